Context: an optimization exercise on an open-source flow, tuned for small area, a short achievable clock period and few clock cycles per item. The choices shown serve that exercise and are no tape-out recipe. Where RTL was checked, it was by simulation tests only, not by an equivalence proof against the original. The runs stand in the order in which they began. Some may have run side by side, so a run need not build on the results above it, and the first need not be the original design. The series may have gaps, and a smaller design here may also do less where the tests do not look. Only the layout flow was run in runs 3 to 5; the RTL was not checked for function there. Power and IR drop assume default switching activity.

[flow/run.sh]
#!/bin/bash
# synth_recipe.tcl (not shown) runs the flow's synth.tcl, then flattens the netlist and writes it again
# the make line also repeats each setting of config.mk as NAME=value (left out here)
make -C /OpenROAD-flow-scripts/flow DESIGN_CONFIG=/design/flow/config.mk WORK_HOME=/design/flow/orfs CLKGATE_MAP_FILE= SYNTH_SCRIPT=/design/flow/synth_recipe.tcl finish
[flow/config.mk]
export PLATFORM = sky130hd
export DESIGN_NAME = address_region_dispatch_table
export DESIGN_NICKNAME = address_region_dispatch_table
export VERILOG_FILES = /design/flow/design.v
export SDC_FILE = /design/flow/constraint.sdc
export NUM_CORES = 4
export LEC_CHECK = 0
export CAP_MARGIN = 20
export CORE_MARGIN = 2
export CORE_UTILIZATION = 40
export SLEW_MARGIN = 20
[flow/constraint.sdc]
create_clock -name core_clock -period 6.0 [get_ports {clk}]
set_input_delay 1.2000 -clock core_clock [delete_from_list [all_inputs] [get_ports {clk}]]
set_output_delay 1.2000 -clock core_clock [all_outputs]
set_load 0.01 [all_outputs]
[flow/design.v]
`timescale 1ns / 1ps
`default_nettype none
package ardt_pkg;
	localparam int ENTRIES    = 16;
	localparam int ADDR_WIDTH = 32;
	localparam int TAG_WIDTH  = 16;
	localparam int SLOT_W     = (ENTRIES > 1) ? $clog2(ENTRIES) : 1;
	localparam int OPCODE_W    = 2;
	localparam int FIELD_ADDR_W = 32;
	localparam int FIELD_LEN_W  = 32;
	localparam int FIELD_TAG_W  = 16;
	localparam int TICKET_W     = 4;
	localparam int STATUS_W     = 2;
	localparam logic [OPCODE_W-1:0] OP_REGISTER   = 2'd0;
	localparam logic [OPCODE_W-1:0] OP_UNREGISTER = 2'd1;
	localparam logic [OPCODE_W-1:0] OP_DISPATCH   = 2'd2;
	typedef enum logic [STATUS_W-1:0] {
		STAT_OK       = 2'd0,
		STAT_MISS     = 2'd1,
		STAT_ZERO_LEN = 2'd2,
		STAT_FULL     = 2'd3
	} ardt_status_t;
	typedef logic [SLOT_W-1:0]     ardt_slot_t;
	typedef logic [ADDR_WIDTH-1:0] ardt_addr_t;
	typedef logic [TAG_WIDTH-1:0]  ardt_tag_t;
	typedef struct packed {
		logic       rd_en;
		ardt_slot_t rd_addr;
		logic       wr_en;
		ardt_slot_t wr_addr;
	} ardt_mem_ctl_t;
	typedef struct packed {
		ardt_status_t           status;
		logic [TICKET_W-1:0]    ticket_out;
		logic [FIELD_TAG_W-1:0] tag_out;
	} ardt_result_t;
	typedef enum logic [2:0] {
		ST_IDLE,
		ST_FIND,
		ST_SCAN,
		ST_UNREG,
		ST_EMIT
	} ardt_state_t;
endpackage
`default_nettype wire
`timescale 1ns / 1ps
`default_nettype none
module ardt_range_cmp (
	input  ardt_pkg::ardt_addr_t fault,
	input  ardt_pkg::ardt_addr_t base,
	input  ardt_pkg::ardt_addr_t len,
	output logic                 hit
);
	ardt_pkg::ardt_addr_t offset;
	assign offset = fault - base;
	assign hit    = offset < len;
endmodule
`default_nettype wire
`timescale 1ns / 1ps
`default_nettype none
module ardt_slot_mem (
	input  logic                    clk,
	input  ardt_pkg::ardt_mem_ctl_t ctl,
	input  ardt_pkg::ardt_addr_t    wr_base,
	input  ardt_pkg::ardt_addr_t    wr_len,
	input  ardt_pkg::ardt_tag_t     wr_tag,
	output ardt_pkg::ardt_addr_t    rd_base,
	output ardt_pkg::ardt_addr_t    rd_len,
	output ardt_pkg::ardt_tag_t     rd_tag
);
	ardt_pkg::ardt_addr_t base_mem [ardt_pkg::ENTRIES];
	ardt_pkg::ardt_addr_t len_mem  [ardt_pkg::ENTRIES];
	ardt_pkg::ardt_tag_t  tag_mem  [ardt_pkg::ENTRIES];
	ardt_pkg::ardt_addr_t rd_base_q;
	ardt_pkg::ardt_addr_t rd_len_q;
	ardt_pkg::ardt_tag_t  rd_tag_q;
	always_ff @(posedge clk) begin
		if (ctl.wr_en) begin
			base_mem[ctl.wr_addr] <= wr_base;
			len_mem[ctl.wr_addr]  <= wr_len;
			tag_mem[ctl.wr_addr]  <= wr_tag;
		end
	end
	always_ff @(posedge clk) begin
		if (ctl.rd_en) begin
			rd_base_q <= base_mem[ctl.rd_addr];
			rd_len_q  <= len_mem[ctl.rd_addr];
			rd_tag_q  <= tag_mem[ctl.rd_addr];
		end
	end
	assign rd_base = rd_base_q;
	assign rd_len  = rd_len_q;
	assign rd_tag  = rd_tag_q;
endmodule
`default_nettype wire
`timescale 1ns / 1ps
`default_nettype none
module ardt_ctrl (
	input  logic                    clk,
	input  logic                    arst_n,
	input  logic                    req_valid,
	output logic                    req_ready,
	input  logic [1:0]              req_opcode,
	input  logic [31:0]             req_address,
	input  logic [31:0]             req_length,
	input  logic [15:0]             req_handler_tag,
	input  logic [3:0]              req_ticket,
	output ardt_pkg::ardt_mem_ctl_t mem_ctl,
	output ardt_pkg::ardt_addr_t    item_addr,
	output ardt_pkg::ardt_addr_t    item_len,
	output ardt_pkg::ardt_tag_t     item_tag,
	input  ardt_pkg::ardt_tag_t     rd_tag,
	input  logic                    range_hit,
	input  logic                    out_free,
	output ardt_pkg::ardt_result_t  res,
	output logic                    res_vld
);
	localparam logic [ardt_pkg::SLOT_W:0] SCAN_END  = ardt_pkg::ENTRIES;
	localparam ardt_pkg::ardt_slot_t      LAST_SLOT = ardt_pkg::ENTRIES - 1;
	ardt_pkg::ardt_state_t        state_q, state_d;
	logic [ardt_pkg::ENTRIES-1:0] valid_q;
	logic [ardt_pkg::SLOT_W:0]    scan_q;
	logic               cmp_pend_s1;
	ardt_pkg::ardt_slot_t         cmp_idx_s1;
	ardt_pkg::ardt_slot_t         unreg_idx_q;
	ardt_pkg::ardt_addr_t         addr_q;
	ardt_pkg::ardt_addr_t         len_q;
	ardt_pkg::ardt_tag_t          tag_q;
	ardt_pkg::ardt_result_t       res_q, res_d;
	logic               res_load;
	ardt_pkg::ardt_slot_t scan_idx;
	ardt_pkg::ardt_slot_t tk_idx;
	ardt_pkg::ardt_addr_t in_len;
	logic       accept;
	logic       tk_in_range;
	logic       unreg_ok;
	logic       free_here;
	logic       find_last;
	logic       scan_more;
	logic       scan_hit;
	logic       scan_miss;
	assign req_ready   = (state_q == ardt_pkg::ST_IDLE);
	assign accept      = req_valid && req_ready;
	assign scan_idx    = scan_q[ardt_pkg::SLOT_W-1:0];
	assign tk_idx      = req_ticket;
	assign in_len      = req_length;
	assign tk_in_range = {28'd0, req_ticket} < ardt_pkg::ENTRIES;
	assign unreg_ok    = tk_in_range && valid_q[tk_idx];
	assign free_here   = !valid_q[scan_idx];
	assign find_last   = (scan_idx == LAST_SLOT);
	assign scan_more   = (scan_q != SCAN_END);
	assign scan_hit    = cmp_pend_s1 && valid_q[cmp_idx_s1] && range_hit;
	assign scan_miss   = cmp_pend_s1 && !scan_hit && (cmp_idx_s1 == LAST_SLOT);
	always_comb begin
		state_d = state_q;
		unique case (state_q)
			ardt_pkg::ST_IDLE: begin
				if (accept) begin
					unique case (req_opcode)
						ardt_pkg::OP_REGISTER:   state_d = (in_len == '0) ? ardt_pkg::ST_EMIT : ardt_pkg::ST_FIND;
						ardt_pkg::OP_UNREGISTER: state_d = unreg_ok ? ardt_pkg::ST_UNREG : ardt_pkg::ST_EMIT;
						ardt_pkg::OP_DISPATCH:   state_d = ardt_pkg::ST_SCAN;
						default:       state_d = ardt_pkg::ST_EMIT;
					endcase
				end
			end
			ardt_pkg::ST_FIND: begin
				if (free_here || find_last) state_d = ardt_pkg::ST_EMIT;
			end
			ardt_pkg::ST_SCAN: begin
				if (scan_hit || scan_miss) state_d = ardt_pkg::ST_EMIT;
			end
			ardt_pkg::ST_UNREG: state_d = ardt_pkg::ST_EMIT;
			ardt_pkg::ST_EMIT: begin
				if (out_free) state_d = ardt_pkg::ST_IDLE;
			end
			default: state_d = ardt_pkg::ST_IDLE;
		endcase
	end
	always_comb begin
		mem_ctl  = '0;
		res_load = 1'b0;
		res_d.status     = ardt_pkg::STAT_MISS;
		res_d.ticket_out = '0;
		res_d.tag_out    = '0;
		res_vld  = 1'b0;
		unique case (state_q)
			ardt_pkg::ST_IDLE: begin
				if (accept) begin
					mem_ctl.rd_en   = (req_opcode == ardt_pkg::OP_UNREGISTER) && unreg_ok;
					mem_ctl.rd_addr = tk_idx;
					res_load        = 1'b1;
					if (req_opcode == ardt_pkg::OP_REGISTER) begin
						res_d.status = ardt_pkg::STAT_ZERO_LEN;
					end else if (req_opcode == ardt_pkg::OP_UNREGISTER) begin
						res_d.ticket_out = req_ticket;
					end
				end
			end
			ardt_pkg::ST_FIND: begin
				mem_ctl.wr_en   = free_here;
				mem_ctl.wr_addr = scan_idx;
				if (free_here) begin
					res_load         = 1'b1;
					res_d.status     = ardt_pkg::STAT_OK;
					res_d.ticket_out = scan_idx;
					res_d.tag_out    = tag_q;
				end else if (find_last) begin
					res_load     = 1'b1;
					res_d.status = ardt_pkg::STAT_FULL;
				end
			end
			ardt_pkg::ST_SCAN: begin
				mem_ctl.rd_en   = scan_more;
				mem_ctl.rd_addr = scan_idx;
				if (scan_hit) begin
					res_load         = 1'b1;
					res_d.status     = ardt_pkg::STAT_OK;
					res_d.ticket_out = cmp_idx_s1;
					res_d.tag_out    = rd_tag;
				end else if (scan_miss) begin
					res_load = 1'b1;
				end
			end
			ardt_pkg::ST_UNREG: begin
				res_load         = 1'b1;
				res_d.status     = ardt_pkg::STAT_OK;
				res_d.ticket_out = unreg_idx_q;
				res_d.tag_out    = rd_tag;
			end
			ardt_pkg::ST_EMIT: res_vld = 1'b1;
			default: res_vld = 1'b0;
		endcase
	end
	always_ff @(posedge clk or negedge arst_n) begin
		if (!arst_n) begin
			state_q     <= ardt_pkg::ST_IDLE;
			valid_q     <= '0;
			scan_q      <= '0;
			cmp_pend_s1 <= 1'b0;
		end else begin
			state_q     <= state_d;
			cmp_pend_s1 <= (state_q == ardt_pkg::ST_SCAN) && scan_more;
			if (state_q == ardt_pkg::ST_FIND && free_here) valid_q[scan_idx] <= 1'b1;
			if (state_q == ardt_pkg::ST_UNREG) valid_q[unreg_idx_q] <= 1'b0;
			if (accept) begin
				scan_q <= '0;
			end else if (state_q == ardt_pkg::ST_FIND || (state_q == ardt_pkg::ST_SCAN && scan_more)) begin
				scan_q <= scan_q + 1'b1;
			end
		end
	end
	always_ff @(posedge clk) begin
		cmp_idx_s1 <= scan_idx;
		if (accept) begin
			addr_q      <= req_address;
			len_q       <= in_len;
			tag_q       <= req_handler_tag;
			unreg_idx_q <= tk_idx;
		end
		if (res_load) res_q <= res_d;
	end
	assign item_addr = addr_q;
	assign item_len  = len_q;
	assign item_tag  = tag_q;
	assign res       = res_q;
endmodule
`default_nettype wire
`timescale 1ns / 1ps
`default_nettype none
module address_region_dispatch_table (
	input  logic        clk,
	input  logic        arst_n,
	input  logic        req_valid,
	output logic        req_ready,
	input  logic [1:0]  req_opcode,
	input  logic [31:0] req_address,
	input  logic [31:0] req_length,
	input  logic [15:0] req_handler_tag,
	input  logic [3:0]  req_ticket,
	output logic        rsp_valid,
	input  logic        rsp_ready,
	output logic [1:0]  rsp_status,
	output logic [3:0]  rsp_ticket_out,
	output logic [15:0] rsp_tag_out
);
	ardt_pkg::ardt_mem_ctl_t mem_ctl;
	ardt_pkg::ardt_addr_t    item_addr;
	ardt_pkg::ardt_addr_t    item_len;
	ardt_pkg::ardt_tag_t     item_tag;
	ardt_pkg::ardt_addr_t    rd_base;
	ardt_pkg::ardt_addr_t    rd_len;
	ardt_pkg::ardt_tag_t     rd_tag;
	logic          range_hit;
	logic          out_free;
	ardt_pkg::ardt_result_t  res;
	logic          res_vld;
	logic          out_vld_q;
	ardt_pkg::ardt_result_t  out_res_q;
	ardt_ctrl u_ctrl (
		.clk       (clk),
		.arst_n    (arst_n),
		.req_valid       (req_valid),
		.req_ready       (req_ready),
		.req_opcode      (req_opcode),
		.req_address     (req_address),
		.req_length      (req_length),
		.req_handler_tag (req_handler_tag),
		.req_ticket      (req_ticket),
		.mem_ctl   (mem_ctl),
		.item_addr (item_addr),
		.item_len  (item_len),
		.item_tag  (item_tag),
		.rd_tag    (rd_tag),
		.range_hit (range_hit),
		.out_free  (out_free),
		.res       (res),
		.res_vld   (res_vld)
	);
	ardt_slot_mem u_slot_mem (
		.clk     (clk),
		.ctl     (mem_ctl),
		.wr_base (item_addr),
		.wr_len  (item_len),
		.wr_tag  (item_tag),
		.rd_base (rd_base),
		.rd_len  (rd_len),
		.rd_tag  (rd_tag)
	);
	ardt_range_cmp u_range_cmp (
		.fault (item_addr),
		.base  (rd_base),
		.len   (rd_len),
		.hit   (range_hit)
	);
	assign out_free = !out_vld_q || rsp_ready;
	always_ff @(posedge clk or negedge arst_n) begin
		if (!arst_n) begin
			out_vld_q <= 1'b0;
		end else if (res_vld && out_free) begin
			out_vld_q <= 1'b1;
		end else if (rsp_ready) begin
			out_vld_q <= 1'b0;
		end
	end
	always_ff @(posedge clk) begin
		if (res_vld && out_free) out_res_q <= res;
	end
	assign rsp_valid      = out_vld_q;
	assign rsp_status     = out_res_q.status;
	assign rsp_ticket_out = out_res_q.ticket_out;
	assign rsp_tag_out    = out_res_q.tag_out;
endmodule
`default_nettype wire
==> results of run 1 <==
-- cell type report --
class                      instances  area share
timing repair buffer             210     0.03420
inverter                          78    0.004212
sequential                      1518      0.6478
clock inverter                    87     0.01046
clock buffer                     192     0.05822
tap                             2030     0.03623
antenna                            1  0.00003570
multi-input combinational       2358      0.2088
-- cells in the mapped netlist, types with 18 or more instances --
master,instances
buf_2,34
nand2_1,685
a22o_1,19
a311oi_1,161
edfxtp_1,1488
nor3_1,19
and2_1,309
a21oi_1,224
a211oi_1,405
dfrtp_1,26
clkbuf_1,234
and2_0,18
a31oi_1,177
inv_1,78
a21o_1,23
nor2_1,50
ha_1,71
o21ai_0,25
xnor2_1,24
-- flip-flops by register name, indices dropped and copies added (netlist names) --
register	count
u_ctrl.res_q	22
u_ctrl.state_q	3
u_slot_mem.len_mem	512
u_slot_mem.base_mem	512
u_ctrl.scan_q	5
out_vld_q	1
u_ctrl.cmp_idx_s1	4
u_ctrl.len_q	32
u_ctrl.cmp_pend_s1	1
u_ctrl.unreg_idx_q	4
out_res_q	22
u_ctrl.tag_q	16
u_ctrl.valid_q	16
u_slot_mem.rd_base_q	32
u_slot_mem.rd_len_q	32
u_slot_mem.rd_tag_q	16
u_ctrl.addr_q	32
u_slot_mem.tag_mem	256
-- cells by family (layout without fill, tap and decap cells) --
group                    Yosys count  in the layout  share of synthesized area
other                              0              1                          0
AO/OA/AOI/OAI                   1073           1073                     0.1220
multiplexers                      14             14                   0.005510
buffers and inverters            364            567                    0.02347
adder cells (fa/ha/maj)           72             72                    0.01482
flip-flops                      1518           1518                     0.7407
AND/OR/NAND/NOR                 1165           1165                    0.08867
XOR/XNOR                          34             34                   0.004857
-- worst max-delay path by stage --
stage          cells after the start        startpoint                    endpoint
4_1_cts                           22  u_ctrl.addr_q[0]            u_ctrl.res_q[14]
3_3_place_gp                      22  u_ctrl.addr_q[0]            u_ctrl.res_q[15]
3_5_place_dp                      22  u_ctrl.addr_q[0]            u_ctrl.res_q[15]
5_1_grt                           23  u_ctrl.addr_q[0]            u_ctrl.res_q[14]
6_report                          22  u_ctrl.addr_q[0]            u_ctrl.res_q[14]
2_1_floorplan                     10  u_ctrl.scan_q[0]  u_slot_mem.base_mem[10][0]
-- metal layers --
| metal | up-vias | global-route usage | part of all wire |
|---|---|---|---|
| li1 | 16520 | - | - |
| met5 | - | 0 | 0.00013 |
| met2 | 1011 | 0.3073 | 0.47 |
| met4 | 2 | 0.05187 | 0.022 |
| met3 | 202 | 0.02867 | 0.054 |
| met1 | 18480 | 0.2715 | 0.45 |
-- power by group through the flow --
stage | clock, W | combinational [W] | sequential [W]
after detailed placement | 0 | 0.00609 | 0.0137
after floorplan | 0 | 0.00419 | 0.0134
after CTS | 0.00940 | 0.00612 | 0.0135
final | 0.00921 | 0.00609 | 0.0135
after global routing | 0.00979 | 0.00674 | 0.0136
after global placement | 0 | 0.00603 | 0.0137
-- stage by stage --
stage	instance area, µm²	hold slack [ns]
after floorplan	61330	0.3422
after global placement	65280	0.4085
after detailed placement	65280	0.4056
after CTS	70100	0.4190
after global routing	70100	0.4241
final	70100	0.4178
==> results.txt, run 1 <==
- Synth top area share: 0.7288
- Gp weighted congestion: ~0.86
- Clk network pwr share: 0.320
- Comb pwr share: 0.211
- Max frequency: 183.5 MHz
- Drt via density: 5.594
- Num CTS Buffers: between 150 and 200
- Min-Delay Startpoint: u_ctrl.res_q[14]
- Clock sink total: 1518
- Initial antenna violation count: 2
- Most common cell after layout, fill and taps aside: edfxtp_1
- Max clock buf depth: 3
- CP required: 6.46 ns
- Fill cell count: 13110
- Vias in the first global route: ~35000
- CTS tree: done
- WS Path Type: register to register
- Tcrit/Tclk final: 0.9085
- NumNets Final: 4483
- First-pass GRT wire length: 225500 µm
- Async SR Flop Fraction: 0.01713
- Synth Register Bits: approximately 1500
- Gr usage total: 0.1913
- GRT overflow: 0
- Dpl cells: 6194
- Sw Pwr: 0.008580 W
- Final Hold Viols: 0
- Seq/Total Area, Yosys: 0.7407
- Setup TNS: 0 ns
- Area grow syn2layout: 14.33%
- Drt pass-1 iters: 5
- Part of the power in registers: 0.469
- Static Leakage: 22.47 nW
- Internal: 0.02023 W
- Reg2Reg Depth: 22
- Yosys top cell by area: edfxtp_1
- CP max-delay cell: edfxtp_1
- Chip height: between 300 and 400 µm
- Pre-CTS setup slack: 0.6205 ns
- Most frequent cells in the layout: edfxtp_1 (1488), nand2_1 (684), a211oi_1 (405)
- Buf+Inv Stages, Crit Path: 4
- Library cells used by synthesis: 67
- IO buf count: approximately 110
- Share of cells above drive strength 1: 0.07945
- Clock slew at reported path FFs: around 0.060 ns
- Critical path, cell by cell: inv_1 -> ha_1 -> inv_1 -> fa_1 -> a211oi_1 -> nor4_1 -> or2_1 -> nor2_1 -> o41ai_1 -> a211o_1 -> a21oi_1 -> xnor2_1 -> ha_1 -> a21o_1 -> a21o_1 -> a21oi_1 -> o21ai_0 -> a221oi_2 -> buf_4 -> nor4b_1 -> nor2_2 -> buf_4
- Power density over the cells: 411.0 nW/µm²
- Io pins: around 110
- Worst Setup End Kind: register
- Hold Path End: out_res_q[14]
- FF/Latch Area: around 45000 µm²
- Worst reg2reg startpoint: u_ctrl.addr_q[0]
- Area of the multi-input gates: about 15000 µm²
- MaxCap Viol Count: 0
- Tmin final: 5.451 ns
- Setup Skew: 0.02512 ns
- Final setup violation count: 0
- Initial DRC Count: 3314
- Startpoint type of the worst setup path: register
- Cts hold-fix bufs: 0
- Delay-heaviest family, CP: compound AO/OA/AOI/OAI gates
- Mapped Area: 61310 µm²
- Critical path peak fanout: 17
- Avg Inst Size Synth: 14.46 µm²
- Max-slew violations: 0
- R2R setup slack: 0.55 ns
- Fin cells: 6474
- Warnings from Yosys: 3
- # Post-CTS Setup Buffers: 0
- Tightest Pin Transition: 1.054 ns
- Final WL: 152400 µm
- Core box area: 152100 µm²
- Initial Util: 0.4032
- Post-DRT Antenna Nets: 0
- Largest net degree at the start of global routing: 152
- Routed WL per cell: 23.53 µm
- Synth area leaders: edfxtp_1 (73%), a211oi_1 (5.0%), nand2_1 (4.2%)
- Worst Setup Slack, final: 0.5491 ns
- Num rows: between 100 and 150
- Net Sw Frac: 0.2978
- Power Total: 0.02881 W
- CP max stage delay: 0.60 ns
- Critical Path AT: between 5 and 6 ns
- Via count: 36210
- Worst reg2reg path endpoint: u_ctrl.res_q[14]
- Synth Flop Type: edfxtp_1
- Root Buffer: clkbuf_16
- # DRC: 0
- Status: no timing/DRC/antenna violations
- Clock Latency Late Sink: 0.79 ns
- Unrepaired setup endpoints after global routing: false
- CTS resizes: 0
- H-tree depth: 4
- Hold Crit Class: register to register
- Total die area: 156400 µm²
- Final Core Density: 0.4609
- Number of flops mapped to enable cells by yosys: between 1000 and 1500
- Max VDD drop: 0.0002703 V
- Slew headroom: 0.2957
- Die W: 395.5 µm
- Gate Count Post-Synth: approximately 4200
- Hold Path Cell Cnt: 0
- Post-DP HPWL: 78820 µm
- Post-Syn Nets: 4402
Testbench counts, summed over its fixed seeds: cycles 140,066, items 16,000.
==> run 2, diff against run 1 <==
==> flow/design.v (replaced) <==
`timescale 1ns / 1ps
`default_nettype none
package ardt_pkg;
	localparam int ENTRIES    = 16;
	localparam int ADDR_WIDTH = 32;
	localparam int TAG_WIDTH  = 16;
	localparam int SLOT_W     = 4;
	localparam logic [1:0] OP_REGISTER   = 2'd0;
	localparam logic [1:0] OP_UNREGISTER = 2'd1;
	localparam logic [1:0] OP_DISPATCH   = 2'd2;
	localparam logic [1:0] STAT_OK       = 2'd0;
	localparam logic [1:0] STAT_MISS     = 2'd1;
	localparam logic [1:0] STAT_ZERO_LEN = 2'd2;
	localparam logic [1:0] STAT_FULL     = 2'd3;
endpackage
`default_nettype wire
`timescale 1ns / 1ps
`default_nettype none
module ardt_range_cmp (
	input  logic [31:0] addr,
	input  logic [31:0] base,
	input  logic [31:0] lim,
	input  logic        wrap,
	output logic        hit
);
	logic ge_base;
	logic lt_end;
	assign ge_base = (addr >= base);
	assign lt_end  = (addr < lim);
	assign hit     = wrap ? (ge_base | lt_end) : (ge_base & lt_end);
endmodule
`default_nettype wire
`timescale 1ns / 1ps
`default_nettype none
module ardt_slot_mem (
	input  logic             clk,
	input  logic [15:0]      wr_sel,
	input  logic [31:0]      wr_base,
	input  logic [31:0]      wr_lim,
	input  logic             wr_wrap,
	input  logic [15:0]      wr_tag,
	output logic [16*32-1:0] base_o,
	output logic [16*32-1:0] lim_o,
	output logic [15:0]      wrap_o,
	output logic [16*16-1:0] tag_o
);
	logic [31:0] base_q [16];
	logic [31:0] lim_q  [16];
	logic        wrap_q [16];
	logic [15:0] tag_q  [16];
	always_ff @(posedge clk) begin
		for (int i = 0; i < 16; i++) begin
			if (wr_sel[i]) begin
				base_q[i] <= wr_base;
				lim_q[i]  <= wr_lim;
				wrap_q[i] <= wr_wrap;
				tag_q[i]  <= wr_tag;
			end
		end
	end
	always_comb begin
		for (int i = 0; i < 16; i++) begin
			base_o[i*32 +: 32] = base_q[i];
			lim_o[i*32 +: 32]  = lim_q[i];
			wrap_o[i]          = wrap_q[i];
			tag_o[i*16 +: 16]  = tag_q[i];
		end
	end
endmodule
`default_nettype wire
`timescale 1ns / 1ps
`default_nettype none
module ardt_ctrl (
	input  logic        clk,
	input  logic        arst_n,
	input  logic        accept,
	output logic        req_ready,
	input  logic        push,
	input  logic [21:0] push_data,
	output logic        rsp_valid,
	input  logic        rsp_ready,
	output logic [21:0] rsp_data
);
	logic [21:0] ent_q [4];
	logic [3:0]  occ_q;      
	logic [2:0]  cnt_q;
	logic        ready_q;
	logic        pop;
	logic [2:0]  cnt_d;
	assign pop       = occ_q[0] && rsp_ready;
	assign rsp_valid = occ_q[0];
	assign rsp_data  = ent_q[0];
	assign req_ready = ready_q;
	always_comb begin
		cnt_d = cnt_q;
		if (accept && !pop) cnt_d = cnt_q + 3'd1;
		else if (!accept && pop) cnt_d = cnt_q - 3'd1;
	end
	always_ff @(posedge clk or negedge arst_n) begin
		if (!arst_n) begin
			occ_q   <= '0;
			cnt_q   <= '0;
			ready_q <= 1'b0;
		end else begin
			cnt_q   <= cnt_d;
			ready_q <= (cnt_d != 3'd4);
			if (pop && !push)      occ_q <= {1'b0, occ_q[3:1]};
			else if (push && !pop) occ_q <= {occ_q[2:0], 1'b1};
		end
	end
	always_ff @(posedge clk) begin
		for (int i = 0; i < 4; i++) begin
			if (pop) begin
				if (push && occ_q[i] && (i == 3 || !occ_q[i+1])) ent_q[i] <= push_data;
				else if (i < 3) ent_q[i] <= ent_q[i+1];
			end else begin
				if (push && !occ_q[i] && (i == 0 || occ_q[i-1])) ent_q[i] <= push_data;
			end
		end
	end
endmodule
`default_nettype wire
`timescale 1ns / 1ps
`default_nettype none
module address_region_dispatch_table (
	input  logic        clk,
	input  logic        arst_n,
	input  logic        req_valid,
	output logic        req_ready,
	input  logic [1:0]  req_opcode,
	input  logic [31:0] req_address,
	input  logic [31:0] req_length,
	input  logic [15:0] req_handler_tag,
	input  logic [3:0]  req_ticket,
	output logic        rsp_valid,
	input  logic        rsp_ready,
	output logic [1:0]  rsp_status,
	output logic [3:0]  rsp_ticket_out,
	output logic [15:0] rsp_tag_out
);
	logic accept;
	assign accept = req_valid && req_ready;
	logic        r_v;
	logic [1:0]  r_op;
	logic [31:0] r_addr;
	logic [31:0] r_len;
	logic [15:0] r_tag;
	logic [3:0]  r_tk;
	always_ff @(posedge clk or negedge arst_n) begin
		if (!arst_n) r_v <= 1'b0;
		else         r_v <= accept;
	end
	always_ff @(posedge clk) begin
		r_op   <= req_opcode;
		r_addr <= req_address;
		r_len  <= req_length;
		r_tag  <= req_handler_tag;
		r_tk   <= req_ticket;
	end
	logic [15:0]      valid_q;
	logic [15:0]      wr_sel;
	logic [16*32-1:0] base_a;
	logic [16*32-1:0] lim_a;
	logic [15:0]      wrap_a;
	logic [16*16-1:0] tag_a;
	logic [31:0]      wr_lim;
	logic             wr_wrap;
	assign {wr_wrap, wr_lim} = {1'b0, r_addr} + {1'b0, r_len};
	ardt_slot_mem u_slot_mem (
		.clk     (clk),
		.wr_sel  (wr_sel),
		.wr_base (r_addr),
		.wr_lim  (wr_lim),
		.wr_wrap (wr_wrap),
		.wr_tag  (r_tag),
		.base_o  (base_a),
		.lim_o   (lim_a),
		.wrap_o  (wrap_a),
		.tag_o   (tag_a)
	);
	logic        is_reg, is_unreg, is_disp, len_zero;
	logic [15:0] hit;
	logic [15:0] free_first;
	logic [15:0] tk_dec;
	logic [15:0] cand;
	logic [1:0]  st_none;
	assign is_reg   = (r_op == ardt_pkg::OP_REGISTER);
	assign is_unreg = (r_op == ardt_pkg::OP_UNREGISTER);
	assign is_disp  = (r_op == ardt_pkg::OP_DISPATCH);
	assign len_zero = (r_len == 32'd0);
	for (genvar i = 0; i < 16; i++) begin : g_cmp
		logic h;
		ardt_range_cmp u_cmp (
			.addr (r_addr),
			.base (base_a[i*32 +: 32]),
			.lim  (lim_a[i*32 +: 32]),
			.wrap (wrap_a[i]),
			.hit  (h)
		);
		assign hit[i] = h && valid_q[i];
	end
	always_comb begin
		for (int i = 0; i < 16; i++) begin
			free_first[i] = !valid_q[i];
			for (int j = 0; j < i; j++) if (!valid_q[j]) free_first[i] = 1'b0;
			tk_dec[i] = (r_tk == 4'(i));
		end
	end
	assign wr_sel = (r_v && is_reg && !len_zero) ? free_first : 16'd0;
	always_comb begin
		if (is_disp)                    cand = hit;
		else if (is_reg && !len_zero)   cand = ~valid_q;
		else if (is_unreg)              cand = tk_dec & valid_q;
		else                            cand = 16'd0;
	end
	always_comb begin
		if (is_reg) st_none = len_zero ? ardt_pkg::STAT_ZERO_LEN : ardt_pkg::STAT_FULL;
		else        st_none = ardt_pkg::STAT_MISS;
	end
	always_ff @(posedge clk or negedge arst_n) begin
		if (!arst_n) begin
			valid_q <= '0;
		end else if (r_v) begin
			if (is_reg && !len_zero) valid_q <= valid_q | free_first;
			else if (is_unreg)       valid_q <= valid_q & ~tk_dec;
		end
	end
	logic        s_v;
	logic [15:0] s_cand;
	logic [1:0]  s_st;
	logic        s_unreg;
	logic [3:0]  s_tk;
	always_ff @(posedge clk or negedge arst_n) begin
		if (!arst_n) s_v <= 1'b0;
		else         s_v <= r_v;
	end
	always_ff @(posedge clk) begin
		s_cand  <= cand;
		s_st    <= st_none;
		s_unreg <= is_unreg;
		s_tk    <= r_tk;
	end
	logic [15:0] pick;
	logic [3:0]  pick_idx;
	logic [15:0] pick_tag;
	logic [21:0] res;
	always_comb begin
		pick_idx = 4'd0;
		pick_tag = 16'd0;
		for (int i = 0; i < 16; i++) begin
			pick[i] = s_cand[i];
			for (int j = 0; j < i; j++) if (s_cand[j]) pick[i] = 1'b0;
			if (pick[i]) pick_idx = pick_idx | 4'(i);
			pick_tag = pick_tag | ({16{pick[i]}} & tag_a[i*16 +: 16]);
		end
	end
	assign res[21:20] = (s_cand != 16'd0) ? ardt_pkg::STAT_OK : s_st;
	assign res[19:16] = s_unreg ? s_tk : pick_idx;
	assign res[15:0]  = pick_tag;
	logic [21:0] rsp_data;
	ardt_ctrl u_ctrl (
		.clk       (clk),
		.arst_n    (arst_n),
		.accept    (accept),
		.req_ready (req_ready),
		.push      (s_v),
		.push_data (res),
		.rsp_valid (rsp_valid),
		.rsp_ready (rsp_ready),
		.rsp_data  (rsp_data)
	);
	assign rsp_status     = rsp_data[21:20];
	assign rsp_ticket_out = rsp_data[19:16];
	assign rsp_tag_out    = rsp_data[15:0];
endmodule
`default_nettype wire
==> run 2 against run 1 <==
Clock power is 11% higher. Count of clock-buffer cells in the layout rose by 39. Sequential power down 6%. Setup slack improved by 1.2 ns. Synthesized cell count grew 37%. Via count grew 29%. Clock skew fell by 0.0040 ns. Sequential share of layout area fell by 13 points. Non-clock buffer count is 43 higher. Global-route usage rose by 1.3 points. Highest routed layer is now met4.
==> results.txt, run 2 <==
- Status: no timing/DRC/antenna violations
- Post-DRT Antenna Nets: 0 (unchanged)
- Drt pass-1 iters: 8 (+3)
- Dpl cells: 8491 (+37%)
- Core box area: 185200 µm² (+22%)
- Num CTS Buffers: 169 (+9.0%)
- Max clock buf depth: 3 (unchanged)
- Commonest cells in the netlist: edfxtp_1 (1384), inv_1 (1051), ha_1 (1043)
- Clock slew at reported path FFs: 0.06 ns (about the same)
- Post-Syn Nets: 6942 (+58%)
- Warnings from Yosys: 10 (+7)
- Critical path peak fanout: 18 (+1)
- Yosys top cell by area: edfxtp_1
- Largest registers: u_slot_mem.base_q x512, u_slot_mem.lim_q x512, u_slot_mem.tag_q x256
- Area of the multi-input gates: 26280 µm² (+80%)
- Number of flops mapped to enable cells by yosys: 1384 (-7.0%)
- MaxCap Viol Count: 0 (unchanged)
- Final WL: 194600 µm (+28%)
- Gate Count Post-Synth: 5808 (+37%)
- Fin cells: 8808 (+36%)
- Initial DRC Count: 3806 (+15%)
- Setup TNS: 0 ns (unchanged)
- Async SR Flop Fraction: 0.01712 (about the same)
- Max-slew violations: 0 (unchanged)
- Num rows: 158 (+10%)
- Final Core Density: 0.4619 (+0.0009200)
- Ant. Diodes: 0 (-1)
- Comb pwr share: 0.125 (-0.086)
- Startpoint type of the worst setup path: register
- Routed WL per cell: 22.09 µm (-6.1%)
- Unrepaired setup endpoints after global routing: false
- Mapped Area: 74570 µm² (+22%)
- Cts hold-fix bufs: 0 (unchanged)
- CTS resizes: 0 (unchanged)
- Final Hold Viols: 0 (unchanged)
- Tmin final: 4.205 ns (-1.246 ns)
- Via count: 46800 (+29%)
- Initial Util: 0.4026 (-0.0005937)
- Part of the power in registers: 0.485 (+0.016)
- Cell with the most instances after synthesis: edfxtp_1
- Sw Pwr: 0.006782 W (-21%)
- Initial antenna violation count: 15 (+13)
- Avg Inst Size Synth: 12.84 µm² (-11%)
- Library cells used by synthesis: 82 (+22%)
- Io pins: 114 (unchanged)
- Total die area: 189900 µm² (+21%)
- Max frequency: 237.8 MHz (+30%)
- Most frequent cells in the layout: edfxtp_1 (1384), inv_1 (1051), ha_1 (1043)
- Power density over the cells: 306.2 nW/µm² (-25%)
- Gr usage total: 0.2039 (+0.01263)
- Hold Crit Class: register to register
- # Post-CTS Setup Buffers: 0 (unchanged)
- CTS tree: done
- Fill cell count: 16430 (+25%)
- Share of cells above drive strength 1: 0.07775 (-0.001701)
- IO buf count: 113 (unchanged)
- Area grow syn2layout: 14.73%
- Tightest Pin Transition: 1.098 ns (+0.04432 ns)
- Critical Path AT: 4.67 ns (-1.24 ns)
- Internal: 0.01941 W (-4.0%)
- FF/Latch Area: 44430 µm² (-2.2%)
- Static Leakage: 36.35 nW (+62%)
- Placed cell areas: 80090 µm² (+23%)
- Root Buffer: clkbuf_16
- CP required: 6.47 ns (about the same)
- Drt via density: 5.313 (-5.0%)
- Final Instance Area: 85550 µm² (+22%)
- WS Path Type: register to register
- Slew headroom: 0.2656 (-0.03015)
- Most common cell after layout, fill and taps aside: edfxtp_1
- Vias in the first global route: 46350 (+34%)
- H-tree depth: 4 (unchanged)
- Gp weighted congestion: 0.8830 (+2.4%)
- GRT overflow: 0 (unchanged)
- Chip height: 435.8 µm (+10%)
- Die W: 435.8 µm (+10%)
- Worst Setup Slack, final: 1.795 ns (+1.246 ns)
- Pre-CTS setup slack: 1.736 ns (+1.115 ns)
- Net Sw Frac: 0.2589 (-0.03894)
- Clock sink total: 1519 (+0.066%)
- First-pass GRT wire length: 291300 µm (+29%)
- Tcrit/Tclk final: 0.7009 (-0.2076)
- Largest net degree at the start of global routing: 82 (-46%)
- Clk network pwr share: 0.390 (+0.070)
- Synth Flop Type: edfxtp_1
- Synth Register Bits: 1519 (+0.066%)
- Seq/Total Area, Yosys: 0.5953 (-0.1454)
- Worst Setup End Kind: register
- NumNets Final: 7316 (+63%)
- Setup Skew: 0.02112 ns (-0.003995 ns)
- Max VDD drop: 0.0002857 V (+5.7%)
- Synth top area share: 0.5573 (-0.1714)
- Synth area leaders: edfxtp_1 (56%), ha_1 (18%), inv_1 (5.3%)
- Clock Latency Late Sink: 0.82 ns (+0.03 ns)
- Final setup violation count: 0 (unchanged)
- # DRC: 0 (unchanged)
- Post-DP HPWL: 131400 µm (+67%)
[run 2: cell count changes in the layout (fill, tap and decap cells not counted), moves of 156 or more]
cell,delta
nor2_1,+176
a211oi_1,-349
nand2_1,-505
ha_1,+972
o21ai_0,+198
a21o_1,+212
a311oi_1,-156
and2_1,-303
inv_1,+974
[run 2: power groups by stage]
| stage | Combinational, W | Clock (W) | Sequential [W] |
|---|---|---|---|
| after floorplan | 0.00177 | 0 | 0.0129 |
| after global placement | 0.00320 | 0 | 0.0129 |
| after detailed placement | 0.00328 | 0 | 0.0129 |
| after CTS | 0.00330 | 0.0104 | 0.0127 |
| after global routing | 0.00364 | 0.0108 | 0.0127 |
| final | 0.00329 | 0.0102 | 0.0127 |
[run 2: cell families after synthesis]
| group | count (synthesis) | synth area share |
|---|---|---|
| AOI/OAI and AO/OA | 1215 | 0.1068 |
| xor gates and xnor gates | 28 | 0.003289 |
| adders and majority gates | 1054 | 0.1766 |
| buffers and inverters | 1102 | 0.05599 |
| DFF | 1519 | 0.5953 |
| muxes | 16 | 0.002383 |
| and+or+nand+nor | 874 | 0.05957 |
[run 2: layer usage]
| layer | global-route usage | vias to the layer above | share of wire |
|---|---|---|---|
| met2 | 0.3322 | 1269 | 0.47 |
| li1 | - | 22180 | - |
| met1 | 0.2783 | 23080 | 0.44 |
| met4 | 0.05903 | 0 | 0.027 |
| met5 | 0 | - | 0 |
| met3 | 0.03600 | 268 | 0.062 |
[run 2: per-stage QoR]
stage	total power, W	hold WS [ns]
3_3_place_gp	0.01611	0.4478
6_report	0.02620	0.4671
4_1_cts	0.02643	0.4699
3_5_place_dp	0.01620	0.4575
5_1_grt	0.02720	0.4915
2_1_floorplan	0.01464	0.3290
[run 2: final timing paths]
check                                startpoint  slack [ns]              endpoint  cells after the start
worst max-delay path                  r_addr[2]        1.79  u_slot_mem.wrap_q[0]                     10
worst min-delay path            u_ctrl.cnt_q[2]        0.47       u_ctrl.cnt_q[2]                      1
worst max register to register        r_addr[2]        1.79  u_slot_mem.wrap_q[0]                     10
worst min register to register  u_ctrl.cnt_q[2]        0.47       u_ctrl.cnt_q[2]                      1
max in group asynchronous                arst_n        4.89           valid_q[10]                      2
min in group asynchronous                arst_n        0.77       u_ctrl.cnt_q[2]                      2
[run 2: worst max-delay path, stage by stage (launching register included)]
cell	delay [ns]
dfxtp_2	0.66
ha_1	0.39
nand2b_1	0.13
a21oi_1	0.11
o41ai_1	0.56
a21oi_1	0.22
o31ai_1	0.51
o21ai_1	0.27
a311oi_1	0.46
o21ai_1	0.13
a21o_1	0.40
[run 2: final cells by class]
type / instances / area share
inverter: 1052 / 0.04616
tap: 2480 / 0.03627
clock buffer: 231 / 0.05442
sequential: 1519 / 0.5194
multi-input combinational: 3187 / 0.3071
clock inverter: 86 / 0.009272
timing repair buffer: 253 / 0.02738
Testbench counts for the RTL of run 2, summed over its fixed seeds: cycles 16,024, items 16,000.
==> run 3, diff against run 2 <==
--- a/flow/design.v
+++ b/flow/design.v
@@ -24,10 +24,30 @@
 	output logic        hit
 );
 	logic ge_base;
-	logic lt_end;
-	assign ge_base = (addr >= base);
-	assign lt_end  = (addr < lim);
-	assign hit     = wrap ? (ge_base | lt_end) : (ge_base & lt_end);
+	logic ge_end;
+	ardt_ge u_ge_base (.a(addr), .b(base), .ge(ge_base));
+	ardt_ge u_ge_end  (.a(addr), .b(lim),  .ge(ge_end));
+	assign hit = wrap ? (ge_base | !ge_end) : (ge_base & !ge_end);
+endmodule
+module ardt_ge (
+	input  logic [31:0] a,
+	input  logic [31:0] b,
+	output logic        ge
+);
+	always_comb begin
+		logic [31:0] g, p;
+		g = a & ~b;
+		p = a | ~b;
+		for (int w = 1; w < 32; w = w * 2) begin
+			for (int i = 0; i < 32; i++) begin
+				if ((i % (2 * w)) == (2 * w - 1)) begin
+					g[i] = g[i] | (p[i] & g[i - w]);
+					p[i] = p[i] & p[i - w];
+				end
+			end
+		end
+		ge = g[31] | p[31];
+	end
 endmodule
 `default_nettype wire
 `timescale 1ns / 1ps
@@ -81,20 +101,20 @@
 	input  logic        rsp_ready,
 	output logic [21:0] rsp_data
 );
-	logic [21:0] ent_q [4];
-	logic [3:0]  occ_q;      
-	logic [2:0]  cnt_q;
+	logic [21:0] ent0_q, ent1_q, ent2_q;
+	logic [2:0]  occ_q;      
+	logic [1:0]  cnt_q;
 	logic        ready_q;
 	logic        pop;
-	logic [2:0]  cnt_d;
+	logic [1:0]  cnt_d;
 	assign pop       = occ_q[0] && rsp_ready;
 	assign rsp_valid = occ_q[0];
-	assign rsp_data  = ent_q[0];
+	assign rsp_data  = ent0_q;
 	assign req_ready = ready_q;
 	always_comb begin
 		cnt_d = cnt_q;
-		if (accept && !pop) cnt_d = cnt_q + 3'd1;
-		else if (!accept && pop) cnt_d = cnt_q - 3'd1;
+		if (accept && !pop) cnt_d = cnt_q + 2'd1;
+		else if (!accept && pop) cnt_d = cnt_q - 2'd1;
 	end
 	always_ff @(posedge clk or negedge arst_n) begin
 		if (!arst_n) begin
@@ -103,19 +123,20 @@
 			ready_q <= 1'b0;
 		end else begin
 			cnt_q   <= cnt_d;
-			ready_q <= (cnt_d != 3'd4);
-			if (pop && !push)      occ_q <= {1'b0, occ_q[3:1]};
-			else if (push && !pop) occ_q <= {occ_q[2:0], 1'b1};
+			ready_q <= (cnt_d != 2'd3);
+			if (pop && !push)      occ_q <= {1'b0, occ_q[2:1]};
+			else if (push && !pop) occ_q <= {occ_q[1:0], 1'b1};
 		end
 	end
 	always_ff @(posedge clk) begin
-		for (int i = 0; i < 4; i++) begin
-			if (pop) begin
-				if (push && occ_q[i] && (i == 3 || !occ_q[i+1])) ent_q[i] <= push_data;
-				else if (i < 3) ent_q[i] <= ent_q[i+1];
-			end else begin
-				if (push && !occ_q[i] && (i == 0 || occ_q[i-1])) ent_q[i] <= push_data;
-			end
+		if (pop) begin
+			ent0_q <= (push && !occ_q[1]) ? push_data : ent1_q;
+			ent1_q <= (push && occ_q[1] && !occ_q[2]) ? push_data : ent2_q;
+			if (push && occ_q[2]) ent2_q <= push_data;
+		end else if (push) begin
+			if (!occ_q[0])                ent0_q <= push_data;
+			if (occ_q[0] && !occ_q[1])    ent1_q <= push_data;
+			if (occ_q[1] && !occ_q[2])    ent2_q <= push_data;
 		end
 	end
 endmodule
@@ -140,23 +161,6 @@
 );
 	logic accept;
 	assign accept = req_valid && req_ready;
-	logic        r_v;
-	logic [1:0]  r_op;
-	logic [31:0] r_addr;
-	logic [31:0] r_len;
-	logic [15:0] r_tag;
-	logic [3:0]  r_tk;
-	always_ff @(posedge clk or negedge arst_n) begin
-		if (!arst_n) r_v <= 1'b0;
-		else         r_v <= accept;
-	end
-	always_ff @(posedge clk) begin
-		r_op   <= req_opcode;
-		r_addr <= req_address;
-		r_len  <= req_length;
-		r_tag  <= req_handler_tag;
-		r_tk   <= req_ticket;
-	end
 	logic [15:0]      valid_q;
 	logic [15:0]      wr_sel;
 	logic [16*32-1:0] base_a;
@@ -165,14 +169,14 @@
 	logic [16*16-1:0] tag_a;
 	logic [31:0]      wr_lim;
 	logic             wr_wrap;
-	assign {wr_wrap, wr_lim} = {1'b0, r_addr} + {1'b0, r_len};
+	assign {wr_wrap, wr_lim} = {1'b0, req_address} + {1'b0, req_length};
 	ardt_slot_mem u_slot_mem (
 		.clk     (clk),
 		.wr_sel  (wr_sel),
-		.wr_base (r_addr),
+		.wr_base (req_address),
 		.wr_lim  (wr_lim),
 		.wr_wrap (wr_wrap),
-		.wr_tag  (r_tag),
+		.wr_tag  (req_handler_tag),
 		.base_o  (base_a),
 		.lim_o   (lim_a),
 		.wrap_o  (wrap_a),
@@ -184,14 +188,14 @@
 	logic [15:0] tk_dec;
 	logic [15:0] cand;
 	logic [1:0]  st_none;
-	assign is_reg   = (r_op == ardt_pkg::OP_REGISTER);
-	assign is_unreg = (r_op == ardt_pkg::OP_UNREGISTER);
-	assign is_disp  = (r_op == ardt_pkg::OP_DISPATCH);
-	assign len_zero = (r_len == 32'd0);
+	assign is_reg   = (req_opcode == ardt_pkg::OP_REGISTER);
+	assign is_unreg = (req_opcode == ardt_pkg::OP_UNREGISTER);
+	assign is_disp  = (req_opcode == ardt_pkg::OP_DISPATCH);
+	assign len_zero = (req_length == 32'd0);
 	for (genvar i = 0; i < 16; i++) begin : g_cmp
 		logic h;
 		ardt_range_cmp u_cmp (
-			.addr (r_addr),
+			.addr (req_address),
 			.base (base_a[i*32 +: 32]),
 			.lim  (lim_a[i*32 +: 32]),
 			.wrap (wrap_a[i]),
@@ -203,10 +207,10 @@
 		for (int i = 0; i < 16; i++) begin
 			free_first[i] = !valid_q[i];
 			for (int j = 0; j < i; j++) if (!valid_q[j]) free_first[i] = 1'b0;
-			tk_dec[i] = (r_tk == 4'(i));
-		end
-	end
-	assign wr_sel = (r_v && is_reg && !len_zero) ? free_first : 16'd0;
+			tk_dec[i] = (req_ticket == 4'(i));
+		end
+	end
+	assign wr_sel = (accept && is_reg && !len_zero) ? free_first : 16'd0;
 	always_comb begin
 		if (is_disp)                    cand = hit;
 		else if (is_reg && !len_zero)   cand = ~valid_q;
@@ -220,7 +224,7 @@
 	always_ff @(posedge clk or negedge arst_n) begin
 		if (!arst_n) begin
 			valid_q <= '0;
-		end else if (r_v) begin
+		end else if (accept) begin
 			if (is_reg && !len_zero) valid_q <= valid_q | free_first;
 			else if (is_unreg)       valid_q <= valid_q & ~tk_dec;
 		end
@@ -232,13 +236,13 @@
 	logic [3:0]  s_tk;
 	always_ff @(posedge clk or negedge arst_n) begin
 		if (!arst_n) s_v <= 1'b0;
-		else         s_v <= r_v;
+		else         s_v <= accept;
 	end
 	always_ff @(posedge clk) begin
 		s_cand  <= cand;
 		s_st    <= st_none;
 		s_unreg <= is_unreg;
-		s_tk    <= r_tk;
+		s_tk    <= req_ticket;
 	end
 	logic [15:0] pick;
 	logic [3:0]  pick_idx;
--- a/flow/config.mk
+++ b/flow/config.mk
@@ -5,7 +5,9 @@
 export SDC_FILE = /design/flow/constraint.sdc
 export NUM_CORES = 4
 export LEC_CHECK = 0
+export ABC_CLOCK_PERIOD_IN_PS = 2500
 export CAP_MARGIN = 20
 export CORE_MARGIN = 2
 export CORE_UTILIZATION = 40
+export SETUP_SLACK_MARGIN = 3.4
 export SLEW_MARGIN = 20
==> run 3 against run 2 <==
Die area shrank 16%. Non-clock buffer count grew 521. Utilization grew 7.3 points. Critical path depth grew 7. Clock power shrank 9%. Design area shrank 2.7%. Routed wire length grew 22%. Area after synthesis shrank 16%. Setup slack gained 0.45 ns. Combinational power grew 16%. Register-to-register slack gained 0.93 ns. Critical path type is now input pin to register. Critical endpoint is now u_slot_mem.lim_q[5][27].
==> results.txt, run 3 <==
- Clock Latency Late Sink: 0.84 ns (+0.02 ns)
- Max-slew violations: 0 (unchanged)
- Static Leakage: 28.42 nW (-22%)
- Mapped Area: 62500 µm² (-16%)
- Number of flops mapped to enable cells by yosys: 1362 (-1.6%)
- Io pins: 114 (unchanged)
- Worst Setup End Kind: register
- Post-DRT Antenna Nets: 0 (unchanged)
- Final setup violation count: 0 (unchanged)
- Critical path peak fanout: 8 (-10)
- Die W: 399.3 µm (-8.4%)
- Tcrit/Tclk final: 0.6251 (-0.07580)
- Status: no timing/DRC/antenna violations
- Max frequency: 266.6 MHz (+12%)
- Hold Crit Class: register to register
- MaxCap Viol Count: 0 (unchanged)
- Tightest Pin Transition: 1.326 ns (+0.2274 ns)
- Worst reg2reg startpoint: u_slot_mem.lim_q[15][8]
- Num rows: 145 (-8.2%)
- Area of the multi-input gates: 21740 µm² (-17%)
- IO buf count: 113 (unchanged)
- Delay-heaviest family, CP: compound AO/OA/AOI/OAI gates
- Async SR Flop Fraction: 0.01634 (-0.0007813)
- Synth top area share: 0.6544 (+0.09702)
- Cts hold-fix bufs: 0 (unchanged)
- Vias in the first global route: 43620 (-5.9%)
- Gp weighted congestion: 0.9178 (+3.9%)
- Warnings from Yosys: 8 (-2)
- Synth area leaders: edfxtp_1 (65%), maj3_1 (6.1%), nand2b_1 (1.6%)
- Unrepaired setup endpoints after global routing: true
- Slew headroom: 0.1069 (-0.1587)
- CTS tree: done
- Total die area: 159400 µm² (-16%)
- Startpoint type of the worst setup path: input pin
- Yosys top cell by area: edfxtp_1
- Initial antenna violation count: 8 (-7)
- Setup Skew: 0.05939 ns (+0.03826 ns)
- Setup TNS: 0 ns (unchanged)
- FF/Latch Area: 41960 µm² (-5.6%)
- CP max stage delay: 0.34 ns (-0.32 ns)
- Hold slack: 0.4780 ns (+0.01090 ns)
- Routed WL per cell: 31.83 µm (+44%)
- Crit path top cell by count: buf_6
- CP max-delay cell: ha_1
- Synth Flop Type: edfxtp_1
- Final Hold Viols: 0 (unchanged)
- Root Buffer: clkbuf_16
- Post-DP HPWL: 122900 µm (-6.5%)
- Most frequent cells in the layout: edfxtp_1 (1362), maj3_1 (278), buf_4 (259)
- GRT overflow: 0 (unchanged)
- Power density over the cells: 296.9 nW/µm² (-3.1%)
- Max clock buf depth: 3 (unchanged)
- WS Path Type: input pin to register
- Most common cell after layout, fill and taps aside: edfxtp_1
- Power Total: 0.02470 W (-5.7%)
- Drt via density: 6.278 (+18%)
- Drt pass-1 iters: 8 (unchanged)
- CP required: 6.55 ns (+0.08 ns)
- Clock sink total: 1408 (-7.3%)
- Core box area: 155700 µm² (-16%)
- Initial DRC Count: 7128 (+87%)
- # DRC: 0 (unchanged)
- H-tree depth: 4 (unchanged)
- Fill cell count: 12420 (-24%)
- Final WL: 236800 µm (+22%)
- Buf+Inv Stages, Crit Path: 6 (+6)
- Clock slew at reported path FFs: 0.06 ns (about the same)
- Via count: 46710 (-0.20%)
- Largest registers: u_slot_mem.base_q x512, u_slot_mem.lim_q x512, u_slot_mem.tag_q x256
- Share of cells above drive strength 1: 0.2802 (+0.2025)
- Post-Syn Nets: 4698 (-32%)
- Max VDD drop: 0.0003371 V (+18%)
- First-pass GRT wire length: 319600 µm (+9.7%)
- CP Launch Point: req_address[4]
- Critical path, cell by cell: buf_6 -> ha_1 -> o21a_1 -> o21ai_1 -> nor4b_4 -> buf_4 -> nor4b_4 -> buf_6 -> o2111ai_2 -> nand2_2 -> o21ai_4 -> a211oi_2 -> buf_4 -> nor2_4 -> xor2_4 -> buf_6 -> buf_12
- Commonest cells in the netlist: edfxtp_1 (1362), maj3_1 (378), nor2_1 (267)
- Num CTS Buffers: 150 (-11%)
- Gr usage total: 0.2810 (+0.07712)
- Initial Util: 0.4015 (-0.001030)
- NumNets Final: 5389 (-26%)
- Min-Delay Startpoint: u_ctrl.cnt_q[1]
- Chip height: 399.3 µm (-8.4%)
- Synth Register Bits: 1408 (-7.3%)
- Library cells used by synthesis: 89 (+8.5%)
- Tmin final: 3.750 ns (-0.4548 ns)
- Cell with the most instances after synthesis: edfxtp_1
- Seq/Total Area, Yosys: 0.6709 (+0.07561)
- Critical Path AT: 4.30 ns (-0.37 ns)
- Gate Count Post-Synth: 4573 (-21%)
- Area grow syn2layout: 33.11%
- Largest net degree at the start of global routing: 82 (unchanged)
- Avg Inst Size Synth: 13.67 µm² (+6.5%)
run 3: what timing repair did:
item / CTS / global route
gates cloned: 124 / 37
pin swaps: 281 / 214
endpoints found under the setup margin: 1883 / 1526
setup buffers: 214 / 89
gates resized for setup: 1154 / 290
run 3: worst register-to-register path, delay by kind of cell, from the launching register on:
family,cells,cell delay (ns)
and+or+nand+nor,1,0.18
AOI/OAI and AO/OA,4,1.05
adders and majority gates,4,1.52
DFF,1,0.40
run 3: power by group:
part	switching (W)	internal [W]
clock network	0.00416	0.00515
registers	0.000180	0.0114
logic	0.00231	0.00150
total	0.00665	0.0180
run 3: cells by family (layout without fill, tap and decap cells):
family                   after synthesis  count (layout)  synth area share
AO/OA/AOI/OAI                       1169            1169            0.1362
XOR/XNOR                              29              29          0.004064
multiplexers                          23              23          0.004084
AND/OR/NAND/NOR                     1049            1051           0.08392
buffers and inverters                452            1258           0.02771
adder cells (fa/ha/maj)              443             443           0.07307
flip-flops                          1408            1408            0.6709
other                                  0               1                 0
run 3: cell type report:
cell class / count / area share
Clock inverter: 89 / 0.01209
Antenna cell: 1 / 0.00003008
Inverter: 215 / 0.01135
Timing Repair Buffer: 774 / 0.1327
Multi-Input combinational cell: 2715 / 0.2613
Clock buffer: 180 / 0.04731
Sequential cell: 1408 / 0.5043
Tap cell: 2058 / 0.03095
run 3: final timing paths:
kind | endpoint | slack, ns | cells past startpoint
setup / recovery | u_slot_mem.lim_q[5][27] | 2.25 | 17
hold / removal | u_ctrl.cnt_q[1] | 0.48 | 1
setup reg to reg | s_cand[15] | 2.72 | 9
hold reg to reg | u_ctrl.cnt_q[1] | 0.48 | 1
max in group asynchronous | valid_q[0] | 4.95 | 2
min in group asynchronous | u_ctrl.occ_q[0] | 0.73 | 2
run 3: metal layers:
| layer | part of all wire | GRT usage |
|---|---|---|
| met2 | 0.45 | 0.4272 |
| met1 | 0.38 | 0.3783 |
| met4 | 0.055 | 0.1300 |
| met5 | 0.000072 | 0 |
| met3 | 0.12 | 0.07082 |
run 3: metrics by stage:
| step | instance area (µm²) | instances | setup WS, ns | util |
|---|---|---|---|---|
| 2_1_floorplan | 62720 | 4573 | 1.469 | - |
| 3_3_place_gp | 67280 | 6706 | 0.06176 | 0.4322 |
| 3_5_place_dp | 67280 | 6706 | -0.08291 | 0.4322 |
| 4_1_cts | 80580 | 7313 | 2.334 | 0.5177 |
| 5_1_grt | 83200 | 7439 | 2.194 | 0.5345 |
| 6_report | 83200 | 7440 | 2.250 | 0.5345 |
==> run 4, diff against run 3 <==
--- a/flow/config.mk
+++ b/flow/config.mk
@@ -5,9 +5,9 @@
 export SDC_FILE = /design/flow/constraint.sdc
 export NUM_CORES = 4
 export LEC_CHECK = 0
-export ABC_CLOCK_PERIOD_IN_PS = 2500
 export CAP_MARGIN = 20
 export CORE_MARGIN = 2
 export CORE_UTILIZATION = 40
-export SETUP_SLACK_MARGIN = 3.4
+export SETUP_SLACK_MARGIN = 2.8
 export SLEW_MARGIN = 20
+export TNS_END_PERCENT = 10
==> run 4 against run 3 <==
Non-clock buffer count fell by 305. Flip-flop and latch count did not move. Critical path depth fell by 2. Combinational power fell by 14%. Routed wire length fell by 15%. Register-to-register slack got worse by 0.10 ns. Power fell by 2.3%. Global-route usage fell by 3.4 points. Critical path type unchanged.
==> results.txt, run 4 <==
- Drt via density: 6.079 (-3.2%)
- Post-DRT Antenna Nets: 0 (unchanged)
- Num CTS Buffers: 152 (+1.3%)
- Multiplexer share of the synthesized area: 0.004084 (unchanged)
- Static Leakage: 25.26 nW (-11%)
- Met3 usage: 0.04561 (-0.02521)
- Root Buffer: clkbuf_16
- IO buf count: 113 (unchanged)
- # DRC: 0 (unchanged)
- Num rows: 145 (unchanged)
- GRT overflow: 0 (unchanged)
- Final WL: 201400 µm (-15%)
- Initial antenna violation count: 2 (-6)
- XOR/XNOR Fraction of Synth Area: 0.004064 (unchanged)
- Max frequency: 270.3 MHz (+1.4%)
- MaxCap Viol Count: 0 (unchanged)
- Power density over the cells: 316.1 nW/µm² (+6.5%)
- Yosys top cell by area: edfxtp_1
- Clock slew at reported path FFs: 0.06 ns (about the same)
- Chip height: 399.3 µm (unchanged)
- Status: no timing/DRC/antenna violations
- Grt met1 use: 0.3427 (-0.03565)
- Area share of fa/ha/maj cells after synthesis: 0.07307 (unchanged)
- Initial Util: 0.4015 (unchanged)
- Share of cells above drive strength 1: 0.2008 (-0.07946)
- Library cells used by synthesis: 89 (unchanged)
- Warnings from Yosys: 8 (unchanged)
- Worst Setup End Kind: register
- GRT busiest layer: met2
- Initial DRC Count: 5687 (-20%)
- Hold slack: 0.4681 ns (-0.009963 ns)
- Cell with the most instances after synthesis: edfxtp_1
- Commonest cells in the netlist: edfxtp_1 (1362), maj3_1 (378), nor2_1 (267)
- Clock Latency Late Sink: 0.81 ns (-0.03 ns)
- Gp weighted congestion: 0.9402 (+2.4%)
- Simple-gate share of the synthesized area: 0.08392 (unchanged)
- Seq/Total Area, Yosys: 0.6709 (unchanged)
- Slew headroom: 0.2083 (+0.1015)
- Placed cell areas: 67390 µm² (+0.16%)
- Critical path peak fanout: 8 (unchanged)
- Tightest Pin Transition: 1.187 ns (-0.1382 ns)
- Gr usage total: 0.2467 (-0.03425)
- Avg Inst Size Synth: 13.67 µm² (unchanged)
- Tmin final: 3.700 ns (-0.05080 ns)
- Max-slew violations: 0 (unchanged)
- M2 GR Usage: 0.3900 (-0.03720)
- Max VDD drop: 0.0003091 V (-8.3%)
- Combinational family with the most area after synthesis: compound AO/OA/AOI/OAI gates
- Final Hold Viols: 0 (unchanged)
- Core box area: 155700 µm² (unchanged)
- Cts hold-fix bufs: 0 (unchanged)
- Final setup violation count: 0 (unchanged)
- Die W: 399.3 µm (unchanged)
- Synth top area share: 0.6544 (unchanged)
- Number of flops mapped to enable cells by yosys: 1362 (unchanged)
- First-pass GRT wire length: 286800 µm (-10%)
- Largest registers: u_slot_mem.base_q x512, u_slot_mem.lim_q x512, u_slot_mem.tag_q x256
- Synth area leaders: edfxtp_1 (65%), maj3_1 (6.1%), nand2b_1 (1.6%)
- Mapped Area: 62500 µm² (unchanged)
- Tcrit/Tclk final: 0.6166 (-0.008467)
- CTS tree: done
- NumNets Final: 5088 (-5.6%)
- Area grow syn2layout: 22.13%
- Async SR Flop Fraction: 0.01634 (unchanged)
- Setup TNS: 0 ns (unchanged)
- Max clock buf depth: 3 (unchanged)
- Most frequent cells in the layout: edfxtp_1 (1362), maj3_1 (303), nor2_1 (245)
- Fill cell count: 13290 (+7.0%)
- Drt pass-1 iters: 8 (unchanged)
- Hold Crit Class: register to register
- H-tree depth: 4 (unchanged)
- CP required: 6.65 ns (+0.10 ns)
- Largest net degree at the start of global routing: 82 (unchanged)
- Routed WL per cell: 28.22 µm (-11%)
- Most common cell after layout, fill and taps aside: edfxtp_1
- Synth Flop Type: edfxtp_1
- Setup Skew: 0.03448 ns (-0.02491 ns)
- Post-Syn Nets: 4698 (unchanged)
- Via count: 43370 (-7.1%)
- WS Path Type: input pin to register
- Io pins: 114 (unchanged)
- Gate Count Post-Synth: 4573 (unchanged)
- Critical Path AT: 4.35 ns (+0.05 ns)
- Clock sink total: 1408 (unchanged)
- Startpoint type of the worst setup path: input pin
- Unrepaired setup endpoints after global routing: true
- Total die area: 159400 µm² (unchanged)
- Compound-cell area share of the yosys netlist: 0.1362 (unchanged)
- Final Instance Area: 76330 µm² (-8.3%)
- Post-DP HPWL: 126600 µm (+3.0%)
- Synth Register Bits: 1408 (unchanged)
- Vias in the first global route: 41470 (-4.9%)
run 4: stage by stage:
| stage | total power (W) | cells | setup slack (ns) | util |
|---|---|---|---|---|
| after CTS | 0.02414 | 7099 | 2.253 | 0.4855 |
| after global placement | 0.01457 | 6717 | 0.4467 | 0.4327 |
| after detailed placement | 0.01462 | 6720 | 0.4460 | 0.4329 |
| final | 0.02413 | 7135 | 2.300 | 0.4904 |
| after global routing | 0.02485 | 7133 | 2.242 | 0.4903 |
| after floorplan | 0.01329 | 4573 | 1.468 | - |
run 4: layout make-up:
cell class	instances	area, µm²	share of cell area
repair inverters	3	18.77	0.0002459
repair buffers	469	5140	0.06734
well taps	2058	2575	0.03373
diodes	2	5.005	0.00006557
multi-input cells	2714	20770	0.2721
clock buffers	200	4004	0.05245
flip-flops and latches	1408	41940	0.5494
inverters	215	955.9	0.01252
clock inverters	66	924.6	0.01211
run 4: repair_timing:
action	4_1_cts	5_1_grt
setup buffers	89	29
endpoints found under the setup margin	1748	1216
resized for setup	552	110
gates cloned	24	5
pin swaps	202	61
run 4: where the power goes:
part	switching [W]	internal [W]	leakage [nW]
clock network	0.00405	0.00525	2.37
logic	0.00204	0.00121	10.1
registers	0.000166	0.0114	12.8
total	0.00625	0.0179	25.3
run 4: worst max-delay path, cell delays in order:
cell	delay [ns]
buf_4	0.14
ha_2	0.37
and3_4	0.20
nand4_1	0.18
nor4b_4	0.34
nor4b_2	0.09
buf_4	0.19
o2111ai_4	0.21
nand2_4	0.11
o21ai_4	0.21
buf_6	0.14
a211oi_4	0.05
o311ai_2	0.31
xor2_2	0.35
clkbuf_16	0.23
run 4: metal layers:
layer / vias to the layer above / wire (µm)
met5: - / 0
met4: 0 / 6889
met3: 347 / 18890
met2: 2126 / 93290
met1: 22070 / 82300
li1: 18830 / -
run 4: worst paths after layout:
check                           slack (ns)                startpoint  cells after the start                 endpoint
worst max-delay path                  2.30            req_address[9]                     15  u_slot_mem.lim_q[3][31]
worst min-delay path                  0.47           u_ctrl.cnt_q[1]                      1          u_ctrl.cnt_q[1]
worst max register to register        2.62  u_slot_mem.base_q[14][0]                     11               s_cand[14]
worst min register to register        0.47           u_ctrl.cnt_q[1]                      1          u_ctrl.cnt_q[1]
max in group asynchronous             4.98                    arst_n                      2                      s_v
min in group asynchronous             0.76                    arst_n                      2               valid_q[0]
run 4: kinds of logic after synthesis:
group / after synthesis
AO/OA/AOI/OAI: 1169
XOR/XNOR: 29
adder cells (fa/ha/maj): 443
buffers and inverters: 452
flip-flops: 1408
multiplexers: 23
AND/OR/NAND/NOR: 1049
==> run 5, diff against run 4 <==
--- a/flow/design.v
+++ b/flow/design.v
@@ -16,28 +16,15 @@
 `default_nettype wire
 `timescale 1ns / 1ps
 `default_nettype none
-module ardt_range_cmp (
-	input  logic [31:0] addr,
-	input  logic [31:0] base,
-	input  logic [31:0] lim,
-	input  logic        wrap,
-	output logic        hit
-);
-	logic ge_base;
-	logic ge_end;
-	ardt_ge u_ge_base (.a(addr), .b(base), .ge(ge_base));
-	ardt_ge u_ge_end  (.a(addr), .b(lim),  .ge(ge_end));
-	assign hit = wrap ? (ge_base | !ge_end) : (ge_base & !ge_end);
-endmodule
 module ardt_ge (
 	input  logic [31:0] a,
-	input  logic [31:0] b,
+	input  logic [31:0] nb,
 	output logic        ge
 );
 	always_comb begin
 		logic [31:0] g, p;
-		g = a & ~b;
-		p = a | ~b;
+		g = a & nb;
+		p = a | nb;
 		for (int w = 1; w < 32; w = w * 2) begin
 			for (int i = 0; i < 32; i++) begin
 				if ((i % (2 * w)) == (2 * w - 1)) begin
@@ -49,41 +36,101 @@
 		ge = g[31] | p[31];
 	end
 endmodule
+module ardt_range_cmp (
+	input  logic [31:0] addr,
+	input  logic [31:0] nbase,
+	input  logic [31:0] nlim,
+	input  logic        wrap,
+	output logic        hit
+);
+	logic ge_base;
+	logic ge_end;
+	ardt_ge u_ge_base (.a(addr), .nb(nbase), .ge(ge_base));
+	ardt_ge u_ge_end  (.a(addr), .nb(nlim),  .ge(ge_end));
+	assign hit = wrap ? (ge_base | !ge_end) : (ge_base & !ge_end);
+endmodule
+module ardt_gp (
+	input  logic gh,
+	input  logic ph,
+	input  logic gl,
+	input  logic pl,
+	output logic g,
+	output logic p
+);
+	assign g = gh | (ph & gl);
+	assign p = ph & pl;
+endmodule
+module ardt_g (
+	input  logic gh,
+	input  logic ph,
+	input  logic gl,
+	output logic g
+);
+	assign g = gh | (ph & gl);
+endmodule
+module ardt_add32 (
+	input  logic [31:0] a,
+	input  logic [31:0] b,
+	output logic [31:0] s,
+	output logic        co
+);
+	logic [31:0] g [6];
+	logic [31:0] t [6];
+	assign g[0] = a & b;
+	assign t[0] = a | b;
+	for (genvar l = 0; l < 5; l++) begin : g_lvl
+		localparam int W = 1 << l;
+		for (genvar i = 0; i < 32; i++) begin : g_bit
+			if (i < W) begin : g_pass
+				assign g[l+1][i] = g[l][i];
+				assign t[l+1][i] = t[l][i];
+			end else if (i < 2 * W) begin : g_last
+				ardt_g u_g (.gh(g[l][i]), .ph(t[l][i]), .gl(g[l][i-W]), .g(g[l+1][i]));
+				assign t[l+1][i] = 1'b0;
+			end else begin : g_node
+				ardt_gp u_gp (.gh(g[l][i]), .ph(t[l][i]), .gl(g[l][i-W]), .pl(t[l][i-W]),
+					.g(g[l+1][i]), .p(t[l+1][i]));
+			end
+		end
+	end
+	assign s  = a ^ b ^ {g[5][30:0], 1'b0};
+	assign co = g[5][31];
+endmodule
 `default_nettype wire
 `timescale 1ns / 1ps
 `default_nettype none
 module ardt_slot_mem (
 	input  logic             clk,
 	input  logic [15:0]      wr_sel,
-	input  logic [31:0]      wr_base,
-	input  logic [31:0]      wr_lim,
+	input  logic [31:0]      wr_nbase,
+	input  logic [31:0]      wr_nlim,
 	input  logic             wr_wrap,
 	input  logic [15:0]      wr_tag,
-	output logic [16*32-1:0] base_o,
-	output logic [16*32-1:0] lim_o,
+	output logic [16*32-1:0] nbase_o,
+	output logic [16*32-1:0] nlim_o,
 	output logic [15:0]      wrap_o,
 	output logic [16*16-1:0] tag_o
 );
-	logic [31:0] base_q [16];
-	logic [31:0] lim_q  [16];
-	logic        wrap_q [16];
-	logic [15:0] tag_q  [16];
+	logic [31:0] nbase_q [16];
+	logic [31:0] nlim_q  [16];
+	logic        wrap_q  [16];
+	logic [15:0] tag_q   [16];
 	always_ff @(posedge clk) begin
 		for (int i = 0; i < 16; i++) begin
 			if (wr_sel[i]) begin
-				base_q[i] <= wr_base;
-				lim_q[i]  <= wr_lim;
-				wrap_q[i] <= wr_wrap;
-				tag_q[i]  <= wr_tag;
+				nbase_q[i] <= wr_nbase;
+				nlim_q[i]  <= wr_nlim;
+				wrap_q[i]  <= wr_wrap;
+				tag_q[i]   <= wr_tag;
 			end
 		end
 	end
 	always_comb begin
 		for (int i = 0; i < 16; i++) begin
-			base_o[i*32 +: 32] = base_q[i];
-			lim_o[i*32 +: 32]  = lim_q[i];
-			wrap_o[i]          = wrap_q[i];
-			tag_o[i*16 +: 16]  = tag_q[i];
+			nbase_o[i*32 +: 32] = nbase_q[i];
+			nlim_o[i*32 +: 32]  = nlim_q[i];
+			wrap_o[i]           = wrap_q[i];
+			tag_o[i*16 +: 16]   = tag_q[i];
 		end
 	end
 endmodule
@@ -163,24 +210,24 @@
 	assign accept = req_valid && req_ready;
 	logic [15:0]      valid_q;
 	logic [15:0]      wr_sel;
-	logic [16*32-1:0] base_a;
-	logic [16*32-1:0] lim_a;
+	logic [16*32-1:0] nbase_a;
+	logic [16*32-1:0] nlim_a;
 	logic [15:0]      wrap_a;
 	logic [16*16-1:0] tag_a;
 	logic [31:0]      wr_lim;
 	logic             wr_wrap;
-	assign {wr_wrap, wr_lim} = {1'b0, req_address} + {1'b0, req_length};
+	ardt_add32 u_add (.a(req_address), .b(req_length), .s(wr_lim), .co(wr_wrap));
 	ardt_slot_mem u_slot_mem (
-		.clk     (clk),
-		.wr_sel  (wr_sel),
-		.wr_base (req_address),
-		.wr_lim  (wr_lim),
-		.wr_wrap (wr_wrap),
-		.wr_tag  (req_handler_tag),
-		.base_o  (base_a),
-		.lim_o   (lim_a),
-		.wrap_o  (wrap_a),
-		.tag_o   (tag_a)
+		.clk      (clk),
+		.wr_sel   (wr_sel),
+		.wr_nbase (~req_address),
+		.wr_nlim  (~wr_lim),
+		.wr_wrap  (wr_wrap),
+		.wr_tag   (req_handler_tag),
+		.nbase_o  (nbase_a),
+		.nlim_o   (nlim_a),
+		.wrap_o   (wrap_a),
+		.tag_o    (tag_a)
 	);
 	logic        is_reg, is_unreg, is_disp, len_zero;
 	logic [15:0] hit;
@@ -195,11 +242,11 @@
 	for (genvar i = 0; i < 16; i++) begin : g_cmp
 		logic h;
 		ardt_range_cmp u_cmp (
-			.addr (req_address),
-			.base (base_a[i*32 +: 32]),
-			.lim  (lim_a[i*32 +: 32]),
-			.wrap (wrap_a[i]),
-			.hit  (h)
+			.addr  (req_address),
+			.nbase (nbase_a[i*32 +: 32]),
+			.nlim  (nlim_a[i*32 +: 32]),
+			.wrap  (wrap_a[i]),
+			.hit   (h)
 		);
 		assign hit[i] = h && valid_q[i];
 	end
@@ -210,7 +257,7 @@
 			tk_dec[i] = (req_ticket == 4'(i));
 		end
 	end
-	assign wr_sel = (accept && is_reg && !len_zero) ? free_first : 16'd0;
+	assign wr_sel = free_first;
 	always_comb begin
 		if (is_disp)                    cand = hit;
 		else if (is_reg && !len_zero)   cand = ~valid_q;
--- a/flow/config.mk
+++ b/flow/config.mk
@@ -7,7 +7,8 @@
 export LEC_CHECK = 0
 export CAP_MARGIN = 20
 export CORE_MARGIN = 2
-export CORE_UTILIZATION = 40
-export SETUP_SLACK_MARGIN = 2.8
+export CORE_UTILIZATION = 55
+export SETUP_SLACK_MARGIN = 3.2
 export SLEW_MARGIN = 20
+export SYNTH_HIERARCHICAL = 1
 export TNS_END_PERCENT = 10
==> run 5 against run 4 <==
Still clean. Setup slack improved by 0.43 ns. First-iteration DRC count increased by 3.3%. Via count is 9.2% higher. Fmax grew 13%. Utilization rose by 16 points.
==> results.txt, run 5 <==
- CP max stage delay: 0.79 ns (+0.42 ns)
- Status: no timing/DRC/antenna violations
- Io pins: 114 (unchanged)
- Max-slew violations: 0 (unchanged)
- Worst reg2reg path endpoint: u_slot_mem.nbase_q[12][28]
- Largest net degree at the start of global routing: 76 (-7.3%)
- Most frequent cells in the layout: edfxtp_1 (1362), a21oi_1 (240), a31oi_1 (225)
- Reg2Reg Depth: 5 (-6)
- Max clock buf depth: 3 (unchanged)
- Worst Setup End Kind: register
- MaxCap Viol Count: 0 (unchanged)
- Final setup violation count: 0 (unchanged)
- Final Hold Viols: 0 (unchanged)
- Clock Latency Late Sink: 0.80 ns (about the same)
- Vias in the first global route: 43690 (+5.4%)
- Number of flops mapped to enable cells by yosys: 1362 (unchanged)
- CP max-delay cell: inv_1
- Hold Path End: u_ctrl.cnt_q[1]
- Delay-heaviest family, CP: buffers and inverters
- Seq/Total Area, Yosys: 0.6438 (-0.02713)
- Synth Flop Type: edfxtp_1
- Setup TNS: 0 ns (unchanged)
- Yosys top cell by area: edfxtp_1
- Cts hold-fix bufs: 0 (unchanged)
- Initial Util: 0.5531 (+0.1516)
- Ant. Diodes: 0 (-2)
- Initial DRC Count: 5873 (+3.3%)
- Num CTS Buffers: 150 (-1.3%)
- Avg Inst Size Synth: 13.86 µm² (+1.4%)
- WS Path Type: input pin to register
- Critical Path AT: 3.70 ns (-0.65 ns)
- Die W: 348.1 µm (-13%)
- Final Core Density: 0.6496 (+0.1592)
- Tcrit/Tclk final: 0.5448 (-0.07184)
- Gr usage total: 0.3249 (+0.07813)
- Async SR Flop Fraction: 0.01634 (unchanged)
- Library cells used by synthesis: 80 (-10%)
- Area of the multi-input gates: 22920 µm² (+10%)
- Fin cells: 6740 (-5.5%)
- Worst reg2reg startpoint: valid_q[1]
- Fill cell count: 8699 (-35%)
- Clock sink total: 1408 (unchanged)
- Via count: 47370 (+9.2%)
- Total die area: 121200 µm² (-24%)
- Hold Path Cell Cnt: 1 (unchanged)
- Post-Syn Nets: 4855 (+3.3%)
- Drt pass-1 iters: 8 (unchanged)
- FF/Latch Area: 41960 µm² (about the same)
- Gate Count Post-Synth: 4701 (+2.8%)
- Startpoint type of the worst setup path: input pin
- Core box area: 117800 µm² (-24%)
- Clock slew at reported path FFs: 0.06 ns (about the same)
- Mapped Area: 65140 µm² (+4.2%)
- Hold Crit Class: register to register
- Cell with the most instances after synthesis: edfxtp_1
- CP required: 6.43 ns (-0.22 ns)
- # DRC: 0 (unchanged)
- Most common cell after layout, fill and taps aside: edfxtp_1
- Gp weighted congestion: 0.9289 (-1.2%)
- Post-DP HPWL: 128100 µm (+1.2%)
- Power density over the cells: 371.0 nW/µm² (+17%)
- H-tree depth: 4 (unchanged)
- Post-DRT Antenna Nets: 0 (unchanged)
- Min-Delay Startpoint: u_ctrl.cnt_q[1]
- IO buf count: 113 (unchanged)
- Chip height: 348.1 µm (-13%)
- Slew headroom: 0.2496 (+0.04128)
- Share of cells above drive strength 1: 0.1676 (-0.03322)
- Commonest cells in the netlist: edfxtp_1 (1362), a21oi_1 (245), a31oi_1 (227)
- R2R setup slack: 2.74 ns (+0.12 ns)
- Setup Skew: 0.02294 ns (-0.01154 ns)
- Largest registers: u_slot_mem.nbase_q x512, u_slot_mem.nlim_q x512, u_slot_mem.tag_q x256
- Synth top area share: 0.6279 (-0.02646)
- Buf+Inv Stages, Crit Path: 4 (unchanged)
- Tightest Pin Transition: 1.124 ns (-0.06317 ns)
- Area grow syn2layout: 17.44%
- Critical path peak fanout: 16 (+8)
- GRT overflow: 0 (unchanged)
- Root Buffer: clkbuf_16
- First-pass GRT wire length: 287000 µm (about the same)
- Warnings from Yosys: 19 (+11)
- Tmin final: 3.269 ns (-0.4310 ns)
- Routed WL per cell: 31.67 µm (+12%)
- Dpl cells: 6376 (-5.1%)
- Final WL: 213400 µm (+6.0%)
- Final Instance Area: 76500 µm² (+0.21%)
- Initial antenna violation count: 2 (unchanged)
- Unrepaired setup endpoints after global routing: true
- Synth Register Bits: 1408 (unchanged)
- Max VDD drop: 0.0003010 V (-2.6%)
- NumNets Final: 5233 (+2.8%)
- Worst Setup Slack, final: 2.732 ns (+0.4310 ns)
- Pre-CTS setup slack: 1.444 ns (+0.9978 ns)
- CTS tree: done
- Num rows: 126 (-13%)
- Synth area leaders: edfxtp_1 (63%), a22oi_1 (2.3%), o22a_1 (2.2%)
- Drt via density: 7.028 (+16%)
- Max frequency: 306.0 MHz (+13%)
- Placed cell areas: 68750 µm² (+2.0%)
- Critical path, cell by cell: clkdlybuf4s50_1 -> inv_1 -> ha_1 -> inv_1 -> and2_1 -> and2_4 -> and2_1 -> and2_1 -> a21o_1 -> xor2_1 -> inv_1
- Static Leakage: 25.40 nW (+0.55%)
[run 5: cell types whose count changed in the layout (fill, tap and decap cells not counted), sizes merged, moves of 110 or more]
cell	previous run	this run
a31oi	36	227
nor2b	135	12
o22a	8	227
o211ai	22	132
maj3	408	48
and2	11	139
nand2	236	56
a211oi	57	170
buf	362	174
nand2b	162	6
a22oi	77	196
[run 5: cell families (layout without fill, tap and decap cells)]
group / count (synthesis) / count (layout) / synth area share
AOI/OAI and AO/OA: 2122 / 2122 / 0.2399
xor gates and xnor gates: 34 / 34 / 0.004572
adders and majority gates: 112 / 112 / 0.02059
buffers and inverters: 262 / 764 / 0.01652
DFF: 1408 / 1408 / 0.6438
muxes: 47 / 47 / 0.009220
and+or+nand+nor: 716 / 717 / 0.06543
[run 5: power breakdown]
part           total (W)  internal [W]  switching [W]
Clock            0.00915       0.00522        0.00393
Combinational    0.00589       0.00206        0.00384
Sequential        0.0133        0.0127       0.000667
Total             0.0284        0.0199        0.00843
[run 5: area by class of cell]
| type | count | share of cell area |
|---|---|---|
| Clock buffer | 189 | 0.05219 |
| Clock inverter | 88 | 0.01068 |
| Inverter | 200 | 0.01045 |
| Multi-Input combinational cell | 3032 | 0.2996 |
| Sequential cell | 1408 | 0.5485 |
| Tap cell | 1536 | 0.02512 |
| Timing Repair Buffer | 286 | 0.05344 |
| Timing Repair inverter | 1 | 0.00006542 |
[run 5: worst max path at each step]
stage                    startpoint                          to  slack [ns]  cells after the start
floorplan                valid_q[0]   u_slot_mem.nbase_q[15][0]        2.28                      5
global route             valid_q[1]  u_slot_mem.nbase_q[12][28]        2.72                      5
CTS                 req_address[27]                   s_cand[7]        2.73                     11
global placement     req_address[0]   u_slot_mem.nlim_q[13][16]        1.44                      8
finish               req_length[16]    u_slot_mem.nlim_q[4][18]        2.73                     11
detailed placement   req_address[0]    u_slot_mem.nlim_q[3][16]        1.44                      8
[run 5: per-module statistics from Yosys, one instance, submodules excluded]
module	cells	times used
ardt_add32	187	1
address_region_dispatch_table	584	1
ardt_slot_mem	1312	1
ardt_ctrl	151	1
ardt_range_cmp	2	16
ardt_g	1	31
ardt_gp	2	98
ardt_ge	69	32
[run 5: layer usage]
metal	global-route usage	routed length [µm]	up-vias
met2	0.5318	99270	2456
met3	0.04775	18430	514
met4	0.1701	12250	0
met5	0	0	-
met1	0.4225	83490	23800
li1	-	-	20600
[run 5: through the flow]
step	power, W	hold WS, ns
2_1_floorplan	0.01641	0.4820
3_3_place_gp	0.01877	0.5131
3_5_place_dp	0.01887	0.5160
4_1_cts	0.02810	0.5265
5_1_grt	0.02931	0.5474
6_report	0.02838	0.5374
[run 5: timing repair]
item,4_1_cts,5_1_grt
setup buffers,20,28
endpoints found under the setup margin,1010,897
resized for setup,164,218
pin swaps,13,49
cloned,5,34
[run 5: worst reg2reg max path, stage by stage, from the launching register on]
cell and delay, ns:
dfrtp_2 0.56, and4_4 0.31, nand3_4 0.14, or4_4 0.57
nor2_4 0.82, buf_12 0.41
==> run 6, diff against run 5 <==
--- a/flow/design.v
+++ b/flow/design.v
@@ -250,17 +250,23 @@
 		);
 		assign hit[i] = h && valid_q[i];
 	end
+	logic [15:0] free_next;
+	logic [15:0] below;
+	logic        tk_below;
 	always_comb begin
 		for (int i = 0; i < 16; i++) begin
-			free_first[i] = !valid_q[i];
-			for (int j = 0; j < i; j++) if (!valid_q[j]) free_first[i] = 1'b0;
+			free_next[i] = !valid_q[i] && !free_first[i];
+			for (int j = 0; j < i; j++) if (!valid_q[j] && !free_first[j]) free_next[i] = 1'b0;
+			below[i] = 1'b1;
+			for (int j = 0; j <= i; j++) if (free_first[j]) below[i] = 1'b0;
 			tk_dec[i] = (req_ticket == 4'(i));
 		end
 	end
-	assign wr_sel = free_first;
+	assign tk_below = |(tk_dec & below);
+	assign wr_sel   = free_first;
 	always_comb begin
 		if (is_disp)                    cand = hit;
-		else if (is_reg && !len_zero)   cand = ~valid_q;
+		else if (is_reg && !len_zero)   cand = free_first;
 		else if (is_unreg)              cand = tk_dec & valid_q;
 		else                            cand = 16'd0;
 	end
@@ -270,10 +276,16 @@
 	end
 	always_ff @(posedge clk or negedge arst_n) begin
 		if (!arst_n) begin
-			valid_q <= '0;
+			valid_q    <= '0;
+			free_first <= 16'd1;
 		end else if (accept) begin
-			if (is_reg && !len_zero) valid_q <= valid_q | free_first;
-			else if (is_unreg)       valid_q <= valid_q & ~tk_dec;
+			if (is_reg && !len_zero) begin
+				valid_q    <= valid_q | free_first;
+				free_first <= free_next;
+			end else if (is_unreg) begin
+				valid_q <= valid_q & ~tk_dec;
+				if (tk_below) free_first <= tk_dec;
+			end
 		end
 	end
 	logic        s_v;
--- a/flow/config.mk
+++ b/flow/config.mk
@@ -7,8 +7,11 @@
 export LEC_CHECK = 0
 export CAP_MARGIN = 20
 export CORE_MARGIN = 2
-export CORE_UTILIZATION = 55
-export SETUP_SLACK_MARGIN = 3.2
+export CORE_UTILIZATION = 60
+export CTS_BUF_LIST = sky130_fd_sc_hd__clkbuf_16
+export CTS_CLUSTER_DIAMETER = 60
+export CTS_CLUSTER_SIZE = 20
+export SETUP_SLACK_MARGIN = 3.3
 export SLEW_MARGIN = 20
 export SYNTH_HIERARCHICAL = 1
 export TNS_END_PERCENT = 10
==> run 6 against run 5 <==
Count of clock-buffer cells in the layout fell by 80. Routed wire length increased by 5.4%. Synthesized cell count is 2.8% higher. Flip-flop and latch count is 16 higher. Still clean.
==> results.txt, run 6 <==
- Final Hold Viols: 0 (unchanged)
- Gp weighted congestion: 0.9260 (-0.31%)
- Library cells used by synthesis: 78 (-2.5%)
- Multiplexer share of the synthesized area: 0.01192 (+0.002700)
- Setup Skew: 0.03279 ns (+0.009850 ns)
- Max clock buf depth: 3 (unchanged)
- Area grow syn2layout: 21.75%
- Slew headroom: 0.3506 (+0.1009)
- Synth top area share: 0.6175 (-0.01040)
- Tmin final: 2.948 ns (-0.3208 ns)
- Met3 usage: 0.04556 (-0.002192)
- H-tree depth: 3 (-1)
- Core box area: 109200 µm² (-7.3%)
- Final Instance Area: 80640 µm² (+5.4%)
- Drt pass-1 iters: 6 (-2)
- Post-Syn Nets: 4986 (+2.7%)
- Critical path peak fanout: 8 (-8)
- Setup TNS: 0 ns (unchanged)
- Simple-gate share of the synthesized area: 0.06587 (+0.0004462)
- Max frequency: 339.3 MHz (+11%)
- Initial Util: 0.6068 (+0.05368)
- Hold Crit Class: register to register
- GRT busiest layer: met2
- Initial antenna violation count: 4 (+2)
- Post-DP HPWL: 125700 µm (-1.9%)
- Synth Flop Type: edfxtp_1
- First-pass GRT wire length: 290200 µm (+1.1%)
- XOR/XNOR Fraction of Synth Area: 0.004496 (-0.00007574)
- Final WL: 224900 µm (+5.4%)
- # DRC: 0 (unchanged)
- Share of cells above drive strength 1: 0.2402 (+0.07266)
- Cell with the most instances after synthesis: edfxtp_1
- Startpoint type of the worst setup path: input pin
- Warnings from Yosys: 19 (unchanged)
- CP max stage delay: 0.63 ns (-0.16 ns)
- Die W: 336.3 µm (-3.4%)
- Clock Latency Late Sink: 0.71 ns (-0.09 ns)
- Drt via density: 7.348 (+4.6%)
- Vias in the first global route: 45320 (+3.7%)
- Buf+Inv Stages, Crit Path: 3 (-1)
- CTS tree: done
- Avg Inst Size Synth: 13.71 µm² (-1.1%)
- Max-slew violations: 0 (unchanged)
- Mapped Area: 66230 µm² (+1.7%)
- Tcrit/Tclk final: 0.4913 (-0.05347)
- Compound-cell area share of the yosys netlist: 0.2403 (+0.0004277)
- Unrepaired setup endpoints after global routing: true
- Async SR Flop Fraction: 0.02739 (+0.01105)
- Delay-heaviest family, CP: compound AO/OA/AOI/OAI gates
- Root Buffer: clkbuf_16
- Synth Register Bits: 1424 (+1.1%)
- Combinational family with the most area after synthesis: compound AO/OA/AOI/OAI gates
- Seq/Total Area, Yosys: 0.6392 (-0.004602)
- Most common cell after layout, fill and taps aside: edfxtp_1
- Num CTS Buffers: 108 (-28%)
- Max VDD drop: 0.0002495 V (-17%)
- Critical path, cell by cell: buf_16 -> buf_16 -> o22a_1 -> o21ai_2 -> o21bai_1 -> a311oi_1 -> nand3_1 -> inv_1 -> maj3_2 -> a22o_1 -> a22o_1
- Commonest cells in the netlist: edfxtp_1 (1362), a21oi_1 (285), nor2_1 (244)
- Via count: 50680 (+7.0%)
- MaxCap Viol Count: 0 (unchanged)
- GRT overflow: 0 (unchanged)
- Clock slew at reported path FFs: 0.08 ns (+0.02 ns)
- Static Leakage: 27.20 nW (+7.1%)
- Yosys top cell by area: edfxtp_1
- Gate Count Post-Synth: 4832 (+2.8%)
- NumNets Final: 5484 (+4.8%)
- Critical Path AT: 3.60 ns (-0.10 ns)
- Grt met1 use: 0.4605 (+0.03801)
- Placed cell areas: 69370 µm² (+0.91%)
- Gr usage total: 0.3495 (+0.02464)
- Largest net degree at the start of global routing: 86 (+13%)
- IO buf count: 113 (unchanged)
- Clock sink total: 1424 (+1.1%)
- Initial DRC Count: 7457 (+27%)
- Synth area leaders: edfxtp_1 (62%), a22oi_1 (2.5%), a21oi_1 (2.2%)
- Post-DRT Antenna Nets: 0 (unchanged)
- Routed WL per cell: 32.61 µm (+3.0%)
- Io pins: 114 (unchanged)
- CP max-delay cell: a311oi_1
- Status: no timing/DRC/antenna violations
- Chip height: 336.3 µm (-3.4%)
- Num rows: 121 (-4.0%)
- Power density over the cells: 349.2 nW/µm² (-5.9%)
- Area share of fa/ha/maj cells after synthesis: 0.02025 (-0.0003412)
- Largest registers: u_slot_mem.nbase_q x512, u_slot_mem.nlim_q x512, u_slot_mem.tag_q x256
- Final setup violation count: 0 (unchanged)
- WS Path Type: input pin to register
- CP required: 6.66 ns (+0.23 ns)
- Total die area: 113100 µm² (-6.7%)
- Number of flops mapped to enable cells by yosys: 1362 (unchanged)
- Most frequent cells in the layout: edfxtp_1 (1362), a21oi_1 (284), nor2_1 (232)
- Worst Setup End Kind: register
- M2 GR Usage: 0.5708 (+0.03895)
- Tightest Pin Transition: 0.9741 ns (-0.1502 ns)
- Cts hold-fix bufs: 0 (unchanged)
run 6: cell types whose count changed after synthesis, sizes merged, moves of 16 or more:
cell    delta
nor2      +47
a21oi     +40
a22oi     +28
a221o     -18
clkbuf    +18
a311o     +16
run 6: power by group:
group	switching, W	total, W	internal [W]
Clock	0.00384	0.00754	0.00369
Sequential	0.000932	0.0139	0.0130
Combinational	0.00411	0.00673	0.00261
Total	0.00889	0.0282	0.0193
run 6: worst reg2reg max path: stages (launching register included):
cell and delay, ns:
dfxtp_1 0.35, buf_8 0.24, nor2_1 0.22, and4_4 0.32
and3b_4 0.32, nor4_4 0.35, o31ai_1 0.12, mux2_2 0.30
mux2_2 0.27
run 6: per-layer routing:
metal,share of wire,up-vias
li1,-,21280
met1,0.36,25100
met2,0.46,3621
met3,0.12,676
met4,0.067,4
met5,0.00014,-
run 6: logic make-up after synthesis:
group | after synthesis
buffers and inverters | 270
adders and majority gates | 112
xor gates and xnor gates | 34
muxes | 62
AOI/OAI and AO/OA | 2173
DFF | 1424
and+or+nand+nor | 757
run 6: final cells by class:
cell class / instances / area [µm²]
antenna: 1 / 2.502
clock buffer: 109 / 2728
clock inverter: 91 / 904.6
fill: 6829 / 28520
inverter: 186 / 794.5
multi-input combinational: 3139 / 24560
sequential: 1424 / 42410
tap: 1476 / 1847
timing repair buffer: 470 / 7391
timing repair inverter: 1 / 7.507
run 6: path summary, 6_finish.rpt:
| path | start | endpoint | slack [ns] | depth (start not counted) |
|---|---|---|---|---|
| min in group asynchronous | arst_n | u_ctrl.occ_q[0] | 0.64 | 1 |
| max | req_address[19] | s_cand[8] | 3.05 | 11 |
| max in group asynchronous | arst_n | free_first[2] | 4.63 | 1 |
| max reg2reg | s_cand[6] | u_ctrl.ent0_q[16] | 3.27 | 8 |
| min reg2reg | u_ctrl.cnt_q[1] | u_ctrl.cnt_q[1] | 0.53 | 1 |
| min | u_ctrl.cnt_q[1] | u_ctrl.cnt_q[1] | 0.53 | 1 |
run 6: what timing repair did:
item                       4_1_cts  5_1_grt
pin swaps                       91      136
gates resized for setup        485      336
setup endpoints to repair      640      531
setup buffers                   77       91
gates cloned                    38       70
run 6: Yosys stat by module, one instance, submodules excluded:
module	flip-flops and latches	times used	cells	area, µm²
ardt_slot_mem	1296	1	1312	39040
ardt_range_cmp	0	16	2	15.01
ardt_g	0	31	1	7.507
ardt_gp	0	98	2	13.76
ardt_ctrl	72	1	151	2963
ardt_ge	0	32	69	495.5
address_region_dispatch_table	56	1	715	5147
ardt_add32	0	1	187	1409
run 6: stage by stage:
stage	power [W]	cells	worst slack [ns]	hold WS, ns	utilization
2_1_floorplan	0.01704	4832	2.900	0.4549	-
3_3_place_gp	0.01923	6420	1.298	0.5052	0.6355
3_5_place_dp	0.01939	6420	1.347	0.5050	0.6355
4_1_cts	0.02741	6735	3.136	0.5312	0.7040
5_1_grt	0.02896	6896	3.093	0.5520	0.7387
6_report	0.02816	6897	3.052	0.5302	0.7387
Testbench counts for the RTL of run 6, summed over its fixed seeds: cycles 16,016, items 16,000.
==> run 7, diff against run 6 <==
==> flow/flow/run.sh (new file) <==
#!/bin/bash
# Standard layout, except that after the standard synthesis the delay cells
# (clkdlybuf4s*, dlygate*, dlymetal*) are added to the don't-use list, so the
# resizer does not pick them as port or repair buffers. Synthesis itself is
# the standard one, run unchanged. Each step's full output goes to its own
# log file in this folder.
set -uo pipefail
DU_BASE="sky130_fd_sc_hd__probe_p_8 sky130_fd_sc_hd__probec_p_8 sky130_fd_sc_hd__lpflow_bleeder_1 sky130_fd_sc_hd__lpflow_clkbufkapwr_1 sky130_fd_sc_hd__lpflow_clkbufkapwr_16 sky130_fd_sc_hd__lpflow_clkbufkapwr_2 sky130_fd_sc_hd__lpflow_clkbufkapwr_4 sky130_fd_sc_hd__lpflow_clkbufkapwr_8 sky130_fd_sc_hd__lpflow_clkinvkapwr_1 sky130_fd_sc_hd__lpflow_clkinvkapwr_16 sky130_fd_sc_hd__lpflow_clkinvkapwr_2 sky130_fd_sc_hd__lpflow_clkinvkapwr_4 sky130_fd_sc_hd__lpflow_clkinvkapwr_8 sky130_fd_sc_hd__lpflow_decapkapwr_12 sky130_fd_sc_hd__lpflow_decapkapwr_3 sky130_fd_sc_hd__lpflow_decapkapwr_4 sky130_fd_sc_hd__lpflow_decapkapwr_6 sky130_fd_sc_hd__lpflow_decapkapwr_8 sky130_fd_sc_hd__lpflow_inputiso0n_1 sky130_fd_sc_hd__lpflow_inputiso0p_1 sky130_fd_sc_hd__lpflow_inputiso1n_1 sky130_fd_sc_hd__lpflow_inputiso1p_1 sky130_fd_sc_hd__lpflow_inputisolatch_1 sky130_fd_sc_hd__lpflow_isobufsrc_1 sky130_fd_sc_hd__lpflow_isobufsrc_16 sky130_fd_sc_hd__lpflow_isobufsrc_2 sky130_fd_sc_hd__lpflow_isobufsrc_4 sky130_fd_sc_hd__lpflow_isobufsrc_8 sky130_fd_sc_hd__lpflow_isobufsrckapwr_16 sky130_fd_sc_hd__lpflow_lsbuf_lh_hl_isowell_tap_1 sky130_fd_sc_hd__lpflow_lsbuf_lh_hl_isowell_tap_2 sky130_fd_sc_hd__lpflow_lsbuf_lh_hl_isowell_tap_4 sky130_fd_sc_hd__lpflow_lsbuf_lh_isowell_4 sky130_fd_sc_hd__lpflow_lsbuf_lh_isowell_tap_1 sky130_fd_sc_hd__lpflow_lsbuf_lh_isowell_tap_2 sky130_fd_sc_hd__lpflow_lsbuf_lh_isowell_tap_4 "
DU_DELAY="sky130_fd_sc_hd__clkdlybuf4s15_1 sky130_fd_sc_hd__clkdlybuf4s15_2 sky130_fd_sc_hd__clkdlybuf4s18_1 sky130_fd_sc_hd__clkdlybuf4s18_2 sky130_fd_sc_hd__clkdlybuf4s25_1 sky130_fd_sc_hd__clkdlybuf4s25_2 sky130_fd_sc_hd__clkdlybuf4s50_1 sky130_fd_sc_hd__clkdlybuf4s50_2 sky130_fd_sc_hd__dlygate4sd1_1 sky130_fd_sc_hd__dlygate4sd2_1 sky130_fd_sc_hd__dlygate4sd3_1 sky130_fd_sc_hd__dlymetal6s2s_1 sky130_fd_sc_hd__dlymetal6s4s_1 sky130_fd_sc_hd__dlymetal6s6s_1"
bash standard.sh synth > synth.log 2>&1 || { tail -50 synth.log; exit 1; }
bash standard.sh "DONT_USE_CELLS=$DU_BASE $DU_DELAY" finish > layout.log 2>&1 || { tail -50 layout.log; exit 1; }
test -f out/final.def || { echo "no final.def"; exit 1; }
==> flow/standard.sh (new file) <==
#!/bin/bash
# synth_recipe.tcl (not shown) runs the flow's synth.tcl, then flattens the netlist and writes it again
# the make line also repeats each setting of config.mk as NAME=value (left out here)
make -C /OpenROAD-flow-scripts/flow DESIGN_CONFIG=/design/flow/config.mk WORK_HOME=/design/flow/orfs CLKGATE_MAP_FILE= SYNTH_SCRIPT=/design/flow/synth_recipe.tcl "${@:-finish}"
removed: flow/run.sh
==> run 7 against run 6 <==
Cell count shrank 0.88%. Routed wire length decreased by 3.3%. Sequential share of layout area up 2.1 points. Synthesized cell count is the same. Hold slack got worse by 0.011 ns. Via count is 2.8% lower. Design area fell by 3.8%. Clock power increased by 9.2%. Critical path depth decreased by 1. Utilization is 2.8 points lower.
==> results.txt, run 7 <==
- Status: no timing/DRC/antenna violations
- Synth Register Bits: 1424 (unchanged)
- Drt pass-1 iters: 5 (-1)
- Total die area: 113100 µm² (unchanged)
- Final Hold Viols: 0 (unchanged)
- Most common cell after layout, fill and taps aside: edfxtp_1
- Post-Syn Nets: 4986 (unchanged)
- Most frequent cells in the layout: edfxtp_1 (1362), a21oi_1 (284), nor2_1 (242)
- # DRC: 0 (unchanged)
- Clock sink total: 1424 (unchanged)
- Max VDD drop: 0.0002719 V (+9.0%)
- Max-slew violations: 0 (unchanged)
- Placed cell areas: 68830 µm² (-0.78%)
- Max clock buf depth: 3 (unchanged)
- Number of flops mapped to enable cells by yosys: 1362 (unchanged)
- CTS tree: done
- Critical path, cell by cell: clkbuf_16 -> bufbuf_16 -> o21ai_1 -> a211oi_1 -> a311oi_2 -> nand3_2 -> maj3_2 -> a32o_1 -> nand2_1 -> o21ai_0
- Critical path peak fanout: 7 (-1)
- R2R setup slack: 3.19 ns (-0.08 ns)
- Gate Count Post-Synth: 4832 (unchanged)
- Routed WL per cell: 31.83 µm (-2.4%)
- Library cells used by synthesis: 78 (unchanged)
- Async SR Flop Fraction: 0.02739 (unchanged)
- Synth top area share: 0.6175 (unchanged)
- Fill cell count: 7277 (+6.6%)
- Area share of fa/ha/maj cells after synthesis: 0.02025 (unchanged)
- Simple-gate share of the synthesized area: 0.06587 (unchanged)
- Clock slew at reported path FFs: 0.07 ns (about the same)
- XOR/XNOR Fraction of Synth Area: 0.004496 (unchanged)
- Root Buffer: clkbuf_16
- NumNets Final: 5414 (-1.3%)
- GRT overflow: 0 (unchanged)
- Commonest cells in the netlist: edfxtp_1 (1362), a21oi_1 (285), nor2_1 (244)
- Io pins: 114 (unchanged)
- Worst Setup End Kind: register
- Worst reg2reg path endpoint: free_first[10]
- Seq/Total Area, Yosys: 0.6392 (unchanged)
- Cts hold-fix bufs: 0 (unchanged)
- Setup Skew: 0.03139 ns (-0.001399 ns)
- Max frequency: 350.2 MHz (+3.2%)
- Hold slack: 0.5197 ns (-0.01051 ns)
- Gp weighted congestion: 0.9241 (-0.21%)
- Initial DRC Count: 6386 (-14%)
- Combinational family with the most area after synthesis: compound AO/OA/AOI/OAI gates
- Tcrit/Tclk final: 0.4759 (-0.01542)
- Share of cells above drive strength 1: 0.1993 (-0.04089)
- Clock Latency Late Sink: 0.74 ns (+0.03 ns)
- Core box area: 109200 µm² (unchanged)
- Via count: 49260 (-2.8%)
- Area grow syn2layout: 17.11%
- Num CTS Buffers: 114 (+5.6%)
- Cell with the most instances after synthesis: edfxtp_1
- Setup TNS: 0 ns (unchanged)
- Hold Crit Class: input pin to asynchronous set/reset pin
- Critical Path AT: 3.47 ns (-0.13 ns)
- Worst reg2reg startpoint: free_first[10]
- Multiplexer share of the synthesized area: 0.01192 (unchanged)
- Vias in the first global route: 46710 (+3.1%)
- Post-DRT Antenna Nets: 0 (unchanged)
- Initial Util: 0.6068 (unchanged)
- CP max-delay cell: a311oi_2
- Tightest Pin Transition: 1.144 ns (+0.1699 ns)
- Avg Inst Size Synth: 13.71 µm² (unchanged)
- Largest registers: u_slot_mem.nbase_q x512, u_slot_mem.nlim_q x512, u_slot_mem.tag_q x256
- Power density over the cells: 364.2 nW/µm² (+4.3%)
- Slew headroom: 0.2373 (-0.1133)
- Compound-cell area share of the yosys netlist: 0.2403 (unchanged)
- Final setup violation count: 0 (unchanged)
- CP max stage delay: 0.41 ns (-0.22 ns)
- Chip height: 336.3 µm (unchanged)
- Final Instance Area: 77560 µm² (-3.8%)
- Final WL: 217600 µm (-3.3%)
- Initial antenna violation count: 3 (-1)
- Largest net degree at the start of global routing: 66 (-23%)
- Gr usage total: 0.3776 (+0.02806)
- WS Path Type: input pin to register
- Reg2Reg Depth: 7 (-1)
- Startpoint type of the worst setup path: input pin
- Die W: 336.3 µm (unchanged)
- IO buf count: 113 (unchanged)
- Drt via density: 7.206 (-1.9%)
- Warnings from Yosys: 19 (unchanged)
- Yosys top cell by area: edfxtp_1
- Mapped Area: 66230 µm² (unchanged)
- CP required: 6.61 ns (-0.05 ns)
- Static Leakage: 25.89 nW (-4.8%)
- Synth area leaders: edfxtp_1 (62%), a22oi_1 (2.5%), a21oi_1 (2.2%)
- Post-DP HPWL: 125600 µm (about the same)
- Tmin final: 2.855 ns (-0.09251 ns)
- Synth Flop Type: edfxtp_1
- Unrepaired setup endpoints after global routing: true
- Num rows: 121 (unchanged)
- H-tree depth: 3 (unchanged)
- MaxCap Viol Count: 0 (unchanged)
- First-pass GRT wire length: 309200 µm (+6.6%)
[run 7: cell counts after synthesis]
Identical to the previous run, type by type.
[run 7: power breakdown]
part	internal (W)	switching (W)	leakage, nW
combinational	0.00212	0.00386	10.8
clock	0.00429	0.00394	2.00
sequential	0.0130	0.00106	13.1
[run 7: per-stage QoR]
stage          total power (W)  worst slack, ns    util  instances
3_3_place_gp           0.01918            1.450  0.6306       6441
2_1_floorplan          0.01704            2.900       -       4832
3_5_place_dp           0.01932            1.415  0.6306       6441
6_report               0.02825            3.145  0.7106       6836
4_1_cts                0.02803            3.117  0.7057       6805
5_1_grt                0.02913            3.112  0.7105       6835
[run 7: worst max-delay path by stage]
stage,startpoint,to,slack (ns),cells past startpoint
after floorplan,req_ticket[2],free_first[6],2.90,8
after global placement,req_address[24],s_cand[5],1.45,10
after detailed placement,req_address[24],s_cand[5],1.42,10
after CTS,req_opcode[0],valid_q[15],3.12,6
after global routing,free_first[15],free_first[11],3.11,7
final,req_address[29],s_cand[13],3.14,10
[run 7: timing repair]
| item | 4_1_cts | 5_1_grt |
|---|---|---|
| pin swaps | 130 | 30 |
| gates resized for setup | 453 | 72 |
| setup buffers | 89 | 20 |
| cloned | 61 | 8 |
| setup endpoints to repair | 581 | 487 |
[run 7: routing by layer]
| metal | global-route usage | vias to the layer above | routed length (µm) | part of all wire |
|---|---|---|---|---|
| li1 | - | 21090 | - | - |
| met1 | 0.5024 | 24750 | 82270 | 0.38 |
| met2 | 0.5887 | 2853 | 99390 | 0.46 |
| met3 | 0.07566 | 560 | 22780 | 0.10 |
| met4 | 0.2033 | 2 | 13140 | 0.060 |
| met5 | 0 | - | 11 | 0.000051 |
[run 7: area by class of cell]
cell class,instances,area (µm²),share of cell area
tap,1476,1847,0.02381
clock inverter,97,1194,0.01539
multi-input combinational,3139,23880,0.3079
timing repair buffer,394,4519,0.05827
clock buffer,117,2928,0.03775
inverter,186,769.5,0.009921
timing repair inverter,1,6.256,0.00008066
antenna,2,5.005,0.00006453
sequential,1424,42410,0.5468
[run 7: logic make-up after synthesis]
| logic type | after synthesis |
|---|---|
| AOI/OAI and AO/OA | 2173 |
| xor gates and xnor gates | 34 |
| adders and majority gates | 112 |
| buffers and inverters | 270 |
| DFF | 1424 |
| muxes | 62 |
| and+or+nand+nor | 757 |
[run 7: critical path: cells and delay by family]
family / cells / cell delay, ns
and+or+nand+nor: 2 / 0.33
AOI/OAI and AO/OA: 5 / 1.06
buffers and inverters: 2 / 0.47
adders and majority gates: 1 / 0.38
[run 7: Yosys stat by module (local to each module, per instance)]
module / copies in the design / cell area [µm²] / flops+latches
ardt_ctrl: 1 / 2963 / 72
ardt_gp: 98 / 13.76 / 0
ardt_slot_mem: 1 / 39040 / 1296
address_region_dispatch_table: 1 / 5147 / 56
ardt_g: 31 / 7.507 / 0
ardt_ge: 32 / 495.5 / 0
ardt_range_cmp: 16 / 15.01 / 0
ardt_add32: 1 / 1409 / 0
==> run 8, diff against run 7 <==
--- a/flow/design.v
+++ b/flow/design.v
@@ -49,51 +49,87 @@
 	ardt_ge u_ge_end  (.a(addr), .nb(nlim),  .ge(ge_end));
 	assign hit = wrap ? (ge_base | !ge_end) : (ge_base & !ge_end);
 endmodule
-module ardt_gp (
+module ardt_gpi (
 	input  logic gh,
 	input  logic ph,
 	input  logic gl,
 	input  logic pl,
-	output logic g,
-	output logic p
+	output logic gn,
+	output logic pn
 );
-	assign g = gh | (ph & gl);
-	assign p = ph & pl;
+	assign gn = ~(gh | (ph & gl));
+	assign pn = ~(ph & pl);
 endmodule
-module ardt_g (
+module ardt_gi (
 	input  logic gh,
 	input  logic ph,
 	input  logic gl,
+	output logic gn
+);
+	assign gn = ~(gh | (ph & gl));
+endmodule
+module ardt_gpn (
+	input  logic ghn,
+	input  logic phn,
+	input  logic gln,
+	input  logic pln,
+	output logic g,
+	output logic p
+);
+	assign g = ~(ghn & (phn | gln));
+	assign p = ~(phn | pln);
+endmodule
+module ardt_gn (
+	input  logic ghn,
+	input  logic phn,
+	input  logic gln,
 	output logic g
 );
-	assign g = gh | (ph & gl);
+	assign g = ~(ghn & (phn | gln));
+endmodule
+module ardt_add_leaf (
+	input  logic [31:0] a,
+	input  logic [31:0] b,
+	output logic [31:0] gn,
+	output logic [31:0] tn
+);
+	assign gn = ~(a & b);
+	assign tn = ~(a | b);
 endmodule
 module ardt_add32 (
 	input  logic [31:0] a,
 	input  logic [31:0] b,
-	output logic [31:0] s,
+	output logic [31:0] ns,
 	output logic        co
 );
 	logic [31:0] g [6];
 	logic [31:0] t [6];
-	assign g[0] = a & b;
-	assign t[0] = a | b;
+	ardt_add_leaf u_leaf (.a(a), .b(b), .gn(g[0]), .tn(t[0]));
 	for (genvar l = 0; l < 5; l++) begin : g_lvl
 		localparam int W = 1 << l;
 		for (genvar i = 0; i < 32; i++) begin : g_bit
 			if (i < W) begin : g_pass
-				assign g[l+1][i] = g[l][i];
-				assign t[l+1][i] = t[l][i];
+				assign g[l+1][i] = ~g[l][i];
+				assign t[l+1][i] = 1'b0;
 			end else if (i < 2 * W) begin : g_last
-				ardt_g u_g (.gh(g[l][i]), .ph(t[l][i]), .gl(g[l][i-W]), .g(g[l+1][i]));
+				if (l % 2 == 1) begin : g_p
+					ardt_gi u_g (.gh(g[l][i]), .ph(t[l][i]), .gl(g[l][i-W]), .gn(g[l+1][i]));
+				end else begin : g_n
+					ardt_gn u_g (.ghn(g[l][i]), .phn(t[l][i]), .gln(g[l][i-W]), .g(g[l+1][i]));
+				end
 				assign t[l+1][i] = 1'b0;
 			end else begin : g_node
-				ardt_gp u_gp (.gh(g[l][i]), .ph(t[l][i]), .gl(g[l][i-W]), .pl(t[l][i-W]),
-					.g(g[l+1][i]), .p(t[l+1][i]));
+				if (l % 2 == 1) begin : g_p
+					ardt_gpi u_gp (.gh(g[l][i]), .ph(t[l][i]), .gl(g[l][i-W]), .pl(t[l][i-W]),
+						.gn(g[l+1][i]), .pn(t[l+1][i]));
+				end else begin : g_n
+					ardt_gpn u_gp (.ghn(g[l][i]), .phn(t[l][i]), .gln(g[l][i-W]), .pln(t[l][i-W]),
+						.g(g[l+1][i]), .p(t[l+1][i]));
+				end
 			end
 		end
 	end
-	assign s  = a ^ b ^ {g[5][30:0], 1'b0};
+	assign ns = ~(a ^ b ^ {g[5][30:0], 1'b0});
 	assign co = g[5][31];
 endmodule
 `default_nettype wire
@@ -214,14 +250,14 @@
 	logic [16*32-1:0] nlim_a;
 	logic [15:0]      wrap_a;
 	logic [16*16-1:0] tag_a;
-	logic [31:0]      wr_lim;
+	logic [31:0]      wr_nlim;
 	logic             wr_wrap;
-	ardt_add32 u_add (.a(req_address), .b(req_length), .s(wr_lim), .co(wr_wrap));
+	ardt_add32 u_add (.a(req_address), .b(req_length), .ns(wr_nlim), .co(wr_wrap));
 	ardt_slot_mem u_slot_mem (
 		.clk      (clk),
 		.wr_sel   (wr_sel),
 		.wr_nbase (~req_address),
-		.wr_nlim  (~wr_lim),
+		.wr_nlim  (wr_nlim),
 		.wr_wrap  (wr_wrap),
 		.wr_tag   (req_handler_tag),
 		.nbase_o  (nbase_a),
==> flow/flow/run.sh (replaced) <==
#!/bin/bash
# Standard layout, except that after the standard synthesis the delay cells
# (clkdlybuf4s*, dlygate*, dlymetal*) are added to the don't-use list, so the
# resizer does not pick them as port or repair buffers. Synthesis itself is
# the standard one, run unchanged. Each step's full output goes to its own
# log file in this folder. Clock tree synthesis runs with the usual clusters
# of up to 20 flip-flops per clkbuf_16 but without dummy loads.
set -uo pipefail
DU_BASE="sky130_fd_sc_hd__probe_p_8 sky130_fd_sc_hd__probec_p_8 sky130_fd_sc_hd__lpflow_bleeder_1 sky130_fd_sc_hd__lpflow_clkbufkapwr_1 sky130_fd_sc_hd__lpflow_clkbufkapwr_16 sky130_fd_sc_hd__lpflow_clkbufkapwr_2 sky130_fd_sc_hd__lpflow_clkbufkapwr_4 sky130_fd_sc_hd__lpflow_clkbufkapwr_8 sky130_fd_sc_hd__lpflow_clkinvkapwr_1 sky130_fd_sc_hd__lpflow_clkinvkapwr_16 sky130_fd_sc_hd__lpflow_clkinvkapwr_2 sky130_fd_sc_hd__lpflow_clkinvkapwr_4 sky130_fd_sc_hd__lpflow_clkinvkapwr_8 sky130_fd_sc_hd__lpflow_decapkapwr_12 sky130_fd_sc_hd__lpflow_decapkapwr_3 sky130_fd_sc_hd__lpflow_decapkapwr_4 sky130_fd_sc_hd__lpflow_decapkapwr_6 sky130_fd_sc_hd__lpflow_decapkapwr_8 sky130_fd_sc_hd__lpflow_inputiso0n_1 sky130_fd_sc_hd__lpflow_inputiso0p_1 sky130_fd_sc_hd__lpflow_inputiso1n_1 sky130_fd_sc_hd__lpflow_inputiso1p_1 sky130_fd_sc_hd__lpflow_inputisolatch_1 sky130_fd_sc_hd__lpflow_isobufsrc_1 sky130_fd_sc_hd__lpflow_isobufsrc_16 sky130_fd_sc_hd__lpflow_isobufsrc_2 sky130_fd_sc_hd__lpflow_isobufsrc_4 sky130_fd_sc_hd__lpflow_isobufsrc_8 sky130_fd_sc_hd__lpflow_isobufsrckapwr_16 sky130_fd_sc_hd__lpflow_lsbuf_lh_hl_isowell_tap_1 sky130_fd_sc_hd__lpflow_lsbuf_lh_hl_isowell_tap_2 sky130_fd_sc_hd__lpflow_lsbuf_lh_hl_isowell_tap_4 sky130_fd_sc_hd__lpflow_lsbuf_lh_isowell_4 sky130_fd_sc_hd__lpflow_lsbuf_lh_isowell_tap_1 sky130_fd_sc_hd__lpflow_lsbuf_lh_isowell_tap_2 sky130_fd_sc_hd__lpflow_lsbuf_lh_isowell_tap_4 "
DU_DELAY="sky130_fd_sc_hd__clkdlybuf4s15_1 sky130_fd_sc_hd__clkdlybuf4s15_2 sky130_fd_sc_hd__clkdlybuf4s18_1 sky130_fd_sc_hd__clkdlybuf4s18_2 sky130_fd_sc_hd__clkdlybuf4s25_1 sky130_fd_sc_hd__clkdlybuf4s25_2 sky130_fd_sc_hd__clkdlybuf4s50_1 sky130_fd_sc_hd__clkdlybuf4s50_2 sky130_fd_sc_hd__dlygate4sd1_1 sky130_fd_sc_hd__dlygate4sd2_1 sky130_fd_sc_hd__dlygate4sd3_1 sky130_fd_sc_hd__dlymetal6s2s_1 sky130_fd_sc_hd__dlymetal6s4s_1 sky130_fd_sc_hd__dlymetal6s6s_1"
bash standard.sh synth > synth.log 2>&1 || { tail -50 synth.log; exit 1; }
CTS="-sink_clustering_enable -repair_clock_nets -sink_clustering_size 20 -sink_clustering_max_diameter 60 -buf_list sky130_fd_sc_hd__clkbuf_16 -dont_use_dummy_load"
bash standard.sh "DONT_USE_CELLS=$DU_BASE $DU_DELAY" "CTS_ARGS=$CTS" finish > layout.log 2>&1 || { tail -50 layout.log; exit 1; }
test -f out/final.def || { echo "no final.def"; exit 1; }
--- a/flow/config.mk
+++ b/flow/config.mk
@@ -8,10 +8,7 @@
 export CAP_MARGIN = 20
 export CORE_MARGIN = 2
 export CORE_UTILIZATION = 60
-export CTS_BUF_LIST = sky130_fd_sc_hd__clkbuf_16
-export CTS_CLUSTER_DIAMETER = 60
-export CTS_CLUSTER_SIZE = 20
-export SETUP_SLACK_MARGIN = 3.3
+export SETUP_SLACK_MARGIN = 3.2
 export SLEW_MARGIN = 20
 export SYNTH_HIERARCHICAL = 1
 export TNS_END_PERCENT = 10
==> run 8 against run 7 <==
Combinational power fell by 3%. Area after synthesis shrank 1.4%. Hold slack better by 0.014 ns. Count of clock-buffer cells in the layout decreased by 2. Via count down 2.7%. Die area down 1.4%. Register-to-register slack lost 0.21 ns. Routed wire length decreased by 1.3%. Clock power shrank about 20%. Fmax is 5.5% lower. Clock skew grew 0.041 ns. Synthesized cell count decreased by 4.0%. Critical path type is now register to register. Critical endpoint is now free_first[11]. Largest cell class unchanged. Largest power group unchanged.
==> results.txt, run 8 <==
- Final Hold Viols: 0 (unchanged)
- Via count: 47920 (-2.7%)
- Routed WL per cell: 33.34 µm (+4.7%)
- Gp weighted congestion: 0.9272 (+0.34%)
- Initial Util: 0.6022 (-0.004593)
- Die W: 333.8 µm (-0.72%)
- Min-Delay Startpoint: u_ctrl.ent2_q[15]
- Power density over the cells: 355.7 nW/µm² (-2.4%)
- Startpoint type of the worst setup path: register
- Hold slack: 0.5333 ns (+0.01354 ns)
- Part of the power in registers: 0.531 (+0.034)
- Static Leakage: 23.75 nW (-8.3%)
- Status: no timing/DRC/antenna violations
- Post-DRT Antenna Nets: 0 (unchanged)
- Largest registers: u_slot_mem.nbase_q x512, u_slot_mem.nlim_q x512, u_slot_mem.tag_q x256
- Max frequency: 330.8 MHz (-5.5%)
- Warnings from Yosys: 19 (unchanged)
- Mapped Area: 65280 µm² (-1.4%)
- Num CTS Buffers: 115 (+0.88%)
- Num rows: 121 (unchanged)
- Most common cell after layout, fill and taps aside: edfxtp_1
- Clock Latency Late Sink: 0.73 ns (about the same)
- Worst Setup Slack, final: 2.977 ns (-0.1676 ns)
- Clock slew at reported path FFs: 0.07 ns (about the same)
- Met3 usage: 0.05549 (-0.02017)
- MaxCap Viol Count: 0 (unchanged)
- Worst Setup End Kind: register
- Hold Crit Class: register to register
- Critical Path AT: 3.66 ns (+0.19 ns)
- Vias in the first global route: 44290 (-5.2%)
- CP required: 6.64 ns (+0.03 ns)
- First-pass GRT wire length: 302900 µm (-2.0%)
- Chip height: 333.8 µm (-0.72%)
- IO buf count: 113 (unchanged)
- Final setup violation count: 0 (unchanged)
- Hold Path End: u_ctrl.ent1_q[15]
- Post-DP HPWL: 130700 µm (+4.1%)
- Pre-CTS setup slack: 1.489 ns (+0.07338 ns)
- Drt via density: 7.440 (+3.3%)
- GRT busiest layer: met2
- Sw Pwr: 0.008077 W (-8.9%)
- Max clock buf depth: 3 (unchanged)
- Avg Inst Size Synth: 14.08 µm² (+2.7%)
- Drt pass-1 iters: 7 (+2)
- Internal: 0.01829 W (-5.7%)
- Cts hold-fix bufs: 0 (unchanged)
- Initial antenna violation count: 2 (-1)
- Comb pwr share: 0.220 (+0.008)
- Unrepaired setup endpoints after global routing: true
- Critical path peak fanout: 27 (+20)
- Tmin final: 3.023 ns (+0.1676 ns)
- Tightest Pin Transition: 1.181 ns (+0.03660 ns)
- Max-slew violations: 0 (unchanged)
- Root Buffer: clkbuf_16
- Post-Syn Nets: 4728 (-5.2%)
- Share of cells above drive strength 1: 0.1959 (-0.003390)
- Dpl cells: 6210 (-3.6%)
- Setup TNS: 0 ns (unchanged)
- NumNets Final: 5115 (-5.5%)
- Max VDD drop: 0.0002936 V (+8.0%)
- Final WL: 214700 µm (-1.3%)
- Gr usage total: 0.3753 (-0.002297)
- GRT overflow: 0 (unchanged)
- Worst reg2reg startpoint: free_first[3]
- # DRC: 0 (unchanged)
- Clk network pwr share: 0.249 (-0.042)
- Clock sink total: 1424 (unchanged)
- Hold Path Cell Cnt: 1
- Slew headroom: 0.2129 (-0.02440)
- Grt met1 use: 0.5284 (+0.02597)
- Core box area: 108400 µm² (-0.69%)
- Reg2Reg Depth: 5 (-2)
- Gate Count Post-Synth: 4637 (-4.0%)
- Io pins: 114 (unchanged)
- Net Sw Frac: 0.3063 (-0.007391)
- R2R setup slack: 2.98 ns (-0.21 ns)
- WS Path Type: register to register
- Largest net degree at the start of global routing: 68 (+3.0%)
- M2 GR Usage: 0.5850 (-0.003730)
- Final Core Density: 0.6840 (-0.02662)
- Worst reg2reg path endpoint: free_first[11]
- H-tree depth: 3 (unchanged)
- Total die area: 111400 µm² (-1.4%)
- Area grow syn2layout: 13.58%
- Initial DRC Count: 6755 (+5.8%)
- Fin cells: 6440 (-5.8%)
- CTS tree: done
- Setup Skew: 0.07250 ns (+0.04111 ns)
- Most frequent cells in the layout: edfxtp_1 (1362), nor2_1 (299), a22oi_1 (257)
- Tcrit/Tclk final: 0.5038 (+0.02794)
## run 8: layout make-up
type,instances,area (µm²)
flip-flops and latches,1424,42410
fillers,7457,34260
multi-input cells,3079,23230
repair buffers,341,3602
clock buffers,115,2878
well taps,1414,1769
inverters,63,236.5
diodes,4,10.01
## run 8: worst max-delay path, cell delays in order, from the launching register on
cell and delay, ns:
dfrtp_4 0.82, o22ai_1 0.25, or4_1 0.58, or4_1 0.55
o41ai_1 0.52, mux2_1 0.22
## run 8: how the worst max path moves through the flow
stage                          from              to  slack (ns)  depth (start not counted)
floorplan             req_ticket[3]   free_first[4]        2.59                          8
global placement    req_address[27]      s_cand[13]        1.52                         10
detailed placement  req_address[27]      s_cand[13]        1.49                         10
CTS                  free_first[10]  free_first[11]        3.02                          7
global route        req_address[16]       s_cand[9]        2.97                         11
finish                free_first[3]  free_first[11]        2.98                          5
## run 8: layer usage
| layer | share of wire | vias up |
|---|---|---|
| met2 | 0.45 | 2952 |
| met3 | 0.11 | 478 |
| li1 | - | 20480 |
| met1 | 0.38 | 24010 |
| met5 | 0 | - |
| met4 | 0.054 | 0 |
## run 8: repair_timing
item / 4_1_cts / 5_1_grt
endpoints found under the setup margin: 583 / 388
resized for setup: 386 / 38
cloned: 36 / 0
setup buffers: 66 / 9
pin swaps: 66 / 2
## run 8: metrics by stage
stage	power [W]	area, µm²
after global routing	0.02718	74130
after floorplan	0.01691	65300
final	0.02637	74140
after detailed placement	0.01927	67980
after global placement	0.01915	67960
after CTS	0.02616	73940
## run 8: power by group through the flow
stage | combinational (W) | clock [W] | sequential (W)
after floorplan | 0.00277 | 0 | 0.0141
after global placement | 0.00483 | 0 | 0.0143
after detailed placement | 0.00489 | 0 | 0.0144
after CTS | 0.00554 | 0.00660 | 0.0140
after global routing | 0.00612 | 0.00694 | 0.0141
final | 0.00580 | 0.00658 | 0.0140
Testbench counts for the RTL of run 8, summed over its fixed seeds: cycles 16,016, items 16,000.
==> run 9, diff against run 8 <==
--- a/flow/design.v
+++ b/flow/design.v
@@ -41,13 +41,14 @@
 	input  logic [31:0] nbase,
 	input  logic [31:0] nlim,
 	input  logic        wrap,
+	input  logic        en,
 	output logic        hit
 );
 	logic ge_base;
 	logic ge_end;
 	ardt_ge u_ge_base (.a(addr), .nb(nbase), .ge(ge_base));
 	ardt_ge u_ge_end  (.a(addr), .nb(nlim),  .ge(ge_end));
-	assign hit = wrap ? (ge_base | !ge_end) : (ge_base & !ge_end);
+	assign hit = en && (wrap ? (ge_base | !ge_end) : (ge_base & !ge_end));
 endmodule
 module ardt_gpi (
 	input  logic gh,
@@ -282,9 +283,10 @@
 			.nbase (nbase_a[i*32 +: 32]),
 			.nlim  (nlim_a[i*32 +: 32]),
 			.wrap  (wrap_a[i]),
+			.en    (is_disp && valid_q[i]),
 			.hit   (h)
 		);
-		assign hit[i] = h && valid_q[i];
+		assign hit[i] = h;
 	end
 	logic [15:0] free_next;
 	logic [15:0] below;
@@ -298,13 +300,12 @@
 			tk_dec[i] = (req_ticket == 4'(i));
 		end
 	end
-	assign tk_below = |(tk_dec & below);
+	assign tk_below = below[req_ticket];
 	assign wr_sel   = free_first;
 	always_comb begin
-		if (is_disp)                    cand = hit;
-		else if (is_reg && !len_zero)   cand = free_first;
-		else if (is_unreg)              cand = tk_dec & valid_q;
-		else                            cand = 16'd0;
+		if (is_reg && !len_zero)   cand = free_first;
+		else if (is_unreg)         cand = tk_dec & valid_q;
+		else                       cand = hit;
 	end
 	always_comb begin
 		if (is_reg) st_none = len_zero ? ardt_pkg::STAT_ZERO_LEN : ardt_pkg::STAT_FULL;
--- a/flow/config.mk
+++ b/flow/config.mk
@@ -7,8 +7,8 @@
 export LEC_CHECK = 0
 export CAP_MARGIN = 20
 export CORE_MARGIN = 2
-export CORE_UTILIZATION = 60
+export CORE_UTILIZATION = 70
 export SETUP_SLACK_MARGIN = 3.2
 export SLEW_MARGIN = 20
 export SYNTH_HIERARCHICAL = 1
-export TNS_END_PERCENT = 10
+export TNS_END_PERCENT = 100
==> run 9 against run 8 <==
Sequential share of layout area decreased by 0.33 points. Cell count fell by 1.6%. Global-route usage is 4.5 points higher. Via count grew 4.8%. Still clean. Non-clock buffer count up 2. Count of clock-buffer cells in the layout is 13 lower. Clock skew fell by 0.015 ns. Setup slack gained 0.11 ns.
==> results.txt, run 9 <==
- Max VDD drop: 0.0002717 V (-7.4%)
- Drt via density: 7.926 (+6.5%)
- Total die area: 95990 µm² (-14%)
- Tmin final: 2.912 ns (-0.1107 ns)
- Io pins: 114 (unchanged)
- M2 GR Usage: 0.6384 (+0.05342)
- Dpl cells: 6107 (-1.7%)
- Slew headroom: 0.1922 (-0.02069)
- NumNets Final: 5170 (+1.1%)
- Post-DP HPWL: 124700 µm (-4.6%)
- Critical path peak fanout: 55 (+100%)
- Grt met1 use: 0.5600 (+0.03160)
- GRT overflow: 0 (unchanged)
- Hold Crit Class: register to register
- Critical Path AT: 3.48 ns (-0.18 ns)
- Die W: 309.8 µm (-7.2%)
- Status: no timing/DRC/antenna violations
- MaxCap Viol Count: 0 (unchanged)
- Initial antenna violation count: 16 (+14)
- Via count: 50220 (+4.8%)
- Mapped Area: 65470 µm² (+0.29%)
- Clock sink total: 1424 (unchanged)
- Largest registers: u_slot_mem.nbase_q x512, u_slot_mem.nlim_q x512, u_slot_mem.tag_q x256
- First-pass GRT wire length: 292100 µm (-3.6%)
- Hold slack: 0.5294 ns (-0.003826 ns)
- Core box area: 93050 µm² (-14%)
- Max clock buf depth: 3 (unchanged)
- Largest net degree at the start of global routing: 76 (+12%)
- Min-Delay Startpoint: u_ctrl.cnt_q[1]
- Cts hold-fix bufs: 0 (unchanged)
- Fill cell count: 5177 (-31%)
- Max frequency: 343.4 MHz (+3.8%)
- Area grow syn2layout: 13.91%
- Fin cells: 6336 (-1.6%)
- Most frequent cells in the layout: edfxtp_1 (1362), nor2_1 (260), a21oi_1 (235), a31oi_1 (235), a22oi_1 (230)
- Post-Syn Nets: 4784 (+1.2%)
- Static Leakage: 23.61 nW (-0.61%)
- Tightest Pin Transition: 1.212 ns (+0.03103 ns)
- CP max-delay cell: a311oi_4
- Avg Inst Size Synth: 13.95 µm² (-0.91%)
- Clock slew at reported path FFs: 0.08 ns (about the same)
- Power density over the cells: 354.3 nW/µm² (-0.39%)
- Num CTS Buffers: 102 (-11%)
- Final setup violation count: 0 (unchanged)
- Gp weighted congestion: 0.9645 (+4.0%)
- Warnings from Yosys: 19 (unchanged)
- Root Buffer: clkbuf_16
- CP max stage delay: 0.41 ns (-0.41 ns)
- Critical path, cell by cell: clkbuf_16 -> buf_8 -> o22a_1 -> o21ai_4 -> o21bai_1 -> a311oi_4 -> nand3_4 -> o21bai_1 -> a21boi_1 -> a221o_1
- Drt pass-1 iters: 8 (+1)
- Setup Skew: 0.05792 ns (-0.01459 ns)
- Unrepaired setup endpoints after global routing: true
- WS Path Type: input pin to register
- GRT busiest layer: met2
- Worst Setup End Kind: register
- Delay-heaviest family, CP: compound AO/OA/AOI/OAI gates
- Setup TNS: 0 ns (unchanged)
- Gate Count Post-Synth: 4693 (+1.2%)
- Clock Latency Late Sink: 0.70 ns (-0.03 ns)
- Vias in the first global route: 45660 (+3.1%)
- Final Hold Viols: 0 (unchanged)
- Worst Setup Slack, final: 3.088 ns (+0.1107 ns)
- CTS tree: done
- Routed WL per cell: 34.76 µm (+4.3%)
- IO buf count: 113 (unchanged)
- # DRC: 0 (unchanged)
- H-tree depth: 3 (unchanged)
- Met3 usage: 0.1224 (+0.06692)
- Startpoint type of the worst setup path: input pin
- Num rows: 112 (-7.4%)
- Chip height: 309.8 µm (-7.2%)
- CP required: 6.57 ns (-0.07 ns)
- Gr usage total: 0.4199 (+0.04459)
- Worst reg2reg startpoint: s_cand[8]
- Final WL: 220200 µm (+2.6%)
- Most common cell after layout, fill and taps aside: edfxtp_1
- Buf+Inv Stages, Crit Path: 2 (+2)
- Tcrit/Tclk final: 0.4853 (-0.01845)
- Max-slew violations: 0 (unchanged)
- CP Launch Point: req_address[18]
- Pre-CTS setup slack: 1.418 ns (-0.07034 ns)
- Initial Util: 0.7036 (+0.1014)
- Crit path top cell by count: o21bai_1
- Share of cells above drive strength 1: 0.2102 (+0.01423)
- Initial DRC Count: 9274 (+37%)
- Post-DRT Antenna Nets: 0 (unchanged)
-- run 9: what timing repair did --
item | CTS | global route
endpoints found under the setup margin | 568 | 374
gates resized for setup | 318 | 238
setup buffers | 36 | 43
cloned | 13 | 30
pin swaps | 48 | 120
-- run 9: area by class of cell --
cell class / instances / area (µm²) / area share
multi-input combinational: 3155 / 24280 / 0.3256
clock buffer: 102 / 2552 / 0.03423
antenna: 5 / 12.51 / 0.0001678
inverter: 53 / 202.7 / 0.002718
sequential: 1424 / 42410 / 0.5687
timing repair buffer: 343 / 3542 / 0.04750
tap: 1254 / 1569 / 0.02104
-- run 9: worst paths after layout --
path	endpoint	slack, ns	cells past startpoint
min in group asynchronous	u_ctrl.cnt_q[1]	0.63	1
worst min-delay path	u_ctrl.cnt_q[1]	0.53	1
worst max register to register	u_ctrl.ent0_q[16]	3.23	7
max in group asynchronous	free_first[3]	4.67	1
worst min register to register	u_ctrl.cnt_q[1]	0.53	1
worst max-delay path	s_cand[14]	3.09	10
-- run 9: report_power, final --
| group | internal, W | switching [W] |
|---|---|---|
| Sequential | 0.0131 | 0.00127 |
| Combinational | 0.00201 | 0.00387 |
| Clock | 0.00299 | 0.00316 |
-- run 9: layer usage --
metal  routed length [µm]  up-vias
met5                  161        -
met4                15350       22
met3                35480      814
met2                96200     4353
met1                73020    24400
li1                     -    20630
-- run 9: per-stage QoR --
stage                     area (µm²)  total power (W)  utilization
after global routing           74560          0.02706       0.8013
after floorplan                65620          0.01721            -
after global placement         68030          0.01925       0.7311
after CTS                      72690          0.02573       0.7813
final                          74570          0.02642       0.8014
after detailed placement       68050          0.01948       0.7313
Testbench counts for the RTL of run 9, summed over its fixed seeds: cycles 16,016, items 16,000.
==> run 10, diff against run 9 <==
--- a/flow/design.v
+++ b/flow/design.v
@@ -130,7 +130,9 @@
 			end
 		end
 	end
-	assign ns = ~(a ^ b ^ {g[5][30:0], 1'b0});
+	logic [31:0] x;
+	assign x = g[0] & ~t[0];
+	assign ns = ~(x ^ {g[5][30:0], 1'b0});
 	assign co = g[5][31];
 endmodule
 `default_nettype wire
@@ -302,11 +304,8 @@
 	end
 	assign tk_below = below[req_ticket];
 	assign wr_sel   = free_first;
-	always_comb begin
-		if (is_reg && !len_zero)   cand = free_first;
-		else if (is_unreg)         cand = tk_dec & valid_q;
-		else                       cand = hit;
-	end
+	assign cand = hit | ({16{is_reg && !len_zero}} & free_first)
+		| ({16{is_unreg}} & tk_dec & valid_q);
 	always_comb begin
 		if (is_reg) st_none = len_zero ? ardt_pkg::STAT_ZERO_LEN : ardt_pkg::STAT_FULL;
 		else        st_none = ardt_pkg::STAT_MISS;
==> run 10 against run 9 <==
Critical path type unchanged. Via count is essentially flat. Critical endpoint is now s_cand[5]. Combinational power grew 8.8%. Cell count grew 0.92%. Global-route usage is essentially flat.
==> results.txt, run 10 <==
- Status: no timing/DRC/antenna violations
- Synth Register Bits: 1424
- Post-DP HPWL: 128200 µm (+2.8%)
- Cts hold-fix bufs: 0 (unchanged)
- Largest net degree at the start of global routing: 114 (+50%)
- Simple-gate share of the synthesized area: 0.07562
- Warnings from Yosys: 19 (unchanged)
- Comb pwr share: 0.238 (+0.015)
- Synth top area share: 0.6243
- Setup TNS: 0 ns (unchanged)
- Mapped Area: 65510 µm² (about the same)
- Final setup violation count: 0 (unchanged)
- Via count: 50220 (-0.0080%)
- CP max stage delay: 0.50 ns (+0.09 ns)
- WS Path Type: input pin to register
- Hold Crit Class: register to register
- Multiplexer share of the synthesized area: 0.01146
- Sw Pwr: 0.008555 W (+3.1%)
- Min-Delay Startpoint: u_ctrl.cnt_q[1]
- Critical Path AT: 3.51 ns (+0.03 ns)
- Final Instance Area: 74610 µm² (about the same)
- Synth area leaders: edfxtp_1 (62%), a22oi_1 (2.5%), a31oi_1 (2.3%)
- Final WL: 218100 µm (-0.96%)
- Max-slew violations: 0 (unchanged)
- Gr usage total: 0.4203 (about the same)
- Num rows: 112 (unchanged)
- Critical path peak fanout: 14 (-75%)
- Library cells used by synthesis: 80
- CP max-delay cell: nor4_4
- Setup Skew: 0.06724 ns (+0.009318 ns)
- Critical path, cell by cell: buf_4 -> buf_2 -> o22ai_1 -> nor4_4 -> o211ai_1 -> nand3_2 -> o21bai_1 -> a21boi_1 -> a31oi_1 -> nand2_1
- NumNets Final: 5231 (+1.2%)
- Clock Latency Late Sink: 0.72 ns (+0.02 ns)
- Most common cell after layout, fill and taps aside: edfxtp_1
- Startpoint type of the worst setup path: input pin
- Root Buffer: clkbuf_16
- Total die area: 96050 µm² (about the same)
- Chip height: 309.9 µm (about the same)
- H-tree depth: 3 (unchanged)
- CTS tree: done
- Routed WL per cell: 34.11 µm (-1.9%)
- Tightest Pin Transition: 1.204 ns (-0.007788 ns)
- Number of flops mapped to enable cells by yosys: between 1000 and 1500
- GRT overflow: 0 (unchanged)
- Yosys top cell by area: edfxtp_1
- Die W: 309.9 µm (about the same)
- Avg Inst Size Synth: 13.80 µm² (-1.1%)
- Gate Count Post-Synth: 4747 (+1.2%)
- Static Leakage: 23.66 nW (+0.21%)
- CP Launch Point: req_address[24]
- Worst Setup End Kind: register
- Gp weighted congestion: 0.9998 (+3.7%)
- XOR/XNOR Fraction of Synth Area: 0.005462
- Final Hold Viols: 0 (unchanged)
- Drt pass-1 iters: 8 (unchanged)
- IO buf count: 113 (unchanged)
- Io pins: 114 (unchanged)
- Initial Util: 0.7040 (about the same)
- Largest registers: u_slot_mem.nbase_q x512, u_slot_mem.nlim_q x512, u_slot_mem.tag_q x256
- Net Sw Frac: 0.3181 (+0.004181)
- Commonest cells in the netlist: edfxtp_1 (1362), nor2_1 (296), a21oi_1 (265)
- Clock slew at reported path FFs: 0.08 ns (about the same)
- Slew headroom: 0.1974 (+0.005192)
- Async SR Flop Fraction: 0.02739
- Max VDD drop: 0.0003388 V (+25%)
- Combinational family with the most area after synthesis: compound AO/OA/AOI/OAI gates
- Drt via density: 7.854 (-0.91%)
- Unrepaired setup endpoints after global routing: true
- Most frequent cells in the layout: edfxtp_1 (1362), nor2_1 (281), a21oi_1 (263)
- MaxCap Viol Count: 0 (unchanged)
- Vias in the first global route: 44620 (-2.3%)
- First-pass GRT wire length: 292100 µm (about the same)
- Synth Flop Type: edfxtp_1
- Power Total: 0.02689 W (+1.8%)
- Area grow syn2layout: 13.89% (about the same)
- Max clock buf depth: 3 (unchanged)
- Initial DRC Count: 8066 (-13%)
- # DRC: 0 (unchanged)
- Core box area: 93050 µm² (unchanged)
- Num CTS Buffers: 105 (+2.9%)
- CP required: 6.65 ns (+0.08 ns)
- Max frequency: 349.7 MHz (+1.8%)
- Clock sink total: 1424 (unchanged)
- Worst reg2reg startpoint: s_cand[1]
- Tmin final: 2.859 ns (-0.05266 ns)
- Initial antenna violation count: 9 (-7)
- Post-Syn Nets: 4838 (+1.1%)
- Cell with the most instances after synthesis: edfxtp_1
- Tcrit/Tclk final: 0.4766 (-0.008777)
- Post-DRT Antenna Nets: 0 (unchanged)
- Placed cell areas: 68250 µm² (+0.30%)
- Compound-cell area share of the yosys netlist: 0.2469
- Share of cells above drive strength 1: 0.2012 (-0.008918)
- Part of the power in registers: 0.530 (-0.015)
- Power density over the cells: 360.4 nW/µm² (+1.7%)
- Clk network pwr share: 0.232 (about the same)
- Seq/Total Area, Yosys: 0.6463
- Area share of fa/ha/maj cells after synthesis: 0.005692
- Hold slack: 0.5231 ns (-0.006320 ns)
- Internal: 0.01834 W (+1.2%)
-- run 10: changes by cell type in the layout (fill, tap and decap cells not counted), sizes merged, moves of 19 or more --
cell,delta
a21oi,+28
a22oi,-19
buf,+33
nand2,+29
nor2b,+21
xnor2,+30
xnor3,-27
-- run 10: cell type report --
| cell class | count | area (µm²) |
|---|---|---|
| sequential | 1424 | 42410 |
| multi-input combinational | 3201 | 23950 |
| fill | 5202 | 18440 |
| timing repair buffer | 358 | 3865 |
| clock buffer | 105 | 2628 |
| tap | 1254 | 1569 |
| inverter | 50 | 187.7 |
| antenna | 2 | 5.005 |
-- run 10: per-layer routing --
metal	GRT usage	wire length, µm	vias to the layer above
met1	0.5830	76240	24380
met4	0.1947	13250	12
li1	-	-	20800
met2	0.6225	95370	4311
met5	0	89	-
met3	0.1190	33160	723
-- run 10: worst paths after layout --
check	endpoint	slack (ns)	cells past startpoint
worst max register to register	u_ctrl.ent0_q[11]	3.25	7
worst min register to register	u_ctrl.cnt_q[1]	0.52	1
min in group asynchronous	s_v	0.53	1
worst max-delay path	s_cand[5]	3.14	10
max in group asynchronous	valid_q[14]	4.20	2
worst min-delay path	u_ctrl.cnt_q[1]	0.52	1
-- run 10: logic make-up after synthesis --
family / count (synthesis)
xor+xnor: 34
simple gates: 880
flops: 1424
mux: 60
compound gates: 2194
fa+ha+maj: 33
buf+inv: 122
-- run 10: what timing repair did --
action | in CTS | in global routing
pin swaps | 40 | 63
endpoints found under the setup margin | 583 | 420
gates resized for setup | 248 | 205
cloned | 3 | 31
setup buffers | 65 | 38
-- run 10: per-module statistics from Yosys (local to each module, per instance) --
module                         times used  cells
ardt_slot_mem                           1   1312
address_region_dispatch_table           1    666
ardt_ctrl                               1    151
ardt_add32                              1     71
ardt_ge                                32     69
ardt_add_leaf                           1     64
ardt_range_cmp                         16      3
ardt_gpi                               44      2
ardt_gpn                               54      2
ardt_gi                                10      1
ardt_gn                                21      1
-- run 10: power groups by stage --
stage          clock, W  combinational, W  sequential [W]
2_1_floorplan         0           0.00292          0.0144
3_3_place_gp          0           0.00499          0.0146
3_5_place_dp          0           0.00510          0.0147
4_1_cts         0.00622           0.00585          0.0142
5_1_grt         0.00654           0.00665          0.0144
6_report        0.00625           0.00640          0.0142
-- run 10: through the flow --
stage / utilization / setup WS [ns] / instances
after CTS: 0.7816 / 3.132 / 6322
after detailed placement: 0.7335 / 1.608 / 6149
after floorplan: - / 3.040 / 4747
after global routing: 0.8018 / 3.115 / 6392
after global placement: 0.7333 / 1.600 / 6149
final: 0.8018 / 3.141 / 6394
-- run 10: critical path: cells and delay by family --
family                 cells  cell delay, ns
and+or+nand+nor            3            0.85
buffers and inverters      2            0.67
AOI/OAI and AO/OA          5            0.75
Testbench counts for the RTL of run 10, summed over its fixed seeds: cycles 16,016, items 16,000.
==> run 11, diff against run 10 <==
==> flow/flow/run.sh (replaced) <==
#!/bin/bash
# Standard layout, except that after the standard synthesis the delay cells
# (clkdlybuf4s*, dlygate*, dlymetal*) are added to the don't-use list, so the
# resizer does not pick them as port or repair buffers. Synthesis itself is
# the standard one, run unchanged. Each step's full output goes to its own
# log file in this folder. Clock tree synthesis runs with the usual clusters
# of up to 24 flip-flops per clkbuf_16 but without dummy loads.
set -uo pipefail
DU_BASE="sky130_fd_sc_hd__probe_p_8 sky130_fd_sc_hd__probec_p_8 sky130_fd_sc_hd__lpflow_bleeder_1 sky130_fd_sc_hd__lpflow_clkbufkapwr_1 sky130_fd_sc_hd__lpflow_clkbufkapwr_16 sky130_fd_sc_hd__lpflow_clkbufkapwr_2 sky130_fd_sc_hd__lpflow_clkbufkapwr_4 sky130_fd_sc_hd__lpflow_clkbufkapwr_8 sky130_fd_sc_hd__lpflow_clkinvkapwr_1 sky130_fd_sc_hd__lpflow_clkinvkapwr_16 sky130_fd_sc_hd__lpflow_clkinvkapwr_2 sky130_fd_sc_hd__lpflow_clkinvkapwr_4 sky130_fd_sc_hd__lpflow_clkinvkapwr_8 sky130_fd_sc_hd__lpflow_decapkapwr_12 sky130_fd_sc_hd__lpflow_decapkapwr_3 sky130_fd_sc_hd__lpflow_decapkapwr_4 sky130_fd_sc_hd__lpflow_decapkapwr_6 sky130_fd_sc_hd__lpflow_decapkapwr_8 sky130_fd_sc_hd__lpflow_inputiso0n_1 sky130_fd_sc_hd__lpflow_inputiso0p_1 sky130_fd_sc_hd__lpflow_inputiso1n_1 sky130_fd_sc_hd__lpflow_inputiso1p_1 sky130_fd_sc_hd__lpflow_inputisolatch_1 sky130_fd_sc_hd__lpflow_isobufsrc_1 sky130_fd_sc_hd__lpflow_isobufsrc_16 sky130_fd_sc_hd__lpflow_isobufsrc_2 sky130_fd_sc_hd__lpflow_isobufsrc_4 sky130_fd_sc_hd__lpflow_isobufsrc_8 sky130_fd_sc_hd__lpflow_isobufsrckapwr_16 sky130_fd_sc_hd__lpflow_lsbuf_lh_hl_isowell_tap_1 sky130_fd_sc_hd__lpflow_lsbuf_lh_hl_isowell_tap_2 sky130_fd_sc_hd__lpflow_lsbuf_lh_hl_isowell_tap_4 sky130_fd_sc_hd__lpflow_lsbuf_lh_isowell_4 sky130_fd_sc_hd__lpflow_lsbuf_lh_isowell_tap_1 sky130_fd_sc_hd__lpflow_lsbuf_lh_isowell_tap_2 sky130_fd_sc_hd__lpflow_lsbuf_lh_isowell_tap_4 "
DU_DELAY="sky130_fd_sc_hd__clkdlybuf4s15_1 sky130_fd_sc_hd__clkdlybuf4s15_2 sky130_fd_sc_hd__clkdlybuf4s18_1 sky130_fd_sc_hd__clkdlybuf4s18_2 sky130_fd_sc_hd__clkdlybuf4s25_1 sky130_fd_sc_hd__clkdlybuf4s25_2 sky130_fd_sc_hd__clkdlybuf4s50_1 sky130_fd_sc_hd__clkdlybuf4s50_2 sky130_fd_sc_hd__dlygate4sd1_1 sky130_fd_sc_hd__dlygate4sd2_1 sky130_fd_sc_hd__dlygate4sd3_1 sky130_fd_sc_hd__dlymetal6s2s_1 sky130_fd_sc_hd__dlymetal6s4s_1 sky130_fd_sc_hd__dlymetal6s6s_1"
bash standard.sh synth > synth.log 2>&1 || { tail -50 synth.log; exit 1; }
CTS="-sink_clustering_enable -repair_clock_nets -sink_clustering_size 24 -sink_clustering_max_diameter 60 -buf_list sky130_fd_sc_hd__clkbuf_16 -dont_use_dummy_load"
bash standard.sh "DONT_USE_CELLS=$DU_BASE $DU_DELAY" "CTS_ARGS=$CTS" finish > layout.log 2>&1 || { tail -50 layout.log; exit 1; }
test -f out/final.def || { echo "no final.def"; exit 1; }
--- a/flow/config.mk
+++ b/flow/config.mk
@@ -8,7 +8,8 @@
 export CAP_MARGIN = 20
 export CORE_MARGIN = 2
 export CORE_UTILIZATION = 70
+export PLACE_DENSITY = 0.75
 export SETUP_SLACK_MARGIN = 3.2
 export SLEW_MARGIN = 20
 export SYNTH_HIERARCHICAL = 1
-export TNS_END_PERCENT = 100
+export TNS_END_PERCENT = 30
==> run 11 against run 10 <==
Die area unchanged. Critical endpoint is now s_cand[15]. Setup slack got worse by 0.099 ns. Sequential power about the same. Flip-flop and latch count unchanged. Highest routed layer unchanged. Clock power increased by 2%. Hold slack got worse by 0.015 ns.
==> results.txt, run 11 <==
- GRT busiest layer: met2
- Final WL: 203100 µm (-6.9%)
- Io pins: 114 (unchanged)
- Initial DRC Count: 8470 (+5.0%)
- Library cells used by synthesis: 80 (unchanged)
- Final Hold Viols: 0 (unchanged)
- Most common cell after layout, fill and taps aside: edfxtp_1
- Commonest cells in the netlist: edfxtp_1 (1362), nor2_1 (296), a21oi_1 (265)
- Hold Crit Class: input pin to asynchronous set/reset pin
- Number of flops mapped to enable cells by yosys: 1362 (unchanged)
- Clock sink total: 1424 (unchanged)
- Startpoint type of the worst setup path: input pin
- Warnings from Yosys: 19 (unchanged)
- Fin cells: 6350 (-0.69%)
- Power density over the cells: 363.4 nW/µm² (+0.84%)
- CTS tree: done
- Critical Path AT: 3.61 ns (+0.10 ns)
- Initial antenna violation count: 6 (-3)
- Grt met1 use: 0.5458 (-0.03724)
- Synth Register Bits: 1424 (unchanged)
- Most frequent cells in the layout: edfxtp_1 (1362), nor2_1 (281), a21oi_1 (264)
- Drt pass-1 iters: 6 (-2)
- Max clock buf depth: 3 (unchanged)
- Unrepaired setup endpoints after global routing: true
- Max-slew violations: 0 (unchanged)
- Initial Util: 0.7040 (unchanged)
- R2R setup slack: 3.11 ns (-0.14 ns)
- Post-DP HPWL: 125000 µm (-2.5%)
- Met3 usage: 0.08071 (-0.03828)
- Yosys top cell by area: edfxtp_1
- Die W: 309.9 µm (unchanged)
- Fill cell count: 5300 (+1.9%)
- Critical path peak fanout: 61 (+47)
- Setup TNS: 0 ns (unchanged)
- Cell with the most instances after synthesis: edfxtp_1
- Routed WL per cell: 31.98 µm (-6.3%)
- IO buf count: 113 (unchanged)
- M2 GR Usage: 0.6225 (unchanged)
- Worst reg2reg path endpoint: u_ctrl.ent0_q[16]
- FF/Latch Area: 42410 µm² (about the same)
- Tmin final: 2.958 ns (+0.09878 ns)
- Largest net degree at the start of global routing: 130 (+14%)
- Core box area: 93050 µm² (unchanged)
- Chip height: 309.9 µm (unchanged)
- Mapped Area: 65510 µm² (unchanged)
- Share of cells above drive strength 1: 0.1940 (-0.007254)
- Num CTS Buffers: 109 (+3.8%)
- Gp weighted congestion: 0.9718 (-2.8%)
- Gate Count Post-Synth: 4747 (unchanged)
- H-tree depth: 3 (unchanged)
- Synth top area share: 0.6243 (unchanged)
- # DRC: 0 (unchanged)
- Synth Flop Type: edfxtp_1
- Vias in the first global route: 44290 (-0.74%)
- Setup crit end: s_cand[15]
- Worst reg2reg startpoint: s_cand[9]
- Final setup violation count: 0 (unchanged)
- Post-DRT Antenna Nets: 0 (unchanged)
- NumNets Final: 5186 (-0.86%)
- Clock Latency Late Sink: 0.72 ns (about the same)
- Via count: 48670 (-3.1%)
- MaxCap Viol Count: 0 (unchanged)
- Post-Syn Nets: 4838 (unchanged)
- Max frequency: 338.0 MHz (-3.3%)
- First-pass GRT wire length: 279900 µm (-4.2%)
- Placed cell areas: 68090 µm² (-0.24%)
- Tightest Pin Transition: 1.218 ns (+0.01450 ns)
- Tcrit/Tclk final: 0.4930 (+0.01646)
- Slew headroom: 0.1878 (-0.009669)
- Dpl cells: 6149 (unchanged)
- Avg Inst Size Synth: 13.80 µm² (unchanged)
- Largest registers: u_slot_mem.nbase_q x512, u_slot_mem.nlim_q x512, u_slot_mem.tag_q x256
- Clock slew at reported path FFs: 0.07 ns (about the same)
- Seq/Total Area, Yosys: 0.6463 (unchanged)
- Max VDD drop: 0.0003881 V (+15%)
- Final Instance Area: 73710 µm² (-1.2%)
- Static Leakage: 23.26 nW (-1.7%)
- Drt via density: 7.664 (-2.4%)
- Total die area: 96050 µm² (unchanged)
- Status: no timing/DRC/antenna violations
- Root Buffer: clkbuf_16
- Async SR Flop Fraction: 0.02739 (unchanged)
- WS Path Type: input pin to register
- Area grow syn2layout: 12.52%
- CP required: 6.65 ns (about the same)
- Worst Setup End Kind: register
- Synth area leaders: edfxtp_1 (62%), a22oi_1 (2.5%), a31oi_1 (2.3%)
- Setup Skew: 0.06175 ns (-0.005487 ns)
- Reg2Reg Depth: 7 (unchanged)
- Area of the multi-input gates: 23810 µm² (-0.59%)
- Num rows: 112 (unchanged)
- Gr usage total: 0.4012 (-0.01908)
- GRT overflow: 0 (unchanged)
- CP Launch Point: req_address[31]
==> run 11: cell counts after synthesis <==
Identical to the previous run, type by type.
==> run 11: per-module statistics from Yosys, one instance, submodules excluded, excerpt <==
module | area, µm² | cells | times used | flops+latches
ardt_slot_mem | 39040 | 1312 | 1 | 1296
address_region_dispatch_table | 4900 | 666 | 1 | 56
ardt_add32 | 794.5 | 71 | 1 | 0
ardt_add_leaf | 240.2 | 64 | 1 | 0
ardt_range_cmp | 18.77 | 3 | 16 | 0
ardt_gpi | 12.51 | 2 | 44 | 0
ardt_gpn | 12.51 | 2 | 54 | 0
ardt_gi | 8.758 | 1 | 10 | 0
==> run 11: critical path: stages <==
cell	delay [ns]
buf_12	0.14
clkbuf_4	0.32
o22a_1	0.21
o21ai_1	0.24
nor4_4	0.06
buf_6	0.15
a311oi_2	0.25
nand3_1	0.28
o21bai_1	0.25
a21boi_1	0.17
a31oi_1	0.06
nand2_1	0.08
==> run 11: cell type report <==
| type | instances | share of cell area |
|---|---|---|
| Timing Repair Buffer | 309 | 0.04075 |
| Antenna cell | 3 | 0.0001018 |
| Multi-Input combinational cell | 3201 | 0.3230 |
| Inverter | 50 | 0.002546 |
| Clock buffer | 109 | 0.03700 |
| Tap cell | 1254 | 0.02129 |
| Sequential cell | 1424 | 0.5753 |
==> run 11: cell families after synthesis <==
logic type / after synthesis / share of synthesized area
fa+ha+maj: 33 / 0.005692
xor+xnor: 34 / 0.005462
mux: 60 / 0.01146
flops: 1424 / 0.6463
simple gates: 880 / 0.07562
buf+inv: 122 / 0.008595
compound gates: 2194 / 0.2469
==> run 11: metrics by stage <==
stage	hold slack [ns]	utilization	power [W]	worst slack, ns
3_5_place_dp	0.5280	0.7317	0.01973	1.567
2_1_floorplan	0.4820	-	0.01733	3.022
3_3_place_gp	0.5083	0.7315	0.01947	1.550
4_1_cts	0.5038	0.7710	0.02622	2.864
6_report	0.5077	0.7922	0.02679	3.042
5_1_grt	0.5404	0.7921	0.02748	3.048
==> run 11: worst min path at each step <==
stage               startpoint               to  slack, ns  depth (start not counted)
3_3_place_gp   u_ctrl.cnt_q[1]  u_ctrl.cnt_q[1]       0.51                          1
6_report                arst_n  u_ctrl.occ_q[2]       0.51                          1
3_5_place_dp   u_ctrl.cnt_q[1]  u_ctrl.cnt_q[1]       0.53                          1
5_1_grt                 arst_n  u_ctrl.occ_q[2]       0.54                          1
4_1_cts                 arst_n  u_ctrl.occ_q[2]       0.50                          1
2_1_floorplan  u_ctrl.cnt_q[1]  u_ctrl.cnt_q[1]       0.48                          1
==> run 11: metal layers <==
layer,up-vias,routed length [µm],part of all wire
met5,-,13,0.000064
met4,2,10620,0.052
met3,559,26210,0.13
met2,3563,93870,0.46
met1,23860,72340,0.36
li1,20680,-,-
==> run 11: power by group <==
part | switching, W | internal, W
registers | 0.00123 | 0.0131
clock network | 0.00318 | 0.00318
logic | 0.00402 | 0.00205
total | 0.00843 | 0.0184
==> run 11: what timing repair did <==
action | 4_1_cts | 5_1_grt
cloned | 0 | 17
hold buffers | 0 | 0
setup buffers | 34 | 37
endpoints found under the setup margin | 593 | 445
pin swaps | 15 | 75
gates resized for setup | 144 | 278
==> run 12, diff against run 11 <==
--- a/flow/design.v
+++ b/flow/design.v
@@ -187,20 +187,20 @@
 	input  logic        rsp_ready,
 	output logic [21:0] rsp_data
 );
-	logic [21:0] ent0_q, ent1_q, ent2_q;
-	logic [2:0]  occ_q;      
-	logic [1:0]  cnt_q;
+	logic [21:0] ent_q [4];
+	logic [3:0]  occ_q;      
+	logic [2:0]  cnt_q;
 	logic        ready_q;
 	logic        pop;
-	logic [1:0]  cnt_d;
+	logic [2:0]  cnt_d;
 	assign pop       = occ_q[0] && rsp_ready;
 	assign rsp_valid = occ_q[0];
-	assign rsp_data  = ent0_q;
+	assign rsp_data  = ent_q[0];
 	assign req_ready = ready_q;
 	always_comb begin
 		cnt_d = cnt_q;
-		if (accept && !pop) cnt_d = cnt_q + 2'd1;
-		else if (!accept && pop) cnt_d = cnt_q - 2'd1;
+		if (accept && !pop) cnt_d = cnt_q + 3'd1;
+		else if (!accept && pop) cnt_d = cnt_q - 3'd1;
 	end
 	always_ff @(posedge clk or negedge arst_n) begin
 		if (!arst_n) begin
@@ -209,20 +209,22 @@
 			ready_q <= 1'b0;
 		end else begin
 			cnt_q   <= cnt_d;
-			ready_q <= (cnt_d != 2'd3);
-			if (pop && !push)      occ_q <= {1'b0, occ_q[2:1]};
-			else if (push && !pop) occ_q <= {occ_q[1:0], 1'b1};
+			ready_q <= (cnt_d != 3'd4);
+			if (pop && !push)      occ_q <= {1'b0, occ_q[3:1]};
+			else if (push && !pop) occ_q <= {occ_q[2:0], 1'b1};
 		end
 	end
 	always_ff @(posedge clk) begin
 		if (pop) begin
-			ent0_q <= (push && !occ_q[1]) ? push_data : ent1_q;
-			ent1_q <= (push && occ_q[1] && !occ_q[2]) ? push_data : ent2_q;
-			if (push && occ_q[2]) ent2_q <= push_data;
+			ent_q[0] <= (push && !occ_q[1]) ? push_data : ent_q[1];
+			ent_q[1] <= (push && occ_q[1] && !occ_q[2]) ? push_data : ent_q[2];
+			ent_q[2] <= (push && occ_q[2] && !occ_q[3]) ? push_data : ent_q[3];
+			if (push && occ_q[3]) ent_q[3] <= push_data;
 		end else if (push) begin
-			if (!occ_q[0])                ent0_q <= push_data;
-			if (occ_q[0] && !occ_q[1])    ent1_q <= push_data;
-			if (occ_q[1] && !occ_q[2])    ent2_q <= push_data;
+			if (!occ_q[0])             ent_q[0] <= push_data;
+			if (occ_q[0] && !occ_q[1]) ent_q[1] <= push_data;
+			if (occ_q[1] && !occ_q[2]) ent_q[2] <= push_data;
+			if (occ_q[2] && !occ_q[3]) ent_q[3] <= push_data;
 		end
 	end
 endmodule
@@ -247,6 +249,23 @@
 );
 	logic accept;
 	assign accept = req_valid && req_ready;
+	logic        r_v;
+	logic [1:0]  r_opcode;
+	logic [31:0] r_address;
+	logic [31:0] r_length;
+	logic [15:0] r_tag;
+	logic [3:0]  r_ticket;
+	always_ff @(posedge clk or negedge arst_n) begin
+		if (!arst_n) r_v <= 1'b0;
+		else         r_v <= accept;
+	end
+	always_ff @(posedge clk) begin
+		r_opcode  <= req_opcode;
+		r_address <= req_address;
+		r_length  <= req_length;
+		r_tag     <= req_handler_tag;
+		r_ticket  <= req_ticket;
+	end
 	logic [15:0]      valid_q;
 	logic [15:0]      wr_sel;
 	logic [16*32-1:0] nbase_a;
@@ -255,14 +274,14 @@
 	logic [16*16-1:0] tag_a;
 	logic [31:0]      wr_nlim;
 	logic             wr_wrap;
-	ardt_add32 u_add (.a(req_address), .b(req_length), .ns(wr_nlim), .co(wr_wrap));
+	ardt_add32 u_add (.a(r_address), .b(r_length), .ns(wr_nlim), .co(wr_wrap));
 	ardt_slot_mem u_slot_mem (
 		.clk      (clk),
 		.wr_sel   (wr_sel),
-		.wr_nbase (~req_address),
+		.wr_nbase (~r_address),
 		.wr_nlim  (wr_nlim),
 		.wr_wrap  (wr_wrap),
-		.wr_tag   (req_handler_tag),
+		.wr_tag   (r_tag),
 		.nbase_o  (nbase_a),
 		.nlim_o   (nlim_a),
 		.wrap_o   (wrap_a),
@@ -274,14 +293,14 @@
 	logic [15:0] tk_dec;
 	logic [15:0] cand;
 	logic [1:0]  st_none;
-	assign is_reg   = (req_opcode == ardt_pkg::OP_REGISTER);
-	assign is_unreg = (req_opcode == ardt_pkg::OP_UNREGISTER);
-	assign is_disp  = (req_opcode == ardt_pkg::OP_DISPATCH);
-	assign len_zero = (req_length == 32'd0);
+	assign is_reg   = (r_opcode == ardt_pkg::OP_REGISTER);
+	assign is_unreg = (r_opcode == ardt_pkg::OP_UNREGISTER);
+	assign is_disp  = (r_opcode == ardt_pkg::OP_DISPATCH);
+	assign len_zero = (r_length == 32'd0);
 	for (genvar i = 0; i < 16; i++) begin : g_cmp
 		logic h;
 		ardt_range_cmp u_cmp (
-			.addr  (req_address),
+			.addr  (r_address),
 			.nbase (nbase_a[i*32 +: 32]),
 			.nlim  (nlim_a[i*32 +: 32]),
 			.wrap  (wrap_a[i]),
@@ -299,10 +318,10 @@
 			for (int j = 0; j < i; j++) if (!valid_q[j] && !free_first[j]) free_next[i] = 1'b0;
 			below[i] = 1'b1;
 			for (int j = 0; j <= i; j++) if (free_first[j]) below[i] = 1'b0;
-			tk_dec[i] = (req_ticket == 4'(i));
+			tk_dec[i] = (r_ticket == 4'(i));
 		end
 	end
-	assign tk_below = below[req_ticket];
+	assign tk_below = below[r_ticket];
 	assign wr_sel   = free_first;
 	assign cand = hit | ({16{is_reg && !len_zero}} & free_first)
 		| ({16{is_unreg}} & tk_dec & valid_q);
@@ -314,7 +333,7 @@
 		if (!arst_n) begin
 			valid_q    <= '0;
 			free_first <= 16'd1;
-		end else if (accept) begin
+		end else if (r_v) begin
 			if (is_reg && !len_zero) begin
 				valid_q    <= valid_q | free_first;
 				free_first <= free_next;
@@ -331,13 +350,13 @@
 	logic [3:0]  s_tk;
 	always_ff @(posedge clk or negedge arst_n) begin
 		if (!arst_n) s_v <= 1'b0;
-		else         s_v <= accept;
+		else         s_v <= r_v;
 	end
 	always_ff @(posedge clk) begin
 		s_cand  <= cand;
 		s_st    <= st_none;
 		s_unreg <= is_unreg;
-		s_tk    <= req_ticket;
+		s_tk    <= r_ticket;
 	end
 	logic [15:0] pick;
 	logic [3:0]  pick_idx;
==> flow/flow/run.sh: back to that of run 8 <==
--- a/flow/config.mk
+++ b/flow/config.mk
@@ -8,8 +8,7 @@
 export CAP_MARGIN = 20
 export CORE_MARGIN = 2
 export CORE_UTILIZATION = 70
-export PLACE_DENSITY = 0.75
-export SETUP_SLACK_MARGIN = 3.2
+export SETUP_SLACK_MARGIN = 3.4
 export SLEW_MARGIN = 20
 export SYNTH_HIERARCHICAL = 1
 export TNS_END_PERCENT = 30
==> run 12 against run 11 <==
Via count grew 4.7%. Synthesized cell count grew 2.6%. Clock power grew 6.9%. Setup slack gained 0.14 ns. Combinational power grew 2%. Power grew 3.5%. Count of clock-buffer cells in the layout grew 7. Register-to-register slack gained 0.07 ns. Global-route usage grew 1.5 points. Critical endpoint is now s_cand[7].
==> results.txt, run 12 <==
- Post-Syn Nets: 4965 (+2.6%)
- CP max-delay cell: a311oi_4
- Hold Crit Class: register to register
- Final WL: 222700 µm (+9.7%)
- Gr usage total: 0.4162 (+0.01502)
- Drt via density: 7.667 (about the same)
- Avg Inst Size Synth: 14.05 µm² (+1.8%)
- Largest net degree at the start of global routing: 69 (-47%)
- Reg2Reg Depth: 10 (+3)
- Critical path, cell by cell: clkbuf_4 -> o22a_1 -> o21ai_2 -> o21bai_1 -> a311oi_4 -> nand3_2 -> o21bai_1 -> a21boi_1 -> a31oi_1 -> nand2_1
- Clock sink total: 1535 (+7.8%)
- Critical path peak fanout: 12 (-80%)
- Seq/Total Area, Yosys: 0.6543 (+0.008055)
- Final setup violation count: 0 (unchanged)
- Tcrit/Tclk final: 0.4701 (-0.02296)
- Hold slack: 0.4724 ns (-0.03533 ns)
- Clock slew at reported path FFs: 0.08 ns (about the same)
- Via count: 50940 (+4.7%)
- Cts hold-fix bufs: 0 (unchanged)
- Number of flops mapped to enable cells by yosys: 1384 (+1.6%)
- Synth area leaders: edfxtp_1 (61%), dfxtp_1 (3.2%), a31oi_1 (2.4%)
- Initial antenna violation count: 8 (+2)
- Chip height: 316.7 µm (+2.2%)
- Total die area: 100300 µm² (+4.4%)
- WS Path Type: register to register
- Met1 Routed Length: 75200 µm (+4.0%)
- Core box area: 96850 µm² (+4.1%)
- Vias in the first global route: 46170 (+4.3%)
- Status: no timing/DRC/antenna violations
- Post-DP HPWL: 123300 µm (-1.4%)
- Synth top area share: 0.6071 (-0.01725)
- CP required: 6.61 ns (-0.04 ns)
- Max layer used: met5
- Largest registers: u_slot_mem.nbase_q x512, u_slot_mem.nlim_q x512, u_slot_mem.tag_q x256
- Die W: 316.7 µm (+2.2%)
- Max frequency: 354.6 MHz (+4.9%)
- Unrepaired setup endpoints after global routing: true
- Async SR Flop Fraction: 0.02736 (about the same)
- Power Total: 0.02774 W (+3.5%)
- Num CTS Buffers: 116 (+6.4%)
- IO buf count: 113 (unchanged)
- Io pins: 114 (unchanged)
- Most frequent cells in the layout: edfxtp_1 (1384), nor2_1 (274), a21oi_1 (264)
- Root Buffer: clkbuf_16
- Synth Flop Type: edfxtp_1
- Gp weighted congestion: 0.9629 (-0.92%)
- Worst reg2reg path endpoint: s_cand[7]
- Max-slew violations: 0 (unchanged)
- Clock Latency Late Sink: 0.74 ns (+0.02 ns)
- Most common cell after layout, fill and taps aside: edfxtp_1
- Commonest cells in the netlist: edfxtp_1 (1384), nor2_1 (287), a21oi_1 (267)
- Met2 wire length: 97650 µm (+4.0%)
- Final Hold Viols: 0 (unchanged)
- Routed WL per cell: 33.52 µm (+4.8%)
- Yosys top cell by area: edfxtp_1
- CTS tree: done
- Met3 wire len: 33610 µm (+28%)
- GRT overflow: 0 (unchanged)
- Library cells used by synthesis: 89 (+11%)
- Setup TNS: 0 ns (unchanged)
- Static Leakage: 24.71 nW (+6.2%)
- Initial DRC Count: 8910 (+5.2%)
- CP Launch Point: r_address[18]
- First-pass GRT wire length: 300400 µm (+7.3%)
- Critical Path AT: 3.43 ns (-0.18 ns)
- Max clock buf depth: 3 (unchanged)
- Worst Setup End Kind: register
- Slew headroom: 0.1577 (-0.03008)
- Mapped Area: 68460 µm² (+4.5%)
- Tmin final: 2.820 ns (-0.1378 ns)
- Tightest Pin Transition: 1.263 ns (+0.04512 ns)
- Cell with the most instances after synthesis: edfxtp_1
- Pre-CTS setup slack: 2.261 ns (+0.6942 ns)
- Setup crit end: s_cand[7]
- Startpoint type of the worst setup path: register
- Power density over the cells: 361.2 nW/µm² (-0.62%)
- H-tree depth: 3 (unchanged)
- Crit path top cell by count: o21bai_1
- Worst reg2reg startpoint: r_address[18]
- Drt pass-1 iters: 8 (+2)
- Initial Util: 0.7068 (+0.002819)
- Warnings from Yosys: 20 (+1)
- CP max stage delay: 0.50 ns (+0.18 ns)
- Synth Register Bits: 1535 (+7.8%)
- Worst Setup Slack, final: 3.180 ns (+0.1378 ns)
- Setup Skew: 0.07210 ns (+0.01035 ns)
- MaxCap Viol Count: 0 (unchanged)
- Post-DRT Antenna Nets: 0 (unchanged)
- R2R setup slack: 3.18 ns (+0.07 ns)
- # DRC: 0 (unchanged)
- Area grow syn2layout: 12.19%
- Gate Count Post-Synth: 4871 (+2.6%)
- Num rows: 114 (+1.8%)
- NumNets Final: 5460 (+5.3%)
- Max VDD drop: 0.0003138 V (-19%)
- Share of cells above drive strength 1: 0.1993 (+0.005300)
[run 12: how the worst min path moves through the flow]
stage	from	end	slack, ns	cells after the start
finish	u_ctrl.cnt_q[2]	u_ctrl.cnt_q[2]	0.47	1
global route	u_ctrl.cnt_q[2]	u_ctrl.cnt_q[2]	0.49	1
CTS	u_ctrl.cnt_q[2]	u_ctrl.cnt_q[2]	0.47	1
detailed placement	u_ctrl.cnt_q[2]	u_ctrl.cnt_q[2]	0.46	1
global placement	u_ctrl.cnt_q[2]	u_ctrl.cnt_q[2]	0.46	1
floorplan	r_ticket[3]	s_tk[3]	0.33	0
[run 12: cells by family (layout without fill, tap and decap cells)]
group	after synthesis	count (layout)	synth area share
other cells	0	4	0
mux	100	100	0.01952
fa+ha+maj	37	37	0.006141
flops	1535	1535	0.6543
buf+inv	127	619	0.009431
compound gates	2147	2147	0.2314
simple gates	891	892	0.07393
xor+xnor	34	34	0.005227
[run 12: per-module statistics from Yosys (local to each module, per instance)]
module                         copies in the design  flops+latches
address_region_dispatch_table                     1            143
ardt_add32                                        1              0
ardt_add_leaf                                     1              0
ardt_ctrl                                         1             96
ardt_ge                                          32              0
ardt_gi                                          10              0
ardt_gn                                          21              0
ardt_gpi                                         44              0
ardt_gpn                                         54              0
ardt_range_cmp                                   16              0
ardt_slot_mem                                     1           1296
[run 12: metrics by stage]
stage | utilization | std cells | cell area [µm²]
after CTS | 0.7759 | 6506 | 75150
after global placement | 0.7307 | 6286 | 70760
after floorplan | - | 4871 | 68640
after global routing | 0.7929 | 6641 | 76800
final | 0.7930 | 6644 | 76800
after detailed placement | 0.7314 | 6291 | 70840
[run 12: metal layers]
metal / vias to the layer above / GRT usage
li1: 21400 / -
met1: 24680 / 0.5581
met2: 4143 / 0.6240
met3: 712 / 0.1095
met4: 6 / 0.2372
met5: - / 0
[run 12: timing repair]
| action | in CTS | in global routing |
|---|---|---|
| pin swaps | 18 | 68 |
| cloned | 2 | 5 |
| setup endpoints to repair | 655 | 476 |
| gates resized for setup | 223 | 175 |
| setup buffers | 97 | 128 |
[run 12: worst max-delay path: cells and delay by family (launching register included)]
kind | cells | cell delay [ns]
compound gates | 7 | 1.59
buf+inv | 1 | 0.34
flops | 1 | 0.44
simple gates | 2 | 0.34
[run 12: power by group]
| part | total [W] | switching [W] | internal [W] |
|---|---|---|---|
| Combinational | 0.00622 | 0.00406 | 0.00216 |
| Sequential | 0.0147 | 0.000971 | 0.0137 |
| Clock | 0.00680 | 0.00342 | 0.00338 |
| Total | 0.0277 | 0.00845 | 0.0193 |
[run 12: final cells by class]
cell class,count,area (µm²)
Antenna cell,4,10.01
Clock buffer,116,2903
Fill cell,5440,20050
Inverter,55,209.0
Multi-Input combinational cell,3210,23940
Sequential cell,1535,45000
Tap cell,1276,1597
Timing Repair Buffer,448,3152
Testbench counts for the RTL of run 12, summed over its fixed seeds: cycles 16,024, items 16,000.
==> run 13, diff against run 12 <==
--- a/flow/design.v
+++ b/flow/design.v
@@ -16,25 +16,43 @@
 `default_nettype wire
 `timescale 1ns / 1ps
 `default_nettype none
+module ardt_ge_leaf (
+	input  logic [31:0] a,
+	input  logic [31:0] nb,
+	output logic [31:0] gn,
+	output logic [31:0] pn
+);
+	assign gn = ~{a[31:1] & nb[31:1], a[0] | nb[0]};
+	assign pn = ~(a | nb);
+endmodule
 module ardt_ge (
 	input  logic [31:0] a,
 	input  logic [31:0] nb,
 	output logic        ge
 );
-	always_comb begin
-		logic [31:0] g, p;
-		g = a & nb;
-		p = a | nb;
-		for (int w = 1; w < 32; w = w * 2) begin
-			for (int i = 0; i < 32; i++) begin
-				if ((i % (2 * w)) == (2 * w - 1)) begin
-					g[i] = g[i] | (p[i] & g[i - w]);
-					p[i] = p[i] & p[i - w];
-				end
-			end
-		end
-		ge = g[31] | p[31];
+	logic [31:0] g0, p0;
+	logic [15:0] g1, p1;
+	logic [7:0]  g2, p2;
+	logic [3:0]  g3, p3;
+	logic [1:0]  g4, p4;
+	ardt_ge_leaf u_leaf (.a(a), .nb(nb), .gn(g0), .pn(p0));
+	for (genvar i = 0; i < 16; i++) begin : g_l1
+		ardt_gpn u_n (.ghn(g0[2*i+1]), .phn(p0[2*i+1]), .gln(g0[2*i]), .pln(p0[2*i]),
+			.g(g1[i]), .p(p1[i]));
+	end
+	for (genvar i = 0; i < 8; i++) begin : g_l2
+		ardt_gpi u_n (.gh(g1[2*i+1]), .ph(p1[2*i+1]), .gl(g1[2*i]), .pl(p1[2*i]),
+			.gn(g2[i]), .pn(p2[i]));
+	end
+	for (genvar i = 0; i < 4; i++) begin : g_l3
+		ardt_gpn u_n (.ghn(g2[2*i+1]), .phn(p2[2*i+1]), .gln(g2[2*i]), .pln(p2[2*i]),
+			.g(g3[i]), .p(p3[i]));
+	end
+	for (genvar i = 0; i < 2; i++) begin : g_l4
+		ardt_gpi u_n (.gh(g3[2*i+1]), .ph(p3[2*i+1]), .gl(g3[2*i]), .pl(p3[2*i]),
+			.gn(g4[i]), .pn(p4[i]));
 	end
+	ardt_gn u_l5 (.ghn(g4[1]), .phn(p4[1]), .gln(g4[0]), .g(ge));
 endmodule
 module ardt_range_cmp (
 	input  logic [31:0] addr,
==> run 13 against run 12 <==
Register-to-register slack about the same. Critical endpoint is now u_slot_mem.nlim_q[9][9]. Largest cell class unchanged. Highest routed layer unchanged. Count of clock-buffer cells in the layout is 6 lower. Routed wire length decreased by 3.9%. Synthesized cell count up 34%.
==> results.txt, run 13 <==
- Status: no timing/DRC/antenna violations
- Hold Crit Class: register to register
- Gp weighted congestion: 0.9675 (+0.48%)
- Critical Path AT: 3.14 ns (-0.29 ns)
- Fill cell count: 6186 (+14%)
- Clock Latency Late Sink: 0.74 ns (about the same)
- Slew headroom: 0.1131 (-0.04461)
- Mapped Area: 71860 µm² (+5.0%)
- Io pins: 114 (unchanged)
- Min-Delay Startpoint: u_ctrl.cnt_q[2]
- Critical path peak fanout: 16 (+4)
- Static Leakage: 28.18 nW (+14%)
- IO buf count: 113 (unchanged)
- Avg Inst Size Synth: 11.05 µm² (-21%)
- Hold Path Cell Cnt: 1 (unchanged)
- Post-Syn Nets: 6597 (+33%)
- Vias in the first global route: 49800 (+7.9%)
- Delay-heaviest family, CP: XOR/XNOR gates
- Gr usage total: 0.3952 (-0.02099)
- First-pass GRT wire length: 305600 µm (+1.7%)
- Final setup violation count: 0 (unchanged)
- Die W: 324.4 µm (+2.4%)
- MaxCap Viol Count: 0 (unchanged)
- Setup Skew: 0.08185 ns (+0.009754 ns)
- CTS tree: done
- WS Path Type: register to register
- Tmin final: 2.815 ns (-0.005560 ns)
- Initial DRC Count: 6434 (-28%)
- Max clock buf depth: 3 (unchanged)
- Largest registers: u_slot_mem.nbase_q x512, u_slot_mem.nlim_q x512, u_slot_mem.tag_q x256
- Area grow syn2layout: 10.52%
- Worst Setup End Kind: register
- R2R setup slack: 3.19 ns (about the same)
- Via count: 53030 (+4.1%)
- Core box area: 101700 µm² (+5.0%)
- CP required: 6.32 ns (-0.29 ns)
- Share of cells above drive strength 1: 0.2404 (+0.04114)
- NumNets Final: 6971 (+28%)
- GRT overflow: 0 (unchanged)
- Placed cell areas: 74430 µm² (+5.1%)
- Crit path top cell by count: nor2_1
- Total die area: 105200 µm² (+4.9%)
- Max frequency: 355.3 MHz (+0.20%)
- Final WL: 214000 µm (-3.9%)
- Critical path, cell by cell: nor2_1 -> nor2_1 -> nand2_1 -> nor2_1 -> a21oi_2 -> xnor2_2
- Startpoint type of the worst setup path: register
- Hold Path End: u_ctrl.cnt_q[2]
- Unrepaired setup endpoints after global routing: true
- Clock slew at reported path FFs: 0.08 ns (about the same)
- Routed WL per cell: 25.93 µm (-23%)
- Worst reg2reg path endpoint: u_slot_mem.nlim_q[9][9]
- # DRC: 0 (unchanged)
- Warnings from Yosys: 19 (-5.0%)
- Buf+Inv Stages, Crit Path: 0 (-1)
- Drt pass-1 iters: 10 (+2)
- Final Instance Area: 79420 µm² (+3.4%)
- Post-DRT Antenna Nets: 0 (unchanged)
- Setup TNS: 0 ns (unchanged)
- Root Buffer: clkbuf_16
- Gate Count Post-Synth: 6503 (+34%)
- Tightest Pin Transition: 1.330 ns (+0.06691 ns)
- CP max-delay cell: xnor2_2
- Max VDD drop: 0.0003638 V (+16%)
- Num CTS Buffers: 110 (-5.2%)
- Num rows: 117 (+2.6%)
- Reg2Reg Depth: 6 (-4)
- Worst reg2reg startpoint: r_address[8]
- Post-DP HPWL: 130500 µm (+5.8%)
- Tcrit/Tclk final: 0.4691 (-0.0009267)
- Most common cell after layout, fill and taps aside: nor2_1
- Chip height: 324.4 µm (+2.4%)
- Clock sink total: 1535 (unchanged)
- Area of the multi-input gates: 27400 µm² (+14%)
- H-tree depth: 3 (unchanged)
- Largest net degree at the start of global routing: 68 (-1.4%)
- Initial antenna violation count: 9 (+1)
- CP max stage delay: 0.94 ns (+0.44 ns)
- Drt via density: 6.428 (-16%)
- Power density over the cells: 350.7 nW/µm² (-2.9%)
- Most frequent cells in the layout: nor2_1 (1701), nand2_1 (1421), edfxtp_1 (1384)
- FF/Latch Area: 44970 µm² (about the same)
- Final Hold Viols: 0 (unchanged)
- Max-slew violations: 0 (unchanged)
- Initial Util: 0.7063 (about the same)
==> run 13: report_power, final <==
part           total [W]  internal [W]  switching (W)
clock            0.00658       0.00321        0.00337
combinational    0.00664       0.00218        0.00445
sequential        0.0146        0.0137       0.000900
==> run 13: worst register-to-register path: stages (launching register included) <==
cell and delay (ns):
dfxtp_2 0.53, nor2_1 0.22, nor2_1 0.27, nand2_1 0.15
nor2_1 0.20, a21oi_2 0.13, xnor2_2 0.94
==> run 13: routing by layer <==
layer,global-route usage,share of wire
met2,0.6249,0.46
met1,0.4991,0.36
met4,0.2612,0.074
met5,0,0.00030
met3,0.08030,0.11
==> run 13: worst max path at each step <==
stage	end	slack (ns)	startpoint	cells past startpoint
2_1_floorplan	free_first[14]	2.89	free_first[0]	7
3_3_place_gp	u_slot_mem.nlim_q[7][21]	2.57	r_address[3]	8
3_5_place_dp	u_ctrl.ent_q[0][8]	2.48	s_cand[1]	7
4_1_cts	u_slot_mem.nlim_q[0][26]	3.09	r_address[8]	7
5_1_grt	u_slot_mem.nlim_q[9][9]	3.11	r_address[8]	6
6_report	u_slot_mem.nlim_q[9][9]	3.19	r_address[8]	6
==> run 13: area by class of cell <==
cell class,instances,area share
Sequential cell,1535,0.5662
Multi-Input combinational cell,4841,0.3450
Clock buffer,110,0.03466
Timing Repair Buffer,334,0.02974
Tap cell,1368,0.02155
Inverter,55,0.002694
Antenna cell,7,0.0002205
==> run 13: through the flow <==
stage | hold slack, ns | instances | power [W] | worst slack, ns | util
3_3_place_gp | 0.4604 | 7997 | 0.02042 | 2.571 | 0.7312
6_report | 0.4820 | 8250 | 0.02786 | 3.185 | 0.7806
5_1_grt | 0.4901 | 8244 | 0.02870 | 3.113 | 0.7805
3_5_place_dp | 0.4634 | 7997 | 0.02069 | 2.482 | 0.7316
2_1_floorplan | 0.3290 | 6503 | 0.01861 | 2.894 | -
4_1_cts | 0.4789 | 8172 | 0.02747 | 3.090 | 0.7703
==> run 13: timing repair <==
action                                  4_1_cts  5_1_grt
setup buffers                                62       67
cloned                                        3        3
pin swaps                                    10       13
endpoints found under the setup margin      632      497
resized for setup                           185       97
hold buffers                                  0        0
Testbench counts for the RTL of run 13, summed over its fixed seeds: cycles 16,024, items 16,000.
==> run 14, diff against run 13 <==
--- a/flow/design.v
+++ b/flow/design.v
@@ -16,43 +16,25 @@
 `default_nettype wire
 `timescale 1ns / 1ps
 `default_nettype none
-module ardt_ge_leaf (
-	input  logic [31:0] a,
-	input  logic [31:0] nb,
-	output logic [31:0] gn,
-	output logic [31:0] pn
-);
-	assign gn = ~{a[31:1] & nb[31:1], a[0] | nb[0]};
-	assign pn = ~(a | nb);
-endmodule
 module ardt_ge (
 	input  logic [31:0] a,
 	input  logic [31:0] nb,
 	output logic        ge
 );
-	logic [31:0] g0, p0;
-	logic [15:0] g1, p1;
-	logic [7:0]  g2, p2;
-	logic [3:0]  g3, p3;
-	logic [1:0]  g4, p4;
-	ardt_ge_leaf u_leaf (.a(a), .nb(nb), .gn(g0), .pn(p0));
-	for (genvar i = 0; i < 16; i++) begin : g_l1
-		ardt_gpn u_n (.ghn(g0[2*i+1]), .phn(p0[2*i+1]), .gln(g0[2*i]), .pln(p0[2*i]),
-			.g(g1[i]), .p(p1[i]));
-	end
-	for (genvar i = 0; i < 8; i++) begin : g_l2
-		ardt_gpi u_n (.gh(g1[2*i+1]), .ph(p1[2*i+1]), .gl(g1[2*i]), .pl(p1[2*i]),
-			.gn(g2[i]), .pn(p2[i]));
-	end
-	for (genvar i = 0; i < 4; i++) begin : g_l3
-		ardt_gpn u_n (.ghn(g2[2*i+1]), .phn(p2[2*i+1]), .gln(g2[2*i]), .pln(p2[2*i]),
-			.g(g3[i]), .p(p3[i]));
-	end
-	for (genvar i = 0; i < 2; i++) begin : g_l4
-		ardt_gpi u_n (.gh(g3[2*i+1]), .ph(p3[2*i+1]), .gl(g3[2*i]), .pl(p3[2*i]),
-			.gn(g4[i]), .pn(p4[i]));
+	always_comb begin
+		logic [31:0] g, p;
+		g = a & nb;
+		p = a | nb;
+		for (int w = 1; w < 32; w = w * 2) begin
+			for (int i = 0; i < 32; i++) begin
+				if ((i % (2 * w)) == (2 * w - 1)) begin
+					g[i] = g[i] | (p[i] & g[i - w]);
+					p[i] = p[i] & p[i - w];
+				end
+			end
+		end
+		ge = g[31] | p[31];
 	end
-	ardt_gn u_l5 (.ghn(g4[1]), .phn(p4[1]), .gln(g4[0]), .g(ge));
 endmodule
 module ardt_range_cmp (
 	input  logic [31:0] addr,
@@ -205,16 +187,33 @@
 	input  logic        rsp_ready,
 	output logic [21:0] rsp_data
 );
-	logic [21:0] ent_q [4];
-	logic [3:0]  occ_q;      
+	logic [21:0] head_q;
+	logic        head_v_q;
+	logic [21:0] ring_q [3];
+	logic [2:0]  wr_q;       
+	logic [2:0]  rd_q;       
+	logic [1:0]  fill_q;     
 	logic [2:0]  cnt_q;
 	logic        ready_q;
 	logic        pop;
+	logic        ring_empty;
+	logic        head_take_new;
+	logic        head_take_ring;
+	logic        ring_keep;
+	logic [21:0] ring_out;
 	logic [2:0]  cnt_d;
-	assign pop       = occ_q[0] && rsp_ready;
-	assign rsp_valid = occ_q[0];
-	assign rsp_data  = ent_q[0];
-	assign req_ready = ready_q;
+	assign pop        = head_v_q && rsp_ready;
+	assign ring_empty = (fill_q == 2'd0);
+	assign rsp_valid  = head_v_q;
+	assign rsp_data   = head_q;
+	assign req_ready  = ready_q;
+	assign head_take_ring = pop && !ring_empty;
+	assign head_take_new  = push && ring_empty && (!head_v_q || pop);
+	assign ring_keep      = push && !head_take_new;
+	always_comb begin
+		ring_out = '0;
+		for (int i = 0; i < 3; i++) if (rd_q[i]) ring_out = ring_out | ring_q[i];
+	end
 	always_comb begin
 		cnt_d = cnt_q;
 		if (accept && !pop) cnt_d = cnt_q + 3'd1;
@@ -222,28 +221,25 @@
 	end
 	always_ff @(posedge clk or negedge arst_n) begin
 		if (!arst_n) begin
-			occ_q   <= '0;
-			cnt_q   <= '0;
-			ready_q <= 1'b0;
+			head_v_q <= 1'b0;
+			wr_q     <= 3'b001;
+			rd_q     <= 3'b001;
+			fill_q   <= 2'd0;
+			cnt_q    <= '0;
+			ready_q  <= 1'b0;
 		end else begin
-			cnt_q   <= cnt_d;
-			ready_q <= (cnt_d != 3'd4);
-			if (pop && !push)      occ_q <= {1'b0, occ_q[3:1]};
-			else if (push && !pop) occ_q <= {occ_q[2:0], 1'b1};
+			cnt_q    <= cnt_d;
+			ready_q  <= (cnt_d != 3'd4);
+			head_v_q <= head_take_new || head_take_ring || (head_v_q && !pop);
+			if (ring_keep)      wr_q <= {wr_q[1:0], wr_q[2]};
+			if (head_take_ring) rd_q <= {rd_q[1:0], rd_q[2]};
+			if (ring_keep && !head_take_ring)      fill_q <= fill_q + 2'd1;
+			else if (!ring_keep && head_take_ring) fill_q <= fill_q - 2'd1;
 		end
 	end
 	always_ff @(posedge clk) begin
-		if (pop) begin
-			ent_q[0] <= (push && !occ_q[1]) ? push_data : ent_q[1];
-			ent_q[1] <= (push && occ_q[1] && !occ_q[2]) ? push_data : ent_q[2];
-			ent_q[2] <= (push && occ_q[2] && !occ_q[3]) ? push_data : ent_q[3];
-			if (push && occ_q[3]) ent_q[3] <= push_data;
-		end else if (push) begin
-			if (!occ_q[0])             ent_q[0] <= push_data;
-			if (occ_q[0] && !occ_q[1]) ent_q[1] <= push_data;
-			if (occ_q[1] && !occ_q[2]) ent_q[2] <= push_data;
-			if (occ_q[2] && !occ_q[3]) ent_q[3] <= push_data;
-		end
+		if (head_take_new || head_take_ring) head_q <= ring_empty ? push_data : ring_out;
+		for (int i = 0; i < 3; i++) if (push && wr_q[i]) ring_q[i] <= push_data;
 	end
 endmodule
 `default_nettype wire
==> flow/flow/run.sh (replaced) <==
#!/bin/bash
# Standard layout, except that after the standard synthesis the delay cells
# (clkdlybuf4s*, dlygate*, dlymetal*) are added to the don't-use list, so the
# resizer does not pick them as port or repair buffers. Synthesis itself is
# the standard one, run unchanged. Each step's full output goes to its own
# log file in this folder. Clock tree synthesis runs with the usual clusters
# of up to 14 flip-flops per clkbuf_8 but without dummy loads.
set -uo pipefail
DU_BASE="sky130_fd_sc_hd__probe_p_8 sky130_fd_sc_hd__probec_p_8 sky130_fd_sc_hd__lpflow_bleeder_1 sky130_fd_sc_hd__lpflow_clkbufkapwr_1 sky130_fd_sc_hd__lpflow_clkbufkapwr_16 sky130_fd_sc_hd__lpflow_clkbufkapwr_2 sky130_fd_sc_hd__lpflow_clkbufkapwr_4 sky130_fd_sc_hd__lpflow_clkbufkapwr_8 sky130_fd_sc_hd__lpflow_clkinvkapwr_1 sky130_fd_sc_hd__lpflow_clkinvkapwr_16 sky130_fd_sc_hd__lpflow_clkinvkapwr_2 sky130_fd_sc_hd__lpflow_clkinvkapwr_4 sky130_fd_sc_hd__lpflow_clkinvkapwr_8 sky130_fd_sc_hd__lpflow_decapkapwr_12 sky130_fd_sc_hd__lpflow_decapkapwr_3 sky130_fd_sc_hd__lpflow_decapkapwr_4 sky130_fd_sc_hd__lpflow_decapkapwr_6 sky130_fd_sc_hd__lpflow_decapkapwr_8 sky130_fd_sc_hd__lpflow_inputiso0n_1 sky130_fd_sc_hd__lpflow_inputiso0p_1 sky130_fd_sc_hd__lpflow_inputiso1n_1 sky130_fd_sc_hd__lpflow_inputiso1p_1 sky130_fd_sc_hd__lpflow_inputisolatch_1 sky130_fd_sc_hd__lpflow_isobufsrc_1 sky130_fd_sc_hd__lpflow_isobufsrc_16 sky130_fd_sc_hd__lpflow_isobufsrc_2 sky130_fd_sc_hd__lpflow_isobufsrc_4 sky130_fd_sc_hd__lpflow_isobufsrc_8 sky130_fd_sc_hd__lpflow_isobufsrckapwr_16 sky130_fd_sc_hd__lpflow_lsbuf_lh_hl_isowell_tap_1 sky130_fd_sc_hd__lpflow_lsbuf_lh_hl_isowell_tap_2 sky130_fd_sc_hd__lpflow_lsbuf_lh_hl_isowell_tap_4 sky130_fd_sc_hd__lpflow_lsbuf_lh_isowell_4 sky130_fd_sc_hd__lpflow_lsbuf_lh_isowell_tap_1 sky130_fd_sc_hd__lpflow_lsbuf_lh_isowell_tap_2 sky130_fd_sc_hd__lpflow_lsbuf_lh_isowell_tap_4 "
DU_DELAY="sky130_fd_sc_hd__clkdlybuf4s15_1 sky130_fd_sc_hd__clkdlybuf4s15_2 sky130_fd_sc_hd__clkdlybuf4s18_1 sky130_fd_sc_hd__clkdlybuf4s18_2 sky130_fd_sc_hd__clkdlybuf4s25_1 sky130_fd_sc_hd__clkdlybuf4s25_2 sky130_fd_sc_hd__clkdlybuf4s50_1 sky130_fd_sc_hd__clkdlybuf4s50_2 sky130_fd_sc_hd__dlygate4sd1_1 sky130_fd_sc_hd__dlygate4sd2_1 sky130_fd_sc_hd__dlygate4sd3_1 sky130_fd_sc_hd__dlymetal6s2s_1 sky130_fd_sc_hd__dlymetal6s4s_1 sky130_fd_sc_hd__dlymetal6s6s_1"
bash standard.sh synth > synth.log 2>&1 || { tail -50 synth.log; exit 1; }
CTS="-sink_clustering_enable -repair_clock_nets -sink_clustering_size 14 -sink_clustering_max_diameter 50 -buf_list sky130_fd_sc_hd__clkbuf_8 -dont_use_dummy_load"
bash standard.sh "DONT_USE_CELLS=$DU_BASE $DU_DELAY" "CTS_ARGS=$CTS" finish > layout.log 2>&1 || { tail -50 layout.log; exit 1; }
test -f out/final.def || { echo "no final.def"; exit 1; }
==> run 14 against run 13 <==
Cell count fell by 19%. Count of clock-buffer cells in the layout rose by 38. Fmax fell by 2.8%. Area after synthesis fell by 5.4%. Non-clock buffer count rose by 101. Critical path type unchanged. Register-to-register slack got worse by 0.08 ns. Combinational power fell by 11%. Largest cell class unchanged. Largest power group unchanged. Critical endpoint is now u_slot_mem.wrap_q[0]. Flip-flop and latch count rose by 5. Routed wire length rose by 9.3%.
==> results.txt, run 14 <==
- Gr usage total: 0.4442 (+0.04902)
- Unrepaired setup endpoints after global routing: true
- CP required: 6.46 ns (+0.14 ns)
- M2 GR Usage: 0.6528 (+0.02790)
- Drt pass-1 iters: 7 (-3)
- Synth area leaders: edfxtp_1 (61%), dfxtp_1 (3.2%), a31oi_1 (2.4%)
- MaxCap Viol Count: 0 (unchanged)
- Sw Pwr: 0.008341 W (-4.4%)
- Post-DP HPWL: 126000 µm (-3.5%)
- Avg Inst Size Synth: 13.93 µm² (+26%)
- Share of cells above drive strength 1: 0.2001 (-0.04032)
- Vias in the first global route: 47510 (-4.6%)
- Initial antenna violation count: 8 (-1)
- Hold Path Cell Cnt: 1 (unchanged)
- Final Instance Area: 75800 µm² (-4.6%)
- Chip height: 315.6 µm (-2.7%)
- R2R setup slack: 3.10 ns (-0.08 ns)
- Routed WL per cell: 35.06 µm (+35%)
- Cts hold-fix bufs: 0 (unchanged)
- Max frequency: 345.2 MHz (-2.8%)
- Synth Flop Type: edfxtp_1
- Cell with the most instances after synthesis: edfxtp_1
- Worst reg2reg startpoint: free_first[0]
- Gp weighted congestion: 0.9661 (-0.14%)
- Commonest cells in the netlist: edfxtp_1 (1384), nor2_1 (311), a21oi_1 (288)
- Number of flops mapped to enable cells by yosys: 1384
- Hold Crit Class: input pin to register
- Min-Delay Startpoint: req_length[29]
- NumNets Final: 5482 (-21%)
- Most common cell after layout, fill and taps aside: edfxtp_1
- Met3 usage: 0.1514 (+0.07108)
- Io pins: 114 (unchanged)
- Mapped Area: 67980 µm² (-5.4%)
- Core box area: 96420 µm² (-5.2%)
- Clock Latency Late Sink: 0.87 ns (+0.13 ns)
- Post-DRT Antenna Nets: 0 (unchanged)
- Max VDD drop: 0.0002633 V (-28%)
- Placed cell areas: 70370 µm² (-5.5%)
- Net Sw Frac: 0.3218 (+0.008711)
- Seq/Total Area, Yosys: 0.6608
- Post-Syn Nets: 4974 (-25%)
- Comb pwr share: 0.227 (-0.011)
- Gate Count Post-Synth: 4881 (-25%)
- Tcrit/Tclk final: 0.4828 (+0.01364)
- Worst reg2reg path endpoint: u_slot_mem.wrap_q[0]
- # DRC: 0 (unchanged)
- Hold Path End: r_length[29]
- Setup TNS: 0 ns (unchanged)
- Slew headroom: 0.03002 (-0.08305)
- Max-slew violations: 0 (unchanged)
- Async SR Flop Fraction: 0.03052
- Warnings from Yosys: 20 (+1)
- Tmin final: 2.897 ns (+0.08184 ns)
- Worst Setup End Kind: register
- Tightest Pin Transition: 1.455 ns (+0.1246 ns)
- Startpoint type of the worst setup path: register
- CTS tree: done
- Final Core Density: 0.7861 (+0.005483)
- Initial Util: 0.7051 (-0.001252)
- Final Hold Viols: 0 (unchanged)
- Static Leakage: 24.08 nW (-15%)
- Reg2Reg Depth: 3 (-3)
- WS Path Type: register to register
- Library cells used by synthesis: 85
- Internal: 0.01758 W (-8.1%)
- Synth top area share: 0.6113
- Power Total: 0.02592 W (-6.9%)
- Yosys top cell by area: edfxtp_1
- First-pass GRT wire length: 315300 µm (+3.2%)
- Critical Path AT: 3.35 ns (+0.21 ns)
- Num CTS Buffers: 148 (+35%)
- Die W: 315.6 µm (-2.7%)
- Max clock buf depth: 3 (unchanged)
- Status: no timing/DRC/antenna violations
- Grt met1 use: 0.5728 (+0.07364)
- IO buf count: 113 (unchanged)
- GRT busiest layer: met2
- Largest registers: u_slot_mem.nbase_q x512, u_slot_mem.nlim_q x512, u_slot_mem.tag_q x256
- Final WL: 233800 µm (+9.3%)
- Clk network pwr share: 0.213 (-0.023)
- Root Buffer: clkbuf_8
- Clock sink total: 1540 (+0.33%)
- H-tree depth: 4 (+1)
- Via count: 52300 (-1.4%)
- Synth Register Bits: 1540
- Area grow syn2layout: 11.50%
- Clock slew at reported path FFs: 0.08 ns (about the same)
- Largest net degree at the start of global routing: 86 (+26%)
- Drt via density: 7.842 (+22%)
- Initial DRC Count: 9264 (+44%)
- Total die area: 99630 µm² (-5.3%)
- Most frequent cells in the layout: edfxtp_1 (1384), nor2_1 (291), a21oi_1 (286)
- Critical path peak fanout: 18 (+2)
- GRT overflow: 0 (unchanged)
- Power density over the cells: 342.0 nW/µm² (-2.5%)
- Setup Skew: 0.08254 ns (+0.0006904 ns)
- Part of the power in registers: 0.560 (+0.034)
- Final setup violation count: 0 (unchanged)
- Num rows: 114 (-2.6%)
==> run 14: how the worst max path moves through the flow <==
stage	from	end	slack, ns	cells past startpoint
final	free_first[0]	u_slot_mem.wrap_q[0]	3.10	3
after global routing	free_first[0]	u_slot_mem.wrap_q[0]	3.20	3
after CTS	u_ctrl.fill_q[0]	u_ctrl.head_q[10]	3.27	4
after detailed placement	r_address[1]	u_slot_mem.wrap_q[14]	2.33	7
after global placement	r_length[25]	u_slot_mem.nlim_q[14][28]	2.25	8
after floorplan	free_first[0]	free_first[14]	2.89	7
==> run 14: cell families after synthesis <==
group,share of synthesized area
compound gates,0.2371
flops,0.6608
simple gates,0.07553
buf+inv,0.008687
mux,0.006258
xor+xnor,0.005650
fa+ha+maj,0.006000
==> run 14: routing by layer <==
metal  vias up  part of all wire
met5         -           0.00012
met4         4             0.083
met3       951              0.17
met2      4726              0.43
met1     25180              0.33
li1      21430                 -
==> run 14: worst max-delay path, cell delays in order, from the launching register on <==
cell and delay, ns:
dfstp_4 0.63, buf_1 0.32, buf_1 0.80, buf_2 0.76
==> run 14: area by class of cell <==
type / instances / area [µm²]
flip-flops and latches: 1540 / 45120
multi-input cells: 3212 / 23610
fillers: 5668 / 20620
repair buffers: 435 / 3233
clock buffers: 148 / 2037
well taps: 1276 / 1597
inverters: 52 / 195.2
diodes: 6 / 15.01
==> run 14: timing repair <==
action,4_1_cts,5_1_grt
setup buffers,110,101
pin swaps,21,73
resized for setup,243,218
setup endpoints to repair,674,454
cloned,2,12
==> run 14: per-module statistics from Yosys (local to each module, per instance), a selection <==
| module | area [µm²] | cells | times used | flops+latches |
|---|---|---|---|---|
| address_region_dispatch_table | 6555 | 723 | 1 | 143 |
| ardt_add32 | 794.5 | 71 | 1 | 0 |
| ardt_add_leaf | 240.2 | 64 | 1 | 0 |
| ardt_ctrl | 3782 | 228 | 1 | 101 |
| ardt_ge | 495.5 | 69 | 32 | 0 |
| ardt_gi | 8.758 | 1 | 10 | 0 |
| ardt_gn | 5.005 | 1 | 21 | 0 |
| ardt_gpi | 12.51 | 2 | 44 | 0 |
| ardt_range_cmp | 18.77 | 3 | 16 | 0 |
| ardt_slot_mem | 39040 | 1312 | 1 | 1296 |
==> run 14: stage by stage <==
step,std cells,hold WS (ns),setup WS [ns]
floorplan,4881,0.3290,2.891
global placement,6287,0.4564,2.253
detailed placement,6289,0.4742,2.333
CTS,6549,0.3442,3.272
global route,6668,0.3910,3.205
finish,6669,0.4171,3.103
==> run 14: power by group through the flow <==
stage,Combinational (W),Sequential (W),Clock [W]
final,0.00588,0.0145,0.00552
after global routing,0.00609,0.0146,0.00587
after CTS,0.00521,0.0145,0.00550
after detailed placement,0.00419,0.0153,0
after global placement,0.00406,0.0152,0
after floorplan,0.00255,0.0150,0
Testbench counts for the RTL of run 14, summed over its fixed seeds: cycles 16,024, items 16,000.
==> run 15, diff against run 14 <==
--- a/flow/design.v
+++ b/flow/design.v
@@ -195,6 +195,7 @@
 	logic [1:0]  fill_q;     
 	logic [2:0]  cnt_q;
 	logic        ready_q;
+	logic        rsp_valid_q;    
 	logic        pop;
 	logic        ring_empty;
 	logic        head_take_new;
@@ -204,7 +205,7 @@
 	logic [2:0]  cnt_d;
 	assign pop        = head_v_q && rsp_ready;
 	assign ring_empty = (fill_q == 2'd0);
-	assign rsp_valid  = head_v_q;
+	assign rsp_valid  = rsp_valid_q;
 	assign rsp_data   = head_q;
 	assign req_ready  = ready_q;
 	assign head_take_ring = pop && !ring_empty;
@@ -221,7 +222,8 @@
 	end
 	always_ff @(posedge clk or negedge arst_n) begin
 		if (!arst_n) begin
-			head_v_q <= 1'b0;
+			head_v_q    <= 1'b0;
+			rsp_valid_q <= 1'b0;
 			wr_q     <= 3'b001;
 			rd_q     <= 3'b001;
 			fill_q   <= 2'd0;
@@ -231,6 +233,7 @@
 			cnt_q    <= cnt_d;
 			ready_q  <= (cnt_d != 3'd4);
 			head_v_q <= head_take_new || head_take_ring || (head_v_q && !pop);
+			rsp_valid_q <= (head_v_q && !rsp_ready) || push || !ring_empty;
 			if (ring_keep)      wr_q <= {wr_q[1:0], wr_q[2]};
 			if (head_take_ring) rd_q <= {rd_q[1:0], rd_q[2]};
 			if (ring_keep && !head_take_ring)      fill_q <= fill_q + 2'd1;
==> flow/flow/run.sh: back to that of run 8 <==
==> run 15 against run 14 <==
Cell count down 0.57%. Power up 3.0%. Design area up 0.52%. Combinational power down 3%. Sequential power about the same. Still clean on timing, DRC and antenna.
==> results.txt, run 15 <==
- Clock Latency Late Sink: 0.75 ns (-0.12 ns)
- Post-DP HPWL: 124300 µm (-1.3%)
- Total die area: 99660 µm² (about the same)
- Final Core Density: 0.7902 (+0.004048)
- Synth area leaders: edfxtp_1 (61%), dfxtp_1 (3.2%), a31oi_1 (2.4%)
- Fin cells: 6631 (-0.57%)
- Yosys top cell by area: edfxtp_1
- MaxCap Viol Count: 0 (unchanged)
- Via count: 50990 (-2.5%)
- Routed WL per cell: 33.70 µm (-3.9%)
- Max clock buf depth: 3 (unchanged)
- # DRC: 0 (unchanged)
- Tmin final: 2.717 ns (-0.1800 ns)
- Library cells used by synthesis: 85 (unchanged)
- Mapped Area: 68000 µm² (about the same)
- WS Path Type: register to register
- Root Buffer: clkbuf_16
- Vias in the first global route: 46160 (-2.8%)
- Critical path, cell by cell: buf_2 -> o22a_1 -> o21ai_1 -> nor4_4 -> a311oi_2 -> nand3_1 -> o21bai_1 -> a21boi_1 -> a31oi_1 -> nand2_1
- Buf+Inv Stages, Crit Path: 1 (-2)
- Core box area: 96420 µm² (unchanged)
- Setup TNS: 0 ns (unchanged)
- Initial Util: 0.7053 (about the same)
- Combinational family with the most area after synthesis: compound AO/OA/AOI/OAI gates
- Seq/Total Area, Yosys: 0.6609 (about the same)
- Largest net degree at the start of global routing: 71 (-17%)
- Slew headroom: 0.1981 (+0.1681)
- Async SR Flop Fraction: 0.03115 (+0.0006291)
- Setup Skew: 0.09805 ns (+0.01551 ns)
- Num CTS Buffers: 109 (-26%)
- Cts hold-fix bufs: 0 (unchanged)
- NumNets Final: 5442 (-0.73%)
- CTS tree: done
- Initial antenna violation count: 21 (+13)
- XOR/XNOR Fraction of Synth Area: 0.005520 (-0.0001305)
- Number of flops mapped to enable cells by yosys: 1384 (unchanged)
- Tightest Pin Transition: 1.203 ns (-0.2521 ns)
- Gp weighted congestion: 0.9660 (about the same)
- Cell with the most instances after synthesis: edfxtp_1
- Commonest cells in the netlist: edfxtp_1 (1384), nor2_1 (314), a21oi_1 (284)
- Synth Register Bits: 1541 (+0.065%)
- First-pass GRT wire length: 302600 µm (-4.0%)
- Num rows: 114 (unchanged)
- Max VDD drop: 0.0002787 V (+5.9%)
- Io pins: 114 (unchanged)
- Delay-heaviest family, CP: compound AO/OA/AOI/OAI gates
- Share of cells above drive strength 1: 0.1868 (-0.01328)
- Multiplexer share of the synthesized area: 0.006108 (-0.0001490)
- Final WL: 223400 µm (-4.4%)
- Final Hold Viols: 0 (unchanged)
- Tcrit/Tclk final: 0.4528 (-0.03001)
- GRT overflow: 0 (unchanged)
- Area grow syn2layout: 12.04%
- Largest registers: u_slot_mem.nbase_q x512, u_slot_mem.nlim_q x512, u_slot_mem.tag_q x256
- CP max-delay cell: nor4_4
- Gr usage total: 0.4222 (-0.02201)
- Most common cell after layout, fill and taps aside: edfxtp_1
- Area share of fa/ha/maj cells after synthesis: 0.005998 (about the same)
- Simple-gate share of the synthesized area: 0.07575 (+0.0002170)
- Critical path peak fanout: 8 (-10)
- Dpl cells: 6291 (+0.032%)
- Final setup violation count: 0 (unchanged)
- Status: no timing/DRC/antenna violations
- Drt pass-1 iters: 7 (unchanged)
- Clock slew at reported path FFs: 0.08 ns (about the same)
- IO buf count: 113 (unchanged)
- Drt via density: 7.690 (-1.9%)
- Gate Count Post-Synth: 4879 (-0.041%)
- Startpoint type of the worst setup path: register
- Clock sink total: 1541 (+0.065%)
- Warnings from Yosys: 20 (unchanged)
- Die W: 315.7 µm (about the same)
- Power density over the cells: 350.5 nW/µm² (+2.5%)
- Static Leakage: 24.26 nW (+0.74%)
- Worst Setup End Kind: register
- Synth Flop Type: edfxtp_1
- Post-Syn Nets: 4972 (-0.040%)
- R2R setup slack: 3.28 ns (+0.18 ns)
- Max-slew violations: 0 (unchanged)
- Chip height: 315.7 µm (about the same)
- CP max stage delay: 0.52 ns (-0.28 ns)
- H-tree depth: 3 (-1)
- Critical Path AT: 3.36 ns (about the same)
- Most frequent cells in the layout: edfxtp_1 (1384), nor2_1 (304), a21oi_1 (279)
- Unrepaired setup endpoints after global routing: true
- Compound-cell area share of the yosys netlist: 0.2371 (about the same)
- Avg Inst Size Synth: 13.94 µm² (about the same)
- Initial DRC Count: 8998 (-2.9%)
- Synth top area share: 0.6111 (about the same)
- Max frequency: 368.1 MHz (+6.6%)
- CP required: 6.64 ns (+0.18 ns)
- Hold Crit Class: register to register
- Hold slack: 0.4804 ns (+0.06333 ns)
- Post-DRT Antenna Nets: 0 (unchanged)
## run 15: cell types whose count changed after synthesis, sizes merged, moves of 2 or more
cell    previous run  this run
nor4              82        84
o21ai            254       256
a21oi            342       338
clkbuf            45        43
nor2             311       314
nand2            177       172
## run 15: area by class of cell
type	count	area, µm²
Fill cell	5508	20230
Multi-Input combinational cell	3211	23500
Antenna cell	8	20.02
Sequential cell	1541	45140
Inverter	53	198.9
Tap cell	1276	1597
Clock buffer	109	2728
Timing Repair Buffer	433	3008
## run 15: worst paths after layout
check / depth (start not counted) / start / to
worst max-delay path: 10 / r_address[30] / s_cand[0]
worst min-delay path: 1 / u_ctrl.cnt_q[2] / u_ctrl.cnt_q[2]
worst max register to register: 10 / r_address[30] / s_cand[0]
worst min register to register: 1 / u_ctrl.cnt_q[2] / u_ctrl.cnt_q[2]
max in group asynchronous: 2 / arst_n / free_first[4]
min in group asynchronous: 1 / arst_n / valid_q[11]
## run 15: modules after synthesis (local to each module, per instance), a selection
| module | flops+latches | cell area (µm²) | times used | cells |
|---|---|---|---|---|
| ardt_ctrl | 102 | 3802 | 1 | 226 |
| address_region_dispatch_table | 143 | 6555 | 1 | 723 |
| ardt_slot_mem | 1296 | 39040 | 1 | 1312 |
| ardt_gi | 0 | 8.758 | 10 | 1 |
| ardt_gpi | 0 | 12.51 | 44 | 2 |
| ardt_gn | 0 | 5.005 | 21 | 1 |
| ardt_gpn | 0 | 12.51 | 54 | 2 |
| ardt_range_cmp | 0 | 18.77 | 16 | 3 |
| ardt_add32 | 0 | 794.5 | 1 | 71 |
| ardt_ge | 0 | 495.5 | 32 | 69 |
## run 15: cell families after synthesis
group | count (synthesis)
multiplexers | 38
AO/OA/AOI/OAI | 2182
flip-flops | 1541
XOR/XNOR | 36
adder cells (fa/ha/maj) | 36
buffers and inverters | 129
AND/OR/NAND/NOR | 917
## run 15: repair_timing
item,4_1_cts,5_1_grt
resized for setup,152,253
hold endpoints to repair,0,0
endpoints found under the setup margin,689,409
setup buffers,83,133
pin swaps,10,63
gates cloned,2,2
## run 15: metrics by stage
step	setup slack (ns)	area, µm²	power (W)
6_report	3.283	76190	0.02671
5_1_grt	3.242	76170	0.02735
4_1_cts	3.130	74240	0.02601
3_5_place_dp	2.139	70430	0.01929
3_3_place_gp	2.191	70350	0.01906
2_1_floorplan	2.891	68170	0.01739
## run 15: power by group
| part | leakage (nW) | switching (W) | internal, W | total, W |
|---|---|---|---|---|
| clock network | 1.34 | 0.00337 | 0.00318 | 0.00656 |
| registers | 14.1 | 0.000897 | 0.0136 | 0.0144 |
| logic | 8.80 | 0.00395 | 0.00175 | 0.00570 |
## run 15: layer usage
metal,vias up,part of all wire,global-route usage
met2,4062,0.43,0.6279
met1,24730,0.34,0.5549
met5,-,0.0013,0
met4,22,0.073,0.2480
met3,773,0.15,0.1296
li1,21410,-,-
Testbench counts for the RTL of run 15, summed over its fixed seeds: cycles 16,024, items 16,000.
==> run 16, diff against run 15 <==
--- a/flow/config.mk
+++ b/flow/config.mk
@@ -8,7 +8,7 @@
 export CAP_MARGIN = 20
 export CORE_MARGIN = 2
 export CORE_UTILIZATION = 70
-export SETUP_SLACK_MARGIN = 3.4
+export SETUP_SLACK_MARGIN = 3.5
 export SLEW_MARGIN = 20
 export SYNTH_HIERARCHICAL = 1
-export TNS_END_PERCENT = 30
+export TNS_END_PERCENT = 50
==> run 16 against run 15 <==
Non-clock buffer count up 155. Count of clock-buffer cells in the layout is 5 higher. Routed wire length is 11% higher. Via count increased by 6.2%. Setup slack better by 0.0059 ns. Hold slack worse by 0.0067 ns. Cell count up 2.4%. Combinational power increased by 11%. Sequential share of layout area is 2.3 points lower. First-iteration DRC count grew 13%. Critical endpoint is now s_cand[9]. Largest cell class unchanged.
==> results.txt, run 16 <==
- CTS tree: done
- Share of cells above drive strength 1: 0.2275 (+0.04069)
- Post-Syn Nets: 4972 (unchanged)
- Initial Util: 0.7053 (unchanged)
- Internal: 0.01893 W (+2.4%)
- Most common cell after layout, fill and taps aside: edfxtp_1
- Seq/Total Area, Yosys: 0.6609 (unchanged)
- Num CTS Buffers: 114 (+4.6%)
- Final WL: 247900 µm (+11%)
- Tmin final: 2.711 ns (-0.005900 ns)
- Cell with the most instances after synthesis: edfxtp_1
- Library cells used by synthesis: 85 (unchanged)
- Part of the power in registers: 0.525 (-0.016)
- Startpoint type of the worst setup path: register
- Combinational family with the most area after synthesis: compound AO/OA/AOI/OAI gates
- Core box area: 96420 µm² (unchanged)
- Num rows: 114 (unchanged)
- Area share of fa/ha/maj cells after synthesis: 0.005998 (unchanged)
- Power density over the cells: 347.5 nW/µm² (-0.87%)
- Largest net degree at the start of global routing: 72 (+1.4%)
- Pre-CTS setup slack: 2.323 ns (+0.1834 ns)
- Clk network pwr share: 0.246 (about the same)
- Comb pwr share: 0.229 (+0.016)
- Io pins: 114 (unchanged)
- Final Hold Viols: 0 (unchanged)
- Post-DRT Antenna Nets: 0 (unchanged)
- Warnings from Yosys: 20 (unchanged)
- Synth Register Bits: 1541 (unchanged)
- Area grow syn2layout: 16.51%
- Max-slew violations: 0 (unchanged)
- Compound-cell area share of the yosys netlist: 0.2371 (unchanged)
- CP required: 6.60 ns (-0.04 ns)
- Critical Path AT: 3.31 ns (-0.05 ns)
- Mapped Area: 68000 µm² (unchanged)
- Tightest Pin Transition: 1.214 ns (+0.01106 ns)
- Root Buffer: clkbuf_16
- Avg Inst Size Synth: 13.94 µm² (unchanged)
- Clock Latency Late Sink: 0.77 ns (+0.02 ns)
- Max clock buf depth: 3 (unchanged)
- Tcrit/Tclk final: 0.4518 (-0.0009833)
- Clock slew at reported path FFs: 0.07 ns (about the same)
- Synth area leaders: edfxtp_1 (61%), dfxtp_1 (3.2%), a31oi_1 (2.4%)
- Total die area: 99660 µm² (unchanged)
- Setup TNS: 0 ns (unchanged)
- GRT overflow: 0 (unchanged)
- Fill cell count: 4961 (-9.9%)
- Net Sw Frac: 0.3123 (+0.004600)
- Final setup violation count: 0 (unchanged)
- Die W: 315.7 µm (unchanged)
- Gate Count Post-Synth: 4879 (unchanged)
- Clock sink total: 1541 (unchanged)
- Worst Setup End Kind: register
- Routed WL per cell: 36.53 µm (+8.4%)
- Initial DRC Count: 10190 (+13%)
- Gr usage total: 0.4618 (+0.03960)
- Setup Skew: 0.08828 ns (-0.009772 ns)
- Worst Setup Slack, final: 3.289 ns (+0.005900 ns)
- H-tree depth: 3 (unchanged)
- Max VDD drop: 0.0003617 V (+30%)
- MaxCap Viol Count: 0 (unchanged)
- Vias in the first global route: 49090 (+6.4%)
- Post-DP HPWL: 122500 µm (-1.5%)
- XOR/XNOR Fraction of Synth Area: 0.005520 (unchanged)
- Reg2Reg Depth: 11 (+1)
- Hold Crit Class: register to register
- Commonest cells in the netlist: edfxtp_1 (1384), nor2_1 (314), a21oi_1 (284)
- Status: no timing/DRC/antenna violations
- Synth top area share: 0.6111 (unchanged)
- Gp weighted congestion: 0.9246 (-4.3%)
- Max frequency: 368.9 MHz (+0.22%)
- Initial antenna violation count: 13 (-38%)
- Drt pass-1 iters: 10 (+3)
- Async SR Flop Fraction: 0.03115 (unchanged)
- IO buf count: 113 (unchanged)
- R2R setup slack: 3.29 ns (about the same)
- Most frequent cells in the layout: edfxtp_1 (1384), nor2_1 (291), a21oi_1 (281)
- Synth Flop Type: edfxtp_1
- Largest registers: u_slot_mem.nbase_q x512, u_slot_mem.nlim_q x512, u_slot_mem.tag_q x256
- Hold Path Cell Cnt: 1 (unchanged)
- Chip height: 315.7 µm (unchanged)
- WS Path Type: register to register
- Drt via density: 7.979 (+3.8%)
- Static Leakage: 25.58 nW (+5.4%)
- Simple-gate share of the synthesized area: 0.07575 (unchanged)
- Critical path peak fanout: 6 (-2)
- Number of flops mapped to enable cells by yosys: 1384 (unchanged)
- Via count: 54150 (+6.2%)
- # DRC: 0 (unchanged)
- NumNets Final: 5602 (+2.9%)
- First-pass GRT wire length: 327800 µm (+8.3%)
- Multiplexer share of the synthesized area: 0.006108 (unchanged)
- Slew headroom: 0.1907 (-0.007375)
- Unrepaired setup endpoints after global routing: true
- Yosys top cell by area: edfxtp_1
- Sw Pwr: 0.008597 W (+4.6%)
[run 16: cell counts after synthesis]
Identical to the previous run, type by type.
[run 16: kinds of logic after synthesis]
family,count (synthesis)
buffers and inverters,129
AOI/OAI and AO/OA,2182
and+or+nand+nor,917
DFF,1541
muxes,38
xor gates and xnor gates,36
adders and majority gates,36
[run 16: cell type report]
cell class,instances,area (µm²),area share
diodes,4,10.01,0.0001263
well taps,1276,1597,0.02015
repair buffers,588,4912,0.06200
inverters,53,198.9,0.002511
flip-flops and latches,1541,45150,0.5698
clock buffers,114,2853,0.03600
multi-input cells,3211,24510,0.3094
[run 16: modules after synthesis, one instance, submodules excluded]
module / times used / cell area (µm²)
ardt_add32: 1 / 794.5
ardt_ge: 32 / 495.5
ardt_gi: 10 / 8.758
ardt_range_cmp: 16 / 18.77
ardt_slot_mem: 1 / 39040
ardt_ctrl: 1 / 3802
ardt_gpn: 54 / 12.51
ardt_gpi: 44 / 12.51
ardt_gn: 21 / 5.005
ardt_add_leaf: 1 / 240.2
address_region_dispatch_table: 1 / 6555
[run 16: power by group through the flow]
stage	Combinational, W	Sequential [W]	Clock [W]
finish	0.00630	0.0145	0.00678
global route	0.00646	0.0145	0.00708
CTS	0.00544	0.0144	0.00670
detailed placement	0.00407	0.0152	0
global placement	0.00395	0.0151	0
floorplan	0.00253	0.0149	0
[run 16: final timing paths]
| kind | from | end |
|---|---|---|
| setup / recovery | r_address[2] | s_cand[9] |
| hold reg to reg | u_ctrl.cnt_q[2] | u_ctrl.cnt_q[2] |
| hold / removal | u_ctrl.cnt_q[2] | u_ctrl.cnt_q[2] |
| setup reg to reg | r_address[2] | s_cand[9] |
| min in group asynchronous | arst_n | u_ctrl.ready_q |
| max in group asynchronous | arst_n | free_first[13] |
[run 16: critical path, stage by stage, from the launching register on]
cell and delay (ns):
dfxtp_4 0.39, buf_1 0.20, buf_1 0.16, and2_1 0.16, maj3_2 0.29, o21a_1 0.18
o211ai_1 0.38, nand3_2 0.28, o21bai_1 0.21, a21boi_1 0.09, a31oi_1 0.14, nand2_1 0.08
[run 16: what timing repair did]
action | CTS | global route
hold buffers | 0 | 0
pin swaps | 72 | 159
cloned | 6 | 23
endpoints found under the setup margin | 771 | 416
gates resized for setup | 372 | 272
setup buffers | 195 | 169
[run 16: stage by stage]
stage               std cells  hold slack [ns]  total power, W    util  instance area [µm²]
floorplan                4879           0.3290         0.01741       -                68330
global placement         6274           0.4648         0.01908  0.7303                70420
detailed placement       6274           0.4653         0.01929  0.7303                70420
CTS                      6589           0.4790         0.02655  0.7929                76450
global route             6783           0.5016         0.02807  0.8216                79220
finish                   6787           0.4737         0.02753  0.8217                79230
[run 16: metal layers]
| layer | vias up | part of all wire | wire (µm) | track usage |
|---|---|---|---|---|
| li1 | 21730 | - | - | - |
| met1 | 25970 | 0.31 | 76030 | 0.5781 |
| met2 | 5210 | 0.43 | 106000 | 0.6811 |
| met3 | 1231 | 0.17 | 41570 | 0.1494 |
| met4 | 12 | 0.098 | 24240 | 0.3377 |
| met5 | - | 0.00033 | 83 | 0 |
==> run 17, diff against run 16 <==
--- a/flow/config.mk
+++ b/flow/config.mk
@@ -8,7 +8,7 @@
 export CAP_MARGIN = 20
 export CORE_MARGIN = 2
 export CORE_UTILIZATION = 70
-export SETUP_SLACK_MARGIN = 3.5
+export SETUP_SLACK_MARGIN = 3.45
 export SLEW_MARGIN = 20
 export SYNTH_HIERARCHICAL = 1
-export TNS_END_PERCENT = 50
+export TNS_END_PERCENT = 30
==> run 17 against run 16 <==
Critical path depth decreased by 9. Sequential share of layout area rose by 1.7 points. Largest power group unchanged. Flip-flop and latch count stayed put. Still clean. Routed wire length fell by 6.7%.
==> results.txt, run 17 <==
- CP Launch Point: free_first[0]
- Number of flops mapped to enable cells by yosys: 1384 (unchanged)
- Post-DP HPWL: 121000 µm (-1.2%)
- Die W: 315.7 µm (unchanged)
- Net Sw Frac: 0.3093 (-0.003000)
- Io pins: 114 (unchanged)
- Async SR Flop Fraction: 0.03115 (unchanged)
- Final Core Density: 0.7982 (-0.02350)
- NumNets Final: 5497 (-1.9%)
- Max clock buf depth: 3 (unchanged)
- Drt pass-1 iters: 8 (-2)
- Yosys top cell by area: edfxtp_1
- Total die area: 99660 µm² (unchanged)
- Area of the multi-input gates: 23680 µm² (-3.4%)
- Warnings from Yosys: 20 (unchanged)
- Final Hold Viols: 0 (unchanged)
- # DRC: 0 (unchanged)
- Initial Util: 0.7053 (unchanged)
- FF/Latch Area: 45150 µm² (unchanged)
- Mapped Area: 68000 µm² (unchanged)
- Largest registers: u_slot_mem.nbase_q x512, u_slot_mem.nlim_q x512, u_slot_mem.tag_q x256
- Most frequent cells in the layout: edfxtp_1 (1384), nor2_1 (298), a21oi_1 (274)
- Tcrit/Tclk final: 0.4654 (+0.01363)
- Power Total: 0.02711 W (-1.5%)
- Initial DRC Count: 9014 (-12%)
- Comb pwr share: 0.219 (-0.010)
- Fill cell count: 5358 (+8.0%)
- Tmin final: 2.793 ns (+0.08180 ns)
- Share of cells above drive strength 1: 0.2020 (-0.02557)
- First-pass GRT wire length: 313700 µm (-4.3%)
- Num rows: 114 (unchanged)
- Synth Flop Type: edfxtp_1
- Routed WL per cell: 34.59 µm (-5.3%)
- GRT overflow: 0 (unchanged)
- Status: no timing/DRC/antenna violations
- Cell with the most instances after synthesis: edfxtp_1
- Startpoint type of the worst setup path: register
- Chip height: 315.7 µm (unchanged)
- Post-DRT Antenna Nets: 0 (unchanged)
- Drt via density: 7.801 (-2.2%)
- IO buf count: 113 (unchanged)
- Max VDD drop: 0.0003443 V (-4.8%)
- Sw Pwr: 0.008385 W (-2.5%)
- Vias in the first global route: 47670 (-2.9%)
- Clock Latency Late Sink: 0.76 ns (about the same)
- Setup TNS: 0 ns (unchanged)
- Library cells used by synthesis: 85 (unchanged)
- Max-slew violations: 0 (unchanged)
- Clk network pwr share: 0.248 (+0.002)
- Seq/Total Area, Yosys: 0.6609 (unchanged)
- Avg Inst Size Synth: 13.94 µm² (unchanged)
- Max frequency: 358.1 MHz (-2.9%)
- Root Buffer: clkbuf_16
- Worst Setup End Kind: register
- Critical Path AT: 3.11 ns (-0.20 ns)
- CP required: 6.32 ns (-0.28 ns)
- WS Path Type: register to register
- Setup Skew: 0.09127 ns (+0.002989 ns)
- Synth area leaders: edfxtp_1 (61%), dfxtp_1 (3.2%), a31oi_1 (2.4%)
- Synth Register Bits: 1541 (unchanged)
- Most common cell after layout, fill and taps aside: edfxtp_1
- Critical path peak fanout: 32 (+26)
- Unrepaired setup endpoints after global routing: true
- Clock slew at reported path FFs: 0.08 ns (about the same)
- Static Leakage: 24.66 nW (-3.6%)
- Largest net degree at the start of global routing: 91 (+26%)
- Synth top area share: 0.6111 (unchanged)
- Initial antenna violation count: 14 (+1)
- Worst reg2reg startpoint: free_first[0]
- Core box area: 96420 µm² (unchanged)
- Clock sink total: 1541 (unchanged)
- Final setup violation count: 0 (unchanged)
- Area grow syn2layout: 13.18%
- Part of the power in registers: 0.533 (+0.008)
- CTS tree: done
- Tightest Pin Transition: 1.380 ns (+0.1657 ns)
- Num CTS Buffers: 113 (-0.88%)
- Final WL: 231300 µm (-6.7%)
- Cts hold-fix bufs: 0 (unchanged)
- Internal: 0.01873 W (-1.1%)
- MaxCap Viol Count: 0 (unchanged)
- H-tree depth: 3 (unchanged)
- Slew headroom: 0.08028 (-0.1104)
- Commonest cells in the netlist: edfxtp_1 (1384), nor2_1 (314), a21oi_1 (284)
- Gp weighted congestion: 0.9103 (-1.5%)
- Gr usage total: 0.4385 (-0.02330)
- Hold Crit Class: input pin to asynchronous set/reset pin
- Power density over the cells: 352.3 nW/µm² (+1.4%)
- Post-Syn Nets: 4972 (unchanged)
- Gate Count Post-Synth: 4879 (unchanged)
- Via count: 52170 (-3.7%)
[run 17: changes by cell type in the layout (fill, tap and decap cells not counted), sizes merged]
cell / delta
clkbuf: -3
diode: +5
and3: -1
buf: -101
[run 17: Yosys stat by module, one instance, submodules excluded, excerpt]
module,times used,area (µm²),flip-flops and latches,cells inside
ardt_ctrl,1,3802,102,226
ardt_ge,32,495.5,0,69
ardt_add32,1,794.5,0,71
ardt_gn,21,5.005,0,1
ardt_gpi,44,12.51,0,2
ardt_slot_mem,1,39040,1296,1312
ardt_range_cmp,16,18.77,0,3
ardt_gpn,54,12.51,0,2
[run 17: final cells by class]
class,count,share of cell area
antenna,9,0.0002926
tap,1276,0.02074
timing repair buffer,485,0.04532
sequential,1541,0.5866
clock buffer,113,0.03674
multi-input combinational,3210,0.3077
inverter,53,0.002585
[run 17: final timing paths]
kind                       slack [ns]                      end  depth (start not counted)
hold reg to reg                  0.49          u_ctrl.cnt_q[2]                          1
min in group core_clock          0.49          u_ctrl.cnt_q[2]                          1
max in group asynchronous        4.76          u_ctrl.cnt_q[2]                          2
setup / recovery                 3.21  u_slot_mem.nlim_q[0][0]                          2
setup reg to reg                 3.21  u_slot_mem.nlim_q[0][0]                          2
hold / removal                   0.39           free_first[14]                          1
[run 17: cells by family after synthesis]
group | share of synthesized area
adders and majority gates | 0.005998
muxes | 0.006108
AOI/OAI and AO/OA | 0.2371
DFF | 0.6609
and+or+nand+nor | 0.07575
buffers and inverters | 0.008592
xor gates and xnor gates | 0.005520
[run 17: power by group through the flow]
stage               Combinational [W]  Clock, W  Sequential [W]
finish                        0.00594   0.00671          0.0145
global route                  0.00616   0.00705          0.0145
CTS                           0.00509   0.00667          0.0146
detailed placement            0.00406         0          0.0152
global placement              0.00393         0          0.0151
floorplan                     0.00250         0          0.0149
[run 17: per-layer routing]
layer | global-route usage | up-vias | routed length, µm
li1 | - | 21510 | -
met1 | 0.5661 | 25210 | 75370
met2 | 0.6648 | 4523 | 101500
met3 | 0.1229 | 911 | 35680
met4 | 0.2727 | 6 | 18670
met5 | 0 | - | 40
[run 17: per-stage QoR]
stage	setup slack [ns]	hold slack, ns	instances	instance area (µm²)
4_1_cts	3.158	0.4752	6548	75270
3_3_place_gp	2.490	0.4718	6281	70330
2_1_floorplan	2.891	0.3290	4879	68210
5_1_grt	3.218	0.3938	6679	76950
6_report	3.207	0.3928	6687	76970
3_5_place_dp	2.238	0.4748	6282	70350
[run 17: timing repair]
| item | 4_1_cts | 5_1_grt |
|---|---|---|
| gates resized for setup | 278 | 194 |
| cloned | 3 | 5 |
| pin swaps | 41 | 82 |
| setup buffers | 150 | 124 |
| endpoints found under the setup margin | 744 | 425 |
[run 17: critical path, cell delays in order, from the launching register on]
cell	delay, ns
dfstp_4	0.63
buf_1	0.89
buf_2	0.83

afterwards: timing with drivers on the ports:
The flow's constraints put no driver on any port. The routed layouts listed below were extracted and timed again, unchanged, in two steps.
Step 1 sets driving cells, clkbuf_16 on the clock port and buf_2 on the other inputs (assumed; they add their load-dependent delay and slew).
Step 2 times the ports against the registers' clock, not the clock port: input delays grow and output delays shrink by t, the midpoint of the rising clock arrivals with the driver on.
a / b / c = ideal / step 1 / step 2; a / b = the first two.
run	shift t [ns]	setup WS [ns]	worst setup path at the end	worst data-port slew with drivers (ns)
run 1	0.853	0.549 / 0.549 / 0.549	register to register	0.07
run 2	0.896	1.795 / 1.795 / 1.795	register to register	0.08
run 3	0.895	2.250 / 2.258 / 1.363	input to register	0.11
run 4	0.887	2.300 / 2.320 / 1.433	input to register	0.11
run 5	0.864	2.732 / 2.742 / 1.912	input to register	0.40
run 6	0.773	3.052 / 2.862 / 2.089	input to register	0.46
run 7	0.809	3.145 / 2.897 / 2.088	input to register	0.37
run 8	0.771	2.977 / 2.891 / 2.120	input to register	0.31
run 9	0.754	3.088 / 2.849 / 2.095	input to register	0.39
run 10	0.764	3.141 / 3.013 / 2.248	input to register	0.28
run 11	0.780	3.042 / 3.076 / 2.296	input to register	0.12
run 12	0.780	3.180 / 3.180 / 2.538	input to register	0.09
run 13	0.780	3.185 / 3.185 / 2.584	input to register	0.16
run 14	0.899	3.103 / 3.103 / 3.103	register to register	0.15
run 15	0.779	3.283 / 3.283 / 3.050	input to register	0.11
run 16	0.796	3.289 / 3.289 / 3.209	input to register	0.06
run 17	0.786	3.207 / 3.207 / 3.207	register to register	0.22
After both steps setup and hold are still met in every run listed. The setup slack of run 7, which loses most, moves by -0.248 ns with the drivers and by -1.057 ns with both steps.
